From an optimization exercise on the open Yosys and OpenROAD flow, aimed at small area, a short achievable clock period and few clock cycles per item; shortcuts taken in it are not production practice. RTL that was checked went through simulation tests only; none was proved equivalent to the original. Runs are listed by start time; runs that overlapped did not see each other's results, and the first one shown may already differ from the original design. The series may have gaps, and a smaller design here may also do less where the tests do not look. No functional check of the RTL was part of runs 1 to 4 and 9.

File: design/flow/run.sh
#!/bin/bash
# synth_recipe.tcl (not shown) runs the flow's synth.tcl, then flattens the netlist and writes it again
# the make line also repeats each setting of config.mk as NAME=value (left out here)
make -C /OpenROAD-flow-scripts/flow DESIGN_CONFIG=/design/flow/config.mk WORK_HOME=/design/flow/orfs CLKGATE_MAP_FILE= SYNTH_SCRIPT=/design/flow/synth_recipe.tcl finish
File: design/flow/config.mk
export PLATFORM = sky130hd
export DESIGN_NAME = box_distance_bounds_top
export DESIGN_NICKNAME = box_distance_bounds_top
export VERILOG_FILES = /design/flow/design.v
export SDC_FILE = /design/flow/constraint.sdc
export NUM_CORES = 4
export LEC_CHECK = 0
export CAP_MARGIN = 20
export CORE_MARGIN = 2
export CORE_UTILIZATION = 40
export SLEW_MARGIN = 20
File: design/flow/design.v
package bdb_pkg;
    localparam int SUM_W  = 54;
    localparam int ROOT_W = 27;
    localparam logic [SUM_W-1:0] SUM_MAX = {SUM_W{1'b1}};
endpackage
import bdb_pkg::*;
module bdb_front #(
    parameter int COORD_BITS = 24
) (
    input  logic signed [COORD_BITS-1:0] a_low,
    input  logic signed [COORD_BITS-1:0] a_high,
    input  logic signed [COORD_BITS-1:0] b_low,
    input  logic signed [COORD_BITS-1:0] b_high,
    output logic        [COORD_BITS-1:0] gap,
    output logic        [COORD_BITS-1:0] span
);
    logic signed [COORD_BITS:0] d1;
    logic signed [COORD_BITS:0] d2;
    logic signed [COORD_BITS:0] n1;
    logic signed [COORD_BITS:0] n2;
    logic        [COORD_BITS-1:0] ab1;
    logic        [COORD_BITS-1:0] ab2;
    assign d1 = {a_low[COORD_BITS-1], a_low} - {b_high[COORD_BITS-1], b_high};
    assign d2 = {b_low[COORD_BITS-1], b_low} - {a_high[COORD_BITS-1], a_high};
    assign n1 = {b_high[COORD_BITS-1], b_high} - {a_low[COORD_BITS-1], a_low};
    assign n2 = {a_high[COORD_BITS-1], a_high} - {b_low[COORD_BITS-1], b_low};
    assign ab1 = d1[COORD_BITS] ? n1[COORD_BITS-1:0] : d1[COORD_BITS-1:0];
    assign ab2 = d2[COORD_BITS] ? n2[COORD_BITS-1:0] : d2[COORD_BITS-1:0];
    always_comb
    begin
        if (!d1[COORD_BITS] && (d1 != '0))
        begin
            gap = d1[COORD_BITS-1:0];
        end
        else if (!d2[COORD_BITS] && (d2 != '0))
        begin
            gap = d2[COORD_BITS-1:0];
        end
        else
        begin
            gap = '0;
        end
        span = (ab1 > ab2) ? ab1 : ab2;
    end
endmodule
import bdb_pkg::*;
module bdb_sqrt #(
    parameter int K = 4
) (
    input  logic [ROOT_W-1:0]  root_in,
    input  logic [ROOT_W:0]    rem_in,
    input  logic [2*K-1:0]     pairs,
    output logic [ROOT_W-1:0]  root_out,
    output logic [ROOT_W:0]    rem_out
);
    localparam int CUR_W = ROOT_W + 3;
    logic [ROOT_W-1:0] root [0:K];
    logic [ROOT_W:0]   rem  [0:K];
    logic [CUR_W-1:0]  cur  [0:K-1];
    logic [CUR_W-1:0]  trial[0:K-1];
    logic [CUR_W:0]    diff [0:K-1];
    assign root[0] = root_in;
    assign rem[0]  = rem_in;
    for (genvar t = 0; t < K; t++)
    begin : g_step
        assign cur[t]   = {rem[t], pairs[2*(K-1-t) +: 2]};
        assign trial[t] = {1'b0, root[t], 2'b01};
        assign diff[t]  = {1'b0, cur[t]} - {1'b0, trial[t]};
        assign rem[t+1]  = diff[t][CUR_W] ? cur[t][ROOT_W:0] : diff[t][ROOT_W:0];
        assign root[t+1] = {root[t][ROOT_W-2:0], ~diff[t][CUR_W]};
    end
    assign root_out = root[K];
    assign rem_out  = rem[K];
endmodule
import bdb_pkg::*;
module box_distance_bounds_top #(
    parameter int COORD_BITS = 24
) (
    input  logic                               clk,
    input  logic                               rst_n,
    input  logic                               in_valid,
    output logic                               in_stall,
    input  logic signed [COORD_BITS-1:0]       a_low,
    input  logic signed [COORD_BITS-1:0]       a_high,
    input  logic signed [COORD_BITS-1:0]       b_low,
    input  logic signed [COORD_BITS-1:0]       b_high,
    input  logic                               last,
    output logic                               out_valid,
    input  logic                               out_stall,
    output logic [bdb_pkg::SUM_W-1:0]          min_sq_dist,
    output logic [bdb_pkg::SUM_W-1:0]          max_sq_dist,
    output logic [bdb_pkg::ROOT_W-1:0]         min_dist,
    output logic [bdb_pkg::ROOT_W-1:0]         max_dist
);
    localparam int SQ_K   = 4;
    localparam int SQ_CYC = (ROOT_W + SQ_K - 1) / SQ_K;
    localparam int V_W    = 2 * SQ_K * SQ_CYC;
    localparam int CNT_W  = $clog2(SQ_CYC);
    logic                  a_valid;
    logic                  a_last;
    logic [COORD_BITS-1:0] gap_w;
    logic [COORD_BITS-1:0] span_w;
    logic [COORD_BITS-1:0] gap_reg;
    logic [COORD_BITS-1:0] span_reg;
    logic             first;
    logic             busy;
    logic             out_valid_reg;
    logic             accept;
    logic             consume;
    logic [CNT_W-1:0] cnt;
    logic [SUM_W-1:0] min_sum;
    logic [SUM_W-1:0] max_sum;
    logic [SUM_W:0]   min_add;
    logic [SUM_W:0]   max_add;
    logic [2*COORD_BITS-1:0] gap_sq;
    logic [2*COORD_BITS-1:0] span_sq;
    logic [ROOT_W-1:0] min_root;
    logic [ROOT_W-1:0] max_root;
    logic [ROOT_W:0]   min_rem;
    logic [ROOT_W:0]   max_rem;
    logic [ROOT_W-1:0] min_root_nx;
    logic [ROOT_W-1:0] max_root_nx;
    logic [ROOT_W:0]   min_rem_nx;
    logic [ROOT_W:0]   max_rem_nx;
    logic [V_W-1:0]    min_v;
    logic [V_W-1:0]    max_v;
    logic [2*SQ_K-1:0] min_pairs;
    logic [2*SQ_K-1:0] max_pairs;
    bdb_front #(
        .COORD_BITS (COORD_BITS)
    ) u_front (
        .a_low  (a_low),
        .a_high (a_high),
        .b_low  (b_low),
        .b_high (b_high),
        .gap    (gap_w),
        .span   (span_w)
    );
    assign in_stall = a_valid && (busy || out_valid_reg);
    assign accept   = in_valid && !in_stall;
    assign consume  = a_valid && !busy && !(out_valid_reg && out_stall);
    always_ff @(posedge clk or negedge rst_n)
    begin
        if (!rst_n)
        begin
            a_valid       <= 1'b0;
            first         <= 1'b1;
            busy          <= 1'b0;
            out_valid_reg <= 1'b0;
            cnt           <= '0;
        end
        else
        begin
            if (accept)
            begin
                a_valid <= 1'b1;
            end
            else if (consume)
            begin
                a_valid <= 1'b0;
            end
            if (consume)
            begin
                first <= a_last;
            end
            if (consume && a_last)
            begin
                busy <= 1'b1;
                cnt  <= '0;
            end
            else if (busy)
            begin
                cnt <= cnt + 1'b1;
                if (cnt == CNT_W'(SQ_CYC - 1))
                begin
                    busy          <= 1'b0;
                    out_valid_reg <= 1'b1;
                end
            end
            if (out_valid_reg && !out_stall)
            begin
                out_valid_reg <= 1'b0;
            end
        end
    end
    always_ff @(posedge clk)
    begin
        if (accept)
        begin
            a_last   <= last;
            gap_reg  <= gap_w;
            span_reg <= span_w;
        end
    end
    assign gap_sq  = gap_reg * gap_reg;
    assign span_sq = span_reg * span_reg;
    assign min_add = {1'b0, first ? {SUM_W{1'b0}} : min_sum} + (SUM_W + 1)'(gap_sq);
    assign max_add = {1'b0, first ? {SUM_W{1'b0}} : max_sum} + (SUM_W + 1)'(span_sq);
    always_ff @(posedge clk)
    begin
        if (consume)
        begin
            min_sum <= min_add[SUM_W] ? SUM_MAX : min_add[SUM_W-1:0];
            max_sum <= max_add[SUM_W] ? SUM_MAX : max_add[SUM_W-1:0];
        end
    end
    assign min_v     = V_W'(min_sum);
    assign max_v     = V_W'(max_sum);
    assign min_pairs = min_v[V_W - 2*SQ_K*(32'(cnt) + 1) +: 2*SQ_K];
    assign max_pairs = max_v[V_W - 2*SQ_K*(32'(cnt) + 1) +: 2*SQ_K];
    bdb_sqrt #(
        .K (SQ_K)
    ) u_min_root (
        .root_in  (min_root),
        .rem_in   (min_rem),
        .pairs    (min_pairs),
        .root_out (min_root_nx),
        .rem_out  (min_rem_nx)
    );
    bdb_sqrt #(
        .K (SQ_K)
    ) u_max_root (
        .root_in  (max_root),
        .rem_in   (max_rem),
        .pairs    (max_pairs),
        .root_out (max_root_nx),
        .rem_out  (max_rem_nx)
    );
    always_ff @(posedge clk)
    begin
        if (consume && a_last)
        begin
            min_root <= '0;
            max_root <= '0;
            min_rem  <= '0;
            max_rem  <= '0;
        end
        else if (busy)
        begin
            min_root <= min_root_nx;
            max_root <= max_root_nx;
            min_rem  <= min_rem_nx;
            max_rem  <= max_rem_nx;
        end
    end
    assign out_valid   = out_valid_reg;
    assign min_sq_dist = min_sum;
    assign max_sq_dist = max_sum;
    assign min_dist    = min_root;
    assign max_dist    = max_root;
endmodule
File: design/flow/constraint.sdc
create_clock -name core_clock -period 9.0 [get_ports {clk}]
set_input_delay 1.8000 -clock core_clock [delete_from_list [all_inputs] [get_ports {clk}]]
set_output_delay 1.8000 -clock core_clock [all_outputs]
set_load 0.01 [all_outputs]
==> run summary, run 1 <==
Syn Area/Cell 8.58 µm²; initial antenna violation count 17; Hold Slack roughly 510 ps; Critical Path RT 9520 ps; crit path DAT 11120 ps; Worst-Margin Slew 1140 ps; post-synthesis compound-gate area fraction 0.155; total gr overflow 0; Post-Syn Area 0.0659 mm²; Startpoint Class register; period utilization 1.18; Ys Warns 8; Total Routing Usage GR 0.290; floorplan core area 0.164 mm²; synth unique cells 109; mux contribution to synthesized area 0.0220; final wirelength 245 mm; simple-gate portion of the synthesized area 0.144; Slew Limit Fails 0; EDFF count, synth 157; P&R area growth vs syn 27.0%; Pre-Repair DR Iteration Count 6; IO buf count 264; fill count 15478; Seq cells post-synth 274; register area share after synthesis 0.108; Via Count 60134; clock tree buffer depth 3; Crit path largest cell delay approximately 460 ps; Synth Flop Type edfxtp_1; CTS buffer count 40; crit end category register; die area about 0.17 mm²; vias in the first global route just over 60000; endpoints failing hold 0; WL/cell 21.8 µm; DP Worst Slack -2080 ps; Starting Density 0.401; total of max-cap violations 0; largest family of logic cells by synthesized area adder cells; CTS H-Tree Depth 2; area of the multi-input gates about 0.054 mm²; final net count between 10000 and 15000; DP HPWL 207 mm; initial DRC count roughly 5000; Sink Count approximately 270; row cnt roughly 150; Period minus WS final about 11000 ps; fraction of layout cells with a size suffix above 1 0.200; die height 410 µm; critical setup path kind register to register; Failing Checks negative setup slack; ys async rst share 0.0255; CTS tree built; Worst Skew 27.6 ps; Routability Congestion just under 1; Adder-Cell Fraction of Synth Area 0.420; Largest regs max_sum (54), min_sum (54); cell count after synthesis 7689; final setup TNS -88600 ps; pin count of the biggest net entering global routing 100; Crit-path slowest cell dfrtp_2; normalized max-slew margin 0.237; unrepaired setup endpoints after global routing true; HP Class register to register; outcome failed layout checks; Die Span X between 400 and 500 µm; Antenna Nets Post-Route 0; Residual DRC 0; final setup margin -1610 ps; crit-path max FO 7; syn_nets 9440; clk root buf clkbuf_16; global-route wire length before repair roughly 370 mm; Reg area 0.00710 mm²; CTS clk-pin slew, worst paths 60 ps; Final Setup Violations 58; Ports 265; # hold bufs at CTS 0; Max Fclk around 94 MHz; Vias/cell approximately 5.4; xor/xnor share of the synthesized area 0.0492; latest clock arrival within the worst-skew pair 630 ps
-- cells by family after synthesis --
family | Yosys count
simple gates | 1938
buf+inv | 1738
flops | 274
mux | 129
compound gates | 1591
fa+ha+maj | 1650
xor+xnor | 369
-- cell usage in the layout (no fill, tap or decap), types with 43 or more instances in the layout --
| cell | instances |
|---|---|
| xor2_1 | 133 |
| and2_1 | 291 |
| dfxtp_1 | 110 |
| o31ai_1 | 67 |
| fa_1 | 938 |
| mux2i_1 | 55 |
| nand2b_1 | 90 |
| a21o_1 | 251 |
| inv_1 | 1406 |
| o21ai_0 | 198 |
| o21bai_1 | 86 |
| and3_1 | 51 |
| clkbuf_16 | 43 |
| nand4_1 | 57 |
| nor2_1 | 338 |
| nand3_1 | 102 |
| a31oi_1 | 56 |
| xnor2_1 | 232 |
| ha_1 | 671 |
| a21oi_2 | 68 |
| clkdlybuf4s50_1 | 264 |
| buf_4 | 1257 |
| a21oi_1 | 428 |
| edfxtp_1 | 157 |
| nand2_1 | 664 |
| o21ai_1 | 56 |
| nor2b_1 | 137 |
-- Yosys cell counts, types with 11 or more instances --
| master | n | area share |
|---|---|---|
| o211ai_1 | 35 | 0.0040 |
| nor3_1 | 43 | 0.0033 |
| nand3_1 | 109 | 0.0083 |
| o21ai_0 | 265 | 0.020 |
| or2_2 | 19 | 0.0018 |
| a21oi_1 | 503 | 0.038 |
| a221oi_1 | 14 | 0.0019 |
| o31ai_1 | 72 | 0.0082 |
| edfxtp_1 | 157 | 0.072 |
| a2111oi_0 | 11 | 0.0015 |
| xor2_1 | 133 | 0.018 |
| o22ai_1 | 17 | 0.0016 |
| o21ai_1 | 13 | 0.00099 |
| a31oi_1 | 63 | 0.0060 |
| and2_1 | 293 | 0.028 |
| clkbuf_1 | 228 | 0.013 |
| nor4_1 | 11 | 0.0010 |
| fa_1 | 938 | 0.28 |
| and3_1 | 56 | 0.0053 |
| a31o_2 | 16 | 0.0021 |
| or3_1 | 25 | 0.0024 |
| buf_4 | 51 | 0.0058 |
| nand4_1 | 57 | 0.0054 |
| nor2b_1 | 138 | 0.013 |
| inv_1 | 1412 | 0.080 |
| a21o_1 | 252 | 0.029 |
| a211o_1 | 12 | 0.0016 |
| dfxtp_1 | 110 | 0.033 |
| o21a_1 | 41 | 0.0047 |
| nor2_1 | 359 | 0.020 |
| buf_2 | 14 | 0.0011 |
| buf_1 | 21 | 0.0012 |
| nand2_1 | 680 | 0.039 |
| mux2_2 | 49 | 0.0084 |
| o21bai_1 | 88 | 0.010 |
| a21boi_0 | 23 | 0.0026 |
| and4_1 | 13 | 0.0017 |
| a211oi_1 | 43 | 0.0049 |
| nand2b_1 | 94 | 0.0089 |
| mux2i_1 | 72 | 0.011 |
| xnor2_1 | 234 | 0.031 |
| ha_1 | 712 | 0.14 |
-- critical path: cells and delay by family, from the launching register on --
kind,cells,cell delay [ps]
AO/OA/AOI/OAI,32,5500
AND/OR/NAND/NOR,13,1870
buffers and inverters,10,1210
adder cells (fa/ha/maj),5,1090
flip-flops,1,460
multiplexers,1,330
-- per-layer routing --
layer	up-vias	routed length, µm	GRT usage
met2	1990	109000	0.459
met5	-	108	0
met1	29995	108000	0.404
li1	27735	-	-
met3	398	18800	0.0490
met4	16	8700	0.0905
-- path summary, 6_finish.rpt --
check                      slack, ps       endpoint  startpoint  cells after the start
min reg2reg                      510        a_valid     a_valid                      1
max reg2reg                    -1610    min_rem[23]      cnt[0]                     61
max in group asynchronous       6810           busy       rst_n                      1
min                              510        a_valid     a_valid                      1
min in group asynchronous       1630  out_valid_reg       rst_n                      1
max                            -1610    min_rem[23]      cnt[0]                     61
-- layout make-up --
class | instances | area share
Antenna cell | 1 | 0.0000299
Clock buffer | 45 | 0.0127
Clock inverter | 27 | 0.00350
Inverter | 1422 | 0.0644
Multi-Input combinational cell | 5677 | 0.645
Sequential cell | 274 | 0.0848
Tap cell | 2189 | 0.0327
Timing Repair Buffer | 1585 | 0.157
Timing Repair inverter | 3 | 0.000299
-- through the flow --
stage,cells,instance area [µm²],utilization
final,11223,83700,0.510
after global routing,11222,83700,0.510
after CTS,11179,82700,0.504
after detailed placement,11040,79700,0.485
after global placement,11040,79700,0.485
after floorplan,7689,66600,-
-- repair_timing --
action | in CTS | in global routing
setup buffers | 59 | 43
endpoints found under the setup margin | 58 | 62
pin swaps | 106 | 126
gates resized for setup | 236 | 170
gates cloned | 8 | 3
Power of run 1 is not shown: default switching activity piles up to over one toggle a cycle in this logic, so the estimate is an artifact.
==> run 2, diff against run 1 <==
--- a/design/flow/design.v
+++ b/design/flow/design.v
@@ -43,34 +43,1173 @@
         span = (ab1 > ab2) ? ab1 : ab2;
     end
 endmodule
+module bdb_sqacc (
+    input  logic [23:0] x,
+    input  logic [53:0] acc,
+    output logic [54:0] sum
+);
+    logic s1;
+    logic c2;
+    logic s3;
+    logic c4;
+    logic s5;
+    logic c6;
+    logic s7;
+    logic c8;
+    logic s9;
+    logic c10;
+    logic s11;
+    logic c12;
+    logic s13;
+    logic c14;
+    logic s15;
+    logic c16;
+    logic s17;
+    logic c18;
+    logic s19;
+    logic c20;
+    logic s21;
+    logic c22;
+    logic s23;
+    logic c24;
+    logic s25;
+    logic c26;
+    logic s27;
+    logic c28;
+    logic s29;
+    logic c30;
+    logic s31;
+    logic c32;
+    logic s33;
+    logic c34;
+    logic s35;
+    logic c36;
+    logic s37;
+    logic c38;
+    logic s39;
+    logic c40;
+    logic s41;
+    logic c42;
+    logic s43;
+    logic c44;
+    logic s45;
+    logic c46;
+    logic s47;
+    logic c48;
+    logic s49;
+    logic c50;
+    logic s51;
+    logic c52;
+    logic s53;
+    logic c54;
+    logic s55;
+    logic c56;
+    logic s57;
+    logic c58;
+    logic s59;
+    logic c60;
+    logic s61;
+    logic c62;
+    logic s63;
+    logic c64;
+    logic s65;
+    logic c66;
+    logic s67;
+    logic c68;
+    logic s69;
+    logic c70;
+    logic s71;
+    logic c72;
+    logic s73;
+    logic c74;
+    logic s75;
+    logic c76;
+    logic s77;
+    logic c78;
+    logic s79;
+    logic c80;
+    logic s81;
+    logic c82;
+    logic s83;
+    logic c84;
+    logic s85;
+    logic c86;
+    logic s87;
+    logic c88;
+    logic s89;
+    logic c90;
+    logic s91;
+    logic c92;
+    logic s93;
+    logic c94;
+    logic s95;
+    logic c96;
+    logic s97;
+    logic c98;
+    logic s99;
+    logic c100;
+    logic s101;
+    logic c102;
+    logic s103;
+    logic c104;
+    logic s105;
+    logic c106;
+    logic s107;
+    logic c108;
+    logic s109;
+    logic c110;
+    logic s111;
+    logic c112;
+    logic s113;
+    logic c114;
+    logic s115;
+    logic c116;
+    logic s117;
+    logic c118;
+    logic s119;
+    logic c120;
+    logic s121;
+    logic c122;
+    logic s123;
+    logic c124;
+    logic s125;
+    logic c126;
+    logic s127;
+    logic c128;
+    logic s129;
+    logic c130;
+    logic s131;
+    logic c132;
+    logic s133;
+    logic c134;
+    logic s135;
+    logic c136;
+    logic s137;
+    logic c138;
+    logic s139;
+    logic c140;
+    logic s141;
+    logic c142;
+    logic s143;
+    logic c144;
+    logic s145;
+    logic c146;
+    logic s147;
+    logic c148;
+    logic s149;
+    logic c150;
+    logic s151;
+    logic c152;
+    logic s153;
+    logic c154;
+    logic s155;
+    logic c156;
+    logic s157;
+    logic c158;
+    logic s159;
+    logic c160;
+    logic s161;
+    logic c162;
+    logic s163;
+    logic c164;
+    logic s165;
+    logic c166;
+    logic s167;
+    logic c168;
+    logic s169;
+    logic c170;
+    logic s171;
+    logic c172;
+    logic s173;
+    logic c174;
+    logic s175;
+    logic c176;
+    logic s177;
+    logic c178;
+    logic s179;
+    logic c180;
+    logic s181;
+    logic c182;
+    logic s183;
+    logic c184;
+    logic s185;
+    logic c186;
+    logic s187;
+    logic c188;
+    logic s189;
+    logic c190;
+    logic s191;
+    logic c192;
+    logic s193;
+    logic c194;
+    logic s195;
+    logic c196;
+    logic s197;
+    logic c198;
+    logic s199;
+    logic c200;
+    logic s201;
+    logic c202;
+    logic s203;
+    logic c204;
+    logic s205;
+    logic c206;
+    logic s207;
+    logic c208;
+    logic s209;
+    logic c210;
+    logic s211;
+    logic c212;
+    logic s213;
+    logic c214;
+    logic s215;
+    logic c216;
+    logic s217;
+    logic c218;
+    logic s219;
+    logic c220;
+    logic s221;
+    logic c222;
+    logic s223;
+    logic c224;
+    logic s225;
+    logic c226;
+    logic s227;
+    logic c228;
+    logic s229;
+    logic c230;
+    logic s231;
+    logic c232;
+    logic s233;
+    logic c234;
+    logic s235;
+    logic c236;
+    logic s237;
+    logic c238;
+    logic s239;
+    logic c240;
+    logic s241;
+    logic c242;
+    logic s243;
+    logic c244;
+    logic s245;
+    logic c246;
+    logic s247;
+    logic c248;
+    logic s249;
+    logic c250;
+    logic s251;
+    logic c252;
+    logic s253;
+    logic c254;
+    logic s255;
+    logic c256;
+    logic s257;
+    logic c258;
+    logic s259;
+    logic c260;
+    logic s261;
+    logic c262;
+    logic s263;
+    logic c264;
+    logic s265;
+    logic c266;
+    logic s267;
+    logic c268;
+    logic s269;
+    logic c270;
+    logic s271;
+    logic c272;
+    logic s273;
+    logic c274;
+    logic s275;
+    logic c276;
+    logic s277;
+    logic c278;
+    logic s279;
+    logic c280;
+    logic s281;
+    logic c282;
+    logic s283;
+    logic c284;
+    logic s285;
+    logic c286;
+    logic s287;
+    logic c288;
+    logic s289;
+    logic c290;
+    logic s291;
+    logic c292;
+    logic s293;
+    logic c294;
+    logic s295;
+    logic c296;
+    logic s297;
+    logic c298;
+    logic s299;
+    logic c300;
+    logic s301;
+    logic c302;
+    logic s303;
+    logic c304;
+    logic s305;
+    logic c306;
+    logic s307;
+    logic c308;
+    logic s309;
+    logic c310;
+    logic s311;
+    logic c312;
+    logic s313;
+    logic c314;
+    logic s315;
+    logic c316;
+    logic s317;
+    logic c318;
+    logic s319;
+    logic c320;
+    logic s321;
+    logic c322;
+    logic s323;
+    logic c324;
+    logic s325;
+    logic c326;
+    logic s327;
+    logic c328;
+    logic s329;
+    logic c330;
+    logic s331;
+    logic c332;
+    logic s333;
+    logic c334;
+    logic s335;
+    logic c336;
+    logic s337;
+    logic c338;
+    logic s339;
+    logic c340;
+    logic s341;
+    logic c342;
+    logic s343;
+    logic c344;
+    logic s345;
+    logic c346;
+    logic s347;
+    logic c348;
+    logic s349;
+    logic c350;
+    logic s351;
+    logic c352;
+    logic s353;
+    logic c354;
+    logic s355;
+    logic c356;
+    logic s357;
+    logic c358;
+    logic s359;
+    logic c360;
+    logic s361;
+    logic c362;
+    logic s363;
+    logic c364;
+    logic s365;
+    logic c366;
+    logic s367;
+    logic c368;
+    logic s369;
+    logic c370;
+    logic s371;
+    logic c372;
+    logic s373;
+    logic c374;
+    logic s375;
+    logic c376;
+    logic s377;
+    logic c378;
+    logic s379;
+    logic c380;
+    logic s381;
+    logic c382;
+    logic s383;
+    logic c384;
+    logic s385;
+    logic c386;
+    logic s387;
+    logic c388;
+    logic s389;
+    logic c390;
+    logic s391;
+    logic c392;
+    logic s393;
+    logic c394;
+    logic s395;
+    logic c396;
+    logic s397;
+    logic c398;
+    logic s399;
+    logic c400;
+    logic s401;
+    logic c402;
+    logic s403;
+    logic c404;
+    logic s405;
+    logic c406;
+    logic s407;
+    logic c408;
+    logic s409;
+    logic c410;
+    logic s411;
+    logic c412;
+    logic s413;
+    logic c414;
+    logic s415;
+    logic c416;
+    logic s417;
+    logic c418;
+    logic s419;
+    logic c420;
+    logic s421;
+    logic c422;
+    logic s423;
+    logic c424;
+    logic s425;
+    logic c426;
+    logic s427;
+    logic c428;
+    logic s429;
+    logic c430;
+    logic s431;
+    logic c432;
+    logic s433;
+    logic c434;
+    logic s435;
+    logic c436;
+    logic s437;
+    logic c438;
+    logic s439;
+    logic c440;
+    logic s441;
+    logic c442;
+    logic s443;
+    logic c444;
+    logic s445;
+    logic c446;
+    logic s447;
+    logic c448;
+    logic s449;
+    logic c450;
+    logic s451;
+    logic c452;
+    logic s453;
+    logic c454;
+    logic s455;
+    logic c456;
+    logic s457;
+    logic c458;
+    logic s459;
+    logic c460;
+    logic s461;
+    logic c462;
+    logic s463;
+    logic c464;
+    logic s465;
+    logic c466;
+    logic s467;
+    logic c468;
+    logic s469;
+    logic c470;
+    logic s471;
+    logic c472;
+    logic s473;
+    logic c474;
+    logic s475;
+    logic c476;
+    logic s477;
+    logic c478;
+    logic s479;
+    logic c480;
+    logic s481;
+    logic c482;
+    logic s483;
+    logic c484;
+    logic s485;
+    logic c486;
+    logic s487;
+    logic c488;
+    logic s489;
+    logic c490;
+    logic s491;
+    logic c492;
+    logic s493;
+    logic c494;
+    logic s495;
+    logic c496;
+    logic s497;
+    logic c498;
+    logic s499;
+    logic c500;
+    logic s501;
+    logic c502;
+    logic s503;
+    logic c504;
+    logic s505;
+    logic c506;
+    logic s507;
+    logic c508;
+    logic s509;
+    logic c510;
+    logic s511;
+    logic c512;
+    logic s513;
+    logic c514;
+    logic s515;
+    logic c516;
+    logic s517;
+    logic c518;
+    logic s519;
+    logic c520;
+    logic s521;
+    logic c522;
+    logic s523;
+    logic c524;
+    logic s525;
+    logic c526;
+    logic s527;
+    logic c528;
+    logic s529;
+    logic c530;
+    logic s531;
+    logic c532;
+    logic s533;
+    logic c534;
+    logic s535;
+    logic c536;
+    logic s537;
+    logic c538;
+    logic s539;
+    logic c540;
+    logic s541;
+    logic c542;
+    logic s543;
+    logic c544;
+    logic s545;
+    logic c546;
+    logic s547;
+    logic c548;
+    logic s549;
+    logic c550;
+    logic s551;
+    logic c552;
+    logic [54:0] row0;
+    logic [54:0] row1;
+    assign s1 = (x[0] & x[23]) ^ (x[1] & x[22]);
+    assign c2 = (x[0] & x[23]) & (x[1] & x[22]);
+    assign s3 = (x[0] & x[15]) ^ (x[1] & x[14]);
+    assign c4 = (x[0] & x[15]) & (x[1] & x[14]);
+    assign s5 = (x[0] & x[16]) ^ (x[1] & x[15]);
+    assign c6 = (x[0] & x[16]) & (x[1] & x[15]);
+    assign s7 = (x[0] & x[17]) ^ (x[1] & x[16]) ^ (x[2] & x[15]);
+    assign c8 = ((x[0] & x[17]) & (x[1] & x[16])) | ((x[0] & x[17]) & (x[2] & x[15])) | ((x[1] & x[16]) & (x[2] & x[15]));
+    assign s9 = (x[3] & x[14]) ^ (x[4] & x[13]);
+    assign c10 = (x[3] & x[14]) & (x[4] & x[13]);
+    assign s11 = (x[0] & x[18]) ^ (x[1] & x[17]) ^ (x[2] & x[16]);
+    assign c12 = ((x[0] & x[18]) & (x[1] & x[17])) | ((x[0] & x[18]) & (x[2] & x[16])) | ((x[1] & x[17]) & (x[2] & x[16]));
+    assign s13 = (x[3] & x[15]) ^ (x[4] & x[14]);
+    assign c14 = (x[3] & x[15]) & (x[4] & x[14]);
+    assign s15 = (x[0] & x[19]) ^ (x[1] & x[18]) ^ (x[2] & x[17]);
+    assign c16 = ((x[0] & x[19]) & (x[1] & x[18])) | ((x[0] & x[19]) & (x[2] & x[17])) | ((x[1] & x[18]) & (x[2] & x[17]));
+    assign s17 = (x[3] & x[16]) ^ (x[4] & x[15]) ^ (x[5] & x[14]);
+    assign c18 = ((x[3] & x[16]) & (x[4] & x[15])) | ((x[3] & x[16]) & (x[5] & x[14])) | ((x[4] & x[15]) & (x[5] & x[14]));
+    assign s19 = (x[6] & x[13]) ^ (x[7] & x[12]);
+    assign c20 = (x[6] & x[13]) & (x[7] & x[12]);
+    assign s21 = (x[0] & x[20]) ^ (x[1] & x[19]) ^ (x[2] & x[18]);
+    assign c22 = ((x[0] & x[20]) & (x[1] & x[19])) | ((x[0] & x[20]) & (x[2] & x[18])) | ((x[1] & x[19]) & (x[2] & x[18]));
+    assign s23 = (x[3] & x[17]) ^ (x[4] & x[16]) ^ (x[5] & x[15]);
+    assign c24 = ((x[3] & x[17]) & (x[4] & x[16])) | ((x[3] & x[17]) & (x[5] & x[15])) | ((x[4] & x[16]) & (x[5] & x[15]));
+    assign s25 = (x[6] & x[14]) ^ (x[7] & x[13]);
+    assign c26 = (x[6] & x[14]) & (x[7] & x[13]);
+    assign s27 = (x[0] & x[21]) ^ (x[1] & x[20]) ^ (x[2] & x[19]);
+    assign c28 = ((x[0] & x[21]) & (x[1] & x[20])) | ((x[0] & x[21]) & (x[2] & x[19])) | ((x[1] & x[20]) & (x[2] & x[19]));
+    assign s29 = (x[3] & x[18]) ^ (x[4] & x[17]) ^ (x[5] & x[16]);
+    assign c30 = ((x[3] & x[18]) & (x[4] & x[17])) | ((x[3] & x[18]) & (x[5] & x[16])) | ((x[4] & x[17]) & (x[5] & x[16]));
+    assign s31 = (x[6] & x[15]) ^ (x[7] & x[14]) ^ (x[8] & x[13]);
+    assign c32 = ((x[6] & x[15]) & (x[7] & x[14])) | ((x[6] & x[15]) & (x[8] & x[13])) | ((x[7] & x[14]) & (x[8] & x[13]));
+    assign s33 = (x[9] & x[12]) ^ (x[10] & x[11]);
+    assign c34 = (x[9] & x[12]) & (x[10] & x[11]);
+    assign s35 = (x[0] & x[22]) ^ (x[1] & x[21]) ^ (x[2] & x[20]);
+    assign c36 = ((x[0] & x[22]) & (x[1] & x[21])) | ((x[0] & x[22]) & (x[2] & x[20])) | ((x[1] & x[21]) & (x[2] & x[20]));
+    assign s37 = (x[3] & x[19]) ^ (x[4] & x[18]) ^ (x[5] & x[17]);
+    assign c38 = ((x[3] & x[19]) & (x[4] & x[18])) | ((x[3] & x[19]) & (x[5] & x[17])) | ((x[4] & x[18]) & (x[5] & x[17]));
+    assign s39 = (x[6] & x[16]) ^ (x[7] & x[15]) ^ (x[8] & x[14]);
+    assign c40 = ((x[6] & x[16]) & (x[7] & x[15])) | ((x[6] & x[16]) & (x[8] & x[14])) | ((x[7] & x[15]) & (x[8] & x[14]));
+    assign s41 = (x[9] & x[13]) ^ (x[10] & x[12]);
+    assign c42 = (x[9] & x[13]) & (x[10] & x[12]);
+    assign s43 = s1 ^ (x[2] & x[21]) ^ (x[3] & x[20]);
+    assign c44 = (s1 & (x[2] & x[21])) | (s1 & (x[3] & x[20])) | ((x[2] & x[21]) & (x[3] & x[20]));
+    assign s45 = (x[4] & x[19]) ^ (x[5] & x[18]) ^ (x[6] & x[17]);
+    assign c46 = ((x[4] & x[19]) & (x[5] & x[18])) | ((x[4] & x[19]) & (x[6] & x[17])) | ((x[5] & x[18]) & (x[6] & x[17]));
+    assign s47 = (x[7] & x[16]) ^ (x[8] & x[15]) ^ (x[9] & x[14]);
+    assign c48 = ((x[7] & x[16]) & (x[8] & x[15])) | ((x[7] & x[16]) & (x[9] & x[14])) | ((x[8] & x[15]) & (x[9] & x[14]));
+    assign s49 = (x[10] & x[13]) ^ (x[11] & x[12]) ^ x[12];
+    assign c50 = ((x[10] & x[13]) & (x[11] & x[12])) | ((x[10] & x[13]) & x[12]) | ((x[11] & x[12]) & x[12]);
+    assign s51 = (x[1] & x[23]) ^ (x[2] & x[22]) ^ (x[3] & x[21]);
+    assign c52 = ((x[1] & x[23]) & (x[2] & x[22])) | ((x[1] & x[23]) & (x[3] & x[21])) | ((x[2] & x[22]) & (x[3] & x[21]));
+    assign s53 = (x[4] & x[20]) ^ (x[5] & x[19]) ^ (x[6] & x[18]);
+    assign c54 = ((x[4] & x[20]) & (x[5] & x[19])) | ((x[4] & x[20]) & (x[6] & x[18])) | ((x[5] & x[19]) & (x[6] & x[18]));
+    assign s55 = (x[7] & x[17]) ^ (x[8] & x[16]) ^ (x[9] & x[15]);
+    assign c56 = ((x[7] & x[17]) & (x[8] & x[16])) | ((x[7] & x[17]) & (x[9] & x[15])) | ((x[8] & x[16]) & (x[9] & x[15]));
+    assign s57 = (x[10] & x[14]) ^ (x[11] & x[13]) ^ acc[25];
+    assign c58 = ((x[10] & x[14]) & (x[11] & x[13])) | ((x[10] & x[14]) & acc[25]) | ((x[11] & x[13]) & acc[25]);
+    assign s59 = (x[2] & x[23]) ^ (x[3] & x[22]) ^ (x[4] & x[21]);
+    assign c60 = ((x[2] & x[23]) & (x[3] & x[22])) | ((x[2] & x[23]) & (x[4] & x[21])) | ((x[3] & x[22]) & (x[4] & x[21]));
+    assign s61 = (x[5] & x[20]) ^ (x[6] & x[19]) ^ (x[7] & x[18]);
+    assign c62 = ((x[5] & x[20]) & (x[6] & x[19])) | ((x[5] & x[20]) & (x[7] & x[18])) | ((x[6] & x[19]) & (x[7] & x[18]));
+    assign s63 = (x[8] & x[17]) ^ (x[9] & x[16]) ^ (x[10] & x[15]);
+    assign c64 = ((x[8] & x[17]) & (x[9] & x[16])) | ((x[8] & x[17]) & (x[10] & x[15])) | ((x[9] & x[16]) & (x[10] & x[15]));
+    assign s65 = (x[11] & x[14]) ^ (x[12] & x[13]) ^ x[13];
+    assign c66 = ((x[11] & x[14]) & (x[12] & x[13])) | ((x[11] & x[14]) & x[13]) | ((x[12] & x[13]) & x[13]);
+    assign s67 = (x[3] & x[23]) ^ (x[4] & x[22]) ^ (x[5] & x[21]);
+    assign c68 = ((x[3] & x[23]) & (x[4] & x[22])) | ((x[3] & x[23]) & (x[5] & x[21])) | ((x[4] & x[22]) & (x[5] & x[21]));
+    assign s69 = (x[6] & x[20]) ^ (x[7] & x[19]) ^ (x[8] & x[18]);
+    assign c70 = ((x[6] & x[20]) & (x[7] & x[19])) | ((x[6] & x[20]) & (x[8] & x[18])) | ((x[7] & x[19]) & (x[8] & x[18]));
+    assign s71 = (x[9] & x[17]) ^ (x[10] & x[16]) ^ (x[11] & x[15]);
+    assign c72 = ((x[9] & x[17]) & (x[10] & x[16])) | ((x[9] & x[17]) & (x[11] & x[15])) | ((x[10] & x[16]) & (x[11] & x[15]));
+    assign s73 = (x[4] & x[23]) ^ (x[5] & x[22]) ^ (x[6] & x[21]);
+    assign c74 = ((x[4] & x[23]) & (x[5] & x[22])) | ((x[4] & x[23]) & (x[6] & x[21])) | ((x[5] & x[22]) & (x[6] & x[21]));
+    assign s75 = (x[7] & x[20]) ^ (x[8] & x[19]) ^ (x[9] & x[18]);
+    assign c76 = ((x[7] & x[20]) & (x[8] & x[19])) | ((x[7] & x[20]) & (x[9] & x[18])) | ((x[8] & x[19]) & (x[9] & x[18]));
+    assign s77 = (x[10] & x[17]) ^ (x[11] & x[16]) ^ (x[12] & x[15]);
+    assign c78 = ((x[10] & x[17]) & (x[11] & x[16])) | ((x[10] & x[17]) & (x[12] & x[15])) | ((x[11] & x[16]) & (x[12] & x[15]));
+    assign s79 = (x[5] & x[23]) ^ (x[6] & x[22]) ^ (x[7] & x[21]);
+    assign c80 = ((x[5] & x[23]) & (x[6] & x[22])) | ((x[5] & x[23]) & (x[7] & x[21])) | ((x[6] & x[22]) & (x[7] & x[21]));
+    assign s81 = (x[8] & x[20]) ^ (x[9] & x[19]) ^ (x[10] & x[18]);
+    assign c82 = ((x[8] & x[20]) & (x[9] & x[19])) | ((x[8] & x[20]) & (x[10] & x[18])) | ((x[9] & x[19]) & (x[10] & x[18]));
+    assign s83 = (x[6] & x[23]) ^ (x[7] & x[22]) ^ (x[8] & x[21]);
+    assign c84 = ((x[6] & x[23]) & (x[7] & x[22])) | ((x[6] & x[23]) & (x[8] & x[21])) | ((x[7] & x[22]) & (x[8] & x[21]));
+    assign s85 = (x[9] & x[20]) ^ (x[10] & x[19]) ^ (x[11] & x[18]);
+    assign c86 = ((x[9] & x[20]) & (x[10] & x[19])) | ((x[9] & x[20]) & (x[11] & x[18])) | ((x[10] & x[19]) & (x[11] & x[18]));
+    assign s87 = (x[7] & x[23]) ^ (x[8] & x[22]) ^ (x[9] & x[21]);
+    assign c88 = ((x[7] & x[23]) & (x[8] & x[22])) | ((x[7] & x[23]) & (x[9] & x[21])) | ((x[8] & x[22]) & (x[9] & x[21]));
+    assign s89 = (x[8] & x[23]) ^ (x[9] & x[22]) ^ (x[10] & x[21]);
+    assign c90 = ((x[8] & x[23]) & (x[9] & x[22])) | ((x[8] & x[23]) & (x[10] & x[21])) | ((x[9] & x[22]) & (x[10] & x[21]));
+    assign s91 = (x[0] & x[9]) ^ (x[1] & x[8]);
+    assign c92 = (x[0] & x[9]) & (x[1] & x[8]);
+    assign s93 = (x[0] & x[10]) ^ (x[1] & x[9]);
+    assign c94 = (x[0] & x[10]) & (x[1] & x[9]);
+    assign s95 = (x[0] & x[11]) ^ (x[1] & x[10]) ^ (x[2] & x[9]);
+    assign c96 = ((x[0] & x[11]) & (x[1] & x[10])) | ((x[0] & x[11]) & (x[2] & x[9])) | ((x[1] & x[10]) & (x[2] & x[9]));
+    assign s97 = (x[3] & x[8]) ^ (x[4] & x[7]);
+    assign c98 = (x[3] & x[8]) & (x[4] & x[7]);
+    assign s99 = (x[0] & x[12]) ^ (x[1] & x[11]) ^ (x[2] & x[10]);
+    assign c100 = ((x[0] & x[12]) & (x[1] & x[11])) | ((x[0] & x[12]) & (x[2] & x[10])) | ((x[1] & x[11]) & (x[2] & x[10]));
+    assign s101 = (x[3] & x[9]) ^ (x[4] & x[8]);
+    assign c102 = (x[3] & x[9]) & (x[4] & x[8]);
+    assign s103 = (x[0] & x[13]) ^ (x[1] & x[12]) ^ (x[2] & x[11]);
+    assign c104 = ((x[0] & x[13]) & (x[1] & x[12])) | ((x[0] & x[13]) & (x[2] & x[11])) | ((x[1] & x[12]) & (x[2] & x[11]));
+    assign s105 = (x[3] & x[10]) ^ (x[4] & x[9]) ^ (x[5] & x[8]);
+    assign c106 = ((x[3] & x[10]) & (x[4] & x[9])) | ((x[3] & x[10]) & (x[5] & x[8])) | ((x[4] & x[9]) & (x[5] & x[8]));
+    assign s107 = (x[6] & x[7]) ^ x[7];
+    assign c108 = (x[6] & x[7]) & x[7];
+    assign s109 = (x[0] & x[14]) ^ (x[1] & x[13]) ^ (x[2] & x[12]);
+    assign c110 = ((x[0] & x[14]) & (x[1] & x[13])) | ((x[0] & x[14]) & (x[2] & x[12])) | ((x[1] & x[13]) & (x[2] & x[12]));
+    assign s111 = (x[3] & x[11]) ^ (x[4] & x[10]) ^ (x[5] & x[9]);
+    assign c112 = ((x[3] & x[11]) & (x[4] & x[10])) | ((x[3] & x[11]) & (x[5] & x[9])) | ((x[4] & x[10]) & (x[5] & x[9]));
+    assign s113 = (x[6] & x[8]) ^ acc[15];
+    assign c114 = (x[6] & x[8]) & acc[15];
+    assign s115 = s3 ^ (x[2] & x[13]) ^ (x[3] & x[12]);
+    assign c116 = (s3 & (x[2] & x[13])) | (s3 & (x[3] & x[12])) | ((x[2] & x[13]) & (x[3] & x[12]));
+    assign s117 = (x[4] & x[11]) ^ (x[5] & x[10]) ^ (x[6] & x[9]);
+    assign c118 = ((x[4] & x[11]) & (x[5] & x[10])) | ((x[4] & x[11]) & (x[6] & x[9])) | ((x[5] & x[10]) & (x[6] & x[9]));
+    assign s119 = (x[7] & x[8]) ^ x[8] ^ acc[16];
+    assign c120 = ((x[7] & x[8]) & x[8]) | ((x[7] & x[8]) & acc[16]) | (x[8] & acc[16]);
+    assign s121 = s5 ^ (x[2] & x[14]) ^ (x[3] & x[13]);
+    assign c122 = (s5 & (x[2] & x[14])) | (s5 & (x[3] & x[13])) | ((x[2] & x[14]) & (x[3] & x[13]));
+    assign s123 = (x[4] & x[12]) ^ (x[5] & x[11]) ^ (x[6] & x[10]);
+    assign c124 = ((x[4] & x[12]) & (x[5] & x[11])) | ((x[4] & x[12]) & (x[6] & x[10])) | ((x[5] & x[11]) & (x[6] & x[10]));
+    assign s125 = (x[7] & x[9]) ^ acc[17] ^ c4;
+    assign c126 = ((x[7] & x[9]) & acc[17]) | ((x[7] & x[9]) & c4) | (acc[17] & c4);
+    assign s127 = s7 ^ s9 ^ (x[5] & x[12]);
+    assign c128 = (s7 & s9) | (s7 & (x[5] & x[12])) | (s9 & (x[5] & x[12]));
+    assign s129 = (x[6] & x[11]) ^ (x[7] & x[10]) ^ (x[8] & x[9]);
+    assign c130 = ((x[6] & x[11]) & (x[7] & x[10])) | ((x[6] & x[11]) & (x[8] & x[9])) | ((x[7] & x[10]) & (x[8] & x[9]));
+    assign s131 = x[9] ^ acc[18] ^ c6;
+    assign c132 = (x[9] & acc[18]) | (x[9] & c6) | (acc[18] & c6);
+    assign s133 = s11 ^ s13 ^ (x[5] & x[13]);
+    assign c134 = (s11 & s13) | (s11 & (x[5] & x[13])) | (s13 & (x[5] & x[13]));
+    assign s135 = (x[6] & x[12]) ^ (x[7] & x[11]) ^ (x[8] & x[10]);
+    assign c136 = ((x[6] & x[12]) & (x[7] & x[11])) | ((x[6] & x[12]) & (x[8] & x[10])) | ((x[7] & x[11]) & (x[8] & x[10]));
+    assign s137 = acc[19] ^ c8 ^ c10;
+    assign c138 = (acc[19] & c8) | (acc[19] & c10) | (c8 & c10);
+    assign s139 = s15 ^ s17 ^ s19;
+    assign c140 = (s15 & s17) | (s15 & s19) | (s17 & s19);
+    assign s141 = (x[8] & x[11]) ^ (x[9] & x[10]) ^ x[10];
+    assign c142 = ((x[8] & x[11]) & (x[9] & x[10])) | ((x[8] & x[11]) & x[10]) | ((x[9] & x[10]) & x[10]);
+    assign s143 = acc[20] ^ c12 ^ c14;
+    assign c144 = (acc[20] & c12) | (acc[20] & c14) | (c12 & c14);
+    assign s145 = s21 ^ s23 ^ s25;
+    assign c146 = (s21 & s23) | (s21 & s25) | (s23 & s25);
+    assign s147 = (x[8] & x[12]) ^ (x[9] & x[11]) ^ acc[21];
+    assign c148 = ((x[8] & x[12]) & (x[9] & x[11])) | ((x[8] & x[12]) & acc[21]) | ((x[9] & x[11]) & acc[21]);
+    assign s149 = c16 ^ c18 ^ c20;
+    assign c150 = (c16 & c18) | (c16 & c20) | (c18 & c20);
+    assign s151 = s27 ^ s29 ^ s31;
+    assign c152 = (s27 & s29) | (s27 & s31) | (s29 & s31);
+    assign s153 = s33 ^ x[11] ^ acc[22];
+    assign c154 = (s33 & x[11]) | (s33 & acc[22]) | (x[11] & acc[22]);
+    assign s155 = c22 ^ c24 ^ c26;
+    assign c156 = (c22 & c24) | (c22 & c26) | (c24 & c26);
+    assign s157 = s35 ^ s37 ^ s39;
+    assign c158 = (s35 & s37) | (s35 & s39) | (s37 & s39);
+    assign s159 = s41 ^ acc[23] ^ c28;
+    assign c160 = (s41 & acc[23]) | (s41 & c28) | (acc[23] & c28);
+    assign s161 = c30 ^ c32 ^ c34;
+    assign c162 = (c30 & c32) | (c30 & c34) | (c32 & c34);
+    assign s163 = s43 ^ s45 ^ s47;
+    assign c164 = (s43 & s45) | (s43 & s47) | (s45 & s47);
+    assign s165 = s49 ^ acc[24] ^ c36;
+    assign c166 = (s49 & acc[24]) | (s49 & c36) | (acc[24] & c36);
+    assign s167 = c38 ^ c40 ^ c42;
+    assign c168 = (c38 & c40) | (c38 & c42) | (c40 & c42);
+    assign s169 = s51 ^ s53 ^ s55;
+    assign c170 = (s51 & s53) | (s51 & s55) | (s53 & s55);
+    assign s171 = s57 ^ c2 ^ c44;
+    assign c172 = (s57 & c2) | (s57 & c44) | (c2 & c44);
+    assign s173 = c46 ^ c48 ^ c50;
+    assign c174 = (c46 & c48) | (c46 & c50) | (c48 & c50);
+    assign s175 = s59 ^ s61 ^ s63;
+    assign c176 = (s59 & s61) | (s59 & s63) | (s61 & s63);
+    assign s177 = s65 ^ acc[26] ^ c52;
+    assign c178 = (s65 & acc[26]) | (s65 & c52) | (acc[26] & c52);
+    assign s179 = c54 ^ c56 ^ c58;
+    assign c180 = (c54 & c56) | (c54 & c58) | (c56 & c58);
+    assign s181 = s67 ^ s69 ^ s71;
+    assign c182 = (s67 & s69) | (s67 & s71) | (s69 & s71);
+    assign s183 = (x[12] & x[14]) ^ acc[27] ^ c60;
+    assign c184 = ((x[12] & x[14]) & acc[27]) | ((x[12] & x[14]) & c60) | (acc[27] & c60);
+    assign s185 = c62 ^ c64 ^ c66;
+    assign c186 = (c62 & c64) | (c62 & c66) | (c64 & c66);
+    assign s187 = s73 ^ s75 ^ s77;
+    assign c188 = (s73 & s75) | (s73 & s77) | (s75 & s77);
+    assign s189 = (x[13] & x[14]) ^ x[14] ^ acc[28];
+    assign c190 = ((x[13] & x[14]) & x[14]) | ((x[13] & x[14]) & acc[28]) | (x[14] & acc[28]);
+    assign s191 = c68 ^ c70 ^ c72;
+    assign c192 = (c68 & c70) | (c68 & c72) | (c70 & c72);
+    assign s193 = s79 ^ s81 ^ (x[11] & x[17]);
+    assign c194 = (s79 & s81) | (s79 & (x[11] & x[17])) | (s81 & (x[11] & x[17]));
+    assign s195 = (x[12] & x[16]) ^ (x[13] & x[15]) ^ acc[29];
+    assign c196 = ((x[12] & x[16]) & (x[13] & x[15])) | ((x[12] & x[16]) & acc[29]) | ((x[13] & x[15]) & acc[29]);
+    assign s197 = c74 ^ c76 ^ c78;
+    assign c198 = (c74 & c76) | (c74 & c78) | (c76 & c78);
+    assign s199 = s83 ^ s85 ^ (x[12] & x[17]);
+    assign c200 = (s83 & s85) | (s83 & (x[12] & x[17])) | (s85 & (x[12] & x[17]));
+    assign s201 = (x[13] & x[16]) ^ (x[14] & x[15]) ^ x[15];
+    assign c202 = ((x[13] & x[16]) & (x[14] & x[15])) | ((x[13] & x[16]) & x[15]) | ((x[14] & x[15]) & x[15]);
+    assign s203 = acc[30] ^ c80 ^ c82;
+    assign c204 = (acc[30] & c80) | (acc[30] & c82) | (c80 & c82);
+    assign s205 = s87 ^ (x[10] & x[20]) ^ (x[11] & x[19]);
+    assign c206 = (s87 & (x[10] & x[20])) | (s87 & (x[11] & x[19])) | ((x[10] & x[20]) & (x[11] & x[19]));
+    assign s207 = (x[12] & x[18]) ^ (x[13] & x[17]) ^ (x[14] & x[16]);
+    assign c208 = ((x[12] & x[18]) & (x[13] & x[17])) | ((x[12] & x[18]) & (x[14] & x[16])) | ((x[13] & x[17]) & (x[14] & x[16]));
+    assign s209 = acc[31] ^ c84 ^ c86;
+    assign c210 = (acc[31] & c84) | (acc[31] & c86) | (c84 & c86);
+    assign s211 = s89 ^ (x[11] & x[20]) ^ (x[12] & x[19]);
+    assign c212 = (s89 & (x[11] & x[20])) | (s89 & (x[12] & x[19])) | ((x[11] & x[20]) & (x[12] & x[19]));
+    assign s213 = (x[13] & x[18]) ^ (x[14] & x[17]) ^ (x[15] & x[16]);
+    assign c214 = ((x[13] & x[18]) & (x[14] & x[17])) | ((x[13] & x[18]) & (x[15] & x[16])) | ((x[14] & x[17]) & (x[15] & x[16]));
+    assign s215 = x[16] ^ acc[32] ^ c88;
+    assign c216 = (x[16] & acc[32]) | (x[16] & c88) | (acc[32] & c88);
+    assign s217 = (x[9] & x[23]) ^ (x[10] & x[22]) ^ (x[11] & x[21]);
+    assign c218 = ((x[9] & x[23]) & (x[10] & x[22])) | ((x[9] & x[23]) & (x[11] & x[21])) | ((x[10] & x[22]) & (x[11] & x[21]));
+    assign s219 = (x[12] & x[20]) ^ (x[13] & x[19]) ^ (x[14] & x[18]);
+    assign c220 = ((x[12] & x[20]) & (x[13] & x[19])) | ((x[12] & x[20]) & (x[14] & x[18])) | ((x[13] & x[19]) & (x[14] & x[18]));
+    assign s221 = (x[15] & x[17]) ^ acc[33] ^ c90;
+    assign c222 = ((x[15] & x[17]) & acc[33]) | ((x[15] & x[17]) & c90) | (acc[33] & c90);
+    assign s223 = (x[10] & x[23]) ^ (x[11] & x[22]) ^ (x[12] & x[21]);
+    assign c224 = ((x[10] & x[23]) & (x[11] & x[22])) | ((x[10] & x[23]) & (x[12] & x[21])) | ((x[11] & x[22]) & (x[12] & x[21]));
+    assign s225 = (x[13] & x[20]) ^ (x[14] & x[19]) ^ (x[15] & x[18]);
+    assign c226 = ((x[13] & x[20]) & (x[14] & x[19])) | ((x[13] & x[20]) & (x[15] & x[18])) | ((x[14] & x[19]) & (x[15] & x[18]));
+    assign s227 = (x[16] & x[17]) ^ x[17] ^ acc[34];
+    assign c228 = ((x[16] & x[17]) & x[17]) | ((x[16] & x[17]) & acc[34]) | (x[17] & acc[34]);
+    assign s229 = (x[11] & x[23]) ^ (x[12] & x[22]) ^ (x[13] & x[21]);
+    assign c230 = ((x[11] & x[23]) & (x[12] & x[22])) | ((x[11] & x[23]) & (x[13] & x[21])) | ((x[12] & x[22]) & (x[13] & x[21]));
+    assign s231 = (x[14] & x[20]) ^ (x[15] & x[19]) ^ (x[16] & x[18]);
+    assign c232 = ((x[14] & x[20]) & (x[15] & x[19])) | ((x[14] & x[20]) & (x[16] & x[18])) | ((x[15] & x[19]) & (x[16] & x[18]));
+    assign s233 = (x[12] & x[23]) ^ (x[13] & x[22]) ^ (x[14] & x[21]);
+    assign c234 = ((x[12] & x[23]) & (x[13] & x[22])) | ((x[12] & x[23]) & (x[14] & x[21])) | ((x[13] & x[22]) & (x[14] & x[21]));
+    assign s235 = (x[15] & x[20]) ^ (x[16] & x[19]) ^ (x[17] & x[18]);
+    assign c236 = ((x[15] & x[20]) & (x[16] & x[19])) | ((x[15] & x[20]) & (x[17] & x[18])) | ((x[16] & x[19]) & (x[17] & x[18]));
+    assign s237 = (x[13] & x[23]) ^ (x[14] & x[22]) ^ (x[15] & x[21]);
+    assign c238 = ((x[13] & x[23]) & (x[14] & x[22])) | ((x[13] & x[23]) & (x[15] & x[21])) | ((x[14] & x[22]) & (x[15] & x[21]));
+    assign s239 = (x[14] & x[23]) ^ (x[15] & x[22]) ^ (x[16] & x[21]);
+    assign c240 = ((x[14] & x[23]) & (x[15] & x[22])) | ((x[14] & x[23]) & (x[16] & x[21])) | ((x[15] & x[22]) & (x[16] & x[21]));
+    assign s241 = (x[0] & x[5]) ^ (x[1] & x[4]);
+    assign c242 = (x[0] & x[5]) & (x[1] & x[4]);
+    assign s243 = (x[0] & x[6]) ^ (x[1] & x[5]);
+    assign c244 = (x[0] & x[6]) & (x[1] & x[5]);
+    assign s245 = (x[0] & x[7]) ^ (x[1] & x[6]) ^ (x[2] & x[5]);
+    assign c246 = ((x[0] & x[7]) & (x[1] & x[6])) | ((x[0] & x[7]) & (x[2] & x[5])) | ((x[1] & x[6]) & (x[2] & x[5]));
+    assign s247 = (x[3] & x[4]) ^ x[4];
+    assign c248 = (x[3] & x[4]) & x[4];
+    assign s249 = (x[0] & x[8]) ^ (x[1] & x[7]) ^ (x[2] & x[6]);
+    assign c250 = ((x[0] & x[8]) & (x[1] & x[7])) | ((x[0] & x[8]) & (x[2] & x[6])) | ((x[1] & x[7]) & (x[2] & x[6]));
+    assign s251 = (x[3] & x[5]) ^ acc[9];
+    assign c252 = (x[3] & x[5]) & acc[9];
+    assign s253 = s91 ^ (x[2] & x[7]) ^ (x[3] & x[6]);
+    assign c254 = (s91 & (x[2] & x[7])) | (s91 & (x[3] & x[6])) | ((x[2] & x[7]) & (x[3] & x[6]));
+    assign s255 = (x[4] & x[5]) ^ x[5] ^ acc[10];
+    assign c256 = ((x[4] & x[5]) & x[5]) | ((x[4] & x[5]) & acc[10]) | (x[5] & acc[10]);
+    assign s257 = s93 ^ (x[2] & x[8]) ^ (x[3] & x[7]);
+    assign c258 = (s93 & (x[2] & x[8])) | (s93 & (x[3] & x[7])) | ((x[2] & x[8]) & (x[3] & x[7]));
+    assign s259 = (x[4] & x[6]) ^ acc[11] ^ c92;
+    assign c260 = ((x[4] & x[6]) & acc[11]) | ((x[4] & x[6]) & c92) | (acc[11] & c92);
+    assign s261 = s95 ^ s97 ^ (x[5] & x[6]);
+    assign c262 = (s95 & s97) | (s95 & (x[5] & x[6])) | (s97 & (x[5] & x[6]));
+    assign s263 = x[6] ^ acc[12] ^ c94;
+    assign c264 = (x[6] & acc[12]) | (x[6] & c94) | (acc[12] & c94);
+    assign s265 = s99 ^ s101 ^ (x[5] & x[7]);
+    assign c266 = (s99 & s101) | (s99 & (x[5] & x[7])) | (s101 & (x[5] & x[7]));
+    assign s267 = acc[13] ^ c96 ^ c98;
+    assign c268 = (acc[13] & c96) | (acc[13] & c98) | (c96 & c98);
+    assign s269 = s103 ^ s105 ^ s107;
+    assign c270 = (s103 & s105) | (s103 & s107) | (s105 & s107);
+    assign s271 = acc[14] ^ c100 ^ c102;
+    assign c272 = (acc[14] & c100) | (acc[14] & c102) | (c100 & c102);
+    assign s273 = s109 ^ s111 ^ s113;
+    assign c274 = (s109 & s111) | (s109 & s113) | (s111 & s113);
+    assign s275 = c104 ^ c106 ^ c108;
+    assign c276 = (c104 & c106) | (c104 & c108) | (c106 & c108);
+    assign s277 = s115 ^ s117 ^ s119;
+    assign c278 = (s115 & s117) | (s115 & s119) | (s117 & s119);
+    assign s279 = c110 ^ c112 ^ c114;
+    assign c280 = (c110 & c112) | (c110 & c114) | (c112 & c114);
+    assign s281 = s121 ^ s123 ^ s125;
+    assign c282 = (s121 & s123) | (s121 & s125) | (s123 & s125);
+    assign s283 = c116 ^ c118 ^ c120;
+    assign c284 = (c116 & c118) | (c116 & c120) | (c118 & c120);
+    assign s285 = s127 ^ s129 ^ s131;
+    assign c286 = (s127 & s129) | (s127 & s131) | (s129 & s131);
+    assign s287 = c122 ^ c124 ^ c126;
+    assign c288 = (c122 & c124) | (c122 & c126) | (c124 & c126);
+    assign s289 = s133 ^ s135 ^ s137;
+    assign c290 = (s133 & s135) | (s133 & s137) | (s135 & s137);
+    assign s291 = c128 ^ c130 ^ c132;
+    assign c292 = (c128 & c130) | (c128 & c132) | (c130 & c132);
+    assign s293 = s139 ^ s141 ^ s143;
+    assign c294 = (s139 & s141) | (s139 & s143) | (s141 & s143);
+    assign s295 = c134 ^ c136 ^ c138;
+    assign c296 = (c134 & c136) | (c134 & c138) | (c136 & c138);
+    assign s297 = s145 ^ s147 ^ s149;
+    assign c298 = (s145 & s147) | (s145 & s149) | (s147 & s149);
+    assign s299 = c140 ^ c142 ^ c144;
+    assign c300 = (c140 & c142) | (c140 & c144) | (c142 & c144);
+    assign s301 = s151 ^ s153 ^ s155;
+    assign c302 = (s151 & s153) | (s151 & s155) | (s153 & s155);
+    assign s303 = c146 ^ c148 ^ c150;
+    assign c304 = (c146 & c148) | (c146 & c150) | (c148 & c150);
+    assign s305 = s157 ^ s159 ^ s161;
+    assign c306 = (s157 & s159) | (s157 & s161) | (s159 & s161);
+    assign s307 = c152 ^ c154 ^ c156;
+    assign c308 = (c152 & c154) | (c152 & c156) | (c154 & c156);
+    assign s309 = s163 ^ s165 ^ s167;
+    assign c310 = (s163 & s165) | (s163 & s167) | (s165 & s167);
+    assign s311 = c158 ^ c160 ^ c162;
+    assign c312 = (c158 & c160) | (c158 & c162) | (c160 & c162);
+    assign s313 = s169 ^ s171 ^ s173;
+    assign c314 = (s169 & s171) | (s169 & s173) | (s171 & s173);
+    assign s315 = c164 ^ c166 ^ c168;
+    assign c316 = (c164 & c166) | (c164 & c168) | (c166 & c168);
+    assign s317 = s175 ^ s177 ^ s179;
+    assign c318 = (s175 & s177) | (s175 & s179) | (s177 & s179);
+    assign s319 = c170 ^ c172 ^ c174;
+    assign c320 = (c170 & c172) | (c170 & c174) | (c172 & c174);
+    assign s321 = s181 ^ s183 ^ s185;
+    assign c322 = (s181 & s183) | (s181 & s185) | (s183 & s185);
+    assign s323 = c176 ^ c178 ^ c180;
+    assign c324 = (c176 & c178) | (c176 & c180) | (c178 & c180);
+    assign s325 = s187 ^ s189 ^ s191;
+    assign c326 = (s187 & s189) | (s187 & s191) | (s189 & s191);
+    assign s327 = c182 ^ c184 ^ c186;
+    assign c328 = (c182 & c184) | (c182 & c186) | (c184 & c186);
+    assign s329 = s193 ^ s195 ^ s197;
+    assign c330 = (s193 & s195) | (s193 & s197) | (s195 & s197);
+    assign s331 = c188 ^ c190 ^ c192;
+    assign c332 = (c188 & c190) | (c188 & c192) | (c190 & c192);
+    assign s333 = s199 ^ s201 ^ s203;
+    assign c334 = (s199 & s201) | (s199 & s203) | (s201 & s203);
+    assign s335 = c194 ^ c196 ^ c198;
+    assign c336 = (c194 & c196) | (c194 & c198) | (c196 & c198);
+    assign s337 = s205 ^ s207 ^ s209;
+    assign c338 = (s205 & s207) | (s205 & s209) | (s207 & s209);
+    assign s339 = c200 ^ c202 ^ c204;
+    assign c340 = (c200 & c202) | (c200 & c204) | (c202 & c204);
+    assign s341 = s211 ^ s213 ^ s215;
+    assign c342 = (s211 & s213) | (s211 & s215) | (s213 & s215);
+    assign s343 = c206 ^ c208 ^ c210;
+    assign c344 = (c206 & c208) | (c206 & c210) | (c208 & c210);
+    assign s345 = s217 ^ s219 ^ s221;
+    assign c346 = (s217 & s219) | (s217 & s221) | (s219 & s221);
+    assign s347 = c212 ^ c214 ^ c216;
+    assign c348 = (c212 & c214) | (c212 & c216) | (c214 & c216);
+    assign s349 = s223 ^ s225 ^ s227;
+    assign c350 = (s223 & s225) | (s223 & s227) | (s225 & s227);
+    assign s351 = c218 ^ c220 ^ c222;
+    assign c352 = (c218 & c220) | (c218 & c222) | (c220 & c222);
+    assign s353 = s229 ^ s231 ^ acc[35];
+    assign c354 = (s229 & s231) | (s229 & acc[35]) | (s231 & acc[35]);
+    assign s355 = c224 ^ c226 ^ c228;
+    assign c356 = (c224 & c226) | (c224 & c228) | (c226 & c228);
+    assign s357 = s233 ^ s235 ^ x[18];
+    assign c358 = (s233 & s235) | (s233 & x[18]) | (s235 & x[18]);
+    assign s359 = acc[36] ^ c230 ^ c232;
+    assign c360 = (acc[36] & c230) | (acc[36] & c232) | (c230 & c232);
+    assign s361 = s237 ^ (x[16] & x[20]) ^ (x[17] & x[19]);
+    assign c362 = (s237 & (x[16] & x[20])) | (s237 & (x[17] & x[19])) | ((x[16] & x[20]) & (x[17] & x[19]));
+    assign s363 = acc[37] ^ c234 ^ c236;
+    assign c364 = (acc[37] & c234) | (acc[37] & c236) | (c234 & c236);
+    assign s365 = s239 ^ (x[17] & x[20]) ^ (x[18] & x[19]);
+    assign c366 = (s239 & (x[17] & x[20])) | (s239 & (x[18] & x[19])) | ((x[17] & x[20]) & (x[18] & x[19]));
+    assign s367 = x[19] ^ acc[38] ^ c238;
+    assign c368 = (x[19] & acc[38]) | (x[19] & c238) | (acc[38] & c238);
+    assign s369 = (x[15] & x[23]) ^ (x[16] & x[22]) ^ (x[17] & x[21]);
+    assign c370 = ((x[15] & x[23]) & (x[16] & x[22])) | ((x[15] & x[23]) & (x[17] & x[21])) | ((x[16] & x[22]) & (x[17] & x[21]));
+    assign s371 = (x[18] & x[20]) ^ acc[39] ^ c240;
+    assign c372 = ((x[18] & x[20]) & acc[39]) | ((x[18] & x[20]) & c240) | (acc[39] & c240);
+    assign s373 = (x[16] & x[23]) ^ (x[17] & x[22]) ^ (x[18] & x[21]);
+    assign c374 = ((x[16] & x[23]) & (x[17] & x[22])) | ((x[16] & x[23]) & (x[18] & x[21])) | ((x[17] & x[22]) & (x[18] & x[21]));
+    assign s375 = (x[19] & x[20]) ^ x[20] ^ acc[40];
+    assign c376 = ((x[19] & x[20]) & x[20]) | ((x[19] & x[20]) & acc[40]) | (x[20] & acc[40]);
+    assign s377 = (x[17] & x[23]) ^ (x[18] & x[22]) ^ (x[19] & x[21]);
+    assign c378 = ((x[17] & x[23]) & (x[18] & x[22])) | ((x[17] & x[23]) & (x[19] & x[21])) | ((x[18] & x[22]) & (x[19] & x[21]));
+    assign s379 = (x[18] & x[23]) ^ (x[19] & x[22]) ^ (x[20] & x[21]);
+    assign c380 = ((x[18] & x[23]) & (x[19] & x[22])) | ((x[18] & x[23]) & (x[20] & x[21])) | ((x[19] & x[22]) & (x[20] & x[21]));
+    assign s381 = (x[0] & x[3]) ^ (x[1] & x[2]);
+    assign c382 = (x[0] & x[3]) & (x[1] & x[2]);
+    assign s383 = (x[0] & x[4]) ^ (x[1] & x[3]);
+    assign c384 = (x[0] & x[4]) & (x[1] & x[3]);
+    assign s385 = s241 ^ (x[2] & x[3]) ^ x[3];
+    assign c386 = (s241 & (x[2] & x[3])) | (s241 & x[3]) | ((x[2] & x[3]) & x[3]);
+    assign s387 = s243 ^ (x[2] & x[4]) ^ acc[7];
+    assign c388 = (s243 & (x[2] & x[4])) | (s243 & acc[7]) | ((x[2] & x[4]) & acc[7]);
+    assign s389 = s245 ^ s247 ^ acc[8];
+    assign c390 = (s245 & s247) | (s245 & acc[8]) | (s247 & acc[8]);
+    assign s391 = s249 ^ s251 ^ c246;
+    assign c392 = (s249 & s251) | (s249 & c246) | (s251 & c246);
+    assign s393 = s253 ^ s255 ^ c250;
+    assign c394 = (s253 & s255) | (s253 & c250) | (s255 & c250);
+    assign s395 = s257 ^ s259 ^ c254;
+    assign c396 = (s257 & s259) | (s257 & c254) | (s259 & c254);
+    assign s397 = s261 ^ s263 ^ c258;
+    assign c398 = (s261 & s263) | (s261 & c258) | (s263 & c258);
+    assign s399 = s265 ^ s267 ^ c262;
+    assign c400 = (s265 & s267) | (s265 & c262) | (s267 & c262);
+    assign s401 = s269 ^ s271 ^ c266;
+    assign c402 = (s269 & s271) | (s269 & c266) | (s271 & c266);
+    assign s403 = s273 ^ s275 ^ c270;
+    assign c404 = (s273 & s275) | (s273 & c270) | (s275 & c270);
+    assign s405 = s277 ^ s279 ^ c274;
+    assign c406 = (s277 & s279) | (s277 & c274) | (s279 & c274);
+    assign s407 = s281 ^ s283 ^ c278;
+    assign c408 = (s281 & s283) | (s281 & c278) | (s283 & c278);
+    assign s409 = s285 ^ s287 ^ c282;
+    assign c410 = (s285 & s287) | (s285 & c282) | (s287 & c282);
+    assign s411 = s289 ^ s291 ^ c286;
+    assign c412 = (s289 & s291) | (s289 & c286) | (s291 & c286);
+    assign s413 = s293 ^ s295 ^ c290;
+    assign c414 = (s293 & s295) | (s293 & c290) | (s295 & c290);
+    assign s415 = s297 ^ s299 ^ c294;
+    assign c416 = (s297 & s299) | (s297 & c294) | (s299 & c294);
+    assign s417 = s301 ^ s303 ^ c298;
+    assign c418 = (s301 & s303) | (s301 & c298) | (s303 & c298);
+    assign s419 = s305 ^ s307 ^ c302;
+    assign c420 = (s305 & s307) | (s305 & c302) | (s307 & c302);
+    assign s421 = s309 ^ s311 ^ c306;
+    assign c422 = (s309 & s311) | (s309 & c306) | (s311 & c306);
+    assign s423 = s313 ^ s315 ^ c310;
+    assign c424 = (s313 & s315) | (s313 & c310) | (s315 & c310);
+    assign s425 = s317 ^ s319 ^ c314;
+    assign c426 = (s317 & s319) | (s317 & c314) | (s319 & c314);
+    assign s427 = s321 ^ s323 ^ c318;
+    assign c428 = (s321 & s323) | (s321 & c318) | (s323 & c318);
+    assign s429 = s325 ^ s327 ^ c322;
+    assign c430 = (s325 & s327) | (s325 & c322) | (s327 & c322);
+    assign s431 = s329 ^ s331 ^ c326;
+    assign c432 = (s329 & s331) | (s329 & c326) | (s331 & c326);
+    assign s433 = s333 ^ s335 ^ c330;
+    assign c434 = (s333 & s335) | (s333 & c330) | (s335 & c330);
+    assign s435 = s337 ^ s339 ^ c334;
+    assign c436 = (s337 & s339) | (s337 & c334) | (s339 & c334);
+    assign s437 = s341 ^ s343 ^ c338;
+    assign c438 = (s341 & s343) | (s341 & c338) | (s343 & c338);
+    assign s439 = s345 ^ s347 ^ c342;
+    assign c440 = (s345 & s347) | (s345 & c342) | (s347 & c342);
+    assign s441 = s349 ^ s351 ^ c346;
+    assign c442 = (s349 & s351) | (s349 & c346) | (s351 & c346);
+    assign s443 = s353 ^ s355 ^ c350;
+    assign c444 = (s353 & s355) | (s353 & c350) | (s355 & c350);
+    assign s445 = s357 ^ s359 ^ c354;
+    assign c446 = (s357 & s359) | (s357 & c354) | (s359 & c354);
+    assign s447 = s361 ^ s363 ^ c358;
+    assign c448 = (s361 & s363) | (s361 & c358) | (s363 & c358);
+    assign s449 = s365 ^ s367 ^ c362;
+    assign c450 = (s365 & s367) | (s365 & c362) | (s367 & c362);
+    assign s451 = s369 ^ s371 ^ c366;
+    assign c452 = (s369 & s371) | (s369 & c366) | (s371 & c366);
+    assign s453 = s373 ^ s375 ^ c370;
+    assign c454 = (s373 & s375) | (s373 & c370) | (s375 & c370);
+    assign s455 = s377 ^ acc[41] ^ c374;
+    assign c456 = (s377 & acc[41]) | (s377 & c374) | (acc[41] & c374);
+    assign s457 = s379 ^ x[21] ^ acc[42];
+    assign c458 = (s379 & x[21]) | (s379 & acc[42]) | (x[21] & acc[42]);
+    assign s459 = (x[19] & x[23]) ^ (x[20] & x[22]) ^ acc[43];
+    assign c460 = ((x[19] & x[23]) & (x[20] & x[22])) | ((x[19] & x[23]) & acc[43]) | ((x[20] & x[22]) & acc[43]);
+    assign s461 = (x[20] & x[23]) ^ (x[21] & x[22]) ^ x[22];
+    assign c462 = ((x[20] & x[23]) & (x[21] & x[22])) | ((x[20] & x[23]) & x[22]) | ((x[21] & x[22]) & x[22]);
+    assign s463 = (x[0] & x[1]) ^ x[1];
+    assign c464 = (x[0] & x[1]) & x[1];
+    assign s465 = (x[0] & x[2]) ^ acc[3];
+    assign c466 = (x[0] & x[2]) & acc[3];
+    assign s467 = s381 ^ x[2] ^ acc[4];
+    assign c468 = (s381 & x[2]) | (s381 & acc[4]) | (x[2] & acc[4]);
+    assign s469 = s383 ^ acc[5] ^ c382;
+    assign c470 = (s383 & acc[5]) | (s383 & c382) | (acc[5] & c382);
+    assign s471 = s385 ^ acc[6] ^ c384;
+    assign c472 = (s385 & acc[6]) | (s385 & c384) | (acc[6] & c384);
+    assign s473 = s387 ^ c242 ^ c386;
+    assign c474 = (s387 & c242) | (s387 & c386) | (c242 & c386);
+    assign s475 = s389 ^ c244 ^ c388;
+    assign c476 = (s389 & c244) | (s389 & c388) | (c244 & c388);
+    assign s477 = s391 ^ c248 ^ c390;
+    assign c478 = (s391 & c248) | (s391 & c390) | (c248 & c390);
+    assign s479 = s393 ^ c252 ^ c392;
+    assign c480 = (s393 & c252) | (s393 & c392) | (c252 & c392);
+    assign s481 = s395 ^ c256 ^ c394;
+    assign c482 = (s395 & c256) | (s395 & c394) | (c256 & c394);
+    assign s483 = s397 ^ c260 ^ c396;
+    assign c484 = (s397 & c260) | (s397 & c396) | (c260 & c396);
+    assign s485 = s399 ^ c264 ^ c398;
+    assign c486 = (s399 & c264) | (s399 & c398) | (c264 & c398);
+    assign s487 = s401 ^ c268 ^ c400;
+    assign c488 = (s401 & c268) | (s401 & c400) | (c268 & c400);
+    assign s489 = s403 ^ c272 ^ c402;
+    assign c490 = (s403 & c272) | (s403 & c402) | (c272 & c402);
+    assign s491 = s405 ^ c276 ^ c404;
+    assign c492 = (s405 & c276) | (s405 & c404) | (c276 & c404);
+    assign s493 = s407 ^ c280 ^ c406;
+    assign c494 = (s407 & c280) | (s407 & c406) | (c280 & c406);
+    assign s495 = s409 ^ c284 ^ c408;
+    assign c496 = (s409 & c284) | (s409 & c408) | (c284 & c408);
+    assign s497 = s411 ^ c288 ^ c410;
+    assign c498 = (s411 & c288) | (s411 & c410) | (c288 & c410);
+    assign s499 = s413 ^ c292 ^ c412;
+    assign c500 = (s413 & c292) | (s413 & c412) | (c292 & c412);
+    assign s501 = s415 ^ c296 ^ c414;
+    assign c502 = (s415 & c296) | (s415 & c414) | (c296 & c414);
+    assign s503 = s417 ^ c300 ^ c416;
+    assign c504 = (s417 & c300) | (s417 & c416) | (c300 & c416);
+    assign s505 = s419 ^ c304 ^ c418;
+    assign c506 = (s419 & c304) | (s419 & c418) | (c304 & c418);
+    assign s507 = s421 ^ c308 ^ c420;
+    assign c508 = (s421 & c308) | (s421 & c420) | (c308 & c420);
+    assign s509 = s423 ^ c312 ^ c422;
+    assign c510 = (s423 & c312) | (s423 & c422) | (c312 & c422);
+    assign s511 = s425 ^ c316 ^ c424;
+    assign c512 = (s425 & c316) | (s425 & c424) | (c316 & c424);
+    assign s513 = s427 ^ c320 ^ c426;
+    assign c514 = (s427 & c320) | (s427 & c426) | (c320 & c426);
+    assign s515 = s429 ^ c324 ^ c428;
+    assign c516 = (s429 & c324) | (s429 & c428) | (c324 & c428);
+    assign s517 = s431 ^ c328 ^ c430;
+    assign c518 = (s431 & c328) | (s431 & c430) | (c328 & c430);
+    assign s519 = s433 ^ c332 ^ c432;
+    assign c520 = (s433 & c332) | (s433 & c432) | (c332 & c432);
+    assign s521 = s435 ^ c336 ^ c434;
+    assign c522 = (s435 & c336) | (s435 & c434) | (c336 & c434);
+    assign s523 = s437 ^ c340 ^ c436;
+    assign c524 = (s437 & c340) | (s437 & c436) | (c340 & c436);
+    assign s525 = s439 ^ c344 ^ c438;
+    assign c526 = (s439 & c344) | (s439 & c438) | (c344 & c438);
+    assign s527 = s441 ^ c348 ^ c440;
+    assign c528 = (s441 & c348) | (s441 & c440) | (c348 & c440);
+    assign s529 = s443 ^ c352 ^ c442;
+    assign c530 = (s443 & c352) | (s443 & c442) | (c352 & c442);
+    assign s531 = s445 ^ c356 ^ c444;
+    assign c532 = (s445 & c356) | (s445 & c444) | (c356 & c444);
+    assign s533 = s447 ^ c360 ^ c446;
+    assign c534 = (s447 & c360) | (s447 & c446) | (c360 & c446);
+    assign s535 = s449 ^ c364 ^ c448;
+    assign c536 = (s449 & c364) | (s449 & c448) | (c364 & c448);
+    assign s537 = s451 ^ c368 ^ c450;
+    assign c538 = (s451 & c368) | (s451 & c450) | (c368 & c450);
+    assign s539 = s453 ^ c372 ^ c452;
+    assign c540 = (s453 & c372) | (s453 & c452) | (c372 & c452);
+    assign s541 = s455 ^ c376 ^ c454;
+    assign c542 = (s455 & c376) | (s455 & c454) | (c376 & c454);
+    assign s543 = s457 ^ c378 ^ c456;
+    assign c544 = (s457 & c378) | (s457 & c456) | (c378 & c456);
+    assign s545 = s459 ^ c380 ^ c458;
+    assign c546 = (s459 & c380) | (s459 & c458) | (c380 & c458);
+    assign s547 = s461 ^ acc[44] ^ c460;
+    assign c548 = (s461 & acc[44]) | (s461 & c460) | (acc[44] & c460);
+    assign s549 = (x[21] & x[23]) ^ acc[45] ^ c462;
+    assign c550 = ((x[21] & x[23]) & acc[45]) | ((x[21] & x[23]) & c462) | (acc[45] & c462);
+    assign s551 = (x[22] & x[23]) ^ x[23] ^ acc[46];
+    assign c552 = ((x[22] & x[23]) & x[23]) | ((x[22] & x[23]) & acc[46]) | (x[23] & acc[46]);
+    assign row0 = {1'b0, acc[53], acc[52], acc[51], acc[50], acc[49], acc[48], acc[47], s551, s549, s547, s545, s543, s541, s539, s537, s535, s533, s531, s529, s527, s525, s523, s521, s519, s517, s515, s513, s511, s509, s507, s505, s503, s501, s499, s497, s495, s493, s491, s489, s487, s485, s483, s481, s479, s477, s475, s473, s471, s469, s467, s465, s463, acc[1], x[0]};
+    assign row1 = {1'b0, 1'b0, 1'b0, 1'b0, 1'b0, 1'b0, 1'b0, c552, c550, c548, c546, c544, c542, c540, c538, c536, c534, c532, c530, c528, c526, c524, c522, c520, c518, c516, c514, c512, c510, c508, c506, c504, c502, c500, c498, c496, c494, c492, c490, c488, c486, c484, c482, c480, c478, c476, c474, c472, c470, c468, c466, c464, acc[2], 1'b0, acc[0]};
+    assign sum  = row0 + row1;
+endmodule
 import bdb_pkg::*;
 module bdb_sqrt #(
-    parameter int K = 4
+    parameter int K4 = 2
 ) (
     input  logic [ROOT_W-1:0]  root_in,
     input  logic [ROOT_W:0]    rem_in,
-    input  logic [2*K-1:0]     pairs,
+    input  logic [4*K4-1:0]    nibbles,
     output logic [ROOT_W-1:0]  root_out,
     output logic [ROOT_W:0]    rem_out
 );
-    localparam int CUR_W = ROOT_W + 3;
-    logic [ROOT_W-1:0] root [0:K];
-    logic [ROOT_W:0]   rem  [0:K];
-    logic [CUR_W-1:0]  cur  [0:K-1];
-    logic [CUR_W-1:0]  trial[0:K-1];
-    logic [CUR_W:0]    diff [0:K-1];
+    localparam int CUR_W = ROOT_W + 5;
+    logic [ROOT_W-1:0] root [0:K4];
+    logic [ROOT_W:0]   rem  [0:K4];
+    logic [CUR_W-1:0]  cur  [0:K4-1];
+    logic [CUR_W:0]    d1   [0:K4-1];
+    logic [CUR_W:0]    d2   [0:K4-1];
+    logic [CUR_W:0]    d3   [0:K4-1];
     assign root[0] = root_in;
     assign rem[0]  = rem_in;
-    for (genvar t = 0; t < K; t++)
-    begin : g_step
-        assign cur[t]   = {rem[t], pairs[2*(K-1-t) +: 2]};
-        assign trial[t] = {1'b0, root[t], 2'b01};
-        assign diff[t]  = {1'b0, cur[t]} - {1'b0, trial[t]};
-        assign rem[t+1]  = diff[t][CUR_W] ? cur[t][ROOT_W:0] : diff[t][ROOT_W:0];
-        assign root[t+1] = {root[t][ROOT_W-2:0], ~diff[t][CUR_W]};
+    for (genvar t = 0; t < K4; t++)
+    begin : g_digit
+        assign cur[t] = {rem[t], nibbles[4*(K4-1-t) +: 4]};
+        assign d1[t]  = {1'b0, cur[t]} - {3'b0, root[t], 3'b001};
+        assign d2[t]  = {1'b0, cur[t]} - {2'b0, root[t], 4'b0100};
+        assign d3[t]  = {1'b0, cur[t]} - {2'b0, root[t], 4'b0000} - {3'b0, root[t], 3'b000}
+                        - (CUR_W + 1)'(9);
+        always_comb
+        begin
+            if (!d3[t][CUR_W])
+            begin
+                rem[t+1]  = d3[t][ROOT_W:0];
+                root[t+1] = {root[t][ROOT_W-3:0], 2'd3};
+            end
+            else if (!d2[t][CUR_W])
+            begin
+                rem[t+1]  = d2[t][ROOT_W:0];
+                root[t+1] = {root[t][ROOT_W-3:0], 2'd2};
+            end
+            else if (!d1[t][CUR_W])
+            begin
+                rem[t+1]  = d1[t][ROOT_W:0];
+                root[t+1] = {root[t][ROOT_W-3:0], 2'd1};
+            end
+            else
+            begin
+                rem[t+1]  = cur[t][ROOT_W:0];
+                root[t+1] = {root[t][ROOT_W-3:0], 2'd0};
+            end
+        end
     end
-    assign root_out = root[K];
-    assign rem_out  = rem[K];
+    assign root_out = root[K4];
+    assign rem_out  = rem[K4];
 endmodule
 import bdb_pkg::*;
 module box_distance_bounds_top #(
@@ -92,10 +1231,11 @@
     output logic [bdb_pkg::ROOT_W-1:0]         min_dist,
     output logic [bdb_pkg::ROOT_W-1:0]         max_dist
 );
-    localparam int SQ_K   = 4;
-    localparam int SQ_CYC = (ROOT_W + SQ_K - 1) / SQ_K;
-    localparam int V_W    = 2 * SQ_K * SQ_CYC;
-    localparam int CNT_W  = $clog2(SQ_CYC);
+    localparam int SQ_K4  = 2;
+    localparam int NB_W   = 4 * SQ_K4;
+    localparam int SQ_CYC = (ROOT_W + 2 * SQ_K4 - 1) / (2 * SQ_K4);
+    localparam int V_W    = NB_W * SQ_CYC;
+    localparam int CNT_W  = $clog2(SQ_CYC + 1);
     logic                  a_valid;
     logic                  a_last;
     logic [COORD_BITS-1:0] gap_w;
@@ -104,6 +1244,7 @@
     logic [COORD_BITS-1:0] span_reg;
     logic             first;
     logic             busy;
+    logic             sq_first;
     logic             out_valid_reg;
     logic             accept;
     logic             consume;
@@ -112,8 +1253,6 @@
     logic [SUM_W-1:0] max_sum;
     logic [SUM_W:0]   min_add;
     logic [SUM_W:0]   max_add;
-    logic [2*COORD_BITS-1:0] gap_sq;
-    logic [2*COORD_BITS-1:0] span_sq;
     logic [ROOT_W-1:0] min_root;
     logic [ROOT_W-1:0] max_root;
     logic [ROOT_W:0]   min_rem;
@@ -124,8 +1263,10 @@
     logic [ROOT_W:0]   max_rem_nx;
     logic [V_W-1:0]    min_v;
     logic [V_W-1:0]    max_v;
-    logic [2*SQ_K-1:0] min_pairs;
-    logic [2*SQ_K-1:0] max_pairs;
+    logic [NB_W-1:0]   min_nb_reg;
+    logic [NB_W-1:0]   max_nb_reg;
+    logic [NB_W-1:0]   min_nb;
+    logic [NB_W-1:0]   max_nb;
     bdb_front #(
         .COORD_BITS (COORD_BITS)
     ) u_front (
@@ -146,6 +1287,7 @@
             a_valid       <= 1'b0;
             first         <= 1'b1;
             busy          <= 1'b0;
+            sq_first      <= 1'b0;
             out_valid_reg <= 1'b0;
             cnt           <= '0;
         end
@@ -163,6 +1305,7 @@
             begin
                 first <= a_last;
             end
+            sq_first <= consume && a_last;
             if (consume && a_last)
             begin
                 busy <= 1'b1;
@@ -192,37 +1335,59 @@
             span_reg <= span_w;
         end
     end
-    assign gap_sq  = gap_reg * gap_reg;
-    assign span_sq = span_reg * span_reg;
-    assign min_add = {1'b0, first ? {SUM_W{1'b0}} : min_sum} + (SUM_W + 1)'(gap_sq);
-    assign max_add = {1'b0, first ? {SUM_W{1'b0}} : max_sum} + (SUM_W + 1)'(span_sq);
+    bdb_sqacc u_min_sq (
+        .x   (gap_reg),
+        .acc (first ? {SUM_W{1'b0}} : min_sum),
+        .sum (min_add)
+    );
+    bdb_sqacc u_max_sq (
+        .x   (span_reg),
+        .acc (first ? {SUM_W{1'b0}} : max_sum),
+        .sum (max_add)
+    );
     always_ff @(posedge clk)
     begin
         if (consume)
         begin
-            min_sum <= min_add[SUM_W] ? SUM_MAX : min_add[SUM_W-1:0];
-            max_sum <= max_add[SUM_W] ? SUM_MAX : max_add[SUM_W-1:0];
+            min_sum <= min_add[SUM_W-1:0] | {SUM_W{min_add[SUM_W]}};
+            max_sum <= max_add[SUM_W-1:0] | {SUM_W{max_add[SUM_W]}};
+        end
+    end
+    assign min_v  = V_W'(min_sum);
+    assign max_v  = V_W'(max_sum);
+    assign min_nb = sq_first ? min_v[V_W-1 -: NB_W] : min_nb_reg;
+    assign max_nb = sq_first ? max_v[V_W-1 -: NB_W] : max_nb_reg;
+    always_ff @(posedge clk)
+    begin
+        if (busy)
+        begin
+            min_nb_reg <= '0;
+            max_nb_reg <= '0;
+            for (int c = 0; c < SQ_CYC - 1; c++)
+            begin
+                if (cnt == CNT_W'(c))
+                begin
+                    min_nb_reg <= min_v[V_W - NB_W*(c + 2) +: NB_W];
+                    max_nb_reg <= max_v[V_W - NB_W*(c + 2) +: NB_W];
+                end
+            end
         end
     end
-    assign min_v     = V_W'(min_sum);
-    assign max_v     = V_W'(max_sum);
-    assign min_pairs = min_v[V_W - 2*SQ_K*(32'(cnt) + 1) +: 2*SQ_K];
-    assign max_pairs = max_v[V_W - 2*SQ_K*(32'(cnt) + 1) +: 2*SQ_K];
     bdb_sqrt #(
-        .K (SQ_K)
+        .K4 (SQ_K4)
     ) u_min_root (
         .root_in  (min_root),
         .rem_in   (min_rem),
-        .pairs    (min_pairs),
+        .nibbles  (min_nb),
         .root_out (min_root_nx),
         .rem_out  (min_rem_nx)
     );
     bdb_sqrt #(
-        .K (SQ_K)
+        .K4 (SQ_K4)
     ) u_max_root (
         .root_in  (max_root),
         .rem_in   (max_rem),
-        .pairs    (max_pairs),
+        .nibbles  (max_nb),
         .root_out (max_root_nx),
         .rem_out  (max_rem_nx)
     );
==> run summary, run 2 <==
outcome no timing/DRC/antenna violations; global-route wire length before repair 340 mm (-8.9%); EDFF count, synth 173 (+10%); Syn Area/Cell 8.33 µm² (-2.9%); met3 WL 15.4 mm (-18%); CTS tree built; crit-path max FO 17 (+10); fin cells 9605 (-14%); syn_nets 8811 (-6.7%); commonest non-fill, non-tap cell in the layout inv_1; r2r setup slk 530 ps (+2130 ps); met2 routed WL 104 mm (-4.9%); dpl cells 9523 (-14%); most frequent cells in the layout 922 x inv_1, 697 x ha_1, 666 x nand2_1, 594 x fa_1, 489 x a21oi_1; reg2reg end max_rem[15]; crit end category register; Ports 265 (unchanged); unrepaired setup endpoints after global routing false; most instantiated library cell after synthesis inv_1; P&R area growth vs syn 10.3%; Final Setup Violations 0 (-100%); floorplan core area 0.154 mm² (-6.4%); Period minus WS final 8470 ps (-2130 ps); initial DRC count 4453 (-11%); Synth area leaders fa_1 19%, ha_1 14%, edfxtp_1 8.4%; period utilization 0.941 (-0.237); register area share after synthesis 0.123 (+0.0154); fraction of layout cells with a size suffix above 1 0.0493 (-0.150); endpoints failing hold 0 (unchanged); ys async rst share 0.0275 (+0.00194); total gr overflow 0 (unchanged); normalized max-slew margin 0.230 (-0.00727); latest clock arrival within the worst-skew pair 660 ps (+30 ps); crit path DAT 9020 ps (-2100 ps); clock tree buffer depth 3 (unchanged); Worst Skew 47.3 ps (+19.7 ps); final setup TNS 0 ps (+88600 ps); Die Span X 397 µm (-3.2%); Seq cells post-synth 291 (+6.2%); Total Routing Usage GR 0.280 (-0.0102); WL/cell 23.4 µm (+7.3%); CTS resizes 0 (-100%); Synth Flop Type edfxtp_1; Crit path largest cell delay 510 ps (+50 ps); area of the multi-input gates 0.0492 mm² (-8.9%); final wirelength 225 mm (-8.1%); Pre-Repair DR Iteration Count 8 (+2); Largest regs max_sum (54), min_sum (54); Starting Density 0.402 (+0.000521); Sink Count 291 (+6.2%); Worst-Margin Slew 1160 ps (+15.1 ps); final net count 8918 (-17%); critical setup path kind register to register; Reg area 0.00761 mm² (+7.1%); Startpoint Class register; Vias/cell 5.73 (+7.0%); setup repair bufs after CTS 0 (-100%); # hold bufs at CTS 0 (unchanged); M1 WL 94.1 mm (-13%); Crit. Startpoint max_root[6]; vias in the first global route 55135 (-11%); critical path endpoint max_rem[15]; fill count 15242 (-1.5%); DP HPWL 184 mm (-11%); pin count of the biggest net entering global routing 80 (-20%); CTS clk-pin slew, worst paths 60 ps (about the same); Routability Congestion 0.981 (+0.95%); synth unique cells 120 (+10%); Post-Syn Area 0.0618 mm² (-6.3%); CTS H-Tree Depth 2 (unchanged); clk root buf clkbuf_16; initial antenna violation count 10 (-7); RR Startpoint max_root[6]; Antenna Nets Post-Route 0 (unchanged); dominant cell type by area after synthesis fa_1; top cell type's share of synthesized area 0.192 (-0.0923); CTS buffer count 44 (+10%); Residual DRC 0 (unchanged); Slew Limit Fails 0 (unchanged); row cnt 144 (-3.4%); Max Fclk 118 MHz (+25%); Via Count 55059 (-8.4%); Top delay family on crit path compound AO/OA/AOI/OAI gates; Ys Warns 9 (+1); cell count after synthesis 7419 (-3.5%); Top Layer Used met5; Critical Path Stages 29 (-52%); total of max-cap violations 0 (unchanged); Post-synth top cells 923 x inv_1, 697 x ha_1, 666 x nand2_1; die area 0.158 mm² (-6.2%); IO buf count 264 (unchanged); die height 397 µm (-3.2%); Critical Path RT 9550 ps (+30 ps); Bufs and invs on worst path 5 (-5); HP Class register to register; Crit-path slowest cell a2111oi_0; crit-path most repeated cell ha_1; FF-to-FF path depth 29 (-52%)
==> run 2: cell count changes in the layout (fill, tap and decap cells not counted), sizes merged, moves of 22 or more <==
cell,before,now
a211oi,45,67
and2,293,397
buf,1320,147
fa,938,594
inv,1428,928
mux2,49,12
nand2b,94,126
nor2,359,302
nor3,43,83
o211ai,37,67
o21a,41,93
o21ai,280,406
xnor2,235,305
xor2,134,159
==> run 2: logic make-up after synthesis <==
group           after synthesis  share of synthesized area
flops                       291                      0.123
xor+xnor                    464                     0.0658
simple gates               2028                      0.165
fa+ha+maj                  1291                      0.334
mux                          86                     0.0145
compound gates             1980                      0.216
buf+inv                    1279                     0.0826
==> run 2: worst min-delay path by stage <==
stage / from / endpoint / cells past startpoint
finish: a_valid / a_valid / 1
CTS: a_valid / a_valid / 1
global placement: a_valid / a_valid / 1
detailed placement: a_valid / a_valid / 1
global route: a_valid / a_valid / 1
floorplan: a_valid / a_valid / 1
==> run 2: metrics by stage <==
step | setup slack (ps) | hold WS (ps) | util | instance area (µm²)
floorplan | 1790 | 466 | - | 61800
global placement | 705 | 483 | 0.433 | 66600
detailed placement | 704 | 497 | 0.433 | 66600
CTS | 622 | 508 | 0.443 | 68100
global route | 189 | 539 | 0.443 | 68100
finish | 528 | 510 | 0.443 | 68100
==> run 2: final cells by class <==
type | instances | share of cell area
Inverter | 929 | 0.0512
Sequential cell | 291 | 0.112
Clock buffer | 58 | 0.0175
Timing Repair Buffer | 411 | 0.0555
Multi-Input combinational cell | 5849 | 0.722
Tap cell | 2044 | 0.0375
Antenna cell | 1 | 0.0000367
Clock inverter | 22 | 0.00472
==> run 2: routing by layer <==
layer / up-vias / GRT usage
met5: - / 0
met4: 8 / 0.120
met3: 439 / 0.0457
met2: 1998 / 0.465
met1: 26996 / 0.359
li1: 25618 / -
==> run 2: worst reg2reg max path, delay by kind of cell, from the launching register on <==
family | cells | cell delay (ps)
AOI/OAI and AO/OA | 16 | 4610
adders and majority gates | 4 | 1410
and+or+nand+nor | 4 | 990
buffers and inverters | 5 | 900
DFF | 1 | 490
Power of run 2 is left out for the same reason.
==> run 3, diff against run 2 <==
--- a/design/flow/design.v
+++ b/design/flow/design.v
@@ -14,25 +14,36 @@
     output logic        [COORD_BITS-1:0] gap,
     output logic        [COORD_BITS-1:0] span
 );
-    logic signed [COORD_BITS:0] d1;
-    logic signed [COORD_BITS:0] d2;
-    logic signed [COORD_BITS:0] n1;
-    logic signed [COORD_BITS:0] n2;
-    logic        [COORD_BITS-1:0] ab1;
-    logic        [COORD_BITS-1:0] ab2;
-    assign d1 = {a_low[COORD_BITS-1], a_low} - {b_high[COORD_BITS-1], b_high};
-    assign d2 = {b_low[COORD_BITS-1], b_low} - {a_high[COORD_BITS-1], a_high};
-    assign n1 = {b_high[COORD_BITS-1], b_high} - {a_low[COORD_BITS-1], a_low};
-    assign n2 = {a_high[COORD_BITS-1], a_high} - {b_low[COORD_BITS-1], b_low};
-    assign ab1 = d1[COORD_BITS] ? n1[COORD_BITS-1:0] : d1[COORD_BITS-1:0];
-    assign ab2 = d2[COORD_BITS] ? n2[COORD_BITS-1:0] : d2[COORD_BITS-1:0];
+    localparam int W = COORD_BITS + 2;
+    logic signed [W-1:0] al;
+    logic signed [W-1:0] ah;
+    logic signed [W-1:0] bl;
+    logic signed [W-1:0] bh;
+    logic signed [W-1:0] d1;
+    logic signed [W-1:0] d2;
+    logic signed [W-1:0] n1;
+    logic signed [W-1:0] n2;
+    logic signed [W-1:0] dif;
+    logic signed [W-1:0] sum;
+    logic                pick1;
+    assign al = W'(a_low);
+    assign ah = W'(a_high);
+    assign bl = W'(b_low);
+    assign bh = W'(b_high);
+    assign d1  = al - bh;
+    assign n1  = bh - al;
+    assign d2  = bl - ah;
+    assign n2  = ah - bl;
+    assign dif = (al + ah) - (bl + bh);
+    assign sum = (al + bl) - (ah + bh);
+    assign pick1 = (dif[W-1] == sum[W-1]);
     always_comb
     begin
-        if (!d1[COORD_BITS] && (d1 != '0))
+        if (n1[W-1])
         begin
             gap = d1[COORD_BITS-1:0];
         end
-        else if (!d2[COORD_BITS] && (d2 != '0))
+        else if (n2[W-1])
         begin
             gap = d2[COORD_BITS-1:0];
         end
@@ -40,7 +51,14 @@
         begin
             gap = '0;
         end
-        span = (ab1 > ab2) ? ab1 : ab2;
+        if (pick1)
+        begin
+            span = d1[W-1] ? n1[COORD_BITS-1:0] : d1[COORD_BITS-1:0];
+        end
+        else
+        begin
+            span = d2[W-1] ? n2[COORD_BITS-1:0] : d2[COORD_BITS-1:0];
+        end
     end
 endmodule
 module bdb_sqacc (
@@ -1163,52 +1181,65 @@
     parameter int K4 = 2
 ) (
     input  logic [ROOT_W-1:0]  root_in,
+    input  logic [ROOT_W+1:0]  p_in,
     input  logic [ROOT_W:0]    rem_in,
     input  logic [4*K4-1:0]    nibbles,
     output logic [ROOT_W-1:0]  root_out,
+    output logic [ROOT_W+1:0]  p_out,
     output logic [ROOT_W:0]    rem_out
 );
     localparam int CUR_W = ROOT_W + 5;
+    localparam int P_W   = ROOT_W + 2;
     logic [ROOT_W-1:0] root [0:K4];
+    logic [P_W-1:0]    p    [0:K4];
     logic [ROOT_W:0]   rem  [0:K4];
     logic [CUR_W-1:0]  cur  [0:K4-1];
     logic [CUR_W:0]    d1   [0:K4-1];
     logic [CUR_W:0]    d2   [0:K4-1];
     logic [CUR_W:0]    d3   [0:K4-1];
+    logic [P_W-1:0]    p_dn [0:K4-1];
+    logic [P_W-1:0]    p_up [0:K4-1];
     assign root[0] = root_in;
+    assign p[0]    = p_in;
     assign rem[0]  = rem_in;
     for (genvar t = 0; t < K4; t++)
     begin : g_digit
-        assign cur[t] = {rem[t], nibbles[4*(K4-1-t) +: 4]};
-        assign d1[t]  = {1'b0, cur[t]} - {3'b0, root[t], 3'b001};
-        assign d2[t]  = {1'b0, cur[t]} - {2'b0, root[t], 4'b0100};
-        assign d3[t]  = {1'b0, cur[t]} - {2'b0, root[t], 4'b0000} - {3'b0, root[t], 3'b000}
-                        - (CUR_W + 1)'(9);
+        assign cur[t]  = {rem[t], nibbles[4*(K4-1-t) +: 4]};
+        assign d1[t]   = {1'b0, cur[t]} - {3'b0, root[t], 3'b001};
+        assign d2[t]   = {1'b0, cur[t]} - {2'b0, root[t], 4'b0100};
+        assign d3[t]   = {1'b0, cur[t]} - {1'b0, p[t], 3'b001};
+        assign p_dn[t] = p[t] - 1'b1;
+        assign p_up[t] = p[t] + 1'b1;
         always_comb
         begin
             if (!d3[t][CUR_W])
             begin
                 rem[t+1]  = d3[t][ROOT_W:0];
                 root[t+1] = {root[t][ROOT_W-3:0], 2'd3};
+                p[t+1]    = {p_up[t][P_W-3:0], 2'b10};
             end
             else if (!d2[t][CUR_W])
             begin
                 rem[t+1]  = d2[t][ROOT_W:0];
                 root[t+1] = {root[t][ROOT_W-3:0], 2'd2};
+                p[t+1]    = {p[t][P_W-3:0], 2'b11};
             end
             else if (!d1[t][CUR_W])
             begin
                 rem[t+1]  = d1[t][ROOT_W:0];
                 root[t+1] = {root[t][ROOT_W-3:0], 2'd1};
+                p[t+1]    = {p[t][P_W-3:0], 2'b00};
             end
             else
             begin
                 rem[t+1]  = cur[t][ROOT_W:0];
                 root[t+1] = {root[t][ROOT_W-3:0], 2'd0};
+                p[t+1]    = {p_dn[t][P_W-3:0], 2'b01};
             end
         end
     end
     assign root_out = root[K4];
+    assign p_out    = p[K4];
     assign rem_out  = rem[K4];
 endmodule
 import bdb_pkg::*;
@@ -1231,10 +1262,11 @@
     output logic [bdb_pkg::ROOT_W-1:0]         min_dist,
     output logic [bdb_pkg::ROOT_W-1:0]         max_dist
 );
-    localparam int SQ_K4  = 2;
-    localparam int NB_W   = 4 * SQ_K4;
-    localparam int SQ_CYC = (ROOT_W + 2 * SQ_K4 - 1) / (2 * SQ_K4);
-    localparam int V_W    = NB_W * SQ_CYC;
+    localparam int SQ_K4    = 2;
+    localparam int NB_W     = 4 * SQ_K4;
+    localparam int SQ_TOP_W = 6;
+    localparam int V_W      = SUM_W - SQ_TOP_W;
+    localparam int SQ_CYC   = V_W / NB_W;
     localparam int CNT_W  = $clog2(SQ_CYC + 1);
     logic                  a_valid;
     logic                  a_last;
@@ -1244,7 +1276,6 @@
     logic [COORD_BITS-1:0] span_reg;
     logic             first;
     logic             busy;
-    logic             sq_first;
     logic             out_valid_reg;
     logic             accept;
     logic             consume;
@@ -1257,12 +1288,18 @@
     logic [ROOT_W-1:0] max_root;
     logic [ROOT_W:0]   min_rem;
     logic [ROOT_W:0]   max_rem;
+    logic [ROOT_W+1:0] min_p;
+    logic [ROOT_W+1:0] max_p;
+    logic [ROOT_W+1:0] min_p_nx;
+    logic [ROOT_W+1:0] max_p_nx;
     logic [ROOT_W-1:0] min_root_nx;
     logic [ROOT_W-1:0] max_root_nx;
     logic [ROOT_W:0]   min_rem_nx;
     logic [ROOT_W:0]   max_rem_nx;
-    logic [V_W-1:0]    min_v;
-    logic [V_W-1:0]    max_v;
+    logic [SUM_W-1:0]  min_sat;
+    logic [SUM_W-1:0]  max_sat;
+    logic [11:0]       min_top;
+    logic [11:0]       max_top;
     logic [NB_W-1:0]   min_nb_reg;
     logic [NB_W-1:0]   max_nb_reg;
     logic [NB_W-1:0]   min_nb;
@@ -1287,7 +1324,6 @@
             a_valid       <= 1'b0;
             first         <= 1'b1;
             busy          <= 1'b0;
-            sq_first      <= 1'b0;
             out_valid_reg <= 1'b0;
             cnt           <= '0;
         end
@@ -1305,7 +1341,6 @@
             begin
                 first <= a_last;
             end
-            sq_first <= consume && a_last;
             if (consume && a_last)
             begin
                 busy <= 1'b1;
@@ -1349,17 +1384,39 @@
     begin
         if (consume)
         begin
-            min_sum <= min_add[SUM_W-1:0] | {SUM_W{min_add[SUM_W]}};
-            max_sum <= max_add[SUM_W-1:0] | {SUM_W{max_add[SUM_W]}};
+            min_sum <= min_sat;
+            max_sum <= max_sat;
         end
     end
-    assign min_v  = V_W'(min_sum);
-    assign max_v  = V_W'(max_sum);
-    assign min_nb = sq_first ? min_v[V_W-1 -: NB_W] : min_nb_reg;
-    assign max_nb = sq_first ? max_v[V_W-1 -: NB_W] : max_nb_reg;
+    assign min_sat = min_add[SUM_W-1:0] | {SUM_W{min_add[SUM_W]}};
+    assign max_sat = max_add[SUM_W-1:0] | {SUM_W{max_add[SUM_W]}};
+    assign min_nb  = min_nb_reg;
+    assign max_nb  = max_nb_reg;
+    function automatic logic [11:0] top_root(input logic [5:0] v);
+        logic [11:0] t;
+        t = '0;
+        for (int r = 0; r < 8; r++)
+        begin
+            for (int e = 0; e <= 2 * r; e++)
+            begin
+                if (r * r + e < 64 && v == 6'(r * r + e))
+                begin
+                    t = {3'(r), 4'(e), 5'(3 * r + 1)};
+                end
+            end
+        end
+        top_root = t;
+    endfunction
+    assign min_top = top_root(min_sat[SUM_W-1 -: SQ_TOP_W]);
+    assign max_top = top_root(max_sat[SUM_W-1 -: SQ_TOP_W]);
     always_ff @(posedge clk)
     begin
-        if (busy)
+        if (consume && a_last)
+        begin
+            min_nb_reg <= min_sat[V_W-1 -: NB_W];
+            max_nb_reg <= max_sat[V_W-1 -: NB_W];
+        end
+        else if (busy)
         begin
             min_nb_reg <= '0;
             max_nb_reg <= '0;
@@ -1367,8 +1424,8 @@
             begin
                 if (cnt == CNT_W'(c))
                 begin
-                    min_nb_reg <= min_v[V_W - NB_W*(c + 2) +: NB_W];
-                    max_nb_reg <= max_v[V_W - NB_W*(c + 2) +: NB_W];
+                    min_nb_reg <= min_sum[V_W - NB_W*(c + 1) - 1 -: NB_W];
+                    max_nb_reg <= max_sum[V_W - NB_W*(c + 1) - 1 -: NB_W];
                 end
             end
         end
@@ -1377,28 +1434,34 @@
         .K4 (SQ_K4)
     ) u_min_root (
         .root_in  (min_root),
+        .p_in     (min_p),
         .rem_in   (min_rem),
         .nibbles  (min_nb),
         .root_out (min_root_nx),
+        .p_out    (min_p_nx),
         .rem_out  (min_rem_nx)
     );
     bdb_sqrt #(
         .K4 (SQ_K4)
     ) u_max_root (
         .root_in  (max_root),
+        .p_in     (max_p),
         .rem_in   (max_rem),
         .nibbles  (max_nb),
         .root_out (max_root_nx),
+        .p_out    (max_p_nx),
         .rem_out  (max_rem_nx)
     );
     always_ff @(posedge clk)
     begin
         if (consume && a_last)
         begin
-            min_root <= '0;
-            max_root <= '0;
-            min_rem  <= '0;
-            max_rem  <= '0;
+            min_root <= ROOT_W'(min_top[11:9]);
+            max_root <= ROOT_W'(max_top[11:9]);
+            min_rem  <= (ROOT_W + 1)'(min_top[8:5]);
+            max_rem  <= (ROOT_W + 1)'(max_top[8:5]);
+            min_p    <= (ROOT_W + 2)'(min_top[4:0]);
+            max_p    <= (ROOT_W + 2)'(max_top[4:0]);
         end
         else if (busy)
         begin
@@ -1406,6 +1469,8 @@
             max_root <= max_root_nx;
             min_rem  <= min_rem_nx;
             max_rem  <= max_rem_nx;
+            min_p    <= min_p_nx;
+            max_p    <= max_p_nx;
         end
     end
     assign out_valid   = out_valid_reg;
==> run summary, run 3 <==
outcome no timing/DRC/antenna violations; top cell type's share of synthesized area 0.146 (-0.0466); normalized max-slew margin 0.119 (-0.111); final wirelength 240 mm (+6.8%); Max Fclk 118 MHz (-0.22%); clock tree buffer depth 3 (unchanged); Via Count 62437 (+13%); area of the multi-input gates 0.0536 mm² (+9.0%); commonest non-fill, non-tap cell in the layout inv_1; RR Startpoint span_reg[22]; # hold bufs at CTS 0 (unchanged); Final Setup Violations 0 (unchanged); Pre-Repair DR Iteration Count 8 (unchanged); Die Span X 414 µm (+4.3%); unrepaired setup endpoints after global routing false; vias in the first global route 62224 (+13%); fill count 16834 (+10%); hold path start max_root[21]; total gr overflow 0 (unchanged); most instantiated library cell after synthesis inv_1; pin count of the biggest net entering global routing 103 (+29%); Routability Congestion 0.959 (-2.2%); Crit. Startpoint span_reg[22]; initial antenna violation count 5 (-5); CTS buffer count 50 (+14%); synth unique cells 114 (-5.0%); row cnt 150 (+4.2%); Hold EP max_root[25]; Antenna Nets Post-Route 0 (unchanged); Post-synth top cells 857 x inv_1, 762 x nand2_1, 735 x ha_1; Worst-Margin Slew 1310 ps (+153 ps); endpoints failing hold 0 (unchanged); WL/cell 22.2 µm (-5.3%); Hold Slack 484 ps (-25.8 ps); Worst Skew 41.4 ps (-5.91 ps); CTS clk-pin slew, worst paths 70 ps (about the same); r2r setup slk 510 ps (-20 ps); Slew Limit Fails 0 (unchanged); CTS tree built; crit-path max FO 15 (-2); Synth Flop Type edfxtp_1; critical setup path kind register to register; CTS H-Tree Depth 2 (unchanged); Total Routing Usage GR 0.275 (-0.00534); Ys Warns 12 (+3); crit-path most repeated cell fa_1; DP HPWL 195 mm (+6.0%); reg2reg end max_rem[0]; cell count after synthesis 8437 (+14%); most frequent cells in the layout 854 x inv_1, 761 x nand2_1, 735 x ha_1, 581 x a21oi_1, 490 x fa_1; die area 0.171 mm² (+8.7%); fraction of layout cells with a size suffix above 1 0.0523 (+0.00294); register area share after synthesis 0.133 (+0.00959); FF-to-FF path depth 25 (-14%); EDFF count, synth 195 (+13%); Residual DRC 0 (unchanged); hold depth 2 (+1); dominant cell type by area after synthesis fa_1; P&R area growth vs syn 11.2%; total of max-cap violations 0 (unchanged); final setup TNS 0 ps (unchanged); Synth area leaders fa_1 15%, ha_1 14%, edfxtp_1 8.7%; Period minus WS final 8490 ps (+19.1 ps); Largest regs max_sum (54), min_sum (54); Crit-path slowest cell edfxtp_1; die height 414 µm (+4.3%); syn_nets 9763 (+11%); HP Class register to register; clk root buf clkbuf_16; Crit path largest cell delay 680 ps (+170 ps); floorplan core area 0.167 mm² (+8.7%); Sink Count 346 (+19%); crit end category register; Seq cells post-synth 346 (+19%); Startpoint Class register; ys async rst share 0.0202 (-0.00726); Syn Area/Cell 7.97 µm² (-4.3%); Bufs and invs on worst path 5 (unchanged); global-route wire length before repair 367 mm (+7.8%); Reg area 0.00892 mm² (+17%); Critical Path RT 9500 ps (-50 ps); latest clock arrival within the worst-skew pair 670 ps (about the same); crit path DAT 8990 ps (-30 ps); Ports 265 (unchanged); Vias/cell 5.76 (+0.55%); initial DRC count 4847 (+8.8%); Starting Density 0.403 (+0.000568); IO buf count 264 (unchanged); period utilization 0.943 (+0.00212); final net count 9912 (+11%); Top delay family on crit path adder cells; Post-Syn Area 0.0672 mm² (+8.8%)
-- run 3: metal layers --
layer  wire length, µm  part of all wire  GRT usage
met1             99700              0.42      0.341
met2            114000              0.48      0.474
met3             11700             0.049     0.0250
met4             14400             0.060      0.141
met5                15          0.000062          0
-- run 3: worst max path at each step --
stage	depth (start not counted)	slack [ps]	to
global route	25	40	max_rem[0]
detailed placement	24	350	max_rem[0]
floorplan	28	1270	max_rem[0]
CTS	24	340	max_rem[0]
finish	25	510	max_rem[0]
global placement	28	360	span_reg[16]
-- run 3: worst reg2reg max path: stages (launching register included) --
cell and delay, ps:
edfxtp_1 680, inv_1 280, nor2_1 200, fa_1 470, fa_1 550, inv_1 60, fa_1 510, fa_1 540
inv_1 60, fa_1 470, ha_1 410, nand4_1 150, or2_2 330, nor2_1 170, o2111ai_1 270, a31oi_1 420
o21ai_1 230, o31a_1 370, nor3b_1 270, or3_1 270, inv_1 110, a221oi_1 450, buf_4 230, a31oi_1 80
a2111oi_0 520, a2bb2oi_1 240
-- run 3: repair_timing --
action | CTS | global route
setup buffers | 0 | 2
endpoints found under the setup margin | 0 | 36
gates resized for setup | 0 | 5
-- run 3: layout make-up --
class	instances	area share
Inverter	862	0.0433
Timing Repair Buffer	488	0.0592
Tap cell	2204	0.0369
Multi-Input combinational cell	6838	0.717
Sequential cell	346	0.119
Clock buffer	61	0.0185
Clock inverter	32	0.00606
Antenna cell	1	0.0000335
-- run 3: logic make-up (layout without fill, tap and decap cells) --
logic type,count (synthesis),count (layout),share of synthesized area
AND/OR/NAND/NOR,2625,2625,0.196
AO/OA/AOI/OAI,2295,2295,0.224
buffers and inverters,1253,1443,0.0728
adder cells (fa/ha/maj),1225,1225,0.283
XOR/XNOR,605,605,0.0789
flip-flops,346,346,0.133
multiplexers,88,88,0.0134
other,0,1,0
-- run 3: per-stage QoR --
| step | util | cells | setup WS (ps) | cell area, µm² |
|---|---|---|---|---|
| after CTS | 0.447 | 10829 | 344 | 74700 |
| after detailed placement | 0.436 | 10736 | 354 | 72900 |
| after global routing | 0.448 | 10831 | 38.6 | 74800 |
| after global placement | 0.436 | 10735 | 364 | 72900 |
| final | 0.448 | 10832 | 509 | 74800 |
| after floorplan | - | 8437 | 1270 | 67200 |
Power of run 3 is left out for the same reason.
==> run 4, diff against run 3 <==
--- a/design/flow/design.v
+++ b/design/flow/design.v
@@ -12,53 +12,44 @@
     input  logic signed [COORD_BITS-1:0] b_low,
     input  logic signed [COORD_BITS-1:0] b_high,
     output logic        [COORD_BITS-1:0] gap,
-    output logic        [COORD_BITS-1:0] span
+    output logic        [COORD_BITS-1:0] span_m,
+    output logic                         span_c
 );
-    localparam int W = COORD_BITS + 2;
-    logic signed [W-1:0] al;
-    logic signed [W-1:0] ah;
-    logic signed [W-1:0] bl;
-    logic signed [W-1:0] bh;
-    logic signed [W-1:0] d1;
-    logic signed [W-1:0] d2;
-    logic signed [W-1:0] n1;
-    logic signed [W-1:0] n2;
-    logic signed [W-1:0] dif;
-    logic signed [W-1:0] sum;
-    logic                pick1;
-    assign al = W'(a_low);
-    assign ah = W'(a_high);
-    assign bl = W'(b_low);
-    assign bh = W'(b_high);
-    assign d1  = al - bh;
-    assign n1  = bh - al;
-    assign d2  = bl - ah;
-    assign n2  = ah - bl;
-    assign dif = (al + ah) - (bl + bh);
-    assign sum = (al + bl) - (ah + bh);
-    assign pick1 = (dif[W-1] == sum[W-1]);
+    localparam int W = COORD_BITS + 1;
+    logic signed [W-1:0] x;
+    logic signed [W-1:0] y;
+    logic signed [W:0]   dif;
+    logic signed [W:0]   sum;
+    logic                sx;
+    logic                sy;
+    logic                pick_x;
+    logic [W-1:0]        mx;
+    logic [W-1:0]        my;
+    assign x = W'(a_low) - W'(b_high);
+    assign y = W'(b_low) - W'(a_high);
+    assign sx = x[W-1];
+    assign sy = y[W-1];
+    assign dif = (W + 1)'(x) - (W + 1)'(y);
+    assign sum = (W + 1)'(x) + (W + 1)'(y);
+    assign pick_x = (dif[W] == sum[W]);
+    assign mx = x ^ {W{sx}};
+    assign my = y ^ {W{sy}};
     always_comb
     begin
-        if (n1[W-1])
+        if (!sx && (x != '0))
         begin
-            gap = d1[COORD_BITS-1:0];
+            gap = x[COORD_BITS-1:0];
         end
-        else if (n2[W-1])
+        else if (!sy && (y != '0))
         begin
-            gap = d2[COORD_BITS-1:0];
+            gap = y[COORD_BITS-1:0];
         end
         else
         begin
             gap = '0;
         end
-        if (pick1)
-        begin
-            span = d1[W-1] ? n1[COORD_BITS-1:0] : d1[COORD_BITS-1:0];
-        end
-        else
-        begin
-            span = d2[W-1] ? n2[COORD_BITS-1:0] : d2[COORD_BITS-1:0];
-        end
+        span_m = pick_x ? mx[COORD_BITS-1:0] : my[COORD_BITS-1:0];
+        span_c = pick_x ? sx : sy;
     end
 endmodule
 module bdb_sqacc (
@@ -1176,6 +1167,1314 @@
     assign row1 = {1'b0, 1'b0, 1'b0, 1'b0, 1'b0, 1'b0, 1'b0, c552, c550, c548, c546, c544, c542, c540, c538, c536, c534, c532, c530, c528, c526, c524, c522, c520, c518, c516, c514, c512, c510, c508, c506, c504, c502, c500, c498, c496, c494, c492, c490, c488, c486, c484, c482, c480, c478, c476, c474, c472, c470, c468, c466, c464, acc[2], 1'b0, acc[0]};
     assign sum  = row0 + row1;
 endmodule
+module bdb_sqacc_c (
+    input  logic [23:0] x,
+    input  logic        c,
+    input  logic [53:0] acc,
+    output logic [54:0] sum
+);
+    logic s1;
+    logic c2;
+    logic s3;
+    logic c4;
+    logic s5;
+    logic c6;
+    logic s7;
+    logic c8;
+    logic s9;
+    logic c10;
+    logic s11;
+    logic c12;
+    logic s13;
+    logic c14;
+    logic s15;
+    logic c16;
+    logic s17;
+    logic c18;
+    logic s19;
+    logic c20;
+    logic s21;
+    logic c22;
+    logic s23;
+    logic c24;
+    logic s25;
+    logic c26;
+    logic s27;
+    logic c28;
+    logic s29;
+    logic c30;
+    logic s31;
+    logic c32;
+    logic s33;
+    logic c34;
+    logic s35;
+    logic c36;
+    logic s37;
+    logic c38;
+    logic s39;
+    logic c40;
+    logic s41;
+    logic c42;
+    logic s43;
+    logic c44;
+    logic s45;
+    logic c46;
+    logic s47;
+    logic c48;
+    logic s49;
+    logic c50;
+    logic s51;
+    logic c52;
+    logic s53;
+    logic c54;
+    logic s55;
+    logic c56;
+    logic s57;
+    logic c58;
+    logic s59;
+    logic c60;
+    logic s61;
+    logic c62;
+    logic s63;
+    logic c64;
+    logic s65;
+    logic c66;
+    logic s67;
+    logic c68;
+    logic s69;
+    logic c70;
+    logic s71;
+    logic c72;
+    logic s73;
+    logic c74;
+    logic s75;
+    logic c76;
+    logic s77;
+    logic c78;
+    logic s79;
+    logic c80;
+    logic s81;
+    logic c82;
+    logic s83;
+    logic c84;
+    logic s85;
+    logic c86;
+    logic s87;
+    logic c88;
+    logic s89;
+    logic c90;
+    logic s91;
+    logic c92;
+    logic s93;
+    logic c94;
+    logic s95;
+    logic c96;
+    logic s97;
+    logic c98;
+    logic s99;
+    logic c100;
+    logic s101;
+    logic c102;
+    logic s103;
+    logic c104;
+    logic s105;
+    logic c106;
+    logic s107;
+    logic c108;
+    logic s109;
+    logic c110;
+    logic s111;
+    logic c112;
+    logic s113;
+    logic c114;
+    logic s115;
+    logic c116;
+    logic s117;
+    logic c118;
+    logic s119;
+    logic c120;
+    logic s121;
+    logic c122;
+    logic s123;
+    logic c124;
+    logic s125;
+    logic c126;
+    logic s127;
+    logic c128;
+    logic s129;
+    logic c130;
+    logic s131;
+    logic c132;
+    logic s133;
+    logic c134;
+    logic s135;
+    logic c136;
+    logic s137;
+    logic c138;
+    logic s139;
+    logic c140;
+    logic s141;
+    logic c142;
+    logic s143;
+    logic c144;
+    logic s145;
+    logic c146;
+    logic s147;
+    logic c148;
+    logic s149;
+    logic c150;
+    logic s151;
+    logic c152;
+    logic s153;
+    logic c154;
+    logic s155;
+    logic c156;
+    logic s157;
+    logic c158;
+    logic s159;
+    logic c160;
+    logic s161;
+    logic c162;
+    logic s163;
+    logic c164;
+    logic s165;
+    logic c166;
+    logic s167;
+    logic c168;
+    logic s169;
+    logic c170;
+    logic s171;
+    logic c172;
+    logic s173;
+    logic c174;
+    logic s175;
+    logic c176;
+    logic s177;
+    logic c178;
+    logic s179;
+    logic c180;
+    logic s181;
+    logic c182;
+    logic s183;
+    logic c184;
+    logic s185;
+    logic c186;
+    logic s187;
+    logic c188;
+    logic s189;
+    logic c190;
+    logic s191;
+    logic c192;
+    logic s193;
+    logic c194;
+    logic s195;
+    logic c196;
+    logic s197;
+    logic c198;
+    logic s199;
+    logic c200;
+    logic s201;
+    logic c202;
+    logic s203;
+    logic c204;
+    logic s205;
+    logic c206;
+    logic s207;
+    logic c208;
+    logic s209;
+    logic c210;
+    logic s211;
+    logic c212;
+    logic s213;
+    logic c214;
+    logic s215;
+    logic c216;
+    logic s217;
+    logic c218;
+    logic s219;
+    logic c220;
+    logic s221;
+    logic c222;
+    logic s223;
+    logic c224;
+    logic s225;
+    logic c226;
+    logic s227;
+    logic c228;
+    logic s229;
+    logic c230;
+    logic s231;
+    logic c232;
+    logic s233;
+    logic c234;
+    logic s235;
+    logic c236;
+    logic s237;
+    logic c238;
+    logic s239;
+    logic c240;
+    logic s241;
+    logic c242;
+    logic s243;
+    logic c244;
+    logic s245;
+    logic c246;
+    logic s247;
+    logic c248;
+    logic s249;
+    logic c250;
+    logic s251;
+    logic c252;
+    logic s253;
+    logic c254;
+    logic s255;
+    logic c256;
+    logic s257;
+    logic c258;
+    logic s259;
+    logic c260;
+    logic s261;
+    logic c262;
+    logic s263;
+    logic c264;
+    logic s265;
+    logic c266;
+    logic s267;
+    logic c268;
+    logic s269;
+    logic c270;
+    logic s271;
+    logic c272;
+    logic s273;
+    logic c274;
+    logic s275;
+    logic c276;
+    logic s277;
+    logic c278;
+    logic s279;
+    logic c280;
+    logic s281;
+    logic c282;
+    logic s283;
+    logic c284;
+    logic s285;
+    logic c286;
+    logic s287;
+    logic c288;
+    logic s289;
+    logic c290;
+    logic s291;
+    logic c292;
+    logic s293;
+    logic c294;
+    logic s295;
+    logic c296;
+    logic s297;
+    logic c298;
+    logic s299;
+    logic c300;
+    logic s301;
+    logic c302;
+    logic s303;
+    logic c304;
+    logic s305;
+    logic c306;
+    logic s307;
+    logic c308;
+    logic s309;
+    logic c310;
+    logic s311;
+    logic c312;
+    logic s313;
+    logic c314;
+    logic s315;
+    logic c316;
+    logic s317;
+    logic c318;
+    logic s319;
+    logic c320;
+    logic s321;
+    logic c322;
+    logic s323;
+    logic c324;
+    logic s325;
+    logic c326;
+    logic s327;
+    logic c328;
+    logic s329;
+    logic c330;
+    logic s331;
+    logic c332;
+    logic s333;
+    logic c334;
+    logic s335;
+    logic c336;
+    logic s337;
+    logic c338;
+    logic s339;
+    logic c340;
+    logic s341;
+    logic c342;
+    logic s343;
+    logic c344;
+    logic s345;
+    logic c346;
+    logic s347;
+    logic c348;
+    logic s349;
+    logic c350;
+    logic s351;
+    logic c352;
+    logic s353;
+    logic c354;
+    logic s355;
+    logic c356;
+    logic s357;
+    logic c358;
+    logic s359;
+    logic c360;
+    logic s361;
+    logic c362;
+    logic s363;
+    logic c364;
+    logic s365;
+    logic c366;
+    logic s367;
+    logic c368;
+    logic s369;
+    logic c370;
+    logic s371;
+    logic c372;
+    logic s373;
+    logic c374;
+    logic s375;
+    logic c376;
+    logic s377;
+    logic c378;
+    logic s379;
+    logic c380;
+    logic s381;
+    logic c382;
+    logic s383;
+    logic c384;
+    logic s385;
+    logic c386;
+    logic s387;
+    logic c388;
+    logic s389;
+    logic c390;
+    logic s391;
+    logic c392;
+    logic s393;
+    logic c394;
+    logic s395;
+    logic c396;
+    logic s397;
+    logic c398;
+    logic s399;
+    logic c400;
+    logic s401;
+    logic c402;
+    logic s403;
+    logic c404;
+    logic s405;
+    logic c406;
+    logic s407;
+    logic c408;
+    logic s409;
+    logic c410;
+    logic s411;
+    logic c412;
+    logic s413;
+    logic c414;
+    logic s415;
+    logic c416;
+    logic s417;
+    logic c418;
+    logic s419;
+    logic c420;
+    logic s421;
+    logic c422;
+    logic s423;
+    logic c424;
+    logic s425;
+    logic c426;
+    logic s427;
+    logic c428;
+    logic s429;
+    logic c430;
+    logic s431;
+    logic c432;
+    logic s433;
+    logic c434;
+    logic s435;
+    logic c436;
+    logic s437;
+    logic c438;
+    logic s439;
+    logic c440;
+    logic s441;
+    logic c442;
+    logic s443;
+    logic c444;
+    logic s445;
+    logic c446;
+    logic s447;
+    logic c448;
+    logic s449;
+    logic c450;
+    logic s451;
+    logic c452;
+    logic s453;
+    logic c454;
+    logic s455;
+    logic c456;
+    logic s457;
+    logic c458;
+    logic s459;
+    logic c460;
+    logic s461;
+    logic c462;
+    logic s463;
+    logic c464;
+    logic s465;
+    logic c466;
+    logic s467;
+    logic c468;
+    logic s469;
+    logic c470;
+    logic s471;
+    logic c472;
+    logic s473;
+    logic c474;
+    logic s475;
+    logic c476;
+    logic s477;
+    logic c478;
+    logic s479;
+    logic c480;
+    logic s481;
+    logic c482;
+    logic s483;
+    logic c484;
+    logic s485;
+    logic c486;
+    logic s487;
+    logic c488;
+    logic s489;
+    logic c490;
+    logic s491;
+    logic c492;
+    logic s493;
+    logic c494;
+    logic s495;
+    logic c496;
+    logic s497;
+    logic c498;
+    logic s499;
+    logic c500;
+    logic s501;
+    logic c502;
+    logic s503;
+    logic c504;
+    logic s505;
+    logic c506;
+    logic s507;
+    logic c508;
+    logic s509;
+    logic c510;
+    logic s511;
+    logic c512;
+    logic s513;
+    logic c514;
+    logic s515;
+    logic c516;
+    logic s517;
+    logic c518;
+    logic s519;
+    logic c520;
+    logic s521;
+    logic c522;
+    logic s523;
+    logic c524;
+    logic s525;
+    logic c526;
+    logic s527;
+    logic c528;
+    logic s529;
+    logic c530;
+    logic s531;
+    logic c532;
+    logic s533;
+    logic c534;
+    logic s535;
+    logic c536;
+    logic s537;
+    logic c538;
+    logic s539;
+    logic c540;
+    logic s541;
+    logic c542;
+    logic s543;
+    logic c544;
+    logic s545;
+    logic c546;
+    logic s547;
+    logic c548;
+    logic s549;
+    logic c550;
+    logic s551;
+    logic c552;
+    logic s553;
+    logic c554;
+    logic s555;
+    logic c556;
+    logic s557;
+    logic c558;
+    logic s559;
+    logic c560;
+    logic s561;
+    logic c562;
+    logic s563;
+    logic c564;
+    logic s565;
+    logic c566;
+    logic s567;
+    logic c568;
+    logic s569;
+    logic c570;
+    logic s571;
+    logic c572;
+    logic s573;
+    logic c574;
+    logic s575;
+    logic c576;
+    logic s577;
+    logic c578;
+    logic s579;
+    logic c580;
+    logic s581;
+    logic c582;
+    logic s583;
+    logic c584;
+    logic s585;
+    logic c586;
+    logic s587;
+    logic c588;
+    logic s589;
+    logic c590;
+    logic s591;
+    logic c592;
+    logic s593;
+    logic c594;
+    logic s595;
+    logic c596;
+    logic s597;
+    logic c598;
+    logic s599;
+    logic c600;
+    logic s601;
+    logic c602;
+    logic s603;
+    logic c604;
+    logic s605;
+    logic c606;
+    logic s607;
+    logic c608;
+    logic s609;
+    logic c610;
+    logic s611;
+    logic c612;
+    logic s613;
+    logic c614;
+    logic s615;
+    logic c616;
+    logic s617;
+    logic c618;
+    logic s619;
+    logic c620;
+    logic s621;
+    logic c622;
+    logic s623;
+    logic c624;
+    logic s625;
+    logic c626;
+    logic s627;
+    logic c628;
+    logic s629;
+    logic c630;
+    logic s631;
+    logic c632;
+    logic s633;
+    logic c634;
+    logic s635;
+    logic c636;
+    logic s637;
+    logic c638;
+    logic s639;
+    logic c640;
+    logic s641;
+    logic c642;
+    logic s643;
+    logic c644;
+    logic s645;
+    logic c646;
+    logic s647;
+    logic c648;
+    logic [54:0] row0;
+    logic [54:0] row1;
+    assign s1 = (x[0] & x[21]) ^ (x[1] & x[20]);
+    assign c2 = (x[0] & x[21]) & (x[1] & x[20]);
+    assign s3 = (x[0] & x[22]) ^ (x[1] & x[21]);
+    assign c4 = (x[0] & x[22]) & (x[1] & x[21]);
+    assign s5 = (x[0] & x[23]) ^ (x[1] & x[22]) ^ (x[2] & x[21]);
+    assign c6 = ((x[0] & x[23]) & (x[1] & x[22])) | ((x[0] & x[23]) & (x[2] & x[21])) | ((x[1] & x[22]) & (x[2] & x[21]));
+    assign s7 = (x[3] & x[20]) ^ (x[4] & x[19]);
+    assign c8 = (x[3] & x[20]) & (x[4] & x[19]);
+    assign s9 = (x[1] & x[23]) ^ (x[2] & x[22]);
+    assign c10 = (x[1] & x[23]) & (x[2] & x[22]);
+    assign s11 = (x[2] & x[23]) ^ (x[3] & x[22]);
+    assign c12 = (x[2] & x[23]) & (x[3] & x[22]);
+    assign s13 = (x[0] & x[13]) ^ (x[1] & x[12]);
+    assign c14 = (x[0] & x[13]) & (x[1] & x[12]);
+    assign s15 = (x[0] & x[14]) ^ (x[1] & x[13]);
+    assign c16 = (x[0] & x[14]) & (x[1] & x[13]);
+    assign s17 = (x[0] & x[15]) ^ (x[1] & x[14]) ^ (x[2] & x[13]);
+    assign c18 = ((x[0] & x[15]) & (x[1] & x[14])) | ((x[0] & x[15]) & (x[2] & x[13])) | ((x[1] & x[14]) & (x[2] & x[13]));
+    assign s19 = (x[3] & x[12]) ^ (x[4] & x[11]);
+    assign c20 = (x[3] & x[12]) & (x[4] & x[11]);
+    assign s21 = (x[0] & x[16]) ^ (x[1] & x[15]) ^ (x[2] & x[14]);
+    assign c22 = ((x[0] & x[16]) & (x[1] & x[15])) | ((x[0] & x[16]) & (x[2] & x[14])) | ((x[1] & x[15]) & (x[2] & x[14]));
+    assign s23 = (x[3] & x[13]) ^ (x[4] & x[12]);
+    assign c24 = (x[3] & x[13]) & (x[4] & x[12]);
+    assign s25 = (x[0] & x[17]) ^ (x[1] & x[16]) ^ (x[2] & x[15]);
+    assign c26 = ((x[0] & x[17]) & (x[1] & x[16])) | ((x[0] & x[17]) & (x[2] & x[15])) | ((x[1] & x[16]) & (x[2] & x[15]));
+    assign s27 = (x[3] & x[14]) ^ (x[4] & x[13]) ^ (x[5] & x[12]);
+    assign c28 = ((x[3] & x[14]) & (x[4] & x[13])) | ((x[3] & x[14]) & (x[5] & x[12])) | ((x[4] & x[13]) & (x[5] & x[12]));
+    assign s29 = (x[6] & x[11]) ^ (x[7] & x[10]);
+    assign c30 = (x[6] & x[11]) & (x[7] & x[10]);
+    assign s31 = (x[0] & x[18]) ^ (x[1] & x[17]) ^ (x[2] & x[16]);
+    assign c32 = ((x[0] & x[18]) & (x[1] & x[17])) | ((x[0] & x[18]) & (x[2] & x[16])) | ((x[1] & x[17]) & (x[2] & x[16]));
+    assign s33 = (x[3] & x[15]) ^ (x[4] & x[14]) ^ (x[5] & x[13]);
+    assign c34 = ((x[3] & x[15]) & (x[4] & x[14])) | ((x[3] & x[15]) & (x[5] & x[13])) | ((x[4] & x[14]) & (x[5] & x[13]));
+    assign s35 = (x[6] & x[12]) ^ (x[7] & x[11]);
+    assign c36 = (x[6] & x[12]) & (x[7] & x[11]);
+    assign s37 = (x[0] & x[19]) ^ (x[1] & x[18]) ^ (x[2] & x[17]);
+    assign c38 = ((x[0] & x[19]) & (x[1] & x[18])) | ((x[0] & x[19]) & (x[2] & x[17])) | ((x[1] & x[18]) & (x[2] & x[17]));
+    assign s39 = (x[3] & x[16]) ^ (x[4] & x[15]) ^ (x[5] & x[14]);
+    assign c40 = ((x[3] & x[16]) & (x[4] & x[15])) | ((x[3] & x[16]) & (x[5] & x[14])) | ((x[4] & x[15]) & (x[5] & x[14]));
+    assign s41 = (x[6] & x[13]) ^ (x[7] & x[12]) ^ (x[8] & x[11]);
+    assign c42 = ((x[6] & x[13]) & (x[7] & x[12])) | ((x[6] & x[13]) & (x[8] & x[11])) | ((x[7] & x[12]) & (x[8] & x[11]));
+    assign s43 = (x[9] & x[10]) ^ x[10];
+    assign c44 = (x[9] & x[10]) & x[10];
+    assign s45 = (x[0] & x[20]) ^ (x[1] & x[19]) ^ (x[2] & x[18]);
+    assign c46 = ((x[0] & x[20]) & (x[1] & x[19])) | ((x[0] & x[20]) & (x[2] & x[18])) | ((x[1] & x[19]) & (x[2] & x[18]));
+    assign s47 = (x[3] & x[17]) ^ (x[4] & x[16]) ^ (x[5] & x[15]);
+    assign c48 = ((x[3] & x[17]) & (x[4] & x[16])) | ((x[3] & x[17]) & (x[5] & x[15])) | ((x[4] & x[16]) & (x[5] & x[15]));
+    assign s49 = (x[6] & x[14]) ^ (x[7] & x[13]) ^ (x[8] & x[12]);
+    assign c50 = ((x[6] & x[14]) & (x[7] & x[13])) | ((x[6] & x[14]) & (x[8] & x[12])) | ((x[7] & x[13]) & (x[8] & x[12]));
+    assign s51 = (x[9] & x[11]) ^ (c & x[20]);
+    assign c52 = (x[9] & x[11]) & (c & x[20]);
+    assign s53 = s1 ^ (x[2] & x[19]) ^ (x[3] & x[18]);
+    assign c54 = (s1 & (x[2] & x[19])) | (s1 & (x[3] & x[18])) | ((x[2] & x[19]) & (x[3] & x[18]));
+    assign s55 = (x[4] & x[17]) ^ (x[5] & x[16]) ^ (x[6] & x[15]);
+    assign c56 = ((x[4] & x[17]) & (x[5] & x[16])) | ((x[4] & x[17]) & (x[6] & x[15])) | ((x[5] & x[16]) & (x[6] & x[15]));
+    assign s57 = (x[7] & x[14]) ^ (x[8] & x[13]) ^ (x[9] & x[12]);
+    assign c58 = ((x[7] & x[14]) & (x[8] & x[13])) | ((x[7] & x[14]) & (x[9] & x[12])) | ((x[8] & x[13]) & (x[9] & x[12]));
+    assign s59 = (x[10] & x[11]) ^ x[11] ^ (c & x[21]);
+    assign c60 = ((x[10] & x[11]) & x[11]) | ((x[10] & x[11]) & (c & x[21])) | (x[11] & (c & x[21]));
+    assign s61 = s3 ^ (x[2] & x[20]) ^ (x[3] & x[19]);
+    assign c62 = (s3 & (x[2] & x[20])) | (s3 & (x[3] & x[19])) | ((x[2] & x[20]) & (x[3] & x[19]));
+    assign s63 = (x[4] & x[18]) ^ (x[5] & x[17]) ^ (x[6] & x[16]);
+    assign c64 = ((x[4] & x[18]) & (x[5] & x[17])) | ((x[4] & x[18]) & (x[6] & x[16])) | ((x[5] & x[17]) & (x[6] & x[16]));
+    assign s65 = (x[7] & x[15]) ^ (x[8] & x[14]) ^ (x[9] & x[13]);
+    assign c66 = ((x[7] & x[15]) & (x[8] & x[14])) | ((x[7] & x[15]) & (x[9] & x[13])) | ((x[8] & x[14]) & (x[9] & x[13]));
+    assign s67 = (x[10] & x[12]) ^ (c & x[22]) ^ acc[23];
+    assign c68 = ((x[10] & x[12]) & (c & x[22])) | ((x[10] & x[12]) & acc[23]) | ((c & x[22]) & acc[23]);
+    assign s69 = s5 ^ s7 ^ (x[5] & x[18]);
+    assign c70 = (s5 & s7) | (s5 & (x[5] & x[18])) | (s7 & (x[5] & x[18]));
+    assign s71 = (x[6] & x[17]) ^ (x[7] & x[16]) ^ (x[8] & x[15]);
+    assign c72 = ((x[6] & x[17]) & (x[7] & x[16])) | ((x[6] & x[17]) & (x[8] & x[15])) | ((x[7] & x[16]) & (x[8] & x[15]));
+    assign s73 = (x[9] & x[14]) ^ (x[10] & x[13]) ^ (x[11] & x[12]);
+    assign c74 = ((x[9] & x[14]) & (x[10] & x[13])) | ((x[9] & x[14]) & (x[11] & x[12])) | ((x[10] & x[13]) & (x[11] & x[12]));
+    assign s75 = x[12] ^ (c & x[23]) ^ acc[24];
+    assign c76 = (x[12] & (c & x[23])) | (x[12] & acc[24]) | ((c & x[23]) & acc[24]);
+    assign s77 = s9 ^ (x[3] & x[21]) ^ (x[4] & x[20]);
+    assign c78 = (s9 & (x[3] & x[21])) | (s9 & (x[4] & x[20])) | ((x[3] & x[21]) & (x[4] & x[20]));
+    assign s79 = (x[5] & x[19]) ^ (x[6] & x[18]) ^ (x[7] & x[17]);
+    assign c80 = ((x[5] & x[19]) & (x[6] & x[18])) | ((x[5] & x[19]) & (x[7] & x[17])) | ((x[6] & x[18]) & (x[7] & x[17]));
+    assign s81 = (x[8] & x[16]) ^ (x[9] & x[15]) ^ (x[10] & x[14]);
+    assign c82 = ((x[8] & x[16]) & (x[9] & x[15])) | ((x[8] & x[16]) & (x[10] & x[14])) | ((x[9] & x[15]) & (x[10] & x[14]));
+    assign s83 = (x[11] & x[13]) ^ acc[25] ^ c6;
+    assign c84 = ((x[11] & x[13]) & acc[25]) | ((x[11] & x[13]) & c6) | (acc[25] & c6);
+    assign s85 = s11 ^ (x[4] & x[21]) ^ (x[5] & x[20]);
+    assign c86 = (s11 & (x[4] & x[21])) | (s11 & (x[5] & x[20])) | ((x[4] & x[21]) & (x[5] & x[20]));
+    assign s87 = (x[6] & x[19]) ^ (x[7] & x[18]) ^ (x[8] & x[17]);
+    assign c88 = ((x[6] & x[19]) & (x[7] & x[18])) | ((x[6] & x[19]) & (x[8] & x[17])) | ((x[7] & x[18]) & (x[8] & x[17]));
+    assign s89 = (x[9] & x[16]) ^ (x[10] & x[15]) ^ (x[11] & x[14]);
+    assign c90 = ((x[9] & x[16]) & (x[10] & x[15])) | ((x[9] & x[16]) & (x[11] & x[14])) | ((x[10] & x[15]) & (x[11] & x[14]));
+    assign s91 = (x[12] & x[13]) ^ x[13] ^ acc[26];
+    assign c92 = ((x[12] & x[13]) & x[13]) | ((x[12] & x[13]) & acc[26]) | (x[13] & acc[26]);
+    assign s93 = (x[3] & x[23]) ^ (x[4] & x[22]) ^ (x[5] & x[21]);
+    assign c94 = ((x[3] & x[23]) & (x[4] & x[22])) | ((x[3] & x[23]) & (x[5] & x[21])) | ((x[4] & x[22]) & (x[5] & x[21]));
+    assign s95 = (x[6] & x[20]) ^ (x[7] & x[19]) ^ (x[8] & x[18]);
+    assign c96 = ((x[6] & x[20]) & (x[7] & x[19])) | ((x[6] & x[20]) & (x[8] & x[18])) | ((x[7] & x[19]) & (x[8] & x[18]));
+    assign s97 = (x[9] & x[17]) ^ (x[10] & x[16]) ^ (x[11] & x[15]);
+    assign c98 = ((x[9] & x[17]) & (x[10] & x[16])) | ((x[9] & x[17]) & (x[11] & x[15])) | ((x[10] & x[16]) & (x[11] & x[15]));
+    assign s99 = (x[12] & x[14]) ^ acc[27];
+    assign c100 = (x[12] & x[14]) & acc[27];
+    assign s101 = (x[4] & x[23]) ^ (x[5] & x[22]) ^ (x[6] & x[21]);
+    assign c102 = ((x[4] & x[23]) & (x[5] & x[22])) | ((x[4] & x[23]) & (x[6] & x[21])) | ((x[5] & x[22]) & (x[6] & x[21]));
+    assign s103 = (x[7] & x[20]) ^ (x[8] & x[19]) ^ (x[9] & x[18]);
+    assign c104 = ((x[7] & x[20]) & (x[8] & x[19])) | ((x[7] & x[20]) & (x[9] & x[18])) | ((x[8] & x[19]) & (x[9] & x[18]));
+    assign s105 = (x[10] & x[17]) ^ (x[11] & x[16]) ^ (x[12] & x[15]);
+    assign c106 = ((x[10] & x[17]) & (x[11] & x[16])) | ((x[10] & x[17]) & (x[12] & x[15])) | ((x[11] & x[16]) & (x[12] & x[15]));
+    assign s107 = (x[13] & x[14]) ^ x[14];
+    assign c108 = (x[13] & x[14]) & x[14];
+    assign s109 = (x[5] & x[23]) ^ (x[6] & x[22]) ^ (x[7] & x[21]);
+    assign c110 = ((x[5] & x[23]) & (x[6] & x[22])) | ((x[5] & x[23]) & (x[7] & x[21])) | ((x[6] & x[22]) & (x[7] & x[21]));
+    assign s111 = (x[8] & x[20]) ^ (x[9] & x[19]) ^ (x[10] & x[18]);
+    assign c112 = ((x[8] & x[20]) & (x[9] & x[19])) | ((x[8] & x[20]) & (x[10] & x[18])) | ((x[9] & x[19]) & (x[10] & x[18]));
+    assign s113 = (x[11] & x[17]) ^ (x[12] & x[16]);
+    assign c114 = (x[11] & x[17]) & (x[12] & x[16]);
+    assign s115 = (x[6] & x[23]) ^ (x[7] & x[22]) ^ (x[8] & x[21]);
+    assign c116 = ((x[6] & x[23]) & (x[7] & x[22])) | ((x[6] & x[23]) & (x[8] & x[21])) | ((x[7] & x[22]) & (x[8] & x[21]));
+    assign s117 = (x[9] & x[20]) ^ (x[10] & x[19]) ^ (x[11] & x[18]);
+    assign c118 = ((x[9] & x[20]) & (x[10] & x[19])) | ((x[9] & x[20]) & (x[11] & x[18])) | ((x[10] & x[19]) & (x[11] & x[18]));
+    assign s119 = (x[12] & x[17]) ^ (x[13] & x[16]);
+    assign c120 = (x[12] & x[17]) & (x[13] & x[16]);
+    assign s121 = (x[7] & x[23]) ^ (x[8] & x[22]) ^ (x[9] & x[21]);
+    assign c122 = ((x[7] & x[23]) & (x[8] & x[22])) | ((x[7] & x[23]) & (x[9] & x[21])) | ((x[8] & x[22]) & (x[9] & x[21]));
+    assign s123 = (x[10] & x[20]) ^ (x[11] & x[19]);
+    assign c124 = (x[10] & x[20]) & (x[11] & x[19]);
+    assign s125 = (x[8] & x[23]) ^ (x[9] & x[22]) ^ (x[10] & x[21]);
+    assign c126 = ((x[8] & x[23]) & (x[9] & x[22])) | ((x[8] & x[23]) & (x[10] & x[21])) | ((x[9] & x[22]) & (x[10] & x[21]));
+    assign s127 = (x[11] & x[20]) ^ (x[12] & x[19]);
+    assign c128 = (x[11] & x[20]) & (x[12] & x[19]);
+    assign s129 = (x[9] & x[23]) ^ (x[10] & x[22]);
+    assign c130 = (x[9] & x[23]) & (x[10] & x[22]);
+    assign s131 = (x[10] & x[23]) ^ (x[11] & x[22]);
+    assign c132 = (x[10] & x[23]) & (x[11] & x[22]);
+    assign s133 = (x[0] & x[7]) ^ (x[1] & x[6]);
+    assign c134 = (x[0] & x[7]) & (x[1] & x[6]);
+    assign s135 = (x[0] & x[8]) ^ (x[1] & x[7]);
+    assign c136 = (x[0] & x[8]) & (x[1] & x[7]);
+    assign s137 = (x[0] & x[9]) ^ (x[1] & x[8]) ^ (x[2] & x[7]);
+    assign c138 = ((x[0] & x[9]) & (x[1] & x[8])) | ((x[0] & x[9]) & (x[2] & x[7])) | ((x[1] & x[8]) & (x[2] & x[7]));
+    assign s139 = (x[3] & x[6]) ^ (x[4] & x[5]);
+    assign c140 = (x[3] & x[6]) & (x[4] & x[5]);
+    assign s141 = (x[0] & x[10]) ^ (x[1] & x[9]) ^ (x[2] & x[8]);
+    assign c142 = ((x[0] & x[10]) & (x[1] & x[9])) | ((x[0] & x[10]) & (x[2] & x[8])) | ((x[1] & x[9]) & (x[2] & x[8]));
+    assign s143 = (x[3] & x[7]) ^ (x[4] & x[6]);
+    assign c144 = (x[3] & x[7]) & (x[4] & x[6]);
+    assign s145 = (x[0] & x[11]) ^ (x[1] & x[10]) ^ (x[2] & x[9]);
+    assign c146 = ((x[0] & x[11]) & (x[1] & x[10])) | ((x[0] & x[11]) & (x[2] & x[9])) | ((x[1] & x[10]) & (x[2] & x[9]));
+    assign s147 = (x[3] & x[8]) ^ (x[4] & x[7]) ^ (x[5] & x[6]);
+    assign c148 = ((x[3] & x[8]) & (x[4] & x[7])) | ((x[3] & x[8]) & (x[5] & x[6])) | ((x[4] & x[7]) & (x[5] & x[6]));
+    assign s149 = x[6] ^ (c & x[11]);
+    assign c150 = x[6] & (c & x[11]);
+    assign s151 = (x[0] & x[12]) ^ (x[1] & x[11]) ^ (x[2] & x[10]);
+    assign c152 = ((x[0] & x[12]) & (x[1] & x[11])) | ((x[0] & x[12]) & (x[2] & x[10])) | ((x[1] & x[11]) & (x[2] & x[10]));
+    assign s153 = (x[3] & x[9]) ^ (x[4] & x[8]) ^ (x[5] & x[7]);
+    assign c154 = ((x[3] & x[9]) & (x[4] & x[8])) | ((x[3] & x[9]) & (x[5] & x[7])) | ((x[4] & x[8]) & (x[5] & x[7]));
+    assign s155 = (c & x[12]) ^ acc[13];
+    assign c156 = (c & x[12]) & acc[13];
+    assign s157 = s13 ^ (x[2] & x[11]) ^ (x[3] & x[10]);
+    assign c158 = (s13 & (x[2] & x[11])) | (s13 & (x[3] & x[10])) | ((x[2] & x[11]) & (x[3] & x[10]));
+    assign s159 = (x[4] & x[9]) ^ (x[5] & x[8]) ^ (x[6] & x[7]);
+    assign c160 = ((x[4] & x[9]) & (x[5] & x[8])) | ((x[4] & x[9]) & (x[6] & x[7])) | ((x[5] & x[8]) & (x[6] & x[7]));
+    assign s161 = x[7] ^ (c & x[13]) ^ acc[14];
+    assign c162 = (x[7] & (c & x[13])) | (x[7] & acc[14]) | ((c & x[13]) & acc[14]);
+    assign s163 = s15 ^ (x[2] & x[12]) ^ (x[3] & x[11]);
+    assign c164 = (s15 & (x[2] & x[12])) | (s15 & (x[3] & x[11])) | ((x[2] & x[12]) & (x[3] & x[11]));
+    assign s165 = (x[4] & x[10]) ^ (x[5] & x[9]) ^ (x[6] & x[8]);
+    assign c166 = ((x[4] & x[10]) & (x[5] & x[9])) | ((x[4] & x[10]) & (x[6] & x[8])) | ((x[5] & x[9]) & (x[6] & x[8]));
+    assign s167 = (c & x[14]) ^ acc[15] ^ c14;
+    assign c168 = ((c & x[14]) & acc[15]) | ((c & x[14]) & c14) | (acc[15] & c14);
+    assign s169 = s17 ^ s19 ^ (x[5] & x[10]);
+    assign c170 = (s17 & s19) | (s17 & (x[5] & x[10])) | (s19 & (x[5] & x[10]));
+    assign s171 = (x[6] & x[9]) ^ (x[7] & x[8]) ^ x[8];
+    assign c172 = ((x[6] & x[9]) & (x[7] & x[8])) | ((x[6] & x[9]) & x[8]) | ((x[7] & x[8]) & x[8]);
+    assign s173 = (c & x[15]) ^ acc[16] ^ c16;
+    assign c174 = ((c & x[15]) & acc[16]) | ((c & x[15]) & c16) | (acc[16] & c16);
+    assign s175 = s21 ^ s23 ^ (x[5] & x[11]);
+    assign c176 = (s21 & s23) | (s21 & (x[5] & x[11])) | (s23 & (x[5] & x[11]));
+    assign s177 = (x[6] & x[10]) ^ (x[7] & x[9]) ^ (c & x[16]);
+    assign c178 = ((x[6] & x[10]) & (x[7] & x[9])) | ((x[6] & x[10]) & (c & x[16])) | ((x[7] & x[9]) & (c & x[16]));
+    assign s179 = acc[17] ^ c18 ^ c20;
+    assign c180 = (acc[17] & c18) | (acc[17] & c20) | (c18 & c20);
+    assign s181 = s25 ^ s27 ^ s29;
+    assign c182 = (s25 & s27) | (s25 & s29) | (s27 & s29);
+    assign s183 = (x[8] & x[9]) ^ x[9] ^ (c & x[17]);
+    assign c184 = ((x[8] & x[9]) & x[9]) | ((x[8] & x[9]) & (c & x[17])) | (x[9] & (c & x[17]));
+    assign s185 = acc[18] ^ c22 ^ c24;
+    assign c186 = (acc[18] & c22) | (acc[18] & c24) | (c22 & c24);
+    assign s187 = s31 ^ s33 ^ s35;
+    assign c188 = (s31 & s33) | (s31 & s35) | (s33 & s35);
+    assign s189 = (x[8] & x[10]) ^ (c & x[18]) ^ acc[19];
+    assign c190 = ((x[8] & x[10]) & (c & x[18])) | ((x[8] & x[10]) & acc[19]) | ((c & x[18]) & acc[19]);
+    assign s191 = c26 ^ c28 ^ c30;
+    assign c192 = (c26 & c28) | (c26 & c30) | (c28 & c30);
+    assign s193 = s37 ^ s39 ^ s41;
+    assign c194 = (s37 & s39) | (s37 & s41) | (s39 & s41);
+    assign s195 = s43 ^ (c & x[19]) ^ acc[20];
+    assign c196 = (s43 & (c & x[19])) | (s43 & acc[20]) | ((c & x[19]) & acc[20]);
+    assign s197 = c32 ^ c34 ^ c36;
+    assign c198 = (c32 & c34) | (c32 & c36) | (c34 & c36);
+    assign s199 = s45 ^ s47 ^ s49;
+    assign c200 = (s45 & s47) | (s45 & s49) | (s47 & s49);
+    assign s201 = s51 ^ acc[21] ^ c38;
+    assign c202 = (s51 & acc[21]) | (s51 & c38) | (acc[21] & c38);
+    assign s203 = c40 ^ c42 ^ c44;
+    assign c204 = (c40 & c42) | (c40 & c44) | (c42 & c44);
+    assign s205 = s53 ^ s55 ^ s57;
+    assign c206 = (s53 & s55) | (s53 & s57) | (s55 & s57);
+    assign s207 = s59 ^ acc[22] ^ c46;
+    assign c208 = (s59 & acc[22]) | (s59 & c46) | (acc[22] & c46);
+    assign s209 = c48 ^ c50 ^ c52;
+    assign c210 = (c48 & c50) | (c48 & c52) | (c50 & c52);
+    assign s211 = s61 ^ s63 ^ s65;
+    assign c212 = (s61 & s63) | (s61 & s65) | (s63 & s65);
+    assign s213 = s67 ^ c2 ^ c54;
+    assign c214 = (s67 & c2) | (s67 & c54) | (c2 & c54);
+    assign s215 = c56 ^ c58 ^ c60;
+    assign c216 = (c56 & c58) | (c56 & c60) | (c58 & c60);
+    assign s217 = s69 ^ s71 ^ s73;
+    assign c218 = (s69 & s71) | (s69 & s73) | (s71 & s73);
+    assign s219 = s75 ^ c4 ^ c62;
+    assign c220 = (s75 & c4) | (s75 & c62) | (c4 & c62);
+    assign s221 = c64 ^ c66 ^ c68;
+    assign c222 = (c64 & c66) | (c64 & c68) | (c66 & c68);
+    assign s223 = s77 ^ s79 ^ s81;
+    assign c224 = (s77 & s79) | (s77 & s81) | (s79 & s81);
+    assign s225 = s83 ^ c8 ^ c70;
+    assign c226 = (s83 & c8) | (s83 & c70) | (c8 & c70);
+    assign s227 = c72 ^ c74 ^ c76;
+    assign c228 = (c72 & c74) | (c72 & c76) | (c74 & c76);
+    assign s229 = s85 ^ s87 ^ s89;
+    assign c230 = (s85 & s87) | (s85 & s89) | (s87 & s89);
+    assign s231 = s91 ^ c10 ^ c78;
+    assign c232 = (s91 & c10) | (s91 & c78) | (c10 & c78);
+    assign s233 = c80 ^ c82 ^ c84;
+    assign c234 = (c80 & c82) | (c80 & c84) | (c82 & c84);
+    assign s235 = s93 ^ s95 ^ s97;
+    assign c236 = (s93 & s95) | (s93 & s97) | (s95 & s97);
+    assign s237 = s99 ^ c12 ^ c86;
+    assign c238 = (s99 & c12) | (s99 & c86) | (c12 & c86);
+    assign s239 = c88 ^ c90 ^ c92;
+    assign c240 = (c88 & c90) | (c88 & c92) | (c90 & c92);
+    assign s241 = s101 ^ s103 ^ s105;
+    assign c242 = (s101 & s103) | (s101 & s105) | (s103 & s105);
+    assign s243 = s107 ^ acc[28] ^ c94;
+    assign c244 = (s107 & acc[28]) | (s107 & c94) | (acc[28] & c94);
+    assign s245 = c96 ^ c98 ^ c100;
+    assign c246 = (c96 & c98) | (c96 & c100) | (c98 & c100);
+    assign s247 = s109 ^ s111 ^ s113;
+    assign c248 = (s109 & s111) | (s109 & s113) | (s111 & s113);
+    assign s249 = (x[13] & x[15]) ^ acc[29] ^ c102;
+    assign c250 = ((x[13] & x[15]) & acc[29]) | ((x[13] & x[15]) & c102) | (acc[29] & c102);
+    assign s251 = c104 ^ c106 ^ c108;
+    assign c252 = (c104 & c106) | (c104 & c108) | (c106 & c108);
+    assign s253 = s115 ^ s117 ^ s119;
+    assign c254 = (s115 & s117) | (s115 & s119) | (s117 & s119);
+    assign s255 = (x[14] & x[15]) ^ x[15] ^ acc[30];
+    assign c256 = ((x[14] & x[15]) & x[15]) | ((x[14] & x[15]) & acc[30]) | (x[15] & acc[30]);
+    assign s257 = c110 ^ c112 ^ c114;
+    assign c258 = (c110 & c112) | (c110 & c114) | (c112 & c114);
+    assign s259 = s121 ^ s123 ^ (x[12] & x[18]);
+    assign c260 = (s121 & s123) | (s121 & (x[12] & x[18])) | (s123 & (x[12] & x[18]));
+    assign s261 = (x[13] & x[17]) ^ (x[14] & x[16]) ^ acc[31];
+    assign c262 = ((x[13] & x[17]) & (x[14] & x[16])) | ((x[13] & x[17]) & acc[31]) | ((x[14] & x[16]) & acc[31]);
+    assign s263 = c116 ^ c118 ^ c120;
+    assign c264 = (c116 & c118) | (c116 & c120) | (c118 & c120);
+    assign s265 = s125 ^ s127 ^ (x[13] & x[18]);
+    assign c266 = (s125 & s127) | (s125 & (x[13] & x[18])) | (s127 & (x[13] & x[18]));
+    assign s267 = (x[14] & x[17]) ^ (x[15] & x[16]) ^ x[16];
+    assign c268 = ((x[14] & x[17]) & (x[15] & x[16])) | ((x[14] & x[17]) & x[16]) | ((x[15] & x[16]) & x[16]);
+    assign s269 = acc[32] ^ c122 ^ c124;
+    assign c270 = (acc[32] & c122) | (acc[32] & c124) | (c122 & c124);
+    assign s271 = s129 ^ (x[11] & x[21]) ^ (x[12] & x[20]);
+    assign c272 = (s129 & (x[11] & x[21])) | (s129 & (x[12] & x[20])) | ((x[11] & x[21]) & (x[12] & x[20]));
+    assign s273 = (x[13] & x[19]) ^ (x[14] & x[18]) ^ (x[15] & x[17]);
+    assign c274 = ((x[13] & x[19]) & (x[14] & x[18])) | ((x[13] & x[19]) & (x[15] & x[17])) | ((x[14] & x[18]) & (x[15] & x[17]));
+    assign s275 = acc[33] ^ c126 ^ c128;
+    assign c276 = (acc[33] & c126) | (acc[33] & c128) | (c126 & c128);
+    assign s277 = s131 ^ (x[12] & x[21]) ^ (x[13] & x[20]);
+    assign c278 = (s131 & (x[12] & x[21])) | (s131 & (x[13] & x[20])) | ((x[12] & x[21]) & (x[13] & x[20]));
+    assign s279 = (x[14] & x[19]) ^ (x[15] & x[18]) ^ (x[16] & x[17]);
+    assign c280 = ((x[14] & x[19]) & (x[15] & x[18])) | ((x[14] & x[19]) & (x[16] & x[17])) | ((x[15] & x[18]) & (x[16] & x[17]));
+    assign s281 = x[17] ^ acc[34] ^ c130;
+    assign c282 = (x[17] & acc[34]) | (x[17] & c130) | (acc[34] & c130);
+    assign s283 = (x[11] & x[23]) ^ (x[12] & x[22]) ^ (x[13] & x[21]);
+    assign c284 = ((x[11] & x[23]) & (x[12] & x[22])) | ((x[11] & x[23]) & (x[13] & x[21])) | ((x[12] & x[22]) & (x[13] & x[21]));
+    assign s285 = (x[14] & x[20]) ^ (x[15] & x[19]) ^ (x[16] & x[18]);
+    assign c286 = ((x[14] & x[20]) & (x[15] & x[19])) | ((x[14] & x[20]) & (x[16] & x[18])) | ((x[15] & x[19]) & (x[16] & x[18]));
+    assign s287 = acc[35] ^ c132;
+    assign c288 = acc[35] & c132;
+    assign s289 = (x[12] & x[23]) ^ (x[13] & x[22]) ^ (x[14] & x[21]);
+    assign c290 = ((x[12] & x[23]) & (x[13] & x[22])) | ((x[12] & x[23]) & (x[14] & x[21])) | ((x[13] & x[22]) & (x[14] & x[21]));
+    assign s291 = (x[15] & x[20]) ^ (x[16] & x[19]) ^ (x[17] & x[18]);
+    assign c292 = ((x[15] & x[20]) & (x[16] & x[19])) | ((x[15] & x[20]) & (x[17] & x[18])) | ((x[16] & x[19]) & (x[17] & x[18]));
+    assign s293 = x[18] ^ acc[36];
+    assign c294 = x[18] & acc[36];
+    assign s295 = (x[13] & x[23]) ^ (x[14] & x[22]) ^ (x[15] & x[21]);
+    assign c296 = ((x[13] & x[23]) & (x[14] & x[22])) | ((x[13] & x[23]) & (x[15] & x[21])) | ((x[14] & x[22]) & (x[15] & x[21]));
+    assign s297 = (x[16] & x[20]) ^ (x[17] & x[19]);
+    assign c298 = (x[16] & x[20]) & (x[17] & x[19]);
+    assign s299 = (x[14] & x[23]) ^ (x[15] & x[22]) ^ (x[16] & x[21]);
+    assign c300 = ((x[14] & x[23]) & (x[15] & x[22])) | ((x[14] & x[23]) & (x[16] & x[21])) | ((x[15] & x[22]) & (x[16] & x[21]));
+    assign s301 = (x[17] & x[20]) ^ (x[18] & x[19]);
+    assign c302 = (x[17] & x[20]) & (x[18] & x[19]);
+    assign s303 = (x[15] & x[23]) ^ (x[16] & x[22]);
+    assign c304 = (x[15] & x[23]) & (x[16] & x[22]);
+    assign s305 = (x[16] & x[23]) ^ (x[17] & x[22]);
+    assign c306 = (x[16] & x[23]) & (x[17] & x[22]);
+    assign s307 = (x[0] & x[3]) ^ (x[1] & x[2]);
+    assign c308 = (x[0] & x[3]) & (x[1] & x[2]);
+    assign s309 = (x[0] & x[4]) ^ (x[1] & x[3]);
+    assign c310 = (x[0] & x[4]) & (x[1] & x[3]);
+    assign s311 = (x[0] & x[5]) ^ (x[1] & x[4]) ^ (x[2] & x[3]);
+    assign c312 = ((x[0] & x[5]) & (x[1] & x[4])) | ((x[0] & x[5]) & (x[2] & x[3])) | ((x[1] & x[4]) & (x[2] & x[3]));
+    assign s313 = x[3] ^ (c & x[5]);
+    assign c314 = x[3] & (c & x[5]);
+    assign s315 = (x[0] & x[6]) ^ (x[1] & x[5]) ^ (x[2] & x[4]);
+    assign c316 = ((x[0] & x[6]) & (x[1] & x[5])) | ((x[0] & x[6]) & (x[2] & x[4])) | ((x[1] & x[5]) & (x[2] & x[4]));
+    assign s317 = (c & x[6]) ^ acc[7];
+    assign c318 = (c & x[6]) & acc[7];
+    assign s319 = s133 ^ (x[2] & x[5]) ^ (x[3] & x[4]);
+    assign c320 = (s133 & (x[2] & x[5])) | (s133 & (x[3] & x[4])) | ((x[2] & x[5]) & (x[3] & x[4]));
+    assign s321 = x[4] ^ (c & x[7]) ^ acc[8];
+    assign c322 = (x[4] & (c & x[7])) | (x[4] & acc[8]) | ((c & x[7]) & acc[8]);
+    assign s323 = s135 ^ (x[2] & x[6]) ^ (x[3] & x[5]);
+    assign c324 = (s135 & (x[2] & x[6])) | (s135 & (x[3] & x[5])) | ((x[2] & x[6]) & (x[3] & x[5]));
+    assign s325 = (c & x[8]) ^ acc[9] ^ c134;
+    assign c326 = ((c & x[8]) & acc[9]) | ((c & x[8]) & c134) | (acc[9] & c134);
+    assign s327 = s137 ^ s139 ^ x[5];
+    assign c328 = (s137 & s139) | (s137 & x[5]) | (s139 & x[5]);
+    assign s329 = (c & x[9]) ^ acc[10] ^ c136;
+    assign c330 = ((c & x[9]) & acc[10]) | ((c & x[9]) & c136) | (acc[10] & c136);
+    assign s331 = s141 ^ s143 ^ (c & x[10]);
+    assign c332 = (s141 & s143) | (s141 & (c & x[10])) | (s143 & (c & x[10]));
+    assign s333 = acc[11] ^ c138 ^ c140;
+    assign c334 = (acc[11] & c138) | (acc[11] & c140) | (c138 & c140);
+    assign s335 = s145 ^ s147 ^ s149;
+    assign c336 = (s145 & s147) | (s145 & s149) | (s147 & s149);
+    assign s337 = acc[12] ^ c142 ^ c144;
+    assign c338 = (acc[12] & c142) | (acc[12] & c144) | (c142 & c144);
+    assign s339 = s151 ^ s153 ^ s155;
+    assign c340 = (s151 & s153) | (s151 & s155) | (s153 & s155);
+    assign s341 = c146 ^ c148 ^ c150;
+    assign c342 = (c146 & c148) | (c146 & c150) | (c148 & c150);
+    assign s343 = s157 ^ s159 ^ s161;
+    assign c344 = (s157 & s159) | (s157 & s161) | (s159 & s161);
+    assign s345 = c152 ^ c154 ^ c156;
+    assign c346 = (c152 & c154) | (c152 & c156) | (c154 & c156);
+    assign s347 = s163 ^ s165 ^ s167;
+    assign c348 = (s163 & s165) | (s163 & s167) | (s165 & s167);
+    assign s349 = c158 ^ c160 ^ c162;
+    assign c350 = (c158 & c160) | (c158 & c162) | (c160 & c162);
+    assign s351 = s169 ^ s171 ^ s173;
+    assign c352 = (s169 & s171) | (s169 & s173) | (s171 & s173);
+    assign s353 = c164 ^ c166 ^ c168;
+    assign c354 = (c164 & c166) | (c164 & c168) | (c166 & c168);
+    assign s355 = s175 ^ s177 ^ s179;
+    assign c356 = (s175 & s177) | (s175 & s179) | (s177 & s179);
+    assign s357 = c170 ^ c172 ^ c174;
+    assign c358 = (c170 & c172) | (c170 & c174) | (c172 & c174);
+    assign s359 = s181 ^ s183 ^ s185;
+    assign c360 = (s181 & s183) | (s181 & s185) | (s183 & s185);
+    assign s361 = c176 ^ c178 ^ c180;
+    assign c362 = (c176 & c178) | (c176 & c180) | (c178 & c180);
+    assign s363 = s187 ^ s189 ^ s191;
+    assign c364 = (s187 & s189) | (s187 & s191) | (s189 & s191);
+    assign s365 = c182 ^ c184 ^ c186;
+    assign c366 = (c182 & c184) | (c182 & c186) | (c184 & c186);
+    assign s367 = s193 ^ s195 ^ s197;
+    assign c368 = (s193 & s195) | (s193 & s197) | (s195 & s197);
+    assign s369 = c188 ^ c190 ^ c192;
+    assign c370 = (c188 & c190) | (c188 & c192) | (c190 & c192);
+    assign s371 = s199 ^ s201 ^ s203;
+    assign c372 = (s199 & s201) | (s199 & s203) | (s201 & s203);
+    assign s373 = c194 ^ c196 ^ c198;
+    assign c374 = (c194 & c196) | (c194 & c198) | (c196 & c198);
+    assign s375 = s205 ^ s207 ^ s209;
+    assign c376 = (s205 & s207) | (s205 & s209) | (s207 & s209);
+    assign s377 = c200 ^ c202 ^ c204;
+    assign c378 = (c200 & c202) | (c200 & c204) | (c202 & c204);
+    assign s379 = s211 ^ s213 ^ s215;
+    assign c380 = (s211 & s213) | (s211 & s215) | (s213 & s215);
+    assign s381 = c206 ^ c208 ^ c210;
+    assign c382 = (c206 & c208) | (c206 & c210) | (c208 & c210);
+    assign s383 = s217 ^ s219 ^ s221;
+    assign c384 = (s217 & s219) | (s217 & s221) | (s219 & s221);
+    assign s385 = c212 ^ c214 ^ c216;
+    assign c386 = (c212 & c214) | (c212 & c216) | (c214 & c216);
+    assign s387 = s223 ^ s225 ^ s227;
+    assign c388 = (s223 & s225) | (s223 & s227) | (s225 & s227);
+    assign s389 = c218 ^ c220 ^ c222;
+    assign c390 = (c218 & c220) | (c218 & c222) | (c220 & c222);
+    assign s391 = s229 ^ s231 ^ s233;
+    assign c392 = (s229 & s231) | (s229 & s233) | (s231 & s233);
+    assign s393 = c224 ^ c226 ^ c228;
+    assign c394 = (c224 & c226) | (c224 & c228) | (c226 & c228);
+    assign s395 = s235 ^ s237 ^ s239;
+    assign c396 = (s235 & s237) | (s235 & s239) | (s237 & s239);
+    assign s397 = c230 ^ c232 ^ c234;
+    assign c398 = (c230 & c232) | (c230 & c234) | (c232 & c234);
+    assign s399 = s241 ^ s243 ^ s245;
+    assign c400 = (s241 & s243) | (s241 & s245) | (s243 & s245);
+    assign s401 = c236 ^ c238 ^ c240;
+    assign c402 = (c236 & c238) | (c236 & c240) | (c238 & c240);
+    assign s403 = s247 ^ s249 ^ s251;
+    assign c404 = (s247 & s249) | (s247 & s251) | (s249 & s251);
+    assign s405 = c242 ^ c244 ^ c246;
+    assign c406 = (c242 & c244) | (c242 & c246) | (c244 & c246);
+    assign s407 = s253 ^ s255 ^ s257;
+    assign c408 = (s253 & s255) | (s253 & s257) | (s255 & s257);
+    assign s409 = c248 ^ c250 ^ c252;
+    assign c410 = (c248 & c250) | (c248 & c252) | (c250 & c252);
+    assign s411 = s259 ^ s261 ^ s263;
+    assign c412 = (s259 & s261) | (s259 & s263) | (s261 & s263);
+    assign s413 = c254 ^ c256 ^ c258;
+    assign c414 = (c254 & c256) | (c254 & c258) | (c256 & c258);
+    assign s415 = s265 ^ s267 ^ s269;
+    assign c416 = (s265 & s267) | (s265 & s269) | (s267 & s269);
+    assign s417 = c260 ^ c262 ^ c264;
+    assign c418 = (c260 & c262) | (c260 & c264) | (c262 & c264);
+    assign s419 = s271 ^ s273 ^ s275;
+    assign c420 = (s271 & s273) | (s271 & s275) | (s273 & s275);
+    assign s421 = c266 ^ c268 ^ c270;
+    assign c422 = (c266 & c268) | (c266 & c270) | (c268 & c270);
+    assign s423 = s277 ^ s279 ^ s281;
+    assign c424 = (s277 & s279) | (s277 & s281) | (s279 & s281);
+    assign s425 = c272 ^ c274 ^ c276;
+    assign c426 = (c272 & c274) | (c272 & c276) | (c274 & c276);
+    assign s427 = s283 ^ s285 ^ s287;
+    assign c428 = (s283 & s285) | (s283 & s287) | (s285 & s287);
+    assign s429 = c278 ^ c280 ^ c282;
+    assign c430 = (c278 & c280) | (c278 & c282) | (c280 & c282);
+    assign s431 = s289 ^ s291 ^ s293;
+    assign c432 = (s289 & s291) | (s289 & s293) | (s291 & s293);
+    assign s433 = c284 ^ c286 ^ c288;
+    assign c434 = (c284 & c286) | (c284 & c288) | (c286 & c288);
+    assign s435 = s295 ^ s297 ^ acc[37];
+    assign c436 = (s295 & s297) | (s295 & acc[37]) | (s297 & acc[37]);
+    assign s437 = c290 ^ c292 ^ c294;
+    assign c438 = (c290 & c292) | (c290 & c294) | (c292 & c294);
+    assign s439 = s299 ^ s301 ^ x[19];
+    assign c440 = (s299 & s301) | (s299 & x[19]) | (s301 & x[19]);
+    assign s441 = acc[38] ^ c296 ^ c298;
+    assign c442 = (acc[38] & c296) | (acc[38] & c298) | (c296 & c298);
+    assign s443 = s303 ^ (x[17] & x[21]) ^ (x[18] & x[20]);
+    assign c444 = (s303 & (x[17] & x[21])) | (s303 & (x[18] & x[20])) | ((x[17] & x[21]) & (x[18] & x[20]));
+    assign s445 = acc[39] ^ c300 ^ c302;
+    assign c446 = (acc[39] & c300) | (acc[39] & c302) | (c300 & c302);
+    assign s447 = s305 ^ (x[18] & x[21]) ^ (x[19] & x[20]);
+    assign c448 = (s305 & (x[18] & x[21])) | (s305 & (x[19] & x[20])) | ((x[18] & x[21]) & (x[19] & x[20]));
+    assign s449 = x[20] ^ acc[40] ^ c304;
+    assign c450 = (x[20] & acc[40]) | (x[20] & c304) | (acc[40] & c304);
+    assign s451 = (x[17] & x[23]) ^ (x[18] & x[22]) ^ (x[19] & x[21]);
+    assign c452 = ((x[17] & x[23]) & (x[18] & x[22])) | ((x[17] & x[23]) & (x[19] & x[21])) | ((x[18] & x[22]) & (x[19] & x[21]));
+    assign s453 = acc[41] ^ c306;
+    assign c454 = acc[41] & c306;
+    assign s455 = (x[18] & x[23]) ^ (x[19] & x[22]) ^ (x[20] & x[21]);
+    assign c456 = ((x[18] & x[23]) & (x[19] & x[22])) | ((x[18] & x[23]) & (x[20] & x[21])) | ((x[19] & x[22]) & (x[20] & x[21]));
+    assign s457 = x[21] ^ acc[42];
+    assign c458 = x[21] & acc[42];
+    assign s459 = (x[19] & x[23]) ^ (x[20] & x[22]);
+    assign c460 = (x[19] & x[23]) & (x[20] & x[22]);
+    assign s461 = (x[20] & x[23]) ^ (x[21] & x[22]);
+    assign c462 = (x[20] & x[23]) & (x[21] & x[22]);
+    assign s463 = (x[0] & x[1]) ^ x[1];
+    assign c464 = (x[0] & x[1]) & x[1];
+    assign s465 = (x[0] & x[2]) ^ (c & x[2]);
+    assign c466 = (x[0] & x[2]) & (c & x[2]);
+    assign s467 = s307 ^ x[2] ^ (c & x[3]);
+    assign c468 = (s307 & x[2]) | (s307 & (c & x[3])) | (x[2] & (c & x[3]));
+    assign s469 = s309 ^ (c & x[4]) ^ acc[5];
+    assign c470 = (s309 & (c & x[4])) | (s309 & acc[5]) | ((c & x[4]) & acc[5]);
+    assign s471 = s311 ^ s313 ^ acc[6];
+    assign c472 = (s311 & s313) | (s311 & acc[6]) | (s313 & acc[6]);
+    assign s473 = s315 ^ s317 ^ c312;
+    assign c474 = (s315 & s317) | (s315 & c312) | (s317 & c312);
+    assign s475 = s319 ^ s321 ^ c316;
+    assign c476 = (s319 & s321) | (s319 & c316) | (s321 & c316);
+    assign s477 = s323 ^ s325 ^ c320;
+    assign c478 = (s323 & s325) | (s323 & c320) | (s325 & c320);
+    assign s479 = s327 ^ s329 ^ c324;
+    assign c480 = (s327 & s329) | (s327 & c324) | (s329 & c324);
+    assign s481 = s331 ^ s333 ^ c328;
+    assign c482 = (s331 & s333) | (s331 & c328) | (s333 & c328);
+    assign s483 = s335 ^ s337 ^ c332;
+    assign c484 = (s335 & s337) | (s335 & c332) | (s337 & c332);
+    assign s485 = s339 ^ s341 ^ c336;
+    assign c486 = (s339 & s341) | (s339 & c336) | (s341 & c336);
+    assign s487 = s343 ^ s345 ^ c340;
+    assign c488 = (s343 & s345) | (s343 & c340) | (s345 & c340);
+    assign s489 = s347 ^ s349 ^ c344;
+    assign c490 = (s347 & s349) | (s347 & c344) | (s349 & c344);
+    assign s491 = s351 ^ s353 ^ c348;
+    assign c492 = (s351 & s353) | (s351 & c348) | (s353 & c348);
+    assign s493 = s355 ^ s357 ^ c352;
+    assign c494 = (s355 & s357) | (s355 & c352) | (s357 & c352);
+    assign s495 = s359 ^ s361 ^ c356;
+    assign c496 = (s359 & s361) | (s359 & c356) | (s361 & c356);
+    assign s497 = s363 ^ s365 ^ c360;
+    assign c498 = (s363 & s365) | (s363 & c360) | (s365 & c360);
+    assign s499 = s367 ^ s369 ^ c364;
+    assign c500 = (s367 & s369) | (s367 & c364) | (s369 & c364);
+    assign s501 = s371 ^ s373 ^ c368;
+    assign c502 = (s371 & s373) | (s371 & c368) | (s373 & c368);
+    assign s503 = s375 ^ s377 ^ c372;
+    assign c504 = (s375 & s377) | (s375 & c372) | (s377 & c372);
+    assign s505 = s379 ^ s381 ^ c376;
+    assign c506 = (s379 & s381) | (s379 & c376) | (s381 & c376);
+    assign s507 = s383 ^ s385 ^ c380;
+    assign c508 = (s383 & s385) | (s383 & c380) | (s385 & c380);
+    assign s509 = s387 ^ s389 ^ c384;
+    assign c510 = (s387 & s389) | (s387 & c384) | (s389 & c384);
+    assign s511 = s391 ^ s393 ^ c388;
+    assign c512 = (s391 & s393) | (s391 & c388) | (s393 & c388);
+    assign s513 = s395 ^ s397 ^ c392;
+    assign c514 = (s395 & s397) | (s395 & c392) | (s397 & c392);
+    assign s515 = s399 ^ s401 ^ c396;
+    assign c516 = (s399 & s401) | (s399 & c396) | (s401 & c396);
+    assign s517 = s403 ^ s405 ^ c400;
+    assign c518 = (s403 & s405) | (s403 & c400) | (s405 & c400);
+    assign s519 = s407 ^ s409 ^ c404;
+    assign c520 = (s407 & s409) | (s407 & c404) | (s409 & c404);
+    assign s521 = s411 ^ s413 ^ c408;
+    assign c522 = (s411 & s413) | (s411 & c408) | (s413 & c408);
+    assign s523 = s415 ^ s417 ^ c412;
+    assign c524 = (s415 & s417) | (s415 & c412) | (s417 & c412);
+    assign s525 = s419 ^ s421 ^ c416;
+    assign c526 = (s419 & s421) | (s419 & c416) | (s421 & c416);
+    assign s527 = s423 ^ s425 ^ c420;
+    assign c528 = (s423 & s425) | (s423 & c420) | (s425 & c420);
+    assign s529 = s427 ^ s429 ^ c424;
+    assign c530 = (s427 & s429) | (s427 & c424) | (s429 & c424);
+    assign s531 = s431 ^ s433 ^ c428;
+    assign c532 = (s431 & s433) | (s431 & c428) | (s433 & c428);
+    assign s533 = s435 ^ s437 ^ c432;
+    assign c534 = (s435 & s437) | (s435 & c432) | (s437 & c432);
+    assign s535 = s439 ^ s441 ^ c436;
+    assign c536 = (s439 & s441) | (s439 & c436) | (s441 & c436);
+    assign s537 = s443 ^ s445 ^ c440;
+    assign c538 = (s443 & s445) | (s443 & c440) | (s445 & c440);
+    assign s539 = s447 ^ s449 ^ c444;
+    assign c540 = (s447 & s449) | (s447 & c444) | (s449 & c444);
+    assign s541 = s451 ^ s453 ^ c448;
+    assign c542 = (s451 & s453) | (s451 & c448) | (s453 & c448);
+    assign s543 = s455 ^ s457 ^ c452;
+    assign c544 = (s455 & s457) | (s455 & c452) | (s457 & c452);
+    assign s545 = s459 ^ acc[43] ^ c456;
+    assign c546 = (s459 & acc[43]) | (s459 & c456) | (acc[43] & c456);
+    assign s547 = s461 ^ x[22] ^ acc[44];
+    assign c548 = (s461 & x[22]) | (s461 & acc[44]) | (x[22] & acc[44]);
+    assign s549 = (x[21] & x[23]) ^ acc[45];
+    assign c550 = (x[21] & x[23]) & acc[45];
+    assign s551 = (x[22] & x[23]) ^ x[23];
+    assign c552 = (x[22] & x[23]) & x[23];
+    assign s553 = x[0] ^ c;
+    assign c554 = x[0] & c;
+    assign s555 = (c & x[0]) ^ acc[1];
+    assign c556 = (c & x[0]) & acc[1];
+    assign s557 = s463 ^ (c & x[1]) ^ acc[2];
+    assign c558 = (s463 & (c & x[1])) | (s463 & acc[2]) | ((c & x[1]) & acc[2]);
+    assign s559 = s465 ^ acc[3] ^ c464;
+    assign c560 = (s465 & acc[3]) | (s465 & c464) | (acc[3] & c464);
+    assign s561 = s467 ^ acc[4] ^ c466;
+    assign c562 = (s467 & acc[4]) | (s467 & c466) | (acc[4] & c466);
+    assign s563 = s469 ^ c308 ^ c468;
+    assign c564 = (s469 & c308) | (s469 & c468) | (c308 & c468);
+    assign s565 = s471 ^ c310 ^ c470;
+    assign c566 = (s471 & c310) | (s471 & c470) | (c310 & c470);
+    assign s567 = s473 ^ c314 ^ c472;
+    assign c568 = (s473 & c314) | (s473 & c472) | (c314 & c472);
+    assign s569 = s475 ^ c318 ^ c474;
+    assign c570 = (s475 & c318) | (s475 & c474) | (c318 & c474);
+    assign s571 = s477 ^ c322 ^ c476;
+    assign c572 = (s477 & c322) | (s477 & c476) | (c322 & c476);
+    assign s573 = s479 ^ c326 ^ c478;
+    assign c574 = (s479 & c326) | (s479 & c478) | (c326 & c478);
+    assign s575 = s481 ^ c330 ^ c480;
+    assign c576 = (s481 & c330) | (s481 & c480) | (c330 & c480);
+    assign s577 = s483 ^ c334 ^ c482;
+    assign c578 = (s483 & c334) | (s483 & c482) | (c334 & c482);
+    assign s579 = s485 ^ c338 ^ c484;
+    assign c580 = (s485 & c338) | (s485 & c484) | (c338 & c484);
+    assign s581 = s487 ^ c342 ^ c486;
+    assign c582 = (s487 & c342) | (s487 & c486) | (c342 & c486);
+    assign s583 = s489 ^ c346 ^ c488;
+    assign c584 = (s489 & c346) | (s489 & c488) | (c346 & c488);
+    assign s585 = s491 ^ c350 ^ c490;
+    assign c586 = (s491 & c350) | (s491 & c490) | (c350 & c490);
+    assign s587 = s493 ^ c354 ^ c492;
+    assign c588 = (s493 & c354) | (s493 & c492) | (c354 & c492);
+    assign s589 = s495 ^ c358 ^ c494;
+    assign c590 = (s495 & c358) | (s495 & c494) | (c358 & c494);
+    assign s591 = s497 ^ c362 ^ c496;
+    assign c592 = (s497 & c362) | (s497 & c496) | (c362 & c496);
+    assign s593 = s499 ^ c366 ^ c498;
+    assign c594 = (s499 & c366) | (s499 & c498) | (c366 & c498);
+    assign s595 = s501 ^ c370 ^ c500;
+    assign c596 = (s501 & c370) | (s501 & c500) | (c370 & c500);
+    assign s597 = s503 ^ c374 ^ c502;
+    assign c598 = (s503 & c374) | (s503 & c502) | (c374 & c502);
+    assign s599 = s505 ^ c378 ^ c504;
+    assign c600 = (s505 & c378) | (s505 & c504) | (c378 & c504);
+    assign s601 = s507 ^ c382 ^ c506;
+    assign c602 = (s507 & c382) | (s507 & c506) | (c382 & c506);
+    assign s603 = s509 ^ c386 ^ c508;
+    assign c604 = (s509 & c386) | (s509 & c508) | (c386 & c508);
+    assign s605 = s511 ^ c390 ^ c510;
+    assign c606 = (s511 & c390) | (s511 & c510) | (c390 & c510);
+    assign s607 = s513 ^ c394 ^ c512;
+    assign c608 = (s513 & c394) | (s513 & c512) | (c394 & c512);
+    assign s609 = s515 ^ c398 ^ c514;
+    assign c610 = (s515 & c398) | (s515 & c514) | (c398 & c514);
+    assign s611 = s517 ^ c402 ^ c516;
+    assign c612 = (s517 & c402) | (s517 & c516) | (c402 & c516);
+    assign s613 = s519 ^ c406 ^ c518;
+    assign c614 = (s519 & c406) | (s519 & c518) | (c406 & c518);
+    assign s615 = s521 ^ c410 ^ c520;
+    assign c616 = (s521 & c410) | (s521 & c520) | (c410 & c520);
+    assign s617 = s523 ^ c414 ^ c522;
+    assign c618 = (s523 & c414) | (s523 & c522) | (c414 & c522);
+    assign s619 = s525 ^ c418 ^ c524;
+    assign c620 = (s525 & c418) | (s525 & c524) | (c418 & c524);
+    assign s621 = s527 ^ c422 ^ c526;
+    assign c622 = (s527 & c422) | (s527 & c526) | (c422 & c526);
+    assign s623 = s529 ^ c426 ^ c528;
+    assign c624 = (s529 & c426) | (s529 & c528) | (c426 & c528);
+    assign s625 = s531 ^ c430 ^ c530;
+    assign c626 = (s531 & c430) | (s531 & c530) | (c430 & c530);
+    assign s627 = s533 ^ c434 ^ c532;
+    assign c628 = (s533 & c434) | (s533 & c532) | (c434 & c532);
+    assign s629 = s535 ^ c438 ^ c534;
+    assign c630 = (s535 & c438) | (s535 & c534) | (c438 & c534);
+    assign s631 = s537 ^ c442 ^ c536;
+    assign c632 = (s537 & c442) | (s537 & c536) | (c442 & c536);
+    assign s633 = s539 ^ c446 ^ c538;
+    assign c634 = (s539 & c446) | (s539 & c538) | (c446 & c538);
+    assign s635 = s541 ^ c450 ^ c540;
+    assign c636 = (s541 & c450) | (s541 & c540) | (c450 & c540);
+    assign s637 = s543 ^ c454 ^ c542;
+    assign c638 = (s543 & c454) | (s543 & c542) | (c454 & c542);
+    assign s639 = s545 ^ c458 ^ c544;
+    assign c640 = (s545 & c458) | (s545 & c544) | (c458 & c544);
+    assign s641 = s547 ^ c460 ^ c546;
+    assign c642 = (s547 & c460) | (s547 & c546) | (c460 & c546);
+    assign s643 = s549 ^ c462 ^ c548;
+    assign c644 = (s549 & c462) | (s549 & c548) | (c462 & c548);
+    assign s645 = s551 ^ acc[46] ^ c550;
+    assign c646 = (s551 & acc[46]) | (s551 & c550) | (acc[46] & c550);
+    assign s647 = acc[47] ^ c552;
+    assign c648 = acc[47] & c552;
+    assign row0 = {1'b0, acc[53], acc[52], acc[51], acc[50], acc[49], acc[48], s647, s645, s643, s641, s639, s637, s635, s633, s631, s629, s627, s625, s623, s621, s619, s617, s615, s613, s611, s609, s607, s605, s603, s601, s599, s597, s595, s593, s591, s589, s587, s585, s583, s581, s579, s577, s575, s573, s571, s569, s567, s565, s563, s561, s559, s557, s555, s553};
+    assign row1 = {1'b0, 1'b0, 1'b0, 1'b0, 1'b0, 1'b0, c648, c646, c644, c642, c640, c638, c636, c634, c632, c630, c628, c626, c624, c622, c620, c618, c616, c614, c612, c610, c608, c606, c604, c602, c600, c598, c596, c594, c592, c590, c588, c586, c584, c582, c580, c578, c576, c574, c572, c570, c568, c566, c564, c562, c560, c558, c556, c554, acc[0]};
+    assign sum  = row0 + row1;
+endmodule
 import bdb_pkg::*;
 module bdb_sqrt #(
     parameter int K4 = 2
@@ -1272,8 +2571,10 @@
     logic                  a_last;
     logic [COORD_BITS-1:0] gap_w;
     logic [COORD_BITS-1:0] span_w;
+    logic                  span_c_w;
     logic [COORD_BITS-1:0] gap_reg;
     logic [COORD_BITS-1:0] span_reg;
+    logic                  span_c_reg;
     logic             first;
     logic             busy;
     logic             out_valid_reg;
@@ -1312,7 +2613,8 @@
         .b_low  (b_low),
         .b_high (b_high),
         .gap    (gap_w),
-        .span   (span_w)
+        .span_m (span_w),
+        .span_c (span_c_w)
     );
     assign in_stall = a_valid && (busy || out_valid_reg);
     assign accept   = in_valid && !in_stall;
@@ -1367,7 +2669,8 @@
         begin
             a_last   <= last;
             gap_reg  <= gap_w;
-            span_reg <= span_w;
+            span_reg   <= span_w;
+            span_c_reg <= span_c_w;
         end
     end
     bdb_sqacc u_min_sq (
@@ -1375,8 +2678,9 @@
         .acc (first ? {SUM_W{1'b0}} : min_sum),
         .sum (min_add)
     );
-    bdb_sqacc u_max_sq (
+    bdb_sqacc_c u_max_sq (
         .x   (span_reg),
+        .c   (span_c_reg),
         .acc (first ? {SUM_W{1'b0}} : max_sum),
         .sum (max_add)
     );
--- a/design/flow/config.mk
+++ b/design/flow/config.mk
@@ -8,4 +8,5 @@
 export CAP_MARGIN = 20
 export CORE_MARGIN = 2
 export CORE_UTILIZATION = 40
+export SETUP_SLACK_MARGIN = 1.5
 export SLEW_MARGIN = 20
==> run summary, run 4 <==
outcome no timing/DRC/antenna violations; Bufs and invs on worst path 4 (-1); die height 400 µm (-3.4%); largest family of logic cells by synthesized area adder cells; Top delay family on crit path compound AO/OA/AOI/OAI gates; row cnt 145 (-3.3%); initial antenna violation count 4 (-1); syn_nets 8989 (-7.9%); CTS clk-pin slew, worst paths 60 ps (about the same); EDFF count, synth 196 (+0.51%); top cell type's share of synthesized area 0.164 (+0.0179); IO buf count 264 (unchanged); Post-Syn Area 0.0627 mm² (-6.8%); die area 0.160 mm² (-6.7%); Via Count 59814 (-4.2%); mux contribution to synthesized area 0.0119 (-0.00150); P&R area growth vs syn 17.5%; critical setup path kind register to register; commonest non-fill, non-tap cell in the layout inv_1; Routability Congestion 0.973 (+1.5%); pin count of the biggest net entering global routing 78 (-24%); Worst Skew 47.6 ps (+6.20 ps); Crit. Startpoint min_rem[2]; fill count 15054 (-11%); synth unique cells 112 (-1.8%); Antenna Nets Post-Route 0 (unchanged); Adder-Cell Fraction of Synth Area 0.286 (+0.00290); unrepaired setup endpoints after global routing true; Worst-Margin Slew 1060 ps (-248 ps); # hold bufs at CTS 0 (unchanged); crit end category register; DP HPWL 180 mm (-7.7%); Vias/cell 5.84 (+1.3%); Final Setup Violations 0 (unchanged); normalized max-slew margin 0.293 (+0.175); CTS tree built; final wirelength 233 mm (-3.1%); HP Class register to register; most frequent cells in the layout 763 x inv_1, 749 x nand2_1, 584 x ha_1, 511 x fa_1, 464 x and2_1; Crit-path slowest cell edfxtp_1; CTS H-Tree Depth 2 (unchanged); period utilization 0.814 (-0.129); Residual DRC 0 (unchanged); FF-to-FF path depth 30 (+20%); reg2reg end min_rem[0]; WL/cell 22.7 µm (+2.5%); final net count 9364 (-5.5%); vias in the first global route 58486 (-6.0%); cell count after synthesis 7765 (-8.0%); Seq cells post-synth 347 (+0.29%); Die Span X 400 µm (-3.4%); latest clock arrival within the worst-skew pair 690 ps (+20 ps); endpoints failing hold 0 (unchanged); Post-synth top cells 781 x inv_1, 754 x nand2_1, 610 x ha_1; Critical Path RT 9360 ps (-140 ps); Slew Limit Fails 0 (unchanged); clk root buf clkbuf_16; initial DRC count 4931 (+1.7%); most instantiated library cell after synthesis inv_1; Ys Warns 12 (unchanged); critical path endpoint min_rem[0]; total of max-cap violations 0 (unchanged); r2r setup slk 1670 ps (+1160 ps); Startpoint Class register; crit-path max FO 6 (-9); Final Util 0.473 (+0.0248); Ports 265 (unchanged); post-synthesis compound-gate area fraction 0.204 (-0.0195); Period minus WS final 7330 ps (-1160 ps); Total Routing Usage GR 0.281 (+0.00641); register area share after synthesis 0.143 (+0.0101); Synth Flop Type edfxtp_1; Synth area leaders fa_1 16%, ha_1 12%, edfxtp_1 9.4%; RR Startpoint min_rem[2]; global-route wire length before repair 349 mm (-5.0%); Critical Path Stages 30 (+20%); xor/xnor share of the synthesized area 0.0690 (-0.00994); simple-gate portion of the synthesized area 0.212 (+0.0164); Largest regs max_sum (54), min_sum (54); CTS buffer count 54 (+8.0%); Starting Density 0.402 (about the same); Sink Count 347 (+0.29%); Syn Area/Cell 8.07 µm² (+1.3%); total gr overflow 0 (unchanged); floorplan core area 0.156 mm² (-6.7%); fraction of layout cells with a size suffix above 1 0.109 (+0.0572); dominant cell type by area after synthesis fa_1; Max Fclk 136 MHz (+16%); ys async rst share 0.0202 (-0.0000583); crit path DAT 7690 ps (-1300 ps); Pre-Repair DR Iteration Count 8 (unchanged); clock tree buffer depth 3 (unchanged); Crit path largest cell delay 540 ps (-140 ps); final setup TNS 0 ps (unchanged)
-- run 4: cell count changes in the layout (fill, tap and decap cells not counted), moves of 30 or more --
cell,change
xnor2_1,-67
xor2_1,-63
and2_1,+35
buf_4,+175
ha_1,-151
o21bai_1,-30
nand2b_1,-33
a21oi_1,-127
o21ai_0,-105
a21o_1,-46
nor2_1,-84
inv_1,-91
-- run 4: worst min-delay path: stages, from the launching register on --
cell,delay (ps)
dfxtp_1,320
nand2_1,50
nand3b_1,70
-- run 4: layout make-up --
cell class / count / area (µm²) / share of cell area
multi-input combinational: 6246 / 50900 / 0.692
inverter: 788 / 2980 / 0.0404
clock inverter: 30 / 334 / 0.00454
clock buffer: 69 / 1480 / 0.0201
timing repair buffer: 703 / 6390 / 0.0867
sequential: 347 / 8950 / 0.122
antenna: 1 / 2.50 / 0.0000340
tap: 2058 / 2570 / 0.0350
-- run 4: timing repair --
action,CTS,global route
resized for setup,129,265
gates cloned,0,5
pin swaps,30,96
setup buffers,127,84
endpoints found under the setup margin,210,157
-- run 4: metal layers --
layer,up-vias,share of wire,track usage
met5,-,0.000043,0
met4,2,0.046,0.120
met3,508,0.071,0.0386
met2,2477,0.47,0.467
met1,28984,0.42,0.364
li1,27843,-,-
-- run 4: logic make-up after synthesis --
group                      count (synthesis)
buffers and inverters                   1172
muxes                                     73
DFF                                      347
xor gates and xnor gates                 492
adders and majority gates               1123
and+or+nand+nor                         2607
AOI/OAI and AO/OA                       1951
-- run 4: worst min-delay path by stage --
| stage | slack (ps) | from | to | cells past startpoint |
|---|---|---|---|---|
| 2_1_floorplan | 440 | min_p[27] | min_p[27] | 2 |
| 3_3_place_gp | 460 | min_p[27] | min_p[27] | 2 |
| 3_5_place_dp | 470 | min_p[27] | min_p[27] | 2 |
| 4_1_cts | 490 | min_p[27] | min_p[27] | 2 |
| 5_1_grt | 500 | min_p[27] | min_p[27] | 2 |
| 6_report | 470 | min_p[27] | min_p[27] | 2 |
-- run 4: metrics by stage --
stage          cell area (µm²)  setup WS (ps)  hold slack, ps  cells
6_report                 73600           1670             473  10242
5_1_grt                  73600           1410             502  10241
4_1_cts                  71600           1490             485  10152
3_5_place_dp             68100            452             472   9926
3_3_place_gp             68100            437             459   9926
2_1_floorplan            62700           1380             440   7765
Power of run 4 is left out for the same reason.
==> run 5, diff against run 4 <==
--- a/design/flow/design.v
+++ b/design/flow/design.v
@@ -2566,7 +2566,7 @@
     localparam int SQ_TOP_W = 6;
     localparam int V_W      = SUM_W - SQ_TOP_W;
     localparam int SQ_CYC   = V_W / NB_W;
-    localparam int CNT_W  = $clog2(SQ_CYC + 1);
+    localparam int CNT_W  = 3;
     logic                  a_valid;
     logic                  a_last;
     logic [COORD_BITS-1:0] gap_w;
==> run summary, run 5 <==
Worst-Margin Slew 1060 ps (unchanged); Via Count 59814 (unchanged); initial DRC count 4931 (unchanged); Final Setup Violations 0 (unchanged); DP HPWL 180 mm (unchanged); clock tree buffer depth 3 (unchanged); outcome no timing/DRC/antenna violations; Crit path largest cell delay 540 ps (about the same); IO buf count 264 (unchanged); dominant cell type by area after synthesis fa_1; crit end category register; final setup TNS 0 ps (unchanged); Vias/cell 5.84 (unchanged); RR Startpoint min_rem[2]; vias in the first global route 58486 (unchanged); latest clock arrival within the worst-skew pair 690 ps (about the same); WL/cell 22.7 µm (unchanged); Residual DRC 0 (unchanged); row cnt 145 (unchanged); ys async rst share 0.0202 (unchanged); Die Span X 400 µm (unchanged); reg2reg end min_rem[0]; commonest non-fill, non-tap cell in the layout inv_1; CTS clk-pin slew, worst paths 60 ps (about the same); Max Fclk 136 MHz (unchanged); clk root buf clkbuf_16; Slew Limit Fails 0 (unchanged); Routability Congestion 0.973 (unchanged); Synth area leaders fa_1 16%, ha_1 12%, edfxtp_1 9.4%; crit path DAT 7690 ps (about the same); FF-to-FF path depth 30 (unchanged); Worst Skew 47.6 ps (unchanged); endpoints failing hold 0 (unchanged); die height 400 µm (unchanged); EDFF count, synth 196 (unchanged); final net count 9364 (unchanged); Total Routing Usage GR 0.281 (unchanged); Sink Count 347 (unchanged); total of max-cap violations 0 (unchanged); register area share after synthesis 0.143 (unchanged); fill count 15054 (unchanged); CTS buffer count 54 (unchanged); unrepaired setup endpoints after global routing true; synth unique cells 112 (unchanged); critical path endpoint min_rem[0]; Synth Flop Type edfxtp_1; Ys Warns 12 (unchanged); critical setup path kind register to register; crit-path max FO 6 (unchanged); Antenna Nets Post-Route 0 (unchanged); Post-Syn Area 0.0627 mm² (unchanged); HP Class register to register; Crit. Startpoint min_rem[2]; global-route wire length before repair 349 mm (unchanged); normalized max-slew margin 0.293 (unchanged); Critical Path RT 9360 ps (about the same); top cell type's share of synthesized area 0.164 (unchanged); fraction of layout cells with a size suffix above 1 0.109 (unchanged); Starting Density 0.402 (unchanged); die area 0.160 mm² (unchanged); Period minus WS final 7330 ps (unchanged); r2r setup slk 1670 ps (about the same); period utilization 0.814 (unchanged); Pre-Repair DR Iteration Count 8 (unchanged); cell count after synthesis 7765 (unchanged); Seq cells post-synth 347 (unchanged); Syn Area/Cell 8.07 µm² (unchanged); initial antenna violation count 4 (unchanged); total gr overflow 0 (unchanged); syn_nets 8989 (unchanged); P&R area growth vs syn 17.5% (unchanged); Startpoint Class register; floorplan core area 0.156 mm² (unchanged); most instantiated library cell after synthesis inv_1; pin count of the biggest net entering global routing 78 (unchanged); Ports 265 (unchanged); most frequent cells in the layout 763 x inv_1, 749 x nand2_1, 584 x ha_1, 511 x fa_1, 464 x and2_1; CTS H-Tree Depth 2 (unchanged); Crit-path slowest cell edfxtp_1; final wirelength 233 mm (unchanged); Post-synth top cells 781 x inv_1, 754 x nand2_1, 610 x ha_1; CTS tree built; Largest regs max_sum (54), min_sum (54)
## run 5: cell counts in the layout (fill, tap and decap cells not counted)
Identical to the previous run, type by type.
## run 5: area by class of cell
| type | count | area, µm² | area share |
|---|---|---|---|
| sequential | 347 | 8950 | 0.122 |
| clock inverter | 30 | 334 | 0.00454 |
| multi-input combinational | 6246 | 50900 | 0.692 |
| timing repair buffer | 703 | 6390 | 0.0867 |
| tap | 2058 | 2570 | 0.0350 |
| antenna | 1 | 2.50 | 0.0000340 |
| inverter | 788 | 2980 | 0.0404 |
| clock buffer | 69 | 1480 | 0.0201 |
## run 5: worst min-delay path by stage
stage / from / end / depth (start not counted)
after floorplan: min_p[27] / min_p[27] / 2
after global placement: min_p[27] / min_p[27] / 2
after detailed placement: min_p[27] / min_p[27] / 2
after CTS: min_p[27] / min_p[27] / 2
after global routing: min_p[27] / min_p[27] / 2
final: min_p[27] / min_p[27] / 2
## run 5: worst max-delay path: cells and delay by family, from the launching register on
family          cells  cell delay [ps]
compound gates     19             4090
xor+xnor            1              170
fa+ha+maj           2              800
buf+inv             4              640
flops               1              540
simple gates        4              780
## run 5: per-stage QoR
step	setup slack, ps	utilization	cells	instance area, µm²	hold slack, ps
after floorplan	1380	-	7765	62700	440
after global placement	437	0.437	9926	68100	459
after detailed placement	452	0.437	9926	68100	472
after CTS	1490	0.459	10152	71600	485
after global routing	1410	0.473	10241	73600	502
final	1670	0.473	10242	73600	473
## run 5: layer usage
layer | wire, µm | global-route usage | vias to the layer above
li1 | - | - | 27843
met1 | 96700 | 0.364 | 28984
met2 | 109000 | 0.467 | 2477
met3 | 16500 | 0.0386 | 508
met4 | 10800 | 0.120 | 2
met5 | 10 | 0 | -
## run 5: logic make-up after synthesis
logic type | count (synthesis) | synth area share
muxes | 73 | 0.0119
and+or+nand+nor | 2607 | 0.212
xor gates and xnor gates | 492 | 0.0690
buffers and inverters | 1172 | 0.0744
adders and majority gates | 1123 | 0.286
AOI/OAI and AO/OA | 1951 | 0.204
DFF | 347 | 0.143
## run 5: what timing repair did
item                       in CTS  in global routing
setup buffers                 127                 84
setup endpoints to repair     210                157
hold buffers                    0                  0
gates cloned                    0                  5
resized for setup             129                265
pin swaps                      30                 96
Testbench counts for the RTL of run 5, summed over its fixed seeds: cycles 7,822, items 800.
Power of run 5 is left out for the same reason.
==> run 6, diff against run 5 <==
--- a/design/flow/config.mk
+++ b/design/flow/config.mk
@@ -7,6 +7,6 @@
 export LEC_CHECK = 0
 export CAP_MARGIN = 20
 export CORE_MARGIN = 2
-export CORE_UTILIZATION = 40
+export CORE_UTILIZATION = 55
 export SETUP_SLACK_MARGIN = 1.5
 export SLEW_MARGIN = 20
==> run summary, run 6 <==
outcome no timing/DRC/antenna violations; Slew Limit Fails 0 (unchanged); syn_nets 8989 (unchanged); final setup margin 1330 ps (-343 ps); most frequent cells in the layout 761 x inv_1, 744 x nand2_1, 578 x ha_1, 511 x fa_1, 461 x and2_1; Period minus WS final 7670 ps (+343 ps); unrepaired setup endpoints after global routing true; Starting Density 0.556 (+0.153); fin cells 9697 (-5.3%); Seq cells post-synth 347 (unchanged); Critical Path RT 9370 ps (about the same); most instantiated library cell after synthesis inv_1; commonest non-fill, non-tap cell in the layout inv_1; Max Fclk 130 MHz (-4.5%); Ports 265 (unchanged); top cell type's share of synthesized area 0.164 (unchanged); Syn Area/Cell 8.07 µm² (unchanged); fill count 9742 (-35%); ys async rst share 0.0202 (unchanged); register area share after synthesis 0.143 (unchanged); CTS buffer count 48 (-11%); dominant cell type by area after synthesis fa_1; latest clock arrival within the worst-skew pair 700 ps (about the same); Post-Syn Area 0.0627 mm² (unchanged); final wirelength 226 mm (-3.1%); WL/cell 23.3 µm (+2.4%); CTS H-Tree Depth 2 (unchanged); crit-path most repeated cell fa_1; Total Routing Usage GR 0.372 (+0.0908); IO buf count 264 (unchanged); # hold bufs at CTS 0 (unchanged); final net count 9379 (+0.16%); EDFF count, synth 196 (unchanged); synth unique cells 112 (unchanged); Routability Congestion 0.994 (+2.2%); normalized max-slew margin 0.210 (-0.0833); Post-synth top cells 781 x inv_1, 754 x nand2_1, 610 x ha_1; clk root buf clkbuf_16; Residual DRC 0 (unchanged); initial DRC count 5512 (+12%); P&R area growth vs syn 16.9%; global-route wire length before repair 339 mm (-2.7%); final setup TNS 0 ps (unchanged); Final Setup Violations 0 (unchanged); Via Count 60298 (+0.81%); crit-path max FO 6 (unchanged); floorplan core area 0.113 mm² (-28%); total of max-cap violations 0 (unchanged); initial antenna violation count 3 (-1); HP Class register to register; Sink Count 347 (unchanged); Antenna Nets Post-Route 0 (unchanged); DP Worst Slack 428 ps (-24.0 ps); Synth Flop Type edfxtp_1; Worst-Margin Slew 1190 ps (+125 ps); critical setup path kind register to register; dpl cells 9361 (-5.7%); area of the multi-input gates 0.0512 mm² (+0.54%); crit path DAT 8040 ps (+350 ps); Crit-path slowest cell fa_1; die height 342 µm (-15%); cell count after synthesis 7765 (unchanged); clock tree buffer depth 3 (unchanged); Ys Warns 12 (unchanged); pin count of the biggest net entering global routing 76 (-2.6%); DP HPWL 170 mm (-5.2%); Pre-Repair DR Iteration Count 7 (-1); vias in the first global route 58348 (-0.24%); Reg area 0.00895 mm² (about the same); row cnt 123 (-15%); fraction of layout cells with a size suffix above 1 0.116 (+0.00680); crit end category register; endpoints failing hold 0 (unchanged); Final Util 0.649 (+0.177); die area 0.117 mm² (-27%); Largest regs max_sum (54), min_sum (54); Die Span X 342 µm (-15%); Worst Skew 46.1 ps (-1.48 ps); Vias/cell 6.22 (+6.5%); total gr overflow 0 (unchanged); period utilization 0.853 (+0.0381); Synth area leaders fa_1 16%, ha_1 12%, edfxtp_1 9.4%; CTS tree built; Crit path largest cell delay 590 ps (+50 ps); Startpoint Class register; CTS clk-pin slew, worst paths 60 ps (about the same)
-- run 6: per-layer routing --
metal,share of wire,up-vias,track usage
met4,0.059,2,0.186
met5,0.000058,-,0
met3,0.080,649,0.0601
met1,0.40,29079,0.480
met2,0.46,2696,0.604
li1,-,27872,-
-- run 6: per-stage QoR --
step                      hold slack (ps)  area [µm²]
after floorplan                       440       62700
after global placement                462       67300
after detailed placement              459       67300
after CTS                             471       70900
after global routing                  495       73300
final                                 469       73300
-- run 6: cells by family after synthesis --
kind of cell | Yosys count | share of synthesized area
and+or+nand+nor | 2607 | 0.212
AOI/OAI and AO/OA | 1951 | 0.204
buffers and inverters | 1172 | 0.0744
adders and majority gates | 1123 | 0.286
xor gates and xnor gates | 492 | 0.0690
DFF | 347 | 0.143
muxes | 73 | 0.0119
-- run 6: repair_timing --
action                                  4_1_cts  5_1_grt
endpoints found under the setup margin      197      191
resized for setup                           149      320
hold endpoints to repair                      0        0
pin swaps                                    40      130
setup buffers                               141       96
cloned                                        1        6
-- run 6: final cells by class --
| type | count | share of cell area |
|---|---|---|
| inverters | 788 | 0.0407 |
| clock inverters | 31 | 0.00565 |
| multi-input cells | 6246 | 0.699 |
| repair buffers | 724 | 0.0896 |
| diodes | 2 | 0.0000683 |
| flip-flops and latches | 347 | 0.122 |
| clock buffers | 59 | 0.0171 |
| well taps | 1500 | 0.0256 |
-- run 6: worst max-delay path, delay by kind of cell, from the launching register on --
kind            cells  cell delay [ps]
fa+ha+maj           7             3380
compound gates     10             2260
buf+inv             7              850
flops               1              500
simple gates        4              370
-- run 6: path summary, 6_finish.rpt --
check	from	end	slack, ps	cells past startpoint
worst min register to register	min_p[27]	min_p[27]	470	2
worst max register to register	span_reg[2]	max_root[0]	1330	28
max in group asynchronous	rst_n	busy	6970	1
worst min-delay path	min_p[27]	min_p[27]	470	2
worst max-delay path	span_reg[2]	max_root[0]	1330	28
min in group asynchronous	rst_n	out_valid_reg	1520	1
Power of run 6 is left out for the same reason.
==> run 7, diff against run 6 <==
--- a/design/flow/design.v
+++ b/design/flow/design.v
@@ -2575,6 +2575,7 @@
     logic [COORD_BITS-1:0] gap_reg;
     logic [COORD_BITS-1:0] span_reg;
     logic                  span_c_reg;
+    logic [COORD_BITS-1:0] span_full;
     logic             first;
     logic             busy;
     logic             out_valid_reg;
@@ -2643,7 +2644,7 @@
             begin
                 first <= a_last;
             end
-            if (consume && a_last)
+            if (consume && a_last && !first)
             begin
                 busy <= 1'b1;
                 cnt  <= '0;
@@ -2661,6 +2662,10 @@
             begin
                 out_valid_reg <= 1'b0;
             end
+            if (consume && a_last && first)
+            begin
+                out_valid_reg <= 1'b1;
+            end
         end
     end
     always_ff @(posedge clk)
@@ -2673,6 +2678,7 @@
             span_c_reg <= span_c_w;
         end
     end
+    assign span_full = span_reg + COORD_BITS'(span_c_reg);
     bdb_sqacc u_min_sq (
         .x   (gap_reg),
         .acc (first ? {SUM_W{1'b0}} : min_sum),
@@ -2720,7 +2726,7 @@
             min_nb_reg <= min_sat[V_W-1 -: NB_W];
             max_nb_reg <= max_sat[V_W-1 -: NB_W];
         end
-        else if (busy)
+        else
         begin
             min_nb_reg <= '0;
             max_nb_reg <= '0;
@@ -2760,21 +2766,30 @@
     begin
         if (consume && a_last)
         begin
-            min_root <= ROOT_W'(min_top[11:9]);
-            max_root <= ROOT_W'(max_top[11:9]);
-            min_rem  <= (ROOT_W + 1)'(min_top[8:5]);
-            max_rem  <= (ROOT_W + 1)'(max_top[8:5]);
-            min_p    <= (ROOT_W + 2)'(min_top[4:0]);
-            max_p    <= (ROOT_W + 2)'(max_top[4:0]);
+            min_root <= first ? ROOT_W'(gap_reg) : ROOT_W'(min_top[11:9]);
+            max_root <= first ? ROOT_W'(span_full) : ROOT_W'(max_top[11:9]);
         end
         else if (busy)
         begin
             min_root <= min_root_nx;
             max_root <= max_root_nx;
-            min_rem  <= min_rem_nx;
-            max_rem  <= max_rem_nx;
-            min_p    <= min_p_nx;
-            max_p    <= max_p_nx;
+        end
+    end
+    always_ff @(posedge clk)
+    begin
+        if (consume && a_last)
+        begin
+            min_rem <= (ROOT_W + 1)'(min_top[8:5]);
+            max_rem <= (ROOT_W + 1)'(max_top[8:5]);
+            min_p   <= (ROOT_W + 2)'(min_top[4:0]);
+            max_p   <= (ROOT_W + 2)'(max_top[4:0]);
+        end
+        else
+        begin
+            min_rem <= min_rem_nx;
+            max_rem <= max_rem_nx;
+            min_p   <= min_p_nx;
+            max_p   <= max_p_nx;
         end
     end
     assign out_valid   = out_valid_reg;
--- a/design/flow/config.mk
+++ b/design/flow/config.mk
@@ -7,6 +7,6 @@
 export LEC_CHECK = 0
 export CAP_MARGIN = 20
 export CORE_MARGIN = 2
-export CORE_UTILIZATION = 55
-export SETUP_SLACK_MARGIN = 1.5
+export CORE_UTILIZATION = 40
+export SETUP_SLACK_MARGIN = 2.0
 export SLEW_MARGIN = 20
==> run summary, run 7 <==
EDFF count, synth 212 (+8.2%); RR Startpoint span_reg[0]; Ports 265 (unchanged); Total Routing Usage GR 0.294 (-0.0775); Slew Limit Fails 0 (unchanged); fraction of layout cells with a size suffix above 1 0.151 (+0.0351); clk root buf clkbuf_16; synth unique cells 119 (+6.3%); CTS buffer count 53 (+10%); Routability Congestion 0.968 (-2.7%); finished layout cell area 0.0764 mm² (+4.3%); row cnt 144 (+17%); hold path start a_valid; Critical Path RT 9490 ps (+120 ps); initial DRC count 5519 (+0.13%); Pre-Repair DR Iteration Count 10 (+3); Via Count 60556 (+0.43%); crit-path max FO 10 (+4); Residual DRC 0 (unchanged); final net count 9402 (+0.25%); final wirelength 243 mm (+7.7%); total gr overflow 0 (unchanged); Top delay family on crit path adder cells; Hold EP a_valid; unrepaired setup endpoints after global routing true; DP HPWL 185 mm (+8.4%); Post-Syn Area 0.0624 mm² (-0.40%); syn_nets 8857 (-1.5%); Antenna Nets Post-Route 0 (unchanged); dominant cell type by area after synthesis fa_1; r2r setup slk 1870 ps (+540 ps); P&R area growth vs syn 22.4%; outcome no timing/DRC/antenna violations; crit-path most repeated cell fa_1; die area 0.159 mm² (+36%); clock tree buffer depth 3 (unchanged); most frequent cells in the layout 725 x inv_1, 641 x nand2_1, 547 x ha_1, 501 x fa_1, 455 x nor2_1; Synth Flop Type edfxtp_1; crit path DAT 7620 ps (-420 ps); vias in the first global route 59083 (+1.3%); Sink Count 349 (+0.58%); CTS H-Tree Depth 2 (unchanged); ys async rst share 0.0201 (-0.000116); hold depth 2 (unchanged); latest clock arrival within the worst-skew pair 680 ps (-20 ps); Ys Warns 12 (unchanged); Die Span X 399 µm (+17%); final setup TNS 0 ps (unchanged); Startpoint Class register; CTS clk-pin slew, worst paths 60 ps (about the same); period utilization 0.792 (-0.0602); Worst-Margin Slew 1310 ps (+127 ps); Post-synth top cells 791 x inv_1, 659 x nand2_1, 615 x ha_1; floorplan core area 0.155 mm² (+37%); Max Fclk 140 MHz (+7.6%); total of max-cap violations 0 (unchanged); most instantiated library cell after synthesis inv_1; Post-DP Area 0.0680 mm² (+0.99%); Vias/cell 5.90 (-5.1%); Syn Area/Cell 8.19 µm² (+1.4%); top cell type's share of synthesized area 0.164 (+0.000663); die height 399 µm (+17%); commonest non-fill, non-tap cell in the layout inv_1; Worst Skew 19.2 ps (-26.9 ps); cell count after synthesis 7628 (-1.8%); Crit path largest cell delay 550 ps (-40 ps); endpoints failing hold 0 (unchanged); IO buf count 264 (unchanged); reg2reg end max_rem[1]; FF-to-FF path depth 26 (-7.1%); register area share after synthesis 0.146 (+0.00378); Seq cells post-synth 349 (+0.58%); Synth area leaders fa_1 16%, ha_1 12%, edfxtp_1 10%; CTS tree built; normalized max-slew margin 0.125 (-0.0846); pin count of the biggest net entering global routing 106 (+39%); Final Setup Violations 0 (unchanged); critical setup path kind register to register; Period minus WS final 7130 ps (-541 ps); Starting Density 0.404 (-0.152); initial antenna violation count 8 (+5); Largest regs max_sum (54), min_sum (54); Bufs and invs on worst path 7 (unchanged); crit end category register; global-route wire length before repair 361 mm (+6.3%); Crit-path slowest cell fa_1; WL/cell 23.7 µm (+1.7%); HP Class register to register
## run 7: cell types whose count changed after synthesis, moves of 37 or more
| cell | previous run | this run |
|---|---|---|
| xnor2_1 | 322 | 359 |
| nor2_1 | 397 | 471 |
| o31ai_1 | 75 | 36 |
| nand2_1 | 754 | 659 |
| buf_4 | 48 | 2 |
| a211oi_1 | 95 | 58 |
| o21a_1 | 90 | 137 |
## run 7: logic make-up (layout without fill, tap and decap cells)
group	after synthesis	after routing	synth area share
simple gates	2490	2490	0.201
compound gates	1938	1940	0.208
fa+ha+maj	1128	1128	0.288
buf+inv	1107	1694	0.0673
xor+xnor	517	517	0.0729
flops	349	349	0.146
mux	99	100	0.0163
other cells	0	3	0
## run 7: layout make-up
cell class / instances / area [µm²]
Fill cell: 14911 / 78200
Timing Repair Buffer: 796 / 7500
Multi-Input combinational cell: 6175 / 52200
Inverter: 798 / 3050
Clock inverter: 33 / 430
Antenna cell: 3 / 7.51
Tap cell: 2044 / 2560
Clock buffer: 67 / 1500
Sequential cell: 349 / 9180
## run 7: layer usage
metal | GRT usage | wire (µm)
met5 | 0 | 85
met4 | 0.123 | 12100
met3 | 0.0500 | 19900
met2 | 0.468 | 109000
met1 | 0.394 | 102000
## run 7: worst max path at each step
stage                       startpoint  slack, ps          end  cells past startpoint
final                      span_reg[0]       1870   max_rem[1]                     26
after global routing      span_reg[22]       1630   max_rem[0]                     28
after CTS                 span_reg[22]       1940  max_root[0]                     28
after detailed placement     a_high[0]        680   span_c_reg                     25
after global placement       a_high[0]        820   span_c_reg                     25
after floorplan                  first       2000  min_root[0]                     29
## run 7: per-stage QoR
step | instances | setup slack [ps] | hold WS (ps) | utilization
after floorplan | 7628 | 2000 | 511 | -
after CTS | 10116 | 1940 | 557 | 0.476
after detailed placement | 9800 | 684 | 549 | 0.440
after global routing | 10262 | 1630 | 587 | 0.494
after global placement | 9800 | 816 | 535 | 0.440
final | 10265 | 1870 | 559 | 0.494
## run 7: what timing repair did
| item | in CTS | in global routing |
|---|---|---|
| resized for setup | 376 | 380 |
| hold buffers | 0 | 0 |
| pin swaps | 119 | 199 |
| setup buffers | 208 | 143 |
| cloned | 8 | 3 |
| setup endpoints to repair | 266 | 182 |
## run 7: worst min-delay path, delay by kind of cell (launching register included)
| kind | cells | cell delay [ps] |
|---|---|---|
| buf+inv | 1 | 60 |
| flops | 1 | 390 |
| compound gates | 1 | 70 |
Testbench counts for the RTL of run 7, summed over its fixed seeds: cycles 7,240, items 800.
Power of run 7 is left out for the same reason.
==> run 8, diff against run 7 <==
--- a/design/flow/config.mk
+++ b/design/flow/config.mk
@@ -8,5 +8,5 @@
 export CAP_MARGIN = 20
 export CORE_MARGIN = 2
 export CORE_UTILIZATION = 40
-export SETUP_SLACK_MARGIN = 2.0
+export SETUP_SLACK_MARGIN = 1.5
 export SLEW_MARGIN = 20
==> run summary, run 8 <==
Via Count 59010 (-2.6%); clock tree buffer depth 3 (unchanged); Max Fclk 136 MHz (-3.2%); crit-path max FO 22 (+12); Slew Limit Fails 0 (unchanged); crit end category register; Total Routing Usage GR 0.286 (-0.00786); Largest regs max_sum (54), min_sum (54); dominant cell type by area after synthesis fa_1; die height 399 µm (unchanged); total gr overflow 0 (unchanged); CTS clk-pin slew, worst paths 60 ps (about the same); Final Setup Violations 0 (unchanged); Period minus WS final 7360 ps (+233 ps); Sink Count 349 (unchanged); Post-Syn Area 0.0624 mm² (unchanged); final wirelength 234 mm (-3.6%); commonest non-fill, non-tap cell in the layout inv_1; cell count after synthesis 7628 (unchanged); EDFF count, synth 212 (unchanged); floorplan core area 0.155 mm² (unchanged); initial antenna violation count 7 (-1); Synth Flop Type edfxtp_1; die area 0.159 mm² (unchanged); Post-synth top cells 791 x inv_1, 659 x nand2_1, 615 x ha_1; IO buf count 264 (unchanged); Die Span X 399 µm (unchanged); total of max-cap violations 0 (unchanged); Critical Path RT 9510 ps (+20 ps); area of the multi-input gates 0.0503 mm² (-3.6%); Reg area 0.00915 mm² (-0.33%); ys async rst share 0.0201 (unchanged); P&R area growth vs syn 16.2%; pin count of the biggest net entering global routing 84 (-21%); fill count 15137 (+1.5%); syn_nets 8857 (unchanged); WL/cell 23.2 µm (-1.9%); most frequent cells in the layout 767 x inv_1, 647 x nand2_1, 603 x ha_1, 511 x fa_1, 462 x and2_1; critical setup path kind register to register; CTS tree built; period utilization 0.818 (+0.0259); vias in the first global route 58157 (-1.6%); crit path DAT 7870 ps (+250 ps); initial DRC count 5041 (-8.7%); final net count 9228 (-1.9%); synth unique cells 119 (unchanged); Synth area leaders fa_1 16%, ha_1 12%, edfxtp_1 10%; fraction of layout cells with a size suffix above 1 0.0971 (-0.0543); Syn Area/Cell 8.19 µm² (unchanged); CTS buffer count 52 (-1.9%); Final Util 0.470 (-0.0249); outcome no timing/DRC/antenna violations; register area share after synthesis 0.146 (unchanged); Hold Slack 552 ps (-7.67 ps); Starting Density 0.404 (unchanged); Seq cells post-synth 349 (unchanged); Startpoint Class register; most instantiated library cell after synthesis inv_1; Ys Warns 12 (unchanged); Ports 265 (unchanged); top cell type's share of synthesized area 0.164 (unchanged); Pre-Repair DR Iteration Count 9 (-1); Routability Congestion 0.964 (-0.38%); Worst Skew 51.8 ps (+32.6 ps); CTS H-Tree Depth 2 (unchanged); Antenna Nets Post-Route 0 (unchanged); clk root buf clkbuf_16; latest clock arrival within the worst-skew pair 670 ps (about the same); final setup TNS 0 ps (unchanged); unrepaired setup endpoints after global routing true; normalized max-slew margin 0.284 (+0.159); row cnt 144 (unchanged); global-route wire length before repair 352 mm (-2.3%); endpoints failing hold 0 (unchanged); Worst-Margin Slew 1070 ps (-243 ps); Residual DRC 0 (unchanged); DP HPWL 183 mm (-0.91%); # hold bufs at CTS 0 (unchanged); Vias/cell 5.85 (-0.85%); HP Class register to register
[run 8: worst paths after layout]
check                                  from         end  slack, ps  cells past startpoint
worst max-delay path            span_reg[2]  max_rem[1]       1640                     23
worst min-delay path                a_valid     a_valid        550                      2
worst max register to register  span_reg[2]  max_rem[1]       1640                     23
worst min register to register      a_valid     a_valid        550                      2
max in group asynchronous             rst_n       first       7280                      1
min in group asynchronous             rst_n      cnt[1]       1420                      1
[run 8: through the flow]
| step | worst slack (ps) | std cells | area [µm²] |
|---|---|---|---|
| after global placement | 592 | 9800 | 67900 |
| after floorplan | 1560 | 7628 | 62500 |
| after global routing | 1430 | 10087 | 72600 |
| after detailed placement | 485 | 9800 | 67900 |
| final | 1640 | 10089 | 72600 |
| after CTS | 1470 | 9989 | 70800 |
[run 8: cell type report]
class                      count  share of cell area
antenna                        2           0.0000690
clock buffer                  72              0.0209
clock inverter                26             0.00400
inverter                     798              0.0415
multi-input combinational   6172               0.693
sequential                   349               0.126
tap                         2044              0.0352
timing repair buffer         626              0.0787
[run 8: per-layer routing]
metal  global-route usage  vias to the layer above  wire length [µm]
li1                     -                    27395                 -
met1                0.377                    28581             97800
met2                0.459                     2481            105000
met3               0.0511                      549             18600
met4                0.127                        4             12300
met5                    0                        -                27
[run 8: kinds of logic after synthesis]
group                    count (synthesis)  synth area share
flip-flops                             349             0.146
XOR/XNOR                               517            0.0729
AND/OR/NAND/NOR                       2490             0.201
adder cells (fa/ha/maj)               1128             0.288
buffers and inverters                 1107            0.0673
AO/OA/AOI/OAI                         1938             0.208
multiplexers                            99            0.0163
[run 8: worst max-delay path: stages (launching register included)]
cell      delay, ps
edfxtp_1        580
buf_4           370
nand2_1         120
fa_1            480
inv_1            50
fa_1            520
inv_1            60
fa_1            530
fa_1            550
inv_1            50
fa_1            470
ha_1            370
and3_1          240
o2111a_1        170
nand2_1          80
a21oi_1         110
o311ai_2        690
nand3_2         240
a21oi_4         310
mux2i_1         150
and2_1          290
o211a_1         280
nor4_2          350
a22oi_1         140
[run 8: repair_timing]
item	4_1_cts	5_1_grt
gates cloned	1	4
gates resized for setup	90	202
setup endpoints to repair	233	148
pin swaps	17	73
setup buffers	90	94
Power of run 8 is left out for the same reason.
==> run 9, diff against run 8 <==
--- a/design/flow/design.v
+++ b/design/flow/design.v
@@ -2619,7 +2619,7 @@
     );
     assign in_stall = a_valid && (busy || out_valid_reg);
     assign accept   = in_valid && !in_stall;
-    assign consume  = a_valid && !busy && !(out_valid_reg && out_stall);
+    assign consume  = a_valid && !busy && !out_valid_reg;
     always_ff @(posedge clk or negedge rst_n)
     begin
         if (!rst_n)
==> run summary, run 9 <==
Via Count 60588 (+2.7%); Total Routing Usage GR 0.294 (+0.00718); outcome no timing/DRC/antenna violations; total gr overflow 0 (unchanged); Worst Skew 24.3 ps (-27.5 ps); CTS clk-pin slew, worst paths 60 ps (about the same); Synth area leaders fa_1 16%, ha_1 12%, edfxtp_1 10%; WL/cell 23.3 µm (+0.36%); unrepaired setup endpoints after global routing true; Worst-Margin Slew 1240 ps (+170 ps); synth unique cells 111 (-6.7%); M2 GR Usage 0.478 (+0.0190); die height 399 µm (about the same); Routability Congestion 0.979 (+1.5%); row cnt 145 (+0.69%); HP Class register to register; Vias/cell 5.88 (+0.51%); floorplan core area 0.156 mm² (+0.69%); most frequent cells in the layout 767 x inv_1, 664 x nand2_1, 582 x ha_1, 501 x fa_1, 475 x a21oi_1; Post-DP Area 0.0684 mm² (+0.69%); die area 0.159 mm² (+0.14%); syn_nets 8989 (+1.5%); FF-to-FF path depth 29 (+26%); Crit-path slowest cell fa_2; crit path DAT 7880 ps (about the same); CTS tree built; IO buf count 264 (unchanged); normalized max-slew margin 0.152 (-0.132); Synth Flop Type edfxtp_1; dominant cell type by area after synthesis fa_1; initial antenna violation count 5 (-2); Antenna Nets Post-Route 0 (unchanged); finished layout cell area 0.0741 mm² (+2.1%); final setup margin 1490 ps (-140 ps); final setup TNS 0 ps (unchanged); busiest grt layer met2; Post-Syn Area 0.0625 mm² (+0.14%); P&R area growth vs syn 18.5%; fraction of layout cells with a size suffix above 1 0.111 (+0.0136); pin count of the biggest net entering global routing 71 (-15%); DP Worst Slack 238 ps (-246 ps); clk root buf clkbuf_16; RR Startpoint gap_reg[1]; period utilization 0.834 (+0.0156); reg2reg end min_root[2]; Max Fclk 133 MHz (-1.9%); clock tree buffer depth 3 (unchanged); crit-path most repeated cell fa_2; Largest regs max_sum (54), min_sum (54); vias in the first global route 59340 (+2.0%); latest clock arrival within the worst-skew pair 680 ps (about the same); M1 GR Usage 0.388 (+0.0114); Crit path largest cell delay 560 ps (-130 ps); final wirelength 240 mm (+2.5%); Ys Warns 12 (unchanged); CTS H-Tree Depth 2 (unchanged); Post-synth top cells 795 x inv_1, 673 x nand2_1, 615 x ha_1; Final Setup Violations 0 (unchanged); register area share after synthesis 0.146 (-0.000208); global-route wire length before repair 361 mm (+2.5%); total of max-cap violations 0 (unchanged); # hold bufs at CTS 0 (unchanged); ys async rst share 0.0201 (unchanged); CTS buffer count 53 (+1.9%); GR Util met3 0.0452 (-0.00590); initial DRC count 4665 (-7.5%); r2r setup slk 1490 ps (-140 ps); Syn Area/Cell 8.06 µm² (-1.6%); EDFF count, synth 212 (unchanged); Critical Path RT 9380 ps (-130 ps); Startpoint Class register; cell count after synthesis 7760 (+1.7%); critical path endpoint min_root[2]; DP HPWL 186 mm (+1.4%); Seq cells post-synth 349 (unchanged); Period minus WS final 7510 ps (+140 ps); Starting Density 0.402 (-0.00221); crit end category register; Die Span X 399 µm (about the same); endpoints failing hold 0 (unchanged); Slew Limit Fails 0 (unchanged); commonest non-fill, non-tap cell in the layout inv_1; Ports 265 (unchanged); crit-path max FO 5 (-77%); Sink Count 349 (unchanged); Pre-Repair DR Iteration Count 8 (-1); Residual DRC 0 (unchanged); most instantiated library cell after synthesis inv_1; top cell type's share of synthesized area 0.164 (-0.000234); critical setup path kind register to register; final net count 9429 (+2.2%); Crit. Startpoint gap_reg[1]
[run 9: cell types whose count changed in the layout (fill, tap and decap cells not counted), sizes merged, moves of 32 or more]
cell    change
nand3      +48
a211oi     +44
a21oi      +60
nor3       +40
buf        +87
o21a       -32
[run 9: worst min path at each step]
stage          slack (ps)      end  startpoint  depth (start not counted)
5_1_grt               610   cnt[1]      cnt[1]                          2
4_1_cts               600   cnt[1]      cnt[1]                          2
3_3_place_gp          570   cnt[1]      cnt[1]                          2
3_5_place_dp          580   cnt[1]      cnt[1]                          2
6_report              590   cnt[1]      cnt[1]                          2
2_1_floorplan         540  a_valid     a_valid                          2
[run 9: cell type report]
type / count / area [µm²]
multi-input cells: 6281 / 50900
diodes: 3 / 7.51
well taps: 2058 / 2570
clock buffers: 70 / 1450
fillers: 15118 / 81600
inverters: 800 / 3020
clock inverters: 30 / 303
flip-flops and latches: 349 / 9180
repair buffers: 715 / 6700
[run 9: metal layers]
| layer | routed length, µm | up-vias |
|---|---|---|
| met5 | 32 | - |
| met4 | 11200 | 4 |
| met3 | 18200 | 536 |
| met2 | 110000 | 2582 |
| met1 | 101000 | 29551 |
| li1 | - | 27915 |
[run 9: timing repair]
| action | 4_1_cts | 5_1_grt |
|---|---|---|
| gates cloned | 5 | 4 |
| setup endpoints to repair | 203 | 160 |
| gates resized for setup | 148 | 288 |
| pin swaps | 60 | 140 |
| setup buffers | 123 | 96 |
[run 9: logic make-up (layout without fill, tap and decap cells)]
| logic type | after synthesis | after routing | synth area share |
|---|---|---|---|
| XOR/XNOR | 519 | 519 | 0.0728 |
| adder cells (fa/ha/maj) | 1128 | 1128 | 0.287 |
| AND/OR/NAND/NOR | 2642 | 2643 | 0.213 |
| buffers and inverters | 1131 | 1615 | 0.0684 |
| AO/OA/AOI/OAI | 1916 | 1916 | 0.200 |
| flip-flops | 349 | 349 | 0.146 |
| other | 0 | 3 | 0 |
| multiplexers | 75 | 75 | 0.0121 |
[run 9: critical path: cells and delay by family (launching register included)]
kind,cells,cell delay [ps]
adders and majority gates,7,3110
AOI/OAI and AO/OA,10,1760
and+or+nand+nor,6,1320
buffers and inverters,6,530
DFF,1,470
[run 9: per-stage QoR]
step           utilization  std cells  hold WS [ps]
3_3_place_gp         0.439       9975           569
2_1_floorplan            -       7760           536
3_5_place_dp         0.439       9975           580
6_report             0.476      10306           590
4_1_cts              0.463      10203           596
5_1_grt              0.476      10303           615
Power of run 9 is left out for the same reason.
==> run 10, diff against run 9 <==
--- a/design/flow/design.v
+++ b/design/flow/design.v
@@ -2619,7 +2619,7 @@
     );
     assign in_stall = a_valid && (busy || out_valid_reg);
     assign accept   = in_valid && !in_stall;
-    assign consume  = a_valid && !busy && !out_valid_reg;
+    assign consume  = a_valid && !busy && !(out_valid_reg && out_stall);
     always_ff @(posedge clk or negedge rst_n)
     begin
         if (!rst_n)
--- a/design/flow/config.mk
+++ b/design/flow/config.mk
@@ -5,6 +5,7 @@
 export SDC_FILE = /design/flow/constraint.sdc
 export NUM_CORES = 4
 export LEC_CHECK = 0
+export ABC_AREA = 1
 export CAP_MARGIN = 20
 export CORE_MARGIN = 2
 export CORE_UTILIZATION = 40
==> run summary, run 10 <==
CTS buffer count 50 (-5.7%); Vias/cell 5.36 (-8.8%); Startpoint Class register; Routability Congestion 0.971 (-0.83%); crit end category register; synth unique cells 92 (-17%); Largest regs max_sum (54), min_sum (54); fraction of layout cells with a size suffix above 1 0.106 (-0.00513); floorplan core area 0.163 mm² (+4.4%); Post-Syn Area 0.0655 mm² (+4.7%); EDFF count, synth 212 (unchanged); Residual DRC 0 (unchanged); Post-synth top cells 2215 x nand2_1, 1923 x inv_1, 737 x nor2_1; initial antenna violation count 6 (+1); latest clock arrival within the worst-skew pair 670 ps (about the same); pin count of the biggest net entering global routing 69 (-2.8%); CTS clk-pin slew, worst paths 70 ps (about the same); period utilization 0.800 (-0.0338); CTS H-Tree Depth 2 (unchanged); crit-path most repeated cell nand2_1; commonest non-fill, non-tap cell in the layout nand2_1; Ports 265 (unchanged); fin cells 12138 (+18%); Critical Path RT 9420 ps (+40 ps); final net count 11152 (+18%); ys async rst share 0.0201 (unchanged); Starting Density 0.403 (+0.000894); syn_nets 10797 (+20%); total of max-cap violations 0 (unchanged); final wirelength 253 mm (+5.5%); cell count after synthesis 9568 (+23%); critical setup path kind register to register; hold depth 3 (+1); dpl cells 11847 (+19%); P&R area growth vs syn 16.2%; Worst-Margin Slew 1040 ps (-201 ps); r2r setup slk 1800 ps (+300 ps); endpoints failing hold 0 (unchanged); most instantiated library cell after synthesis nand2_1; Crit-path slowest cell fa_1; Pre-Repair DR Iteration Count 6 (-2); total gr overflow 0 (unchanged); HP Class register to register; Hold EP min_rem[0]; register area share after synthesis 0.140 (-0.00654); hold path start min_nb_reg[0]; Ys Warns 12 (unchanged); clock tree buffer depth 3 (unchanged); initial DRC count 5417 (+16%); row cnt 148 (+2.1%); die height 409 µm (+2.3%); clk root buf clkbuf_16; die area 0.167 mm² (+4.6%); outcome no timing/DRC/antenna violations; Period minus WS final 7200 ps (-304 ps); Max Fclk 139 MHz (+4.2%); IO buf count 264 (unchanged); most frequent cells in the layout 2155 x nand2_1, 1887 x inv_1, 683 x nor2_1, 638 x a21oi_1, 586 x ha_1; Antenna Nets Post-Route 0 (unchanged); Slew Limit Fails 0 (unchanged); vias in the first global route 63714 (+7.4%); Worst Skew 35.8 ps (+11.5 ps); Via Count 65047 (+7.4%); crit path DAT 7620 ps (-260 ps); final setup TNS 0 ps (unchanged); Bufs and invs on worst path 9 (+3); Total Routing Usage GR 0.294 (about the same); WL/cell 20.9 µm (-10%); Final Setup Violations 0 (unchanged); RR Startpoint gap_reg[22]; Sink Count 349 (unchanged); normalized max-slew margin 0.308 (+0.156); Seq cells post-synth 349 (unchanged); Die Span X 409 µm (+2.3%); Synth area leaders fa_1 16%, nand2_1 13%, ha_1 12%; FF-to-FF path depth 34 (+17%); dominant cell type by area after synthesis fa_1; Top delay family on crit path adder cells; unrepaired setup endpoints after global routing true; top cell type's share of synthesized area 0.157 (-0.00734); Crit path largest cell delay 640 ps (+80 ps); crit-path max FO 8 (+3); Syn Area/Cell 6.84 µm² (-15%); global-route wire length before repair 382 mm (+5.8%); reg2reg end min_root[1]; Synth Flop Type edfxtp_1; CTS tree built; DP HPWL 200 mm (+8.0%)
## run 10: cells by family after synthesis
| logic type | Yosys count | synth area share |
|---|---|---|
| compound gates | 1676 | 0.154 |
| xor+xnor | 433 | 0.0613 |
| fa+ha+maj | 1128 | 0.274 |
| buf+inv | 2256 | 0.132 |
| flops | 349 | 0.140 |
| mux | 1 | 0.000172 |
| simple gates | 3725 | 0.239 |
## run 10: per-stage QoR
step / hold WS (ps) / area [µm²] / utilization / setup WS (ps)
global route: 559 / 76100 / 0.468 / 1440
CTS: 520 / 73500 / 0.452 / 1490
floorplan: 459 / 65500 / - / 2040
global placement: 473 / 70600 / 0.434 / 667
detailed placement: 485 / 70600 / 0.434 / 549
finish: 519 / 76100 / 0.468 / 1800
## run 10: worst reg2reg max path: cells and delay by family (launching register included)
kind            cells  cell delay (ps)
simple gates       12             1600
compound gates      7             1070
fa+ha+maj           6             3020
buf+inv             9              860
flops               1              400
## run 10: area by class of cell
| cell class | count | area (µm²) |
|---|---|---|
| clock inverters | 36 | 417 |
| repair buffers | 584 | 5740 |
| inverters | 1972 | 7460 |
| fillers | 16731 | 86500 |
| multi-input cells | 6965 | 49200 |
| well taps | 2175 | 2720 |
| flip-flops and latches | 349 | 9150 |
| clock buffers | 55 | 1310 |
| repair inverters | 1 | 5.00 |
| diodes | 1 | 2.50 |
## run 10: timing repair
item | 4_1_cts | 5_1_grt
hold buffers | 0 | 0
resized for setup | 58 | 408
pin swaps | 4 | 99
setup buffers | 89 | 100
cloned | 0 | 10
setup endpoints to repair | 86 | 146
## run 10: how the worst max path moves through the flow
stage / end / cells after the start / from
CTS: min_root[0] / 44 / min_p[0]
floorplan: max_root[1] / 34 / span_reg[23]
global placement: min_root[0] / 31 / gap_reg[21]
finish: min_root[1] / 34 / gap_reg[22]
detailed placement: min_root[0] / 31 / gap_reg[21]
global route: min_root[1] / 38 / gap_reg[23]
## run 10: metal layers
metal  global-route usage  up-vias  routed length, µm
li1                     -    31209                  -
met1                0.385    30903             107000
met2                0.485     2447             116000
met3               0.0505      480              19400
met4                0.107        8              10900
met5                    0        -                 34
Testbench counts for the RTL of run 10, summed over its fixed seeds: cycles 7,240, items 800.
Power of run 10 is left out for the same reason.
==> run 11, diff against run 10 <==
--- a/design/flow/config.mk
+++ b/design/flow/config.mk
@@ -9,5 +9,5 @@
 export CAP_MARGIN = 20
 export CORE_MARGIN = 2
 export CORE_UTILIZATION = 40
-export SETUP_SLACK_MARGIN = 1.5
+export SETUP_SLACK_MARGIN = 2.0
 export SLEW_MARGIN = 20
==> run summary, run 11 <==
normalized max-slew margin 0.304 (-0.00395); Reg area 0.00916 mm² (about the same); CTS clk-pin slew, worst paths 70 ps (about the same); Ys Warns 12 (unchanged); Syn Area/Cell 6.84 µm² (unchanged); global-route wire length before repair 388 mm (+1.5%); RR Startpoint gap_reg[1]; synth unique cells 92 (unchanged); Die Span X 409 µm (unchanged); initial DRC count 5631 (+4.0%); Vias/cell 5.39 (+0.58%); P&R area growth vs syn 21.1%; Routability Congestion 0.971 (unchanged); Post-synth top cells 2215 x nand2_1, 1923 x inv_1, 737 x nor2_1; syn_nets 10797 (unchanged); Residual DRC 0 (unchanged); CTS H-Tree Depth 2 (unchanged); Post-DP Area 0.0706 mm² (unchanged); Hold Slack 509 ps (-10.5 ps); unrepaired setup endpoints after global routing true; Largest regs max_sum (54), min_sum (54); Pre-Repair DR Iteration Count 6 (unchanged); register area share after synthesis 0.140 (unchanged); initial antenna violation count 8 (+2); latest clock arrival within the worst-skew pair 680 ps (about the same); DP HPWL 200 mm (unchanged); cell count after synthesis 9568 (unchanged); area of the multi-input gates 0.0508 mm² (+3.1%); Crit. Startpoint gap_reg[1]; clk root buf clkbuf_16; # hold bufs at CTS 0 (unchanged); Ports 265 (unchanged); vias in the first global route 64713 (+1.6%); HP Class register to register; largest family of logic cells by synthesized area adder cells; Adder-Cell Fraction of Synth Area 0.274 (unchanged); CTS tree built; Sink Count 349 (unchanged); die height 409 µm (unchanged); Seq cells post-synth 349 (unchanged); final setup TNS 0 ps (unchanged); most instantiated library cell after synthesis nand2_1; total gr overflow 0 (unchanged); dominant cell type by area after synthesis fa_1; crit-path most repeated cell fa_1; floorplan core area 0.163 mm² (unchanged); fraction of layout cells with a size suffix above 1 0.149 (+0.0429); fill count 16378 (-2.1%); period utilization 0.786 (-0.0144); crit-path max FO 8 (unchanged); Critical Path RT 9420 ps (about the same); Synth area leaders fa_1 16%, nand2_1 13%, ha_1 12%; final net count 11304 (+1.4%); most frequent cells in the layout 2083 x nand2_1, 1830 x inv_1, 640 x nor2_1, 621 x a21oi_1, 564 x ha_1; EDFF count, synth 212 (unchanged); die area 0.167 mm² (unchanged); mux contribution to synthesized area 0.000172 (unchanged); Max Fclk 141 MHz (+1.8%); crit end category register; finished layout cell area 0.0792 mm² (+4.2%); IO buf count 264 (unchanged); final wirelength 258 mm (+1.7%); CTS buffer count 50 (unchanged); Startpoint Class register; Slew Limit Fails 0 (unchanged); critical setup path kind register to register; Worst Skew 38.0 ps (+2.20 ps); outcome no timing/DRC/antenna violations; Via Count 66250 (+1.8%); Post-Syn Area 0.0655 mm² (unchanged); ys async rst share 0.0201 (unchanged); endpoints failing hold 0 (unchanged); crit path DAT 7490 ps (-130 ps); Antenna Nets Post-Route 0 (unchanged); Final Setup Violations 0 (unchanged); simple-gate portion of the synthesized area 0.239 (unchanged); post-synthesis compound-gate area fraction 0.154 (unchanged); top cell type's share of synthesized area 0.157 (unchanged); pin count of the biggest net entering global routing 69 (unchanged); Starting Density 0.403 (unchanged); xor/xnor share of the synthesized area 0.0613 (unchanged); commonest non-fill, non-tap cell in the layout nand2_1; WL/cell 21.0 µm (+0.47%); Worst-Margin Slew 1040 ps (+5.92 ps); Synth Flop Type edfxtp_1; Period minus WS final 7070 ps (-130 ps); hold path start min_nb_reg[0]; Total Routing Usage GR 0.299 (+0.00494); total of max-cap violations 0 (unchanged); clock tree buffer depth 3 (unchanged); Crit path largest cell delay 600 ps (-40 ps); Crit-path slowest cell fa_1; row cnt 148 (unchanged)
-- run 11: logic make-up after synthesis --
logic type	after synthesis
AND/OR/NAND/NOR	3725
multiplexers	1
adder cells (fa/ha/maj)	1128
flip-flops	349
AO/OA/AOI/OAI	1676
buffers and inverters	2256
XOR/XNOR	433
-- run 11: routing by layer --
| metal | GRT usage | share of wire | vias up |
|---|---|---|---|
| met2 | 0.494 | 0.46 | 2637 |
| met3 | 0.0497 | 0.080 | 542 |
| met4 | 0.110 | 0.045 | 8 |
| met5 | 0 | 0.00016 | - |
| met1 | 0.391 | 0.42 | 31521 |
| li1 | - | - | 31542 |
-- run 11: worst paths after layout --
kind | end | slack [ps] | depth (start not counted)
setup reg to reg | min_root[1] | 1930 | 30
setup / recovery | min_root[1] | 1930 | 30
min in group asynchronous | a_valid | 1530 | 1
hold / removal | min_rem[0] | 510 | 3
max in group asynchronous | cnt[0] | 7090 | 1
hold reg to reg | min_rem[0] | 510 | 3
-- run 11: layout make-up --
type                            count  share of cell area
Antenna cell                        2           0.0000632
Clock buffer                       55              0.0166
Clock inverter                     36             0.00526
Inverter                         1972              0.0948
Multi-Input combinational cell   6964               0.641
Sequential cell                   349               0.116
Tap cell                         2175              0.0343
Timing Repair Buffer              736              0.0925
Timing Repair inverter              2            0.000174
-- run 11: critical path: cells and delay by family (launching register included) --
kind                       cells  cell delay [ps]
and+or+nand+nor               11             1660
adders and majority gates      6             2940
AOI/OAI and AO/OA              7             1050
DFF                            1              520
buffers and inverters          6              630
-- run 11: what timing repair did --
item,CTS,global route
setup buffers,200,135
hold endpoints to repair,0,0
resized for setup,400,549
cloned,9,7
pin swaps,124,259
setup endpoints to repair,168,151
-- run 11: stage by stage --
step | setup slack, ps | std cells | utilization
finish | 1930 | 12291 | 0.487
global route | 1590 | 12289 | 0.487
CTS | 1940 | 12147 | 0.468
detailed placement | 549 | 11847 | 0.434
global placement | 667 | 11845 | 0.434
floorplan | 2040 | 9568 | -
Power of run 11 is left out for the same reason.
==> run 12, diff against run 11 <==
--- a/design/flow/config.mk
+++ b/design/flow/config.mk
@@ -5,9 +5,8 @@
 export SDC_FILE = /design/flow/constraint.sdc
 export NUM_CORES = 4
 export LEC_CHECK = 0
-export ABC_AREA = 1
 export CAP_MARGIN = 20
 export CORE_MARGIN = 2
 export CORE_UTILIZATION = 40
-export SETUP_SLACK_MARGIN = 2.0
+export SETUP_SLACK_MARGIN = 1.0
 export SLEW_MARGIN = 20
==> run summary, run 12 <==
WL/cell 23.4 µm (+12%); Post-DP Area 0.0680 mm² (-3.7%); FF-to-FF path depth 24 (-20%); Final Setup Violations 0 (unchanged); cell count after synthesis 7628 (-20%); Seq cells post-synth 349 (unchanged); crit end category register; initial antenna violation count 6 (-2); dominant cell type by area after synthesis fa_1; Hold Slack 544 ps (+35.6 ps); CTS H-Tree Depth 2 (unchanged); Ports 265 (unchanged); final setup margin 1280 ps (-649 ps); fill count 15306 (-6.5%); Startpoint Class register; crit-path most repeated cell fa_1; Starting Density 0.404 (+0.00132); worst path cell trace nand2_1 > fa_1 > inv_1 > fa_1 > inv_1 > fa_1 > fa_1 > inv_1 > fa_1 > ha_1 > a21o_1 > a21o_1 > a21oi_1 > o21ai_0 > a31oi_1 > o2bb2ai_2 > o211ai_1 > a21oi_1 > mux2i_4 > a311oi_1 > nor3_1 > a2111oi_2 > a21o_1 > o21ai_0; pin count of the biggest net entering global routing 60 (-13%); critical setup path kind register to register; unrepaired setup endpoints after global routing true; most frequent cells in the layout 790 x inv_1, 656 x nand2_1, 615 x ha_1, 513 x fa_1, 467 x nor2_1; Crit path largest cell delay 750 ps (+150 ps); finished layout cell area 0.0706 mm² (-11%); Sink Count 349 (unchanged); die height 399 µm (-2.3%); final setup TNS 0 ps (unchanged); Total Routing Usage GR 0.285 (-0.0136); Worst-Margin Slew 1070 ps (+29.1 ps); Synth area leaders fa_1 16%, ha_1 12%, edfxtp_1 10%; die area 0.159 mm² (-4.6%); Worst Skew 21.3 ps (-16.7 ps); crit-path max FO 11 (+3); Bufs and invs on worst path 3 (-3); Largest regs max_sum (54), min_sum (54); Crit-path slowest cell edfxtp_1; synth unique cells 119 (+29%); # hold bufs at CTS 0 (unchanged); period utilization 0.858 (+0.0721); Routability Congestion 0.979 (+0.91%); final net count 9106 (-19%); Top delay family on crit path adder cells; endpoints failing hold 0 (unchanged); Vias/cell 5.86 (+8.7%); Crit. Startpoint gap_reg[4]; crit path DAT 8080 ps (+590 ps); IO buf count 264 (unchanged); commonest non-fill, non-tap cell in the layout inv_1; ys async rst share 0.0201 (unchanged); total of max-cap violations 0 (unchanged); Antenna Nets Post-Route 0 (unchanged); CTS buffer count 50 (unchanged); CTS tree built; normalized max-slew margin 0.281 (-0.0226); Via Count 58411 (-12%); fraction of layout cells with a size suffix above 1 0.0648 (-0.0837); Max Fclk 130 MHz (-8.4%); EDFF count, synth 212 (unchanged); Post-synth top cells 791 x inv_1, 659 x nand2_1, 615 x ha_1; syn_nets 8857 (-18%); Die Span X 399 µm (-2.3%); Critical Path Stages 24 (-20%); total gr overflow 0 (unchanged); initial DRC count 4925 (-13%); DP HPWL 186 mm (-7.2%); clock tree buffer depth 3 (unchanged); HP Class register to register; Synth Flop Type edfxtp_1; final wirelength 233 mm (-9.5%); RR Startpoint gap_reg[4]; Pre-Repair DR Iteration Count 9 (+3); Residual DRC 0 (unchanged); critical path endpoint min_root[0]; Slew Limit Fails 0 (unchanged); P&R area growth vs syn 13.1%; Critical Path RT 9360 ps (-60 ps); floorplan core area 0.155 mm² (-4.9%); Period minus WS final 7720 ps (+649 ps); row cnt 144 (-2.7%); Ys Warns 12 (unchanged); top cell type's share of synthesized area 0.164 (+0.00758); Syn Area/Cell 8.19 µm² (+20%); latest clock arrival within the worst-skew pair 660 ps (-20 ps); DP Worst Slack 336 ps (-213 ps); register area share after synthesis 0.146 (+0.00675); clk root buf clkbuf_16; outcome no timing/DRC/antenna violations; global-route wire length before repair 349 mm (-10%); Post-Syn Area 0.0624 mm² (-4.6%); CTS clk-pin slew, worst paths 60 ps (about the same); vias in the first global route 57594 (-11%); most instantiated library cell after synthesis inv_1; r2r setup slk 1280 ps (-650 ps); reg2reg end min_root[0]
## run 12: changes by cell type in the layout (fill, tap and decap cells not counted), sizes merged, moves of 196 or more
| cell | delta |
|---|---|
| nor2 | -292 |
| xnor2 | +237 |
| nand2 | -1590 |
| a21oi | -237 |
| a21o | +196 |
| inv | -1172 |
| buf | -219 |
| and2 | +460 |
## run 12: how the worst min path moves through the flow
stage	startpoint	to	slack (ps)	cells past startpoint
3_5_place_dp	a_valid	a_valid	540	2
2_1_floorplan	a_valid	a_valid	510	2
4_1_cts	a_valid	a_valid	550	2
5_1_grt	a_valid	a_valid	590	2
3_3_place_gp	a_valid	a_valid	540	2
6_report	a_valid	a_valid	540	2
## run 12: cells by family after synthesis
group | count (synthesis) | synth area share
and+or+nand+nor | 2490 | 0.201
adders and majority gates | 1128 | 0.288
DFF | 349 | 0.146
muxes | 99 | 0.0163
AOI/OAI and AO/OA | 1938 | 0.208
buffers and inverters | 1107 | 0.0673
xor gates and xnor gates | 517 | 0.0729
## run 12: area by class of cell
class / count / area (µm²) / area share
Multi-Input combinational cell: 6172 / 49600 / 0.702
Sequential cell: 349 / 9150 / 0.130
Timing Repair Buffer: 506 / 4610 / 0.0654
Inverter: 798 / 3000 / 0.0425
Tap cell: 2044 / 2560 / 0.0362
Clock buffer: 70 / 1440 / 0.0204
Clock inverter: 24 / 262 / 0.00370
Antenna cell: 4 / 10.0 / 0.000142
## run 12: layer usage
layer	share of wire	track usage
met1	0.42	0.374
met3	0.076	0.0503
met2	0.45	0.461
met4	0.050	0.122
met5	0.000099	0
## run 12: stage by stage
| step | utilization | instances |
|---|---|---|
| 2_1_floorplan | - | 7628 |
| 3_3_place_gp | 0.440 | 9811 |
| 3_5_place_dp | 0.440 | 9811 |
| 4_1_cts | 0.452 | 9919 |
| 5_1_grt | 0.457 | 9963 |
| 6_report | 0.457 | 9967 |
## run 12: what timing repair did
action	in CTS	in global routing
setup endpoints to repair	74	142
resized for setup	25	76
setup buffers	14	44
pin swaps	4	9
## run 12: worst min-delay path, cell delays in order (launching register included)
cell	delay (ps)
dfrtp_1	380
inv_1	60
o21bai_1	60
Power of run 12 is left out for the same reason.
==> run 13, diff against run 12 <==
--- a/design/flow/config.mk
+++ b/design/flow/config.mk
@@ -8,5 +8,5 @@
 export CAP_MARGIN = 20
 export CORE_MARGIN = 2
 export CORE_UTILIZATION = 40
-export SETUP_SLACK_MARGIN = 1.0
+export SETUP_SLACK_MARGIN = 1.25
 export SLEW_MARGIN = 20
==> run summary, run 13 <==
crit end category register; IO buf count 264 (unchanged); syn_nets 8857 (unchanged); crit path DAT 8100 ps (+20 ps); RR Startpoint span_reg[12]; crit-path most repeated cell fa_1; global-route wire length before repair 348 mm (-0.28%); P&R area growth vs syn 14.2%; Reg area 0.00915 mm² (about the same); Sink Count 349 (unchanged); endpoints failing hold 0 (unchanged); CTS clk-pin slew, worst paths 60 ps (about the same); Ys Warns 12 (unchanged); Seq cells post-synth 349 (unchanged); area of the multi-input gates 0.0498 mm² (+0.39%); final setup TNS 0 ps (unchanged); final net count 9146 (+0.44%); die height 399 µm (unchanged); floorplan core area 0.155 mm² (unchanged); most frequent cells in the layout 786 x inv_1, 654 x nand2_1, 613 x ha_1, 513 x fa_1, 465 x nor2_1; Starting Density 0.404 (unchanged); critical setup path kind register to register; fill count 15267 (-0.25%); Vias/cell 5.88 (+0.37%); WL/cell 23.2 µm (-0.58%); Slew Limit Fails 0 (unchanged); row cnt 144 (unchanged); dominant cell type by area after synthesis fa_1; normalized max-slew margin 0.132 (-0.149); cell count after synthesis 7628 (unchanged); Startpoint Class register; Synth Flop Type edfxtp_1; outcome no timing/DRC/antenna violations; commonest non-fill, non-tap cell in the layout inv_1; CTS buffer count 53 (+6.0%); crit-path max FO 16 (+5); EDFF count, synth 212 (unchanged); Final Setup Violations 0 (unchanged); Die Span X 399 µm (unchanged); unrepaired setup endpoints after global routing true; initial antenna violation count 4 (-2); ys async rst share 0.0201 (unchanged); synth unique cells 119 (unchanged); Post-synth top cells 791 x inv_1, 659 x nand2_1, 615 x ha_1; latest clock arrival within the worst-skew pair 690 ps (+30 ps); most instantiated library cell after synthesis inv_1; Residual DRC 0 (unchanged); initial DRC count 5270 (+7.0%); Crit path largest cell delay 860 ps (+110 ps); clk root buf clkbuf_16; Crit-path slowest cell edfxtp_1; CTS tree built; fraction of layout cells with a size suffix above 1 0.0737 (+0.00894); pin count of the biggest net entering global routing 126 (+110%); Routability Congestion 0.987 (+0.77%); top cell type's share of synthesized area 0.164 (unchanged); Worst-Margin Slew 1290 ps (+212 ps); Total Routing Usage GR 0.284 (-0.00142); die area 0.159 mm² (unchanged); Antenna Nets Post-Route 0 (unchanged); Syn Area/Cell 8.19 µm² (unchanged); vias in the first global route 57489 (-0.18%); Max Fclk 132 MHz (+1.9%); Post-Syn Area 0.0624 mm² (unchanged); CTS H-Tree Depth 2 (unchanged); total of max-cap violations 0 (unchanged); Via Count 58871 (+0.79%); period utilization 0.842 (-0.0161); Crit. Startpoint span_reg[12]; Largest regs max_sum (54), min_sum (54); hold path start a_valid; final wirelength 233 mm (-0.17%); Synth area leaders fa_1 16%, ha_1 12%, edfxtp_1 10%; Critical Path RT 9520 ps (+160 ps); Pre-Repair DR Iteration Count 9 (unchanged); Period minus WS final 7580 ps (-145 ps); # hold bufs at CTS 0 (unchanged); Worst Skew 36.7 ps (+15.4 ps); total gr overflow 0 (unchanged); clock tree buffer depth 3 (unchanged); Ports 265 (unchanged); HP Class register to register; register area share after synthesis 0.146 (unchanged); DP HPWL 183 mm (-1.7%)
-- run 13: worst max-delay path: cells and delay by family (launching register included) --
family,cells,cell delay (ps)
flops,1,860
simple gates,7,1020
buf+inv,4,630
mux,1,130
fa+ha+maj,6,2900
compound gates,7,1870
-- run 13: path summary, 6_finish.rpt --
check                              endpoint  slack (ps)  cells past startpoint
worst max-delay path            max_root[0]        1420                     25
worst min-delay path                a_valid         550                      2
worst max register to register  max_root[0]        1420                     25
worst min register to register      a_valid         550                      2
max in group asynchronous             first        7320                      1
min in group asynchronous           a_valid        1390                      1
-- run 13: layer usage --
layer  GRT usage  vias up  wire, µm
li1            -    27229         -
met1       0.375    28797     98600
met2       0.461     2378    106000
met3      0.0492      467     17700
met4       0.108        0     10400
met5           0        -         0
-- run 13: timing repair --
action | 4_1_cts | 5_1_grt
gates cloned | 0 | 2
setup buffers | 40 | 61
pin swaps | 6 | 30
endpoints found under the setup margin | 118 | 139
resized for setup | 51 | 103
-- run 13: layout make-up --
type	instances	area share
clock inverter	36	0.00676
multi-input combinational	6172	0.698
antenna	2	0.0000702
tap	2044	0.0359
sequential	349	0.128
clock buffer	64	0.0195
timing repair buffer	543	0.0693
inverter	798	0.0421
-- run 13: cells by family after synthesis --
kind of cell / Yosys count / synth area share
and+or+nand+nor: 2490 / 0.201
AOI/OAI and AO/OA: 1938 / 0.208
DFF: 349 / 0.146
xor gates and xnor gates: 517 / 0.0729
adders and majority gates: 1128 / 0.288
buffers and inverters: 1107 / 0.0673
muxes: 99 / 0.0163
-- run 13: stage by stage --
stage / utilization / area [µm²] / hold slack, ps / cells / setup slack [ps]
detailed placement: 0.439 / 67900 / 543 / 9803 / 521
CTS: 0.455 / 70300 / 549 / 9943 / 1220
global route: 0.461 / 71300 / 590 / 10006 / 1230
global placement: 0.439 / 67900 / 531 / 9803 / 521
finish: 0.461 / 71300 / 547 / 10008 / 1420
floorplan: - / 62400 / 511 / 7628 / 1290
Power of run 13 is left out for the same reason.
==> run 14, diff against run 13 <==
--- a/design/flow/design.v
+++ b/design/flow/design.v
@@ -2483,6 +2483,7 @@
     input  logic [ROOT_W+1:0]  p_in,
     input  logic [ROOT_W:0]    rem_in,
     input  logic [4*K4-1:0]    nibbles,
+    output logic [ROOT_W-1:0]  root_mid,
     output logic [ROOT_W-1:0]  root_out,
     output logic [ROOT_W+1:0]  p_out,
     output logic [ROOT_W:0]    rem_out
@@ -2537,6 +2538,7 @@
             end
         end
     end
+    assign root_mid = root[1];
     assign root_out = root[K4];
     assign p_out    = p[K4];
     assign rem_out  = rem[K4];
@@ -2563,9 +2565,9 @@
 );
     localparam int SQ_K4    = 2;
     localparam int NB_W     = 4 * SQ_K4;
-    localparam int SQ_TOP_W = 6;
+    localparam int SQ_TOP_W = 10;
     localparam int V_W      = SUM_W - SQ_TOP_W;
-    localparam int SQ_CYC   = V_W / NB_W;
+    localparam int SQ_CYC   = 6;
     localparam int CNT_W  = 3;
     logic                  a_valid;
     logic                  a_last;
@@ -2600,8 +2602,11 @@
     logic [ROOT_W:0]   max_rem_nx;
     logic [SUM_W-1:0]  min_sat;
     logic [SUM_W-1:0]  max_sat;
-    logic [11:0]       min_top;
-    logic [11:0]       max_top;
+    logic [17:0]       min_top;
+    logic [17:0]       max_top;
+    logic              sq_last;
+    logic [ROOT_W-1:0] min_root_mid;
+    logic [ROOT_W-1:0] max_root_mid;
     logic [NB_W-1:0]   min_nb_reg;
     logic [NB_W-1:0]   max_nb_reg;
     logic [NB_W-1:0]   min_nb;
@@ -2617,6 +2622,7 @@
         .span_m (span_w),
         .span_c (span_c_w)
     );
+    assign sq_last  = busy && (cnt == CNT_W'(SQ_CYC - 1));
     assign in_stall = a_valid && (busy || out_valid_reg);
     assign accept   = in_valid && !in_stall;
     assign consume  = a_valid && !busy && !(out_valid_reg && out_stall);
@@ -2652,10 +2658,10 @@
             else if (busy)
             begin
                 cnt <= cnt + 1'b1;
-                if (cnt == CNT_W'(SQ_CYC - 1))
+                if (sq_last)
                 begin
                     busy          <= 1'b0;
-                    out_valid_reg <= 1'b1;
+                    out_valid_reg <= out_stall;
                 end
             end
             if (out_valid_reg && !out_stall)
@@ -2702,17 +2708,14 @@
     assign max_sat = max_add[SUM_W-1:0] | {SUM_W{max_add[SUM_W]}};
     assign min_nb  = min_nb_reg;
     assign max_nb  = max_nb_reg;
-    function automatic logic [11:0] top_root(input logic [5:0] v);
-        logic [11:0] t;
+    function automatic logic [17:0] top_root(input logic [9:0] v);
+        logic [17:0] t;
         t = '0;
-        for (int r = 0; r < 8; r++)
+        for (int r = 0; r < 32; r++)
         begin
-            for (int e = 0; e <= 2 * r; e++)
+            if (v >= 10'(r * r))
             begin
-                if (r * r + e < 64 && v == 6'(r * r + e))
-                begin
-                    t = {3'(r), 4'(e), 5'(3 * r + 1)};
-                end
+                t = {5'(r), 6'(32'(v) - r * r), 7'(3 * r + 1)};
             end
         end
         top_root = t;
@@ -2730,7 +2733,7 @@
         begin
             min_nb_reg <= '0;
             max_nb_reg <= '0;
-            for (int c = 0; c < SQ_CYC - 1; c++)
+            for (int c = 0; c < SQ_CYC - 2; c++)
             begin
                 if (cnt == CNT_W'(c))
                 begin
@@ -2738,6 +2741,11 @@
                     max_nb_reg <= max_sum[V_W - NB_W*(c + 1) - 1 -: NB_W];
                 end
             end
+            if (cnt == CNT_W'(SQ_CYC - 2))
+            begin
+                min_nb_reg <= {min_sum[3:0], 4'b0000};
+                max_nb_reg <= {max_sum[3:0], 4'b0000};
+            end
         end
     end
     bdb_sqrt #(
@@ -2747,6 +2755,7 @@
         .p_in     (min_p),
         .rem_in   (min_rem),
         .nibbles  (min_nb),
+        .root_mid (min_root_mid),
         .root_out (min_root_nx),
         .p_out    (min_p_nx),
         .rem_out  (min_rem_nx)
@@ -2758,6 +2767,7 @@
         .p_in     (max_p),
         .rem_in   (max_rem),
         .nibbles  (max_nb),
+        .root_mid (max_root_mid),
         .root_out (max_root_nx),
         .p_out    (max_p_nx),
         .rem_out  (max_rem_nx)
@@ -2766,8 +2776,13 @@
     begin
         if (consume && a_last)
         begin
-            min_root <= first ? ROOT_W'(gap_reg) : ROOT_W'(min_top[11:9]);
-            max_root <= first ? ROOT_W'(span_full) : ROOT_W'(max_top[11:9]);
+            min_root <= first ? ROOT_W'(gap_reg) : ROOT_W'(min_top[17:13]);
+            max_root <= first ? ROOT_W'(span_full) : ROOT_W'(max_top[17:13]);
+        end
+        else if (sq_last)
+        begin
+            min_root <= min_root_mid;
+            max_root <= max_root_mid;
         end
         else if (busy)
         begin
@@ -2779,10 +2794,10 @@
     begin
         if (consume && a_last)
         begin
-            min_rem <= (ROOT_W + 1)'(min_top[8:5]);
-            max_rem <= (ROOT_W + 1)'(max_top[8:5]);
-            min_p   <= (ROOT_W + 2)'(min_top[4:0]);
-            max_p   <= (ROOT_W + 2)'(max_top[4:0]);
+            min_rem <= (ROOT_W + 1)'(min_top[12:7]);
+            max_rem <= (ROOT_W + 1)'(max_top[12:7]);
+            min_p   <= (ROOT_W + 2)'(min_top[6:0]);
+            max_p   <= (ROOT_W + 2)'(max_top[6:0]);
         end
         else
         begin
@@ -2792,9 +2807,9 @@
             max_p   <= max_p_nx;
         end
     end
-    assign out_valid   = out_valid_reg;
+    assign out_valid   = out_valid_reg || sq_last;
     assign min_sq_dist = min_sum;
     assign max_sq_dist = max_sum;
-    assign min_dist    = min_root;
-    assign max_dist    = max_root;
+    assign min_dist    = sq_last ? min_root_mid : min_root;
+    assign max_dist    = sq_last ? max_root_mid : max_root;
 endmodule
--- a/design/flow/config.mk
+++ b/design/flow/config.mk
@@ -8,5 +8,5 @@
 export CAP_MARGIN = 20
 export CORE_MARGIN = 2
 export CORE_UTILIZATION = 40
-export SETUP_SLACK_MARGIN = 1.25
+export SETUP_SLACK_MARGIN = 2.0
 export SLEW_MARGIN = 20
==> run summary, run 14 <==
largest family of logic cells by synthesized area adder cells; latest clock arrival within the worst-skew pair 690 ps (about the same); reg2reg end min_rem[4]; DP HPWL 232 mm (+27%); initial DRC count 6943 (+32%); Slew Limit Fails 0 (unchanged); HP Class register to register; crit-path max FO 5 (-11); top cell type's share of synthesized area 0.152 (-0.0129); Post-Syn Area 0.0677 mm² (+8.5%); initial antenna violation count 7 (+3); commonest non-fill, non-tap cell in the layout nand2_1; CTS tree built; Largest regs max_sum (54), min_sum (54); Ys Warns 12 (unchanged); fin cells 11903 (+19%); total of max-cap violations 0 (unchanged); vias in the first global route 68475 (+19%); Crit-path slowest cell fa_2; dpl cells 11260 (+15%); Vias/cell 5.97 (+1.4%); RR Startpoint gap_reg[14]; Pre-Repair DR Iteration Count 7 (-2); normalized max-slew margin 0.178 (+0.0456); Seq cells post-synth 349 (unchanged); endpoints failing hold 0 (unchanged); Worst-Margin Slew 1220 ps (-64.9 ps); EDFF count, synth 212 (unchanged); ys async rst share 0.0201 (unchanged); P&R area growth vs syn 29.9%; Period minus WS final 8380 ps (+807 ps); Critical Path RT 9560 ps (+40 ps); synth unique cells 119 (unchanged); Syn Area/Cell 7.77 µm² (-5.1%); cell count after synthesis 8718 (+14%); Routability Congestion 1.01 (+2.6%); Crit path largest cell delay 580 ps (-280 ps); most instantiated library cell after synthesis nand2_1; Top delay family on crit path adder cells; unrepaired setup endpoints after global routing true; crit end category register; Starting Density 0.401 (-0.00242); Antenna Nets Post-Route 0 (unchanged); r2r setup slk 620 ps (-810 ps); mux contribution to synthesized area 0.00905 (-0.00726); Via Count 71005 (+21%); CTS buffer count 49 (-7.5%); final net count 10895 (+19%); period utilization 0.931 (+0.0897); post-synthesis compound-gate area fraction 0.226 (+0.0179); clock tree buffer depth 3 (unchanged); Final Util 0.521 (+0.0603); Die Span X 416 µm (+4.1%); final setup TNS 0 ps (unchanged); Final Setup Violations 0 (unchanged); global-route wire length before repair 433 mm (+24%); syn_nets 9971 (+13%); most frequent cells in the layout 944 x nand2_1, 802 x buf_4, 774 x inv_1, 525 x ha_1, 508 x a21oi_1; floorplan core area 0.169 mm² (+9.1%); dominant cell type by area after synthesis fa_1; Adder-Cell Fraction of Synth Area 0.270 (-0.0181); fraction of layout cells with a size suffix above 1 0.213 (+0.139); final wirelength 297 mm (+28%); outcome no timing/DRC/antenna violations; Crit. Startpoint gap_reg[14]; Bufs and invs on worst path 10 (+6); WL/cell 25.0 µm (+7.3%); Sink Count 349 (unchanged); Critical Path Stages 34 (+36%); Residual DRC 0 (unchanged); crit path DAT 8940 ps (+840 ps); register area share after synthesis 0.135 (-0.0115); total gr overflow 0 (unchanged); # hold bufs at CTS 0 (unchanged); Max Fclk 119 MHz (-9.6%); CTS H-Tree Depth 2 (unchanged); IO buf count 264 (unchanged); Post-synth top cells 988 x nand2_1, 851 x inv_1, 639 x ha_1; simple-gate portion of the synthesized area 0.216 (+0.0149); critical path endpoint min_rem[4]; Synth Flop Type edfxtp_1; die height 416 µm (+4.1%); Startpoint Class register; CTS clk-pin slew, worst paths 60 ps (about the same); Synth area leaders fa_1 15%, ha_1 12%, edfxtp_1 9.4%; row cnt 151 (+4.9%); critical setup path kind register to register; die area 0.173 mm² (+8.4%); pin count of the biggest net entering global routing 102 (-19%); clk root buf clkbuf_16; Worst Skew 35.6 ps (-1.06 ps); Ports 265 (unchanged); xor/xnor share of the synthesized area 0.0735 (+0.000654); FF-to-FF path depth 34 (+36%); Total Routing Usage GR 0.327 (+0.0428)
## run 14: layout make-up
type | count | area, µm²
Sequential cell | 349 | 9180
Fill cell | 16045 | 80700
Tap cell | 2218 | 2780
Clock inverter | 27 | 265
Clock buffer | 65 | 1390
Timing Repair Buffer | 1270 | 11600
Antenna cell | 2 | 5.00
Multi-Input combinational cell | 7110 | 59500
Inverter | 862 | 3310
## run 14: tightest hold or removal path, cell delays in order (launching register included)
cell and delay (ps):
dfrtp_1 330, inv_1 80, o21bai_1 140
## run 14: worst min path at each step
stage	startpoint	to	slack (ps)	cells past startpoint
6_report	a_valid	a_valid	590	2
5_1_grt	a_valid	a_valid	600	2
4_1_cts	a_valid	a_valid	590	2
3_5_place_dp	a_valid	a_valid	570	2
3_3_place_gp	a_valid	a_valid	560	2
2_1_floorplan	cnt[1]	cnt[1]	540	2
## run 14: what timing repair did
action,CTS,global route
setup endpoints to repair,165,184
setup buffers,241,295
resized for setup,404,844
gates cloned,2,11
pin swaps,216,376
## run 14: routing by layer
layer,wire (µm),GRT usage,vias up
met5,65,0,-
met4,19000,0.175,8
met2,130000,0.506,3054
li1,-,-,32437
met3,20800,0.0349,641
met1,127000,0.447,34865
## run 14: cells by family (layout without fill, tap and decap cells)
family | after synthesis | in the layout
AND/OR/NAND/NOR | 2998 | 2998
AO/OA/AOI/OAI | 2332 | 2333
buffers and inverters | 1260 | 2224
adder cells (fa/ha/maj) | 1152 | 1152
XOR/XNOR | 567 | 567
flip-flops | 349 | 349
multiplexers | 60 | 60
other | 0 | 2
## run 14: through the flow
step	setup WS (ps)	area, µm²	hold WS [ps]
3_3_place_gp	-98.7	76200	560
3_5_place_dp	-195	76200	572
4_1_cts	708	81800	586
6_report	618	88000	590
5_1_grt	362	88000	604
2_1_floorplan	933	69100	538
Testbench counts for the RTL of run 14, summed over its fixed seeds: cycles 6,537, items 800.
Power of run 14 is left out for the same reason.

-- separate check: timing with driven ports --
In the flow no input, the clock included, has a driving cell. The finished layouts below were timed again as built, in two steps. Step 1, drivers: a clkbuf_16 drives clk and a buf_2 each remaining input, both assumed. Step 2, shift: input delay + t, output delay - t, t = (earliest + latest rising clock arrival at the registers) / 2. This alone moves slack from input paths to output paths. Three values: no drivers, after step 1, after step 2; two values: the first two.
run	t (ns)	slack for setup (ns)	worst register clock-pin slew, ns
run 1	0.698	-1.606 / -1.606 / -1.606	0.07 / 0.07
run 2	0.722	0.528 / 0.528 / 0.528	0.07 / 0.07
run 3	0.736	0.509 / 0.509 / 0.327	0.07 / 0.07
run 4	0.748	1.670 / 1.670 / 1.084	0.07 / 0.07
run 5	0.748	1.670 / 1.670 / 1.084	0.07 / 0.07
run 6	0.755	1.327 / 1.327 / 1.051	0.07 / 0.07
run 7	0.740	1.868 / 1.868 / 1.483	0.07 / 0.07
run 8	0.732	1.635 / 1.635 / 1.090	0.07 / 0.07
run 9	0.746	1.495 / 1.495 / 1.071	0.07 / 0.07
run 10	0.722	1.799 / 1.799 / 1.259	0.07 / 0.07
run 11	0.721	1.929 / 1.929 / 1.630	0.07 / 0.07
run 12	0.727	1.280 / 1.280 / 0.733	0.07 / 0.07
run 13	0.750	1.425 / 1.425 / 0.920	0.07 / 0.07
run 14	0.762	0.618 / 0.618 / 0.618	0.07 / 0.07
